Background: an optimization exercise with open tools, aiming at small area. Do not read the settings as production practice. RTL that was checked went through simulation tests only; none was proved equivalent to the original. The runs stand in the order in which they began. Some may have run side by side, so a run need not build on the results above it, and the first need not be the original design. Some runs may be left out. An edit can pass the tests and still lose a function that they never use. Only the layout flow was run in runs 2 to 4; the RTL was not checked for function there. The flow treats the clock pin as an ideal source, which a real chip does not have. No activity file was given, so power comes from the tool's default toggle rates.

## run.sh

```bash
#!/bin/bash
# synth_recipe.tcl (not shown) runs the flow's synth.tcl, then flattens the netlist and writes it again
# the make line also repeats each setting of config.mk as NAME=value (left out here)
make -C /OpenROAD-flow-scripts/flow DESIGN_CONFIG=/design/flow/config.mk WORK_HOME=/design/flow/orfs CLKGATE_MAP_FILE= SYNTH_SCRIPT=/design/flow/synth_recipe.tcl finish
```

## config.mk

```make
export PLATFORM = sky130hd
export DESIGN_NAME = dataPath
export DESIGN_NICKNAME = dataPath
export VERILOG_FILES = /design/flow/design.v
export SDC_FILE = /design/flow/constraint.sdc
export NUM_CORES = 4
export LEC_CHECK = 0
export CAP_MARGIN = 20
export CORE_MARGIN = 2
export CORE_UTILIZATION = 40
export SLEW_MARGIN = 20
```

## constraint.sdc

```tcl
create_clock -name core_clock -period 10.0 [get_ports {CLK}]
set_input_delay 2.0000 -clock core_clock [delete_from_list [all_inputs] [get_ports {CLK}]]
set_output_delay 2.0000 -clock core_clock [all_outputs]
set_load 0.01 [all_outputs]
```

## design.v

```verilog
package aluPkg;
    localparam int OpWidth = 4;
    typedef enum logic [OpWidth-1:0] {
        opPassA = 4'h0,
        opPassB = 4'h1,
        opNotA  = 4'h2,
        opNotB  = 4'h3,
        opAdd   = 4'h4,
        opSub   = 4'h5,
        opMax   = 4'h6,
        opAnd   = 4'h7,
        opOr    = 4'h8,
        opNand  = 4'h9,
        opXor   = 4'hA,
        opLsl   = 4'hB,
        opLsr   = 4'hC,
        opAsl   = 4'hD,
        opAsr   = 4'hE,
        opRorc  = 4'hF
    } aluOp_t;
    typedef struct packed {
        logic zero;
        logic carry;
        logic negative;
        logic overflow;
    } aluFlags_t;
endpackage
package dpTypesPkg;
    localparam int DataWidth   = 8;
    localparam int AddrWidth   = 8;
    localparam int NumGenRegs  = 4;
    localparam int NumAddrRegs = 3;
    localparam int ArfPcIdx = 0;
    localparam int ArfArIdx = 1;
    localparam int ArfSpIdx = 2;
    typedef logic [DataWidth-1:0] data_t;
    typedef logic [AddrWidth-1:0] addr_t;
    typedef logic [$clog2(NumGenRegs)-1:0] regIdx_t;
    typedef enum logic [1:0] {regClear, regLoad, regDec, regInc} regFunc_t;
    typedef enum logic [1:0] {selAR = 2'd0, selSP = 2'd1, selPC = 2'd3} arfSel_t;
    typedef enum logic [1:0] {srcAlu, srcMem, srcImm, srcArf} srcSel_t;
    typedef struct packed {
        regIdx_t                 rfOutASel;
        regIdx_t                 rfOutBSel;
        regFunc_t                rfFunc;
        logic [NumGenRegs-1:0]   rfWrMask;
        logic [3:0]              aluOp;       
        arfSel_t                 arfOutCSel;
        arfSel_t                 arfOutDSel;
        regFunc_t                arfFunc;
        logic [NumAddrRegs-1:0]  arfWrMask;
        logic                    memWr;
        srcSel_t                 muxASel;
        srcSel_t                 muxBSel;
        logic                    muxCSel;     
        data_t                   immediate;
    } ctrlWord_t;
    function automatic data_t stepReg(regFunc_t func, data_t cur, data_t din);
        case (func)
            2'd0:     stepReg = {DataWidth{1'b0}};
            2'd1:     stepReg = din;
            2'd2:     stepReg = cur - 1'b1;
            default:  stepReg = cur + 1'b1;
        endcase
    endfunction
endpackage
`timescale 1ns/10ps
module regFile (
    input  logic                                 CLK,
    input  logic                                 rstN_i,
    input  logic                                 we_i,
    input  dpTypesPkg::regFunc_t                 func_i,
    input  logic [dpTypesPkg::NumGenRegs-1:0]    wrMask_i,
    input  dpTypesPkg::data_t                    wrData_i,
    input  dpTypesPkg::regIdx_t                  outASel_i,
    input  dpTypesPkg::regIdx_t                  outBSel_i,
    output dpTypesPkg::data_t                    outA_o,
    output dpTypesPkg::data_t                    outB_o
);
    dpTypesPkg::data_t regs [dpTypesPkg::NumGenRegs];
    always_ff @(posedge CLK) begin
        if (!rstN_i) begin
            for (int i = 0; i < dpTypesPkg::NumGenRegs; i++) begin
                regs[i] <= '0;
            end
        end else if (we_i) begin
            for (int i = 0; i < dpTypesPkg::NumGenRegs; i++) begin
                if (wrMask_i[i]) begin
                    regs[i] <= dpTypesPkg::stepReg(func_i, regs[i], wrData_i);
                end
            end
        end
    end
    assign outA_o = regs[outASel_i];
    assign outB_o = regs[outBSel_i];
endmodule
`timescale 1ns/10ps
module addrRegFile (
    input  logic                                  CLK,
    input  logic                                  rstN_i,
    input  logic                                  we_i,
    input  dpTypesPkg::regFunc_t                  func_i,
    input  logic [dpTypesPkg::NumAddrRegs-1:0]    wrMask_i,
    input  dpTypesPkg::data_t                     wrData_i,
    input  dpTypesPkg::arfSel_t                   outCSel_i,
    input  dpTypesPkg::arfSel_t                   outDSel_i,
    output dpTypesPkg::data_t                     outC_o,
    output dpTypesPkg::addr_t                     outD_o
);
    dpTypesPkg::data_t regs [dpTypesPkg::NumAddrRegs];
    function automatic dpTypesPkg::data_t readReg(dpTypesPkg::arfSel_t sel);
        case (sel)
            dpTypesPkg::selAR: readReg = regs[dpTypesPkg::ArfArIdx];
            dpTypesPkg::selSP: readReg = regs[dpTypesPkg::ArfSpIdx];
            default:           readReg = regs[dpTypesPkg::ArfPcIdx];
        endcase
    endfunction
    always_ff @(posedge CLK) begin
        if (!rstN_i) begin
            for (int i = 0; i < dpTypesPkg::NumAddrRegs; i++) begin
                regs[i] <= '0;
            end
        end else if (we_i) begin
            for (int i = 0; i < dpTypesPkg::NumAddrRegs; i++) begin
                if (wrMask_i[i]) begin
                    regs[i] <= dpTypesPkg::stepReg(func_i, regs[i], wrData_i);
                end
            end
        end
    end
    assign outC_o = readReg(outCSel_i);
    assign outD_o = dpTypesPkg::addr_t'(readReg(outDSel_i));   
endmodule
`timescale 1ns/10ps
module alu (
    input  logic                 CLK,
    input  logic                 rstN_i,
    input  logic                 we_i,
    input  aluPkg::aluOp_t       op_i,
    input  dpTypesPkg::data_t    a_i,
    input  dpTypesPkg::data_t    b_i,
    output dpTypesPkg::data_t    result_o,
    output aluPkg::aluFlags_t    flags_o
);
    localparam int Msb = dpTypesPkg::DataWidth - 1;
    dpTypesPkg::data_t           result;
    logic [dpTypesPkg::DataWidth:0] sum;
    aluPkg::aluFlags_t           flagsQ;
    aluPkg::aluFlags_t           nextFlags;
    assign sum = {1'b0, a_i} + {1'b0, b_i};
    always_comb begin
        result    = a_i;
        nextFlags = flagsQ;     
        case (op_i)
            aluPkg::opPassA: result = a_i;
            aluPkg::opPassB: result = b_i;
            aluPkg::opNotA:  result = ~a_i;
            aluPkg::opNotB:  result = ~b_i;
            aluPkg::opAdd: begin
                result             = sum[Msb:0];
                nextFlags.carry    = sum[Msb+1];
                nextFlags.overflow = (a_i[Msb] == b_i[Msb]) && (result[Msb] != a_i[Msb]);
            end
            aluPkg::opSub: begin
                result             = a_i - b_i;
                nextFlags.carry    = (a_i < b_i);     
                nextFlags.overflow = (a_i[Msb] != b_i[Msb]) && (result[Msb] != a_i[Msb]);
            end
            aluPkg::opMax:   result = (a_i > b_i) ? a_i : b_i;
            aluPkg::opAnd:   result = a_i & b_i;
            aluPkg::opOr:    result = a_i | b_i;
            aluPkg::opNand:  result = ~(a_i & b_i);
            aluPkg::opXor:   result = a_i ^ b_i;
            aluPkg::opLsl, aluPkg::opAsl: begin
                result          = {a_i[Msb-1:0], 1'b0};
                nextFlags.carry = a_i[Msb];
            end
            aluPkg::opLsr: begin
                result          = {1'b0, a_i[Msb:1]};
                nextFlags.carry = a_i[0];
            end
            aluPkg::opAsr: begin
                result          = {a_i[Msb], a_i[Msb:1]};    
                nextFlags.carry = a_i[0];
            end
            aluPkg::opRorc: begin
                result          = {flagsQ.carry, a_i[Msb:1]};
                nextFlags.carry = a_i[0];
            end
            default: result = a_i;
        endcase
        nextFlags.zero     = (result == '0);
        nextFlags.negative = result[Msb];
    end
    always_ff @(posedge CLK) begin
        if (!rstN_i) begin
            flagsQ <= '0;
        end else if (we_i) begin
            flagsQ <= nextFlags;
        end
    end
    assign result_o = result;
    assign flags_o  = flagsQ;
endmodule
`timescale 1ns/10ps
module dataPath (
    input  logic                   CLK,
    input  logic                   rstN_i,
    input  logic                   ctrlValid_i,
    input  dpTypesPkg::ctrlWord_t  ctrl_i,
    output dpTypesPkg::data_t      aluOut_o,
    output aluPkg::aluFlags_t      flags_o,
    output dpTypesPkg::addr_t      address_o,
    input  dpTypesPkg::data_t      memRdData_i,
    output logic                   memWe_o
);
    dpTypesPkg::data_t rfOutA;
    dpTypesPkg::data_t rfOutB;
    dpTypesPkg::data_t arfOutC;
    dpTypesPkg::addr_t arfOutD;
    dpTypesPkg::data_t memRdData;
    dpTypesPkg::data_t aluResult;
    dpTypesPkg::data_t muxAOut;
    dpTypesPkg::data_t muxBOut;
    dpTypesPkg::data_t muxCOut;
    function automatic dpTypesPkg::data_t pickSrc(
        dpTypesPkg::srcSel_t sel,
        dpTypesPkg::data_t   aluVal,
        dpTypesPkg::data_t   memVal,
        dpTypesPkg::data_t   immVal,
        dpTypesPkg::data_t   arfVal
    );
        case (sel)
            dpTypesPkg::srcAlu: pickSrc = aluVal;
            dpTypesPkg::srcMem: pickSrc = memVal;
            dpTypesPkg::srcImm: pickSrc = immVal;
            default:            pickSrc = arfVal;
        endcase
    endfunction
    assign muxAOut = pickSrc(ctrl_i.muxASel, aluResult, memRdData, ctrl_i.immediate, arfOutC);
    assign muxBOut = pickSrc(ctrl_i.muxBSel, aluResult, memRdData, ctrl_i.immediate, arfOutC);
    assign muxCOut = ctrl_i.muxCSel ? rfOutA : arfOutC;    
    regFile i_regFile (
        .CLK       (CLK),
        .rstN_i    (rstN_i),
        .we_i      (ctrlValid_i),
        .func_i    (ctrl_i.rfFunc),
        .wrMask_i  (ctrl_i.rfWrMask),
        .wrData_i  (muxAOut),
        .outASel_i (ctrl_i.rfOutASel),
        .outBSel_i (ctrl_i.rfOutBSel),
        .outA_o    (rfOutA),
        .outB_o    (rfOutB)
    );
    addrRegFile i_addrRegFile (
        .CLK       (CLK),
        .rstN_i    (rstN_i),
        .we_i      (ctrlValid_i),
        .func_i    (ctrl_i.arfFunc),
        .wrMask_i  (ctrl_i.arfWrMask),
        .wrData_i  (muxBOut),
        .outCSel_i (ctrl_i.arfOutCSel),
        .outDSel_i (ctrl_i.arfOutDSel),
        .outC_o    (arfOutC),
        .outD_o    (arfOutD)
    );
    alu i_alu (
        .CLK      (CLK),
        .rstN_i   (rstN_i),
        .we_i     (ctrlValid_i),
        .op_i     (ctrl_i.aluOp),
        .a_i      (muxCOut),
        .b_i      (rfOutB),
        .result_o (aluResult),
        .flags_o  (flags_o)
    );
    assign memRdData = memRdData_i;
    assign memWe_o   = ctrlValid_i & ctrl_i.memWr;    
    assign aluOut_o  = aluResult;
    assign address_o = arfOutD;
endmodule
```

==> run summary, run 1 <==
max layer used: met4
Cells after Synth: 997
Num CTS Buffers: 9
FF-to-FF path depth: 13
max_slew headroom: 35.9%
Crit Path Max Fanout: 18
Final Total Pwr: 1.08 mW
Die ar.: 0.0203 mm2
synth cell count leaders: 129 x a21oi_1, 95 x o21ai_0, 66 x ha_1, 60 x dfxtp_1, 60 x nand2_1
Final setup viols: 0
crit-path max cell delay: 760 ps
Static Leak: 3.57 nW
WS Path Type: input pin to output pin
Slew @ Worst Pin: 959 ps
I/O Buffers: 68
DR vias: 8030
mean post-synth cell area: 7.68 um2
ys flop type: dfxtp_1
first-pass GRT wire length: 41700 um
final hold viol count: 0
Ys Warns: 6
Starting DRT DRC Count: 786
Max Slew Vio Count: 0
#FFs+latches synth: 60
Critical Path AT: 6870 ps
critical path capture point type: output pin
Core ar.: 0.0188 mm2
total routed wire length on the met1 layer: 12000 um
final core area utilization: 46.9%
Yosys cell types: 80
wire per inst: 21.2 um
largest family of logic cells by synthesized area: compound AO/OA/AOI/OAI gates
# resized after CTS: 0
CTS tree: done
clock slew at reported path FFs: 50 ps
multiplexer share of the synthesized area: 9.63%
RSZ-0062 raised after global routing: false
complex-gate fraction of the synthesized area: 31.6%
sequential area share after synthesis: 15.7%
asr flop ratio synth: 0%
crit path time final: 8870 ps
residual DRC count: 0
post-CTS setup buffers: 0
P&R area growth vs syn: 15.0%
Final HPWL DP: 20500 um
status: no timing/DRC/antenna violations
All-Layer GR Usage: 26.5%
critical path required time: 8000 ps
drt via density: 6.36
Min Hold Slack: 497 ps
clock latency (worst-skew pair): 350 ps
crit path cell chain: clkdlybuf4s50_1 -> mux4_1 -> nand2_1 -> o21ai_0 -> ha_1 -> or4_1 -> nor2_1 -> a31oi_1 -> o32a_1 -> o211ai_1 -> clkdlybuf4s50_1
clock skew: 10.5 ps
final antenna-violating net count: 0
ratio of cells with drive above 1 in the final layout: 5.64%
Routed WL: 26800 um
CTS HTree Levels: 3
DRT Pass-1 Iters: 6
clk buf depth: 2
post-synthesis xor/xnor area fraction: 6.64%
global route overflow: 0
largest net degree at the start of global routing: 62
Worst path most repeated cell: clkdlybuf4s50_1
syn nets: 1120
fin area: 0.00881 mm2
Power Density: 122 mW/mm2
final net count: 1147
metal2 WL: 11900 um
top cell type's share of synthesized area: 15.7%
slowest stage cell, crit path: clkdlybuf4s50_1
area share of fa/ha/maj cells after synthesis: 13.1%
Max IR drop VDD: 0.0000821 V
CP startpoint kind: input pin
I/O Pins: 69
total negative slack: 0 ps
period utilisation layout: 88.7%
CTS root buf: clkbuf_16
Post-DP Area: 0.00844 mm2
simple-gate share of the synthesized area: 16.7%
Post-synth EDFFs: 0
Yosys top cell by area: dfxtp_1
RePlAce Congestion: 0.948
Routed met3 length: 1900 um
area of the multi-input gates: 0.00595 mm2
Mapped Area: 0.00765 mm2
max cap viols: 0
clock tree sinks: 60
initial antenna violation count: 0
count leader, synth: a21oi_1
die height: 142 um
largest cells by area after synthesis: dfxtp_1 16%, ha_1 11%, a21oi_1 8.4%
Hold Path Depth: 2
number of global-route vias before repair: 7583
Die Wd: 142 um
Worst Hold Class: register to register
diode count: 0
row count: 50
FMAX: 0.113 GHz
register area: 0.00120 mm2
initial core utilization: 40.8%
fillers: 1882
CTS Hold Bufs: 0
-- area by class of cell --
class	instances	share of cell area [%]
sequential	60	13.6
multi-input combinational	813	67.6
inverter	59	2.51
tap	234	3.32
timing repair buffer	81	8.78
clock buffer	12	2.80
clock inverter	4	1.36
-- sequential cells by signal, summed over array words and instances, names as in the netlist --
register	flops
i_addrRegFile.regs	24
i_alu.flagsQ	4
i_regFile.regs	32
-- metal layers --
layer	vias to the layer above	global-route usage [%]
met3	65	4.98
met1	3829	36.0
met5	-	0
met2	339	41.3
met4	0	10.9
li1	3797	-
-- kinds of logic (layout without fill, tap and decap cells) --
logic type	after synthesis	in the layout
muxes	50	50
AOI/OAI and AO/OA	388	388
DFF	60	60
adders and majority gates	75	75
xor gates and xnor gates	58	58
buffers and inverters	124	156
and+or+nand+nor	242	242
-- placed cells by master (no fill, tap or decap), types with 7 or more instances in the layout --
cell type / count
a21oi_1: 129
o21ai_0: 95
clkdlybuf4s50_1: 67
ha_1: 66
nand2_1: 60
dfxtp_1: 60
inv_1: 58
nor2_1: 40
xnor2_1: 39
nor3_1: 30
mux2i_1: 26
xor2_1: 19
and2_1: 18
a21o_1: 17
o211ai_1: 16
a31oi_1: 15
o21bai_1: 14
nand2b_1: 13
buf_4: 13
nand4_1: 12
a211oi_1: 12
o22ai_1: 11
nor2b_1: 10
a221oi_1: 10
nand3_1: 10
mux4_2: 9
fa_1: 9
clkbuf_16: 9
mux2_2: 8
and3_1: 8
mux4_1: 7
o21a_1: 7
a2111oi_0: 7
-- through the flow --
step                std cells  worst slack (ps)
floorplan                 997              2830
global placement         1247              1260
detailed placement       1247              1190
CTS                      1263              1180
global route             1263               872
finish                   1263              1130
-- worst paths after layout --
path	end	start	slack, ps
worst min register to register	i_alu.flagsQ[0]	i_alu.flagsQ[0]	500
worst max-delay path	aluOut_o[1]	ctrl_i[35]	1130
worst max register to register	i_alu.flagsQ[3]	i_addrRegFile.regs[2][5]	5260
worst min-delay path	i_alu.flagsQ[0]	i_alu.flagsQ[0]	500
-- worst max-delay path, delay by kind of cell --
family / cells / cell delay [ps]
AO/OA/AOI/OAI: 4 / 1320
buffers and inverters: 2 / 1420
adder cells (fa/ha/maj): 1 / 600
AND/OR/NAND/NOR: 3 / 880
multiplexers: 1 / 630
-- power breakdown --
group,switching [mW],internal [mW]
clock,0.117,0.276
combinational,0.236,0.169
sequential,0.0218,0.255
==> run 2, diff against run 1 <==
==> design.v (replaced) <==
package aluPkg;
    localparam int OpWidth = 4;
    typedef enum logic [OpWidth-1:0] {
        opPassA = 4'h0,
        opPassB = 4'h1,
        opNotA  = 4'h2,
        opNotB  = 4'h3,
        opAdd   = 4'h4,
        opSub   = 4'h5,
        opMax   = 4'h6,
        opAnd   = 4'h7,
        opOr    = 4'h8,
        opNand  = 4'h9,
        opXor   = 4'hA,
        opLsl   = 4'hB,
        opLsr   = 4'hC,
        opAsl   = 4'hD,
        opAsr   = 4'hE,
        opRorc  = 4'hF
    } aluOp_t;
    typedef struct packed {
        logic zero;
        logic carry;
        logic negative;
        logic overflow;
    } aluFlags_t;
endpackage
package dpTypesPkg;
    localparam int DataWidth   = 8;
    localparam int AddrWidth   = 8;
    localparam int NumGenRegs  = 4;
    localparam int NumAddrRegs = 3;
    localparam int ArfPcIdx = 0;
    localparam int ArfArIdx = 1;
    localparam int ArfSpIdx = 2;
    typedef logic [DataWidth-1:0] data_t;
    typedef logic [AddrWidth-1:0] addr_t;
    typedef logic [$clog2(NumGenRegs)-1:0] regIdx_t;
    typedef enum logic [1:0] {regClear, regLoad, regDec, regInc} regFunc_t;
    typedef enum logic [1:0] {selAR = 2'd0, selSP = 2'd1, selPC = 2'd3} arfSel_t;
    typedef enum logic [1:0] {srcAlu, srcMem, srcImm, srcArf} srcSel_t;
    typedef struct packed {
        regIdx_t                 rfOutASel;
        regIdx_t                 rfOutBSel;
        regFunc_t                rfFunc;
        logic [NumGenRegs-1:0]   rfWrMask;
        logic [3:0]              aluOp;       
        arfSel_t                 arfOutCSel;
        arfSel_t                 arfOutDSel;
        regFunc_t                arfFunc;
        logic [NumAddrRegs-1:0]  arfWrMask;
        logic                    memWr;
        srcSel_t                 muxASel;
        srcSel_t                 muxBSel;
        logic                    muxCSel;     
        data_t                   immediate;
    } ctrlWord_t;
    function automatic data_t stepReg(regFunc_t func, data_t cur, data_t din);
        case (func)
            2'd0:     stepReg = {DataWidth{1'b0}};
            2'd1:     stepReg = din;
            2'd2:     stepReg = cur - 1'b1;
            default:  stepReg = cur + 1'b1;
        endcase
    endfunction
endpackage
`timescale 1ns/10ps
module stepRegBits (
    input  logic       ld_i,       
    input  logic       step_i,     
    input  logic       up_i,       
    input  logic [7:0] ldData_i,
    input  logic [7:0] q_i,
    output logic [7:0] d_o
);
    logic [7:0] tog;
    always_comb begin
        tog[0] = step_i;
        for (int i = 1; i < 8; i++) begin
            tog[i] = tog[i-1] & ~(q_i[i-1] ^ up_i);
        end
    end
    assign d_o = ld_i ? ldData_i : (q_i ^ tog);
endmodule
`timescale 1ns/10ps
`timescale 1ns/10ps
module alu (
    input  logic                 CLK,
    input  logic                 rstN_i,
    input  logic                 we_i,
    input  logic [3:0]           op_i,
    input  logic [7:0]           a_i,
    input  logic [7:0]           b_i,
    output logic [7:0]           result_o,
    output logic [3:0]           flags_o
);
    logic       zQ, cQ, nQ, oQ;
    logic       sub, arith, shl, shr;
    logic [7:0] bx;
    logic [8:0] c;
    logic [7:0] x;
    logic [3:0] tt;
    logic [7:0] lut;
    logic       lt;
    logic       cNew, oNew, cUpd, oUpd;
    assign sub   = (op_i == 4'd5) | (op_i == 4'd6);
    assign arith = (op_i == 4'd4) | (op_i == 4'd5);
    assign shl   = (op_i == 4'd11) | (op_i == 4'd13);
    assign shr   = (op_i == 4'd12) | (op_i == 4'd14) | (op_i == 4'd15);
    assign bx = b_i ^ {8{sub}};
    always_comb begin
        c[0] = sub;
        for (int i = 0; i < 8; i++) begin
            c[i+1] = (a_i[i] ^ bx[i]) ? c[i] : a_i[i];
        end
    end
    assign lt = ~c[8];
    always_comb begin
        if (shl)      x = {a_i[6:0], 1'b0};
        else if (shr) x = {(op_i == 4'd14) ? a_i[7] : (op_i == 4'd15) ? cQ : 1'b0, a_i[7:1]};
        else          x = a_i;
    end
    always_comb begin
        case (op_i)
            4'd0:    tt = 4'b1100;
            4'd1:    tt = 4'b1010;
            4'd2:    tt = 4'b0011;
            4'd3:    tt = 4'b0101;
            4'd4:    tt = 4'b0110;
            4'd5:    tt = 4'b1001;
            4'd6:    tt = lt ? 4'b1010 : 4'b1100;
            4'd7:    tt = 4'b1000;
            4'd8:    tt = 4'b1110;
            4'd9:    tt = 4'b0111;
            4'd10:   tt = 4'b0110;
            default: tt = 4'b1100;
        endcase
    end
    always_comb begin
        for (int i = 0; i < 8; i++) lut[i] = tt[{x[i], b_i[i]}];
    end
    assign result_o = lut ^ ({8{arith}} & c[7:0]);
    always_comb begin
        cUpd = arith | shl | shr;
        oUpd = arith;
        if (arith)    cNew = c[8] ^ sub;
        else if (shl) cNew = a_i[7];
        else          cNew = a_i[0];
        oNew = c[8] ^ c[7];
    end
    always_ff @(posedge CLK) begin
        if (!rstN_i) begin
            {zQ, cQ, nQ, oQ} <= '0;
        end else if (we_i) begin
            zQ <= (result_o == 8'd0);
            nQ <= result_o[7];
            if (cUpd) cQ <= cNew;
            if (oUpd) oQ <= oNew;
        end
    end
    assign flags_o = {zQ, cQ, nQ, oQ};
endmodule
`timescale 1ns/10ps
module dataPath (
    input  logic                   CLK,
    input  logic                   rstN_i,
    input  logic                   ctrlValid_i,
    input  dpTypesPkg::ctrlWord_t  ctrl_i,
    output dpTypesPkg::data_t      aluOut_o,
    output aluPkg::aluFlags_t      flags_o,
    output dpTypesPkg::addr_t      address_o,
    input  dpTypesPkg::data_t      memRdData_i,
    output logic                   memWe_o
);
    logic [7:0] gr [4];      
    logic [7:0] ar [3];      
    logic [7:0] grD [4];
    logic [7:0] arD [3];
    logic [7:0] rfOutA, rfOutB, arfOutC, arfOutD, aluA, aluResult;
    logic [7:0] muxAOut, muxBOut, grLdData, arLdData;
    function automatic logic [7:0] pickArf(logic [1:0] sel, logic [7:0] pc, logic [7:0] a, logic [7:0] s);
        case (sel)
            2'd0:    pickArf = a;
            2'd1:    pickArf = s;
            default: pickArf = pc;
        endcase
    endfunction
    function automatic logic [7:0] pickSrc(logic [1:0] sel, logic [7:0] aluVal, logic [7:0] memVal,
                                           logic [7:0] immVal, logic [7:0] arfVal);
        case (sel)
            2'd0:    pickSrc = aluVal;
            2'd1:    pickSrc = memVal;
            2'd2:    pickSrc = immVal;
            default: pickSrc = arfVal;
        endcase
    endfunction
    assign rfOutA  = gr[ctrl_i.rfOutASel];
    assign rfOutB  = gr[ctrl_i.rfOutBSel];
    assign arfOutC = pickArf(ctrl_i.arfOutCSel, ar[0], ar[1], ar[2]);
    assign arfOutD = pickArf(ctrl_i.arfOutDSel, ar[0], ar[1], ar[2]);
    assign aluA    = ctrl_i.muxCSel ? rfOutA : arfOutC;
    alu i_alu (
        .CLK      (CLK),
        .rstN_i   (rstN_i),
        .we_i     (ctrlValid_i),
        .op_i     (ctrl_i.aluOp),
        .a_i      (aluA),
        .b_i      (rfOutB),
        .result_o (aluResult),
        .flags_o  (flags_o)
    );
    assign muxAOut = pickSrc(ctrl_i.muxASel, aluResult, memRdData_i, ctrl_i.immediate, arfOutC);
    assign muxBOut = pickSrc(ctrl_i.muxBSel, aluResult, memRdData_i, ctrl_i.immediate, arfOutC);
    assign grLdData = (rstN_i && ctrl_i.rfFunc  == 2'd1) ? muxAOut : 8'd0;
    assign arLdData = (rstN_i && ctrl_i.arfFunc == 2'd1) ? muxBOut : 8'd0;
    for (genvar r = 0; r < 4; r++) begin : g_gr
        logic en;
        assign en = ctrlValid_i & ctrl_i.rfWrMask[r];
        stepRegBits i_step (
            .ld_i     (~rstN_i | (en & ~ctrl_i.rfFunc[1])),
            .step_i   (rstN_i & en & ctrl_i.rfFunc[1]),
            .up_i     (ctrl_i.rfFunc[0]),
            .ldData_i (grLdData),
            .q_i      (gr[r]),
            .d_o      (grD[r])
        );
        always_ff @(posedge CLK) gr[r] <= grD[r];
    end
    for (genvar r = 0; r < 3; r++) begin : g_ar
        logic en;
        assign en = ctrlValid_i & ctrl_i.arfWrMask[r];
        stepRegBits i_step (
            .ld_i     (~rstN_i | (en & ~ctrl_i.arfFunc[1])),
            .step_i   (rstN_i & en & ctrl_i.arfFunc[1]),
            .up_i     (ctrl_i.arfFunc[0]),
            .ldData_i (arLdData),
            .q_i      (ar[r]),
            .d_o      (arD[r])
        );
        always_ff @(posedge CLK) ar[r] <= arD[r];
    end
    assign memWe_o   = ctrlValid_i & ctrl_i.memWr;
    assign aluOut_o  = aluResult;
    assign address_o = arfOutD;
endmodule
--- a/config.mk
+++ b/config.mk
@@ -6,6 +6,8 @@
 export NUM_CORES = 4
 export LEC_CHECK = 0
+export ABC_AREA = 1
 export CAP_MARGIN = 20
 export CORE_MARGIN = 2
-export CORE_UTILIZATION = 40
+export CORE_UTILIZATION = 65
+export CTS_BUF_LIST = sky130_fd_sc_hd__clkbuf_2 sky130_fd_sc_hd__clkbuf_4 sky130_fd_sc_hd__clkbuf_8
 export SLEW_MARGIN = 20
==> run 2 against run 1 <==
  * Power fell by 27%
  * Core utilization rose by 29 points
  * Cell count rose by 0.63%
  * Combinational power fell by about 30%
  * Critical path depth rose by 12
  * Largest power group unchanged
  * Routed wire length fell by 28%
  * Clock-buffer cell count fell by 2
  * Sequential power barely moved
  * First-iteration DRC count fell by 22%
  * Via count fell by 8.3%
  * Still clean
==> run summary, run 2 <==
Final setup viols: 0 (unchanged)
period utilisation layout: 75.1% (-14 points)
Mapped Area: 0.00598 mm2 (-22%)
Max IR drop VDD: 0.0000753 V (-8.2%)
Yosys top cell by area: nand2_1
clock slew at reported path FFs: 70 ps (+20 ps)
total negative slack: 0 ps (unchanged)
RSZ-0062 raised after global routing: false
r2r startpoint: ar[2][6]
Net Sw Power: 0.320 mW (-15%)
crit path cell chain: clkdlybuf4s50_1 -> nor2_2 -> nand2_1 -> nand3_1 -> nand2_1 -> nand2_1 -> nand3_1 -> nand2_1 -> nand2_1 -> nand2_1 -> nand3_2 -> nand3_1 -> nand3_1 -> nand3_1 -> nand3_1 -> nand3_1 -> nand2_2 -> nand2_1 -> nand2_1 -> nand2_1 -> nand2_1 -> nand2_2 -> clkdlybuf4s50_1
critical path capture point type: output pin
top cell type's share of synthesized area: 21.5% (+5.8 points)
wire per inst: 15.1 um (-29%)
syn nets: 1144 (+2.1%)
clk buf depth: 2 (unchanged)
initial antenna violation count: 0 (unchanged)
Slew @ Worst Pin: 908 ps (-50.0 ps)
clock latency (worst-skew pair): 350 ps (about the same)
Ys Warns: 9 (+3)
clock skew: 9.23 ps (-1.28 ps)
Power Density: 113 mW/mm2 (-7.4%)
complex-gate fraction of the synthesized area: 22.5% (-9.1 points)
row count: 35 (-30%)
Num CTS Buffers: 9 (unchanged)
Final HPWL DP: 14800 um (-28%)
max_slew headroom: 39.2% (+3.3 points)
Worst Hold Class: register to register
count leader, synth: nand2_1
Max Slew Vio Count: 0 (unchanged)
final antenna-violating net count: 0 (unchanged)
critical path required time: 8000 ps (about the same)
max reg flops: 32 (unchanged)
first-pass GRT wire length: 31700 um (-24%)
Static Leak: 3.32 nW (-7.2%)
I/O Buffers: 68 (unchanged)
#FFs+latches synth: 60 (unchanged)
combinational fraction of design power: 36.7% (-1.0 points)
asr flop ratio synth: 0% (unchanged)
simple-gate share of the synthesized area: 39.8% (+23 points)
I/O Pins: 69 (unchanged)
All-Layer GR Usage: 39.3% (+13 points)
commonest non-fill, non-tap cell in the layout: nand2_1
global route overflow: 0 (unchanged)
crit-path max cell delay: 650 ps (-110 ps)
# resized after CTS: 0 (unchanged)
Net Sw Frac: 41.0% (+6.2 points)
WHS Endpoint: i_alu.zQ
RePlAce Congestion: 0.987 (+4.1%)
DR vias: 7367 (-8.3%)
internal power: 0.460 mW (-34%)
Core ar.: 0.00906 mm2 (-52%)
Yosys cell types: 38 (-53%)
Hold Path Depth: 2 (unchanged)
largest family of logic cells by synthesized area: simple AND/OR/NAND/NOR gates
final core area utilization: 76.1% (+29 points)
Routed WL: 19200 um (-28%)
DRT Pass-1 Iters: 5 (-1)
Cells after Synth: 1096 (+9.9%)
post-synthesis xor/xnor area fraction: 5.27% (-1.4 points)
crit path time final: 7510 ps (-1350 ps)
clock tree sinks: 60 (unchanged)
most frequent cells in the layout: 343 x nand2_1, 152 x inv_1, 99 x o21ai_0, 99 x nand3_1, 85 x a21oi_1
drt via density: 5.80 (-8.8%)
diode count: 0 (unchanged)
FF-to-FF path depth: 22 (+9)
CTS HTree Levels: 3 (unchanged)
CP startpoint kind: input pin
clock network power share: 27.6% (-8.9 points)
ys flop type: dfxtp_1
sequential area share after synthesis: 20.1% (+4.4 points)
Worst R2R Setup Slack: 6910 ps (+1650 ps)
Worst path most repeated cell: nand2_1
Critical Path AT: 5510 ps (-1360 ps)
max cap viols: 0 (unchanged)
die height: 99.9 um (-30%)
Crit Path Max Fanout: 10 (-8)
largest cells by area after synthesis: nand2_1 22%, dfxtp_1 20%, inv_1 9.5%
register bank with the most flops: gr
P&R area growth vs syn: 15.3%
CTS Hold Bufs: 0 (unchanged)
FMAX: 0.133 GHz (+18%)
mean post-synth cell area: 5.46 um2 (-29%)
Starting DRT DRC Count: 615 (-22%)
ratio of cells with drive above 1 in the final layout: 5.60% (-0.033 points)
synth cell count leaders: 343 x nand2_1, 152 x inv_1, 99 x nand3_1, 99 x o21ai_0, 85 x a21oi_1
sequential share of power: 35.7% (+9.9 points)
CTS tree: done
number of global-route vias before repair: 6729 (-11%)
min-delay src: i_alu.zQ
Die Wd: 99.9 um (-30%)
area share of fa/ha/maj cells after synthesis: 0% (-13 points)
worst r2r dst: gr[1][4]
final hold viol count: 0 (unchanged)
WS Path Type: input pin to output pin
Post-synth EDFFs: 0 (unchanged)
residual DRC count: 0 (unchanged)
Top Registers: gr (32), ar (24)
CTS root buf: clkbuf_8
largest net degree at the start of global routing: 35 (-44%)
post-CTS setup buffers: 0 (unchanged)
multiplexer share of the synthesized area: 0% (-9.6 points)
status: no timing/DRC/antenna violations
final net count: 1203 (+4.9%)
slowest stage cell, crit path: clkdlybuf4s50_1
initial core utilization: 66.0% (+25 points)
Die ar.: 0.00998 mm2 (-51%)
==> run 2: cells by family (layout without fill, tap and decap cells) <==
group,after synthesis,count (layout)
buf+inv,189,253
flops,60,60
xor+xnor,36,36
compound gates,247,247
simple gates,564,564
==> run 2: how the worst max path moves through the flow <==
| stage | start | endpoint | slack (ps) | cells past startpoint |
|---|---|---|---|---|
| 2_1_floorplan | ctrl_i[22] | aluOut_o[6] | 4120 | 18 |
| 3_3_place_gp | ctrl_i[22] | aluOut_o[6] | 2690 | 20 |
| 3_5_place_dp | ctrl_i[22] | aluOut_o[6] | 2620 | 23 |
| 4_1_cts | ctrl_i[22] | aluOut_o[6] | 2570 | 23 |
| 5_1_grt | ctrl_i[22] | aluOut_o[6] | 2110 | 23 |
| 6_report | ctrl_i[22] | aluOut_o[7] | 2490 | 23 |
==> run 2: power groups by stage <==
stage                     Sequential, mW  Clock, mW  Combinational (mW)
after floorplan                    0.276          0               0.189
after global placement             0.283          0               0.274
after detailed placement           0.283          0               0.278
after CTS                          0.277      0.214               0.280
after global routing               0.281      0.223               0.319
final                              0.278      0.216               0.286
==> run 2: layout make-up <==
class | instances | area (um2)
clock buffer | 10 | 138
clock inverter | 6 | 48.8
fill | 815 | 2170
inverter | 166 | 623
multi-input combinational | 847 | 4040
sequential | 60 | 1200
tap | 111 | 139
timing repair buffer | 71 | 703
==> run 2: worst max-delay path, delay by kind of cell <==
family	cells	cell delay [ps]
AND/OR/NAND/NOR	21	2320
buffers and inverters	2	1190
==> run 2: routing by layer <==
layer | GRT usage [%] | up-vias | part of all wire, % | wire length (um)
met4 | 21.7 | 0 | 5.8 | 1120
met2 | 63.1 | 415 | 44 | 8480
met3 | 5.15 | 98 | 8.4 | 1610
met5 | 0 | - | 0 | 0
met1 | 51.3 | 3208 | 42 | 7960
li1 | - | 3646 | - | -
==> run 2: per-stage QoR <==
step	setup WS (ps)	hold WS (ps)	power (mW)	instance area, um2	instances
detailed placement	2620	487	0.561	6710	1255
CTS	2570	499	0.772	6900	1271
finish	2490	495	0.780	6900	1271
global placement	2690	481	0.557	6710	1255
global route	2110	506	0.823	6900	1271
floorplan	4120	444	0.465	5980	1096
==> run 3, diff against run 2 <==
--- a/config.mk
+++ b/config.mk
@@ -9,5 +9,4 @@
 export CAP_MARGIN = 20
 export CORE_MARGIN = 2
-export CORE_UTILIZATION = 65
-export CTS_BUF_LIST = sky130_fd_sc_hd__clkbuf_2 sky130_fd_sc_hd__clkbuf_4 sky130_fd_sc_hd__clkbuf_8
+export CORE_UTILIZATION = 40
 export SLEW_MARGIN = 20
==> run 3 against run 2 <==
  * Routed wire length grew 9.1%
  * Critical path type unchanged
  * Die area grew 60%
  * Sequential share of layout area shrank 0.67 points
==> run summary, run 3 <==
status: no timing/DRC/antenna violations
residual DRC count: 0 (unchanged)
most frequent cells in the layout: 343 x nand2_1, 152 x inv_1, 99 x o21ai_0, 99 x nand3_1, 85 x a21oi_1
Crit Path Max Fanout: 10 (unchanged)
clock slew at reported path FFs: 60 ps (about the same)
final hold viol count: 0 (unchanged)
syn nets: 1144 (unchanged)
clock network power share: 41.8% (+14 points)
largest net degree at the start of global routing: 35 (unchanged)
Yosys cell types: 38 (unchanged)
clock latency (worst-skew pair): 360 ps (about the same)
setup slack after layout: 2550 ps (+68.2 ps)
WS Path Type: input pin to output pin
CP startpoint kind: input pin
Starting DRT DRC Count: 695 (+13%)
synth cell count leaders: 343 x nand2_1, 152 x inv_1, 99 x nand3_1, 99 x o21ai_0, 85 x a21oi_1
largest cells by area after synthesis: nand2_1 22%, dfxtp_1 20%, inv_1 9.5%
CTS Hold Bufs: 0 (unchanged)
r2r startpoint: ar[2][6]
die height: 126 um (+26%)
Mapped Area: 0.00598 mm2 (unchanged)
CTS tree: done
final antenna-violating net count: 0 (unchanged)
Net Sw Power: 0.343 mW (+7.2%)
crit-path max cell delay: 700 ps (+50 ps)
row count: 44 (+26%)
simple-gate share of the synthesized area: 39.8% (unchanged)
Worst path most repeated cell: nand2_1
All-Layer GR Usage: 26.7% (-13 points)
max cap viols: 0 (unchanged)
Static Leak: 3.41 nW (+2.9%)
RSZ-0062 raised after global routing: false
mean post-synth cell area: 5.46 um2 (unchanged)
internal power: 0.633 mW (+38%)
asr flop ratio synth: 0% (unchanged)
Slew @ Worst Pin: 946 ps (+37.5 ps)
largest family of logic cells by synthesized area: simple AND/OR/NAND/NOR gates
max reg flops: 32 (unchanged)
Cells after Synth: 1096 (unchanged)
ys flop type: dfxtp_1
P&R area growth vs syn: 19.9%
number of global-route vias before repair: 6453 (-4.1%)
initial core utilization: 41.0% (-25 points)
complex-gate fraction of the synthesized area: 22.5% (unchanged)
multiplexer share of the synthesized area: 0% (unchanged)
first-pass GRT wire length: 33900 um (+7.1%)
RePlAce Congestion: 0.897 (-9.1%)
Power Density: 136 mW/mm2 (+20%)
Min Hold Slack: 478 ps (-17.0 ps)
diode count: 0 (unchanged)
crit path launch: ctrl_i[22]
crit path cell chain: clkdlybuf4s50_1 -> nor2_2 -> nand2_1 -> o211ai_1 -> o21ai_0 -> inv_1 -> nor2_1 -> inv_1 -> nand3_1 -> nand3_2 -> nand3_2 -> nand3_1 -> nand2_2 -> nand2_1 -> nand3_1 -> nand2_1 -> nand2_1 -> nand2_1 -> inv_2 -> clkdlybuf4s50_1
CTS HTree Levels: 3 (unchanged)
Core ar.: 0.0146 mm2 (+61%)
fillers: 1568 (+92%)
Final setup viols: 0 (unchanged)
I/O Buffers: 68 (unchanged)
worst path bufs/invs: 5 (+3)
drt via density: 5.23 (-9.7%)
Max IR drop VDD: 0.0000911 V (+21%)
Final Total Pwr: 0.976 mW (+25%)
critical path capture point type: output pin
Critical Path AT: 5450 ps (-60 ps)
initial antenna violation count: 0 (unchanged)
count leader, synth: nand2_1
register bank with the most flops: gr
critical path required time: 8000 ps (about the same)
area share of fa/ha/maj cells after synthesis: 0% (unchanged)
ratio of cells with drive above 1 in the final layout: 5.60% (unchanged)
I/O Pins: 69 (unchanged)
DR vias: 7034 (-4.5%)
min-delay src: i_alu.zQ
global route overflow: 0 (unchanged)
Routed WL: 20900 um (+9.1%)
FMAX: 0.134 GHz (+0.92%)
Die Wd: 126 um (+26%)
Top Registers: gr (32), ar (24)
Max Slew Vio Count: 0 (unchanged)
CTS root buf: clkbuf_16
#FFs+latches synth: 60 (unchanged)
Ys Warns: 9 (unchanged)
post-synthesis xor/xnor area fraction: 5.27% (unchanged)
total negative slack: 0 ps (unchanged)
post-CTS setup buffers: 0 (unchanged)
wire per inst: 15.6 um (+3.2%)
clk buf depth: 2 (unchanged)
Worst Hold Class: register to register
sequential share of power: 28.6% (-7.1 points)
# resized after CTS: 0 (unchanged)
slowest stage cell, crit path: clkdlybuf4s50_1
Die ar.: 0.0159 mm2 (+60%)
max_slew headroom: 36.7% (-2.5 points)
Final HPWL DP: 16500 um (+11%)
commonest non-fill, non-tap cell in the layout: nand2_1
Post-synth EDFFs: 0 (unchanged)
final net count: 1203 (unchanged)
Num CTS Buffers: 9 (unchanged)
DRT Pass-1 Iters: 7 (+2)
top cell type's share of synthesized area: 21.5% (unchanged)
sequential area share after synthesis: 20.1% (unchanged)
period utilisation layout: 74.5% (-0.68 points)
clock skew: 10.3 ps (+1.10 ps)
crit path time final: 7450 ps (-68.2 ps)
Yosys top cell by area: nand2_1
combinational fraction of design power: 29.6% (-7.1 points)
clock tree sinks: 60 (unchanged)
Net Sw Frac: 35.2% (-5.9 points)
CP top delay family: buffers and inverters
post-placement worst setup slack: 2610 ps (-3.03 ps)
run 3: kinds of logic (layout without fill, tap and decap cells):
family	Yosys count	count (layout)
xor gates and xnor gates	36	36
and+or+nand+nor	564	564
DFF	60	60
AOI/OAI and AO/OA	247	247
buffers and inverters	189	253
run 3: routing by layer:
metal  part of all wire (%)  track usage [%]  routed length [um]  up-vias
met3                    4.7             3.87                 978       38
met5                      0                0                   0        -
met2                     47             43.8                9760      194
li1                       -                -                   -     3657
met4                    2.2             7.82                 454        0
met1                     46             36.4                9710     3145
run 3: power groups by stage:
stage | sequential [mW] | clock (mW) | combinational [mW]
2_1_floorplan | 0.276 | 0 | 0.189
3_3_place_gp | 0.284 | 0 | 0.283
3_5_place_dp | 0.284 | 0 | 0.284
4_1_cts | 0.279 | 0.411 | 0.286
5_1_grt | 0.282 | 0.423 | 0.325
6_report | 0.279 | 0.408 | 0.289
run 3: final timing paths:
| kind | end | slack (ps) | depth (start not counted) |
|---|---|---|---|
| worst max-delay path | aluOut_o[6] | 2550 | 20 |
| worst min-delay path | i_alu.zQ | 480 | 2 |
| worst max register to register | gr[0][4] | 6900 | 22 |
| worst min register to register | i_alu.zQ | 480 | 2 |
run 3: per-stage QoR:
| step | std cells | cell area [um2] | utilization (%) |
|---|---|---|---|
| 2_1_floorplan | 1096 | 5980 | - |
| 6_report | 1344 | 7170 | 49.2 |
| 5_1_grt | 1344 | 7170 | 49.2 |
| 4_1_cts | 1344 | 7170 | 49.2 |
| 3_3_place_gp | 1328 | 6800 | 46.6 |
| 3_5_place_dp | 1328 | 6800 | 46.6 |
run 3: layout make-up:
cell class / instances / area, um2 / share of cell area (%)
clock buffer: 9 / 225 / 3.14
clock inverter: 7 / 146 / 2.04
inverter: 166 / 623 / 8.69
multi-input combinational: 847 / 4040 / 56.4
sequential: 60 / 1200 / 16.7
tap: 184 / 230 / 3.21
timing repair buffer: 71 / 703 / 9.80
run 3: worst register-to-register path: cells and delay by family (launching register included):
family	cells	cell delay, ps
AO/OA/AOI/OAI	3	540
AND/OR/NAND/NOR	15	1620
flip-flops	1	440
buffers and inverters	4	380
==> run 4, diff against run 3 <==
==> flow/run.sh (new file) <==
#!/bin/bash
# Own layout flow: the standard ORFS flow with three changes
#  - synthesis maps logic with an area-only ABC script (flow/abc_area_min.script)
#    instead of ORFS's abc_area.script, which also buffers and upsizes gates;
#    everything else in synthesis is the standard flow's own synth_recipe.tcl, so register
#    names and cells are those of the standard synthesis
#  - ports are buffered with sky130_fd_sc_hd__buf_1 (BUFFER_PORTS_ARGS)
#  - the rest is standard.sh unchanged
# Each tool's output goes to a log file of its own in this folder.
set -euo pipefail
W=$PWD
cat > "$W/own_synth.tcl" <<EOT
# synth_recipe.tcl with the ABC script swapped for flow/abc_area_min.script
proc abc {args} {
  set i [lsearch -exact \$args -script]
  if {\$i >= 0} { lset args [expr {\$i + 1}] $W/flow/abc_area_min.script }
  puts "own_synth: abc \$args"
  yosys abc {*}\$args
}
source $W/synth_recipe.tcl
EOT
sed "s#$W/synth_recipe.tcl#$W/own_synth.tcl#g" standard.sh > own_standard.sh
grep -q own_synth.tcl own_standard.sh
export BUFFER_PORTS_ARGS="-buffer_cell sky130_fd_sc_hd__buf_1"
bash own_standard.sh synth > "$W/log_synth.txt" 2>&1
grep -q "own_synth: abc -script $W/flow/abc_area_min.script" orfs/logs/*/dataPath/base/1_2_yosys.log
bash own_standard.sh > "$W/log_layout.txt" 2>&1
test -s out/final.def
==> flow/abc_area_min.script (new file) <==
strash
&get -n
&st
&dch
&nf -R 1000
&put
topo
==> standard.sh (new file) <==
#!/bin/bash
# synth_recipe.tcl (not shown) runs the flow's synth.tcl, then flattens the netlist and writes it again
# the make line also repeats each setting of config.mk as NAME=value (left out here)
make -C /OpenROAD-flow-scripts/flow DESIGN_CONFIG=/design/flow/config.mk WORK_HOME=/design/flow/orfs CLKGATE_MAP_FILE= SYNTH_SCRIPT=/design/flow/synth_recipe.tcl "${@:-finish}"
--- a/config.mk
+++ b/config.mk
@@ -9,4 +9,5 @@
 export CAP_MARGIN = 20
 export CORE_MARGIN = 2
-export CORE_UTILIZATION = 40
+export CORE_UTILIZATION = 65
+export CTS_BUF_LIST = sky130_fd_sc_hd__clkbuf_2 sky130_fd_sc_hd__clkbuf_4 sky130_fd_sc_hd__clkbuf_8
 export SLEW_MARGIN = 20
removed: run.sh
==> run 4 against run 3 <==
  * Clock-buffer cell count up 2
  * Critical path type unchanged
  * Largest cell class unchanged
  * Clock skew hardly changed
  * Synthesized cell count fell by 34%
  * Still clean
==> run summary, run 4 <==
r2r startpoint: ar[2][0]
clock slew at reported path FFs: 70 ps (about the same)
Starting DRT DRC Count: 626 (-9.9%)
Num CTS Buffers: 9 (unchanged)
period utilisation layout: 88.1% (+14 points)
worst r2r dst: gr[3][5]
Critical Path AT: 6810 ps (+1360 ps)
Crit Path Max Fanout: 12 (+2)
clock tree sinks: 60 (unchanged)
Final Total Pwr: 0.752 mW (-23%)
initial antenna violation count: 0 (unchanged)
register bank with the most flops: gr
diode count: 0 (unchanged)
Min Hold Slack: 518 ps (+40.1 ps)
number of global-route vias before repair: 5405 (-16%)
register area: 0.00120 mm2 (unchanged)
Die Wd: 91.7 um (-27%)
DRT Pass-1 Iters: 8 (+1)
total negative slack: 0 ps (unchanged)
RePlAce Congestion: 0.964 (+7.4%)
FF-to-FF path depth: 22 (unchanged)
All-Layer GR Usage: 36.7% (+10 points)
critical path capture point type: output pin
CTS HTree Levels: 3 (unchanged)
Max Slew Vio Count: 0 (unchanged)
FMAX: 0.113 GHz (-16%)
final core area utilization: 75.8% (+27 points)
top cell type's share of synthesized area: 24.0% (+2.5 points)
clk buf depth: 2 (unchanged)
CTS root buf: clkbuf_8
Yosys cell types: 36 (-5.3%)
synth cell count leaders: 143 x nand2_1, 84 x nor2_1, 83 x o21ai_0, 69 x a21oi_1, 60 x dfxtp_1
CTS Hold Bufs: 0 (unchanged)
Final setup viols: 0 (unchanged)
critical path required time: 8000 ps (about the same)
asr flop ratio synth: 0% (unchanged)
CP startpoint kind: input pin
min-delay src: i_alu.zQ
post-CTS setup buffers: 0 (unchanged)
# resized after CTS: 0 (unchanged)
fin area: 0.00558 mm2 (-22%)
wire per inst: 16.8 um (+8.2%)
WS Path Type: input pin to output pin
clock latency (worst-skew pair): 360 ps (about the same)
count leader, synth: nand2_1
residual DRC count: 0 (unchanged)
Top Registers: gr (32), ar (24)
Slew @ Worst Pin: 996 ps (+50.3 ps)
first-pass GRT wire length: 25300 um (-26%)
DR vias: 5673 (-19%)
fillers: 628 (-60%)
layer with the highest usage: met2
area of the multi-input gates: 0.00371 mm2 (-8.3%)
Die ar.: 0.00841 mm2 (-47%)
final antenna-violating net count: 0 (unchanged)
largest net degree at the start of global routing: 36 (+2.9%)
Power Density: 135 mW/mm2 (-1.0%)
most frequent cells in the layout: 143 x nand2_1, 84 x nor2_1, 83 x o21ai_0
Max IR drop VDD: 0.0000811 V (-11%)
GR Util met3: 5.18% (+1.3 points)
RSZ-0062 raised after global routing: false
max cap viols: 0 (unchanged)
commonest non-fill, non-tap cell in the layout: nand2_1
ys flop type: dfxtp_1
sequential area share after synthesis: 24.0% (+3.9 points)
Yosys top cell by area: dfxtp_1
global route overflow: 0 (unchanged)
#FFs+latches synth: 60 (unchanged)
ratio of cells with drive above 1 in the final layout: 2.61% (-3.0 points)
initial core utilization: 67.8% (+27 points)
die height: 91.7 um (-27%)
final net count: 849 (-29%)
row count: 31 (-30%)
mean post-synth cell area: 6.93 um2 (+27%)
syn nets: 769 (-33%)
max_slew headroom: 33.6% (-3.2 points)
Ys Warns: 9 (unchanged)
Static Leak: 2.16 nW (-37%)
drt via density: 6.28 (+20%)
Cells after Synth: 721 (-34%)
CTS tree: done
WHS Endpoint: i_alu.zQ
Post-synth EDFFs: 0 (unchanged)
P&R area growth vs syn: 11.7%
met2 Use GR: 62.7% (+19 points)
I/O Buffers: 68 (unchanged)
Worst R2R Setup Slack: 4720 ps (-2180 ps)
met1 Usage GRT: 45.0% (+8.6 points)
Worst Hold Class: register to register
Core ar.: 0.00737 mm2 (-49%)
final hold viol count: 0 (unchanged)
Final HPWL DP: 11500 um (-30%)
I/O Pins: 69 (unchanged)
Mapped Area: 0.00500 mm2 (-16%)
largest cells by area after synthesis: dfxtp_1 24%, nand2_1 11%, xor2_1 10%
clock skew: 10.7 ps (+0.391 ps)
Post-DP Area: 0.00539 mm2 (-21%)
crit path time final: 8810 ps (+1370 ps)
Routed WL: 15200 um (-27%)
status: no timing/DRC/antenna violations
Hold Path Depth: 2 (unchanged)
max reg flops: 32 (unchanged)
[run 4: cell count changes in the layout (fill, tap and decap cells not counted), moves of 16 or more]
cell / change
inv_1: -152
nand3_1: -89
clkdlybuf4s50_1: -68
a21oi_1: -16
buf_1: +67
o21ai_0: -16
xnor2_1: +38
nand2_1: -200
a222oi_1: +24
xor2_1: +39
o21ai_1: -22
[run 4: worst max-delay path, cell delays in order]
cell and delay [ps]:
buf_1 380, nor2b_1 170, a222oi_1 580, o21ai_0 300, a21oi_1 230, o21ai_0 130, a21oi_1 220, maj3_1 230
o21ai_0 110, maj3_1 390, a21oi_1 210, clkinv_1 130, nor2_1 140, a21oi_1 110, nor3b_1 190, nor4_1 240
buf_4 200, mux2i_1 70, o21ai_0 210, xor2_1 210, clkinv_1 190, buf_1 170
[run 4: worst max-delay path by stage]
stage / from / to / slack [ps] / cells after the start
2_1_floorplan: ctrl_i[34] / aluOut_o[7] / 1990 / 20
3_3_place_gp: ctrl_i[22] / aluOut_o[7] / 1600 / 22
3_5_place_dp: ctrl_i[22] / aluOut_o[7] / 1410 / 22
4_1_cts: ctrl_i[22] / aluOut_o[7] / 1390 / 22
5_1_grt: ctrl_i[22] / aluOut_o[7] / 810 / 22
6_report: ctrl_i[22] / aluOut_o[7] / 1190 / 22
[run 4: metal layers]
metal | vias to the layer above | wire [um]
met2 | 275 | 7430
met1 | 2629 | 6170
met4 | 0 | 457
met3 | 45 | 1150
met5 | - | 0
li1 | 2724 | -
[run 4: where the power goes]
part           leakage [nW]  switching [mW]  total [mW]  internal [mW]
logic                  1.58           0.146       0.234         0.0883
clock network        0.0948           0.106       0.229          0.123
registers             0.493          0.0297       0.288          0.259
total                  2.16           0.282       0.752          0.470
[run 4: logic make-up (layout without fill, tap and decap cells)]
kind of cell	count (synthesis)	count (layout)	synth area share (%)
and+or+nand+nor	301	301	25.7
AOI/OAI and AO/OA	211	211	25.5
xor gates and xnor gates	113	113	19.8
DFF	60	60	24.0
buffers and inverters	20	104	1.80
muxes	14	14	2.80
adders and majority gates	2	2	0.400
[run 4: final cells by class]
| type | instances | area share [%] |
|---|---|---|
| multi-input cells | 641 | 66.4 |
| flip-flops and latches | 60 | 21.5 |
| repair buffers | 73 | 5.27 |
| clock buffers | 11 | 2.60 |
| well taps | 99 | 2.22 |
| inverters | 16 | 1.08 |
| clock inverters | 4 | 0.896 |
[run 4: metrics by stage]
stage               instances  setup slack [ps]
floorplan                 721              1990
global placement          889              1600
detailed placement        889              1410
CTS                       904              1390
global route              904               815
finish                    904              1190
==> run 5, diff against run 4 <==
--- a/design.v
+++ b/design.v
@@ -85,4 +85,5 @@
 `timescale 1ns/10ps
 `timescale 1ns/10ps
+`timescale 1ns/10ps
 module alu (
     input  logic                 CLK,
@@ -138,5 +139,5 @@
     end
     always_comb begin
-        for (int i = 0; i < 8; i++) lut[i] = tt[{x[i], b_i[i]}];
+        for (int i = 0; i < 8; i++) lut[i] = (tt[3] & x[i] & b_i[i]) | (tt[2] & x[i] & ~b_i[i]) | (tt[1] & ~x[i] & b_i[i]) | (tt[0] & ~x[i] & ~b_i[i]);
     end
     assign result_o = lut ^ ({8{arith}} & c[7:0]);
@@ -177,27 +178,24 @@
     logic [7:0] grD [4];
     logic [7:0] arD [3];
-    logic [7:0] rfOutA, rfOutB, arfOutC, arfOutD, aluA, aluResult;
-    logic [7:0] muxAOut, muxBOut, grLdData, arLdData;
-    function automatic logic [7:0] pickArf(logic [1:0] sel, logic [7:0] pc, logic [7:0] a, logic [7:0] s);
-        case (sel)
-            2'd0:    pickArf = a;
-            2'd1:    pickArf = s;
-            default: pickArf = pc;
-        endcase
-    endfunction
-    function automatic logic [7:0] pickSrc(logic [1:0] sel, logic [7:0] aluVal, logic [7:0] memVal,
-                                           logic [7:0] immVal, logic [7:0] arfVal);
-        case (sel)
-            2'd0:    pickSrc = aluVal;
-            2'd1:    pickSrc = memVal;
-            2'd2:    pickSrc = immVal;
-            default: pickSrc = arfVal;
-        endcase
-    endfunction
-    assign rfOutA  = gr[ctrl_i.rfOutASel];
-    assign rfOutB  = gr[ctrl_i.rfOutBSel];
-    assign arfOutC = pickArf(ctrl_i.arfOutCSel, ar[0], ar[1], ar[2]);
-    assign arfOutD = pickArf(ctrl_i.arfOutDSel, ar[0], ar[1], ar[2]);
-    assign aluA    = ctrl_i.muxCSel ? rfOutA : arfOutC;
+    logic [7:0] rfOutB, arfOutC, arfOutD, aluA, aluResult;
+    logic [7:0] grLdData, arLdData;
+    logic [3:0] selA, selB, selLdA, selLdB;
+    logic [2:0] selC, selD;
+    logic       ldA, ldB;
+    assign selA = {4{ctrl_i.muxCSel}} & (4'b0001 << ctrl_i.rfOutASel);
+    assign selB = 4'b0001 << ctrl_i.rfOutBSel;
+    assign selC = {ctrl_i.arfOutCSel[1], ctrl_i.arfOutCSel == 2'd1, ctrl_i.arfOutCSel == 2'd0};
+    assign selD = {ctrl_i.arfOutDSel[1], ctrl_i.arfOutDSel == 2'd1, ctrl_i.arfOutDSel == 2'd0};
+    assign ldA    = rstN_i & (ctrl_i.rfFunc == 2'd1);
+    assign ldB    = rstN_i & (ctrl_i.arfFunc == 2'd1);
+    assign selLdA = {4{ldA}} & (4'b0001 << ctrl_i.muxASel);
+    assign selLdB = {4{ldB}} & (4'b0001 << ctrl_i.muxBSel);
+    assign arfOutC = ({8{selC[0]}} & ar[1]) | ({8{selC[1]}} & ar[2]) | ({8{selC[2]}} & ar[0]);
+    assign arfOutD = ({8{selD[0]}} & ar[1]) | ({8{selD[1]}} & ar[2]) | ({8{selD[2]}} & ar[0]);
+    assign rfOutB  = ({8{selB[0]}} & gr[0]) | ({8{selB[1]}} & gr[1]) |
+                     ({8{selB[2]}} & gr[2]) | ({8{selB[3]}} & gr[3]);
+    assign aluA    = ({8{selA[0]}} & gr[0]) | ({8{selA[1]}} & gr[1]) |
+                     ({8{selA[2]}} & gr[2]) | ({8{selA[3]}} & gr[3]) |
+                     ({8{~ctrl_i.muxCSel}} & arfOutC);
     alu i_alu (
         .CLK      (CLK),
@@ -210,8 +208,8 @@
         .flags_o  (flags_o)
     );
-    assign muxAOut = pickSrc(ctrl_i.muxASel, aluResult, memRdData_i, ctrl_i.immediate, arfOutC);
-    assign muxBOut = pickSrc(ctrl_i.muxBSel, aluResult, memRdData_i, ctrl_i.immediate, arfOutC);
-    assign grLdData = (rstN_i && ctrl_i.rfFunc  == 2'd1) ? muxAOut : 8'd0;
-    assign arLdData = (rstN_i && ctrl_i.arfFunc == 2'd1) ? muxBOut : 8'd0;
+    assign grLdData = ({8{selLdA[0]}} & aluResult) | ({8{selLdA[1]}} & memRdData_i) |
+                      ({8{selLdA[2]}} & ctrl_i.immediate) | ({8{selLdA[3]}} & arfOutC);
+    assign arLdData = ({8{selLdB[0]}} & aluResult) | ({8{selLdB[1]}} & memRdData_i) |
+                      ({8{selLdB[2]}} & ctrl_i.immediate) | ({8{selLdB[3]}} & arfOutC);
     for (genvar r = 0; r < 4; r++) begin : g_gr
         logic en;
==> run 5 against run 4 <==
  * Routed wire length down 0.66%
  * Critical path depth down 3
  * Largest power group unchanged
  * Core utilization up 0.051 points
  * Global-route usage up 0.22 points
  * Still clean
  * Synthesized cell count down 9.2%
  * Non-clock buffer count up 8
  * Die area down 3.5%
  * Clock skew down 3.4 ps
  * Critical path type unchanged
  * Sequential cell count unchanged
  * Clock power up 2%
  * Clock-buffer cell count up 1
  * Largest cell class unchanged
==> run summary, run 5 <==
status: no timing/DRC/antenna violations
ratio of cells with drive above 1 in the final layout: 4.01% (+1.4 points)
drt via density: 6.35 (+1.2%)
post-CTS setup buffers: 0 (unchanged)
count leader, synth: nand2_1
max reg flops: 32 (unchanged)
RSZ-0062 raised after global routing: false
Die ar.: 0.00811 mm2 (-3.5%)
Max IR drop VDD: 0.0000959 V (+18%)
# resized after CTS: 0 (unchanged)
Static Leak: 2.05 nW (-5.4%)
DRT Pass-1 Iters: 6 (-2)
clock tree sinks: 60 (unchanged)
diode count: 0 (unchanged)
CTS Hold Bufs: 0 (unchanged)
max cap viols: 0 (unchanged)
Max Slew Vio Count: 0 (unchanged)
CTS HTree Levels: 3 (unchanged)
synth cell count leaders: 115 x nand2_1, 82 x nor2_1, 67 x a21oi_1, 60 x dfxtp_1, 57 x xnor2_1
Num CTS Buffers: 9 (unchanged)
CP startpoint kind: input pin
Cells after Synth: 655 (-9.2%)
clk buf depth: 2 (unchanged)
total negative slack: 0 ps (unchanged)
row count: 31 (unchanged)
Yosys top cell by area: dfxtp_1
final hold viol count: 0 (unchanged)
#FFs+latches synth: 60 (unchanged)
DR vias: 5377 (-5.2%)
syn nets: 703 (-8.6%)
top cell type's share of synthesized area: 24.9% (+0.92 points)
die height: 90.1 um (-1.8%)
clock skew: 7.28 ps (-3.44 ps)
Routed WL: 15100 um (-0.66%)
Final HPWL DP: 11400 um (-0.73%)
clock latency (worst-skew pair): 350 ps (about the same)
final net count: 791 (-6.8%)
mean post-synth cell area: 7.35 um2 (+6.0%)
Power Density: 135 mW/mm2 (+0.54%)
CTS tree: done
period utilisation layout: 94.3% (+6.2 points)
Top Registers: gr (32), ar (24)
area of the multi-input gates: 0.00357 mm2 (-3.8%)
initial antenna violation count: 0 (unchanged)
CTS root buf: clkbuf_8
largest net degree at the start of global routing: 34 (-5.6%)
final core area utilization: 75.8% (about the same)
critical path required time: 8000 ps (about the same)
register bank with the most flops: gr
crit path time final: 9430 ps (+620 ps)
Crit Path Max Fanout: 12 (unchanged)
Ys Warns: 9 (unchanged)
Post-synth EDFFs: 0 (unchanged)
asr flop ratio synth: 0% (unchanged)
global route overflow: 0 (unchanged)
register area: 0.00120 mm2 (unchanged)
I/O Pins: 69 (unchanged)
clock slew at reported path FFs: 70 ps (about the same)
critical path capture point type: output pin
max_slew headroom: 34.1% (+0.54 points)
Die Wd: 90.1 um (-1.8%)
Starting DRT DRC Count: 469 (-25%)
Yosys cell types: 37 (+2.8%)
first-pass GRT wire length: 24400 um (-3.3%)
Core ar.: 0.00721 mm2 (-2.1%)
ys flop type: dfxtp_1
Critical Path AT: 7430 ps (+620 ps)
All-Layer GR Usage: 36.9% (+0.22 points)
largest cells by area after synthesis: dfxtp_1 25%, xnor2_1 10%, xor2_1 10%
Worst Hold Class: register to register
P&R area growth vs syn: 13.6%
Slew @ Worst Pin: 980 ps (-16.5 ps)
final antenna-violating net count: 0 (unchanged)
sequential area share after synthesis: 24.9% (+0.92 points)
wire per inst: 17.8 um (+6.0%)
Mapped Area: 0.00481 mm2 (-3.7%)
Final setup viols: 0 (unchanged)
RePlAce Congestion: 1.03 (+7.1%)
FMAX: 0.106 GHz (-6.6%)
fillers: 571 (-9.1%)
WS Path Type: input pin to output pin
Final Total Pwr: 0.740 mW (-1.5%)
number of global-route vias before repair: 4965 (-8.1%)
initial core utilization: 66.7% (-1.1 points)
most frequent cells in the layout: 115 x nand2_1, 82 x nor2_1, 67 x a21oi_1, 67 x buf_1, 60 x dfxtp_1
commonest non-fill, non-tap cell in the layout: nand2_1
I/O Buffers: 68 (unchanged)
residual DRC count: 0 (unchanged)
## run 5: area by class of cell
cell class | instances | share of cell area (%)
multi-input combinational | 587 | 65.2
sequential | 60 | 22.0
timing repair buffer | 81 | 6.47
clock buffer | 12 | 2.91
tap | 99 | 2.26
clock inverter | 4 | 0.869
inverter | 4 | 0.275
## run 5: power breakdown
part	switching [mW]	total (mW)	internal (mW)
Clock	0.103	0.233	0.131
Combinational	0.134	0.218	0.0839
Sequential	0.0297	0.289	0.259
Total	0.266	0.740	0.474
## run 5: final timing paths
kind,startpoint,endpoint,slack [ps],cells past startpoint
worst max-delay path,ctrl_i[8],aluOut_o[2],570,19
worst min-delay path,i_alu.zQ,i_alu.zQ,500,2
worst max register to register,ar[2][0],i_alu.zQ,4540,22
worst min register to register,i_alu.zQ,i_alu.zQ,500,2
## run 5: metal layers
layer  GRT usage [%]  up-vias  wire length, um
li1                -     2560                -
met1            44.1     2502             6060
met2            66.3      266             7580
met3            5.03       49              959
met4            15.4        0              503
met5               0        -                0
## run 5: logic make-up after synthesis
| logic type | count (synthesis) | share of synthesized area (%) |
|---|---|---|
| AO/OA/AOI/OAI | 194 | 25.8 |
| XOR/XNOR | 113 | 20.6 |
| adder cells (fa/ha/maj) | 4 | 0.832 |
| buffers and inverters | 8 | 0.935 |
| flip-flops | 60 | 24.9 |
| multiplexers | 22 | 4.57 |
| AND/OR/NAND/NOR | 254 | 22.3 |
## run 5: metrics by stage
| step | instances | hold slack, ps | worst slack (ps) | instance area (um2) |
|---|---|---|---|---|
| final | 847 | 497 | 568 | 5470 |
| after global routing | 847 | 509 | 288 | 5470 |
| after CTS | 847 | 497 | 840 | 5470 |
| after detailed placement | 831 | 482 | 859 | 5260 |
| after global placement | 831 | 474 | 1060 | 5260 |
| after floorplan | 655 | 454 | 2090 | 4810 |
## run 5: worst max-delay path: stages
cell	delay (ps)
buf_1	360
nor3b_1	810
a222oi_1	220
o211a_1	220
mux2i_1	230
maj3_1	260
a21oi_1	100
maj3_1	380
maj3_1	390
nand2_1	80
o21ai_0	110
maj3_1	450
nand2_1	80
o21ai_0	200
a21oi_1	590
a211oi_1	170
nor2_1	140
xor2_1	450
buf_1	200
==> run 6, diff against run 5 <==
--- a/config.mk
+++ b/config.mk
@@ -10,4 +10,4 @@
 export CORE_MARGIN = 2
 export CORE_UTILIZATION = 65
-export CTS_BUF_LIST = sky130_fd_sc_hd__clkbuf_2 sky130_fd_sc_hd__clkbuf_4 sky130_fd_sc_hd__clkbuf_8
+export CTS_BUF_LIST = sky130_fd_sc_hd__clkbuf_2 sky130_fd_sc_hd__clkbuf_4
 export SLEW_MARGIN = 20
==> run 6 against run 5 <==
  * Combinational power hardly changed
  * Largest power group unchanged
  * Hold slack better by 4.0 ps
  * Cell count is 0.12% higher
  * Global-route usage is 0.41 points lower
  * Power is 8.4% lower
  * Die area stayed put
==> run summary, run 6 <==
global route overflow: 0 (unchanged)
Mapped Area: 0.00481 mm2 (unchanged)
I/O Pins: 69 (unchanged)
Final Total Pwr: 0.678 mW (-8.4%)
ys flop type: dfxtp_1
mean post-synth cell area: 7.35 um2 (unchanged)
Max IR drop VDD: 0.0000884 V (-7.9%)
row count: 31 (unchanged)
final net count: 791 (unchanged)
Final HPWL DP: 11400 um (unchanged)
synth cell count leaders: 115 x nand2_1, 82 x nor2_1, 67 x a21oi_1, 60 x dfxtp_1, 57 x xnor2_1
critical path required time: 8000 ps (about the same)
P&R area growth vs syn: 12.1%
#FFs+latches synth: 60 (unchanged)
Power Density: 126 mW/mm2 (-7.1%)
largest net degree at the start of global routing: 34 (unchanged)
WS Path Type: input pin to output pin
largest cells by area after synthesis: dfxtp_1 25%, xnor2_1 10%, xor2_1 10%
Ys Warns: 9 (unchanged)
Core ar.: 0.00721 mm2 (unchanged)
sequential area share after synthesis: 24.9% (unchanged)
fillers: 584 (+2.3%)
Crit Path Max Fanout: 12 (unchanged)
Cells after DPL: 831 (unchanged)
All-Layer GR Usage: 36.5% (-0.41 points)
Slew @ Worst Pin: 984 ps (+3.77 ps)
Max Slew Vio Count: 0 (unchanged)
count leader, synth: nand2_1
post-synthesis xor/xnor area fraction: 20.6% (unchanged)
asr flop ratio synth: 0% (unchanged)
ratio of cells with drive above 1 in the final layout: 3.74% (-0.27 points)
Critical Path AT: 7370 ps (-60 ps)
crit path time final: 9370 ps (-63.6 ps)
total negative slack: 0 ps (unchanged)
complex-gate fraction of the synthesized area: 25.8% (unchanged)
Yosys cell types: 37 (unchanged)
Starting DRT DRC Count: 390 (-17%)
Final setup viols: 0 (unchanged)
RePlAce Congestion: 1.03 (unchanged)
multiplexer share of the synthesized area: 4.57% (unchanged)
max_slew headroom: 33.9% (-0.25 points)
area share of fa/ha/maj cells after synthesis: 0.832% (unchanged)
Routed WL: 14800 um (-1.9%)
CTS HTree Levels: 3 (unchanged)
Static Leak: 2.01 nW (-1.7%)
# resized after CTS: 0 (unchanged)
Die ar.: 0.00811 mm2 (unchanged)
most frequent cells in the layout: 115 x nand2_1, 82 x nor2_1, 67 x a21oi_1, 67 x buf_1, 60 x dfxtp_1
drt via density: 6.32 (-0.43%)
Die Wd: 90.1 um (unchanged)
status: no timing/DRC/antenna violations
DR vias: 5360 (-0.32%)
commonest non-fill, non-tap cell in the layout: nand2_1
CTS Hold Bufs: 0 (unchanged)
Cells after Synth: 655 (unchanged)
syn nets: 703 (unchanged)
initial antenna violation count: 1 (+1)
wire per inst: 17.5 um (-2.0%)
max reg flops: 32 (unchanged)
number of global-route vias before repair: 4911 (-1.1%)
Min Hold Slack: 501 ps (+4.00 ps)
residual DRC count: 0 (unchanged)
clk buf depth: 2 (unchanged)
I/O Buffers: 68 (unchanged)
critical path capture point type: output pin
register bank with the most flops: gr
Non-Filler Instances: 848 (+0.12%)
CTS root buf: clkbuf_4
CP startpoint kind: input pin
initial core utilization: 66.7% (unchanged)
final core area utilization: 74.8% (-1.0 points)
Post-synth EDFFs: 0 (unchanged)
post-CTS setup buffers: 0 (unchanged)
clock latency (worst-skew pair): 430 ps (+80 ps)
final antenna-violating net count: 0 (unchanged)
FMAX: 0.107 GHz (+0.68%)
CTS tree: done
max cap viols: 0 (unchanged)
top cell type's share of synthesized area: 24.9% (unchanged)
clock tree sinks: 60 (unchanged)
clock skew: 11.8 ps (+4.52 ps)
clock slew at reported path FFs: 100 ps (+30 ps)
die height: 90.1 um (unchanged)
DRT Pass-1 Iters: 6 (unchanged)
largest family of logic cells by synthesized area: compound AO/OA/AOI/OAI gates
simple-gate share of the synthesized area: 22.3% (unchanged)
final hold viol count: 0 (unchanged)
Num CTS Buffers: 9 (unchanged)
Yosys top cell by area: dfxtp_1
Top Registers: gr (32), ar (24)
Worst Hold Class: register to register
period utilisation layout: 93.7% (-0.64 points)
first-pass GRT wire length: 24200 um (-1.0%)
RSZ-0062 raised after global routing: false
run 6: cell counts after synthesis:
Identical to the previous run, type by type.
run 6: final timing paths:
kind / startpoint / end / slack, ps / depth (start not counted)
setup / recovery: ctrl_i[8] / aluOut_o[2] / 630 / 19
hold / removal: i_alu.zQ / i_alu.zQ / 500 / 2
setup reg to reg: ar[1][0] / i_alu.zQ / 4600 / 22
hold reg to reg: i_alu.zQ / i_alu.zQ / 500 / 2
run 6: stage by stage:
stage | area (um2) | setup slack, ps
floorplan | 4810 | 2090
global placement | 5260 | 1060
detailed placement | 5260 | 859
CTS | 5390 | 843
global route | 5400 | 244
finish | 5400 | 631
run 6: kinds of logic after synthesis:
group / count (synthesis)
buf+inv: 8
flops: 60
compound gates: 194
xor+xnor: 113
fa+ha+maj: 4
simple gates: 254
mux: 22
run 6: per-layer routing:
metal | track usage (%) | share of wire, % | wire length, um
met2 | 65.4 | 50 | 7440
met4 | 15.1 | 3.4 | 503
met1 | 43.5 | 40 | 5970
met3 | 5.28 | 6.2 | 913
met5 | 0 | 0 | 0
run 6: final cells by class:
type                    count  area, um2  share of cell area (%)
clock buffers              10       75.1                    1.39
multi-input cells         587       3570                    66.1
well taps                  99        124                    2.30
flip-flops and latches     60       1200                    22.3
clock inverters             6       55.1                    1.02
diodes                      1       2.50                  0.0464
repair buffers             81        354                    6.56
inverters                   4       15.0                   0.278
run 6: worst max-delay path, cell delays in order:
cell      delay [ps]
buf_1            340
nor3b_1          810
a222oi_1         240
o211a_1          220
mux2i_1          220
maj3_1           240
a21oi_1           90
maj3_1           380
maj3_1           390
nand2_1           80
o21ai_0          100
maj3_1           440
nand2_1           80
o21ai_0          200
a21oi_1          580
a211oi_1         170
nor2_1           140
xor2_1           440
buf_1            200
run 6: where the power goes:
group	leakage [nW]	switching, mW	internal, mW	total, mW
Clock	0.0712	0.0965	0.0765	0.173
Sequential	0.495	0.0292	0.259	0.289
Combinational	1.45	0.133	0.0839	0.217
==> run 7, diff against run 6 <==
--- a/flow/run.sh
+++ b/flow/run.sh
@@ -22,4 +22,5 @@
 sed "s#$W/synth_recipe.tcl#$W/own_synth.tcl#g" standard.sh > own_standard.sh
 grep -q own_synth.tcl own_standard.sh
+export CTS_ARGS="-sink_clustering_enable -repair_clock_nets -buf_list {sky130_fd_sc_hd__clkbuf_2 sky130_fd_sc_hd__clkbuf_4} -dont_use_dummy_load -sink_clustering_size 30 -sink_clustering_max_diameter 100"
 export BUFFER_PORTS_ARGS="-buffer_cell sky130_fd_sc_hd__buf_1"
 bash own_standard.sh synth > "$W/log_synth.txt" 2>&1
==> run 7 against run 6 <==
  * Register-to-register slack about the same
  * Global-route usage shrank 0.33 points
  * Sequential cell count unchanged
  * Sequential power hardly changed
  * Clock power decreased by 27%
  * Power shrank 7.1%
  * Sequential share of layout area increased by 0.26 points
  * Critical path depth is the same
  * Routed wire length is 1.0% lower
  * Clock-buffer cell count is 1 lower
  * Synthesized area stayed put
  * Critical path type unchanged
  * Critical endpoint unchanged
  * Largest cell class unchanged
==> run summary, run 7 <==
clock latency (worst-skew pair): 430 ps (about the same)
initial antenna violation count: 1 (unchanged)
Net Sw Frac: 38.9% (+0.82 points)
critical path capture point type: output pin
Post-DP Area: 0.00526 mm2 (unchanged)
Max IR drop VDD: 0.0000862 V (-2.5%)
Net Sw Power: 0.245 mW (-5.1%)
FF-to-FF path depth: 22 (unchanged)
Static Leak: 1.98 nW (-1.5%)
asr flop ratio synth: 0% (unchanged)
largest cells by area after synthesis: dfxtp_1 25%, xnor2_1 10%, xor2_1 10%
WS Path Type: input pin to output pin
period utilisation layout: 93.5% (-0.24 points)
clock tree sinks: 60 (unchanged)
max cap viols: 0 (unchanged)
Final Total Pwr: 0.630 mW (-7.1%)
clock network power share: 20.1% (-5.4 points)
synth cell count leaders: 115 x nand2_1, 82 x nor2_1, 67 x a21oi_1, 60 x dfxtp_1, 57 x xnor2_1
first-pass GRT wire length: 24000 um (-0.83%)
commonest non-fill, non-tap cell in the layout: nand2_1
status: no timing/DRC/antenna violations
Cells after DPL: 831 (unchanged)
worst r2r dst: i_alu.zQ
#FFs+latches synth: 60 (unchanged)
global route overflow: 0 (unchanged)
residual DRC count: 0 (unchanged)
combinational fraction of design power: 34.2% (+2.2 points)
Cells after Synth: 655 (unchanged)
RePlAce Congestion: 1.03 (unchanged)
register bank with the most flops: gr
Non-Filler Instances: 841 (-0.83%)
FMAX: 0.107 GHz (+0.25%)
Min Hold Slack: 498 ps (-2.60 ps)
die height: 90.1 um (unchanged)
final hold viol count: 0 (unchanged)
DRT Pass-1 Iters: 6 (unchanged)
row count: 31 (unchanged)
I/O Buffers: 68 (unchanged)
top cell type's share of synthesized area: 24.9% (unchanged)
Die Wd: 90.1 um (unchanged)
internal power: 0.385 mW (-8.3%)
ratio of cells with drive above 1 in the final layout: 3.10% (-0.64 points)
WHS Endpoint: i_alu.zQ
post-CTS setup buffers: 0 (unchanged)
Post-synth EDFFs: 0 (unchanged)
Worst R2R Setup Slack: 4600 ps (about the same)
Max Slew Vio Count: 0 (unchanged)
CTS Hold Bufs: 0 (unchanged)
All-Layer GR Usage: 36.2% (-0.33 points)
RSZ-0062 raised after global routing: false
clock slew at reported path FFs: 80 ps (-20 ps)
final net count: 791 (unchanged)
Critical Path AT: 7350 ps (-20 ps)
most frequent cells in the layout: 115 x nand2_1, 82 x nor2_1, 67 x a21oi_1, 67 x buf_1, 60 x dfxtp_1
Top Registers: gr (32), ar (24)
initial core utilization: 66.7% (unchanged)
Slew @ Worst Pin: 975 ps (-8.68 ps)
total negative slack: 0 ps (unchanged)
r2r startpoint: ar[1][0]
Yosys top cell by area: dfxtp_1
post-placement worst setup slack: 859 ps (unchanged)
sequential area share after synthesis: 24.9% (unchanged)
max_slew headroom: 34.5% (+0.58 points)
mean post-synth cell area: 7.35 um2 (unchanged)
Crit Path Max Fanout: 12 (unchanged)
final core area utilization: 73.9% (-0.87 points)
CTS tree: done
CTS HTree Levels: 3 (unchanged)
Final HPWL DP: 11400 um (unchanged)
fin area: 0.00533 mm2 (-1.2%)
DR vias: 5340 (-0.37%)
number of global-route vias before repair: 4878 (-0.67%)
final antenna-violating net count: 0 (unchanged)
setup slack after layout: 655 ps (+23.7 ps)
Hold Path Depth: 2 (unchanged)
largest net degree at the start of global routing: 34 (unchanged)
Starting DRT DRC Count: 436 (+12%)
Final setup viols: 0 (unchanged)
max reg flops: 32 (unchanged)
Ys Warns: 9 (unchanged)
Worst Hold Class: register to register
Power Density: 118 mW/mm2 (-6.0%)
drt via density: 6.35 (+0.46%)
I/O Pins: 69 (unchanged)
fillers: 598 (+2.4%)
clock skew: 24.3 ps (+12.5 ps)
Die ar.: 0.00811 mm2 (unchanged)
Mapped Area: 0.00481 mm2 (unchanged)
clk buf depth: 2 (unchanged)
sequential share of power: 45.7% (+3.2 points)
Yosys cell types: 37 (unchanged)
crit path time final: 9350 ps (-23.7 ps)
count leader, synth: nand2_1
min-delay src: i_alu.zQ
Core ar.: 0.00721 mm2 (unchanged)
Num CTS Buffers: 9 (unchanged)
ys flop type: dfxtp_1
P&R area growth vs syn: 10.8%
syn nets: 703 (unchanged)
# resized after CTS: 0 (unchanged)
wire per inst: 17.4 um (-0.20%)
critical path required time: 8000 ps (about the same)
CP startpoint kind: input pin
CTS root buf: clkbuf_4
Routed WL: 14700 um (-1.0%)
## run 7: layout make-up
| cell class | instances | area, um2 | share of cell area (%) |
|---|---|---|---|
| tap | 99 | 124 | 2.32 |
| timing repair buffer | 81 | 354 | 6.64 |
| inverter | 4 | 15.0 | 0.282 |
| multi-input combinational | 587 | 3570 | 66.9 |
| sequential | 60 | 1200 | 22.5 |
| clock buffer | 9 | 67.6 | 1.27 |
| antenna | 1 | 2.50 | 0.0469 |
## run 7: metal layers
| metal | vias up | part of all wire (%) | track usage [%] |
|---|---|---|---|
| met5 | - | 0 | 0 |
| li1 | 2554 | - | - |
| met3 | 45 | 6.8 | 5.36 |
| met2 | 262 | 50 | 64.8 |
| met4 | 0 | 3.1 | 14.2 |
| met1 | 2479 | 40 | 43.3 |
## run 7: worst max path at each step
| stage | endpoint | slack, ps | startpoint |
|---|---|---|---|
| floorplan | aluOut_o[1] | 2090 | ctrl_i[24] |
| global placement | aluOut_o[2] | 1060 | ctrl_i[8] |
| detailed placement | aluOut_o[2] | 860 | ctrl_i[8] |
| CTS | aluOut_o[2] | 840 | ctrl_i[8] |
| global route | aluOut_o[7] | 240 | ctrl_i[8] |
| finish | aluOut_o[2] | 650 | ctrl_i[8] |
## run 7: kinds of logic (layout without fill, tap and decap cells)
logic type               after synthesis  count (layout)  share of synthesized area [%]
XOR/XNOR                             113             113                           20.6
other                                  0               1                              0
buffers and inverters                  8              94                          0.935
adder cells (fa/ha/maj)                4               4                          0.832
AND/OR/NAND/NOR                      254             254                           22.3
multiplexers                          22              22                           4.57
flip-flops                            60              60                           24.9
AO/OA/AOI/OAI                        194             194                           25.8
## run 7: worst max-delay path, stage by stage
cell      delay [ps]
buf_1            350
nor3b_1          800
a222oi_1         220
o211a_1          220
mux2i_1          220
maj3_1           240
a21oi_1           90
maj3_1           380
maj3_1           400
nand2_1           80
o21ai_0          100
maj3_1           450
nand2_1           80
o21ai_0          200
a21oi_1          580
a211oi_1         160
nor2_1           140
xor2_1           420
buf_1            200
## run 7: power groups by stage
| stage | logic, mW | registers [mW] | clock network, mW |
|---|---|---|---|
| floorplan | 0.147 | 0.285 | 0 |
| global placement | 0.204 | 0.292 | 0 |
| detailed placement | 0.210 | 0.293 | 0 |
| CTS | 0.211 | 0.287 | 0.126 |
| global route | 0.237 | 0.291 | 0.135 |
| finish | 0.216 | 0.288 | 0.126 |
==> run 8, diff against run 7 <==
--- a/flow/run.sh
+++ b/flow/run.sh
@@ -22,5 +22,5 @@
 sed "s#$W/synth_recipe.tcl#$W/own_synth.tcl#g" standard.sh > own_standard.sh
 grep -q own_synth.tcl own_standard.sh
-export CTS_ARGS="-sink_clustering_enable -repair_clock_nets -buf_list {sky130_fd_sc_hd__clkbuf_2 sky130_fd_sc_hd__clkbuf_4} -dont_use_dummy_load -sink_clustering_size 30 -sink_clustering_max_diameter 100"
+export CTS_ARGS="-sink_clustering_enable -repair_clock_nets -buf_list {sky130_fd_sc_hd__clkbuf_2 sky130_fd_sc_hd__clkbuf_4} -dont_use_dummy_load"
 export BUFFER_PORTS_ARGS="-buffer_cell sky130_fd_sc_hd__buf_1"
 bash own_standard.sh synth > "$W/log_synth.txt" 2>&1
==> run 8 against run 7 <==
  * Maximum frequency unchanged
  * Still clean on timing, DRC and antenna
  * First-iteration DRC count unchanged
  * Worst setup slack unchanged
  * Critical path type unchanged
  * Critical endpoint unchanged
  * Largest cell class unchanged
  * Sequential power about the same
  * Power unchanged
  * Synthesized area unchanged
  * Hold slack unchanged
  * Non-clock buffer count unchanged
  * Clock skew unchanged
==> run summary, run 8 <==
Min Hold Slack: 498 ps (unchanged)
WS Path Type: input pin to output pin
max reg flops: 32 (unchanged)
synth cell count leaders: 115 x nand2_1, 82 x nor2_1, 67 x a21oi_1, 60 x dfxtp_1, 57 x xnor2_1
Mapped Area: 0.00481 mm2 (unchanged)
register area: 0.00120 mm2 (unchanged)
Yosys top cell by area: dfxtp_1
sequential area share after synthesis: 24.9% (unchanged)
Top Registers: gr (32), ar (24)
post-CTS setup buffers: 0 (unchanged)
clock tree sinks: 60 (unchanged)
row count: 31 (unchanged)
critical path capture point type: output pin
most frequent cells in the layout: 115 x nand2_1, 82 x nor2_1, 67 x a21oi_1, 67 x buf_1, 60 x dfxtp_1
CTS Hold Bufs: 0 (unchanged)
CTS root buf: clkbuf_4
status: no timing/DRC/antenna violations
syn nets: 703 (unchanged)
initial antenna violation count: 1 (unchanged)
total negative slack: 0 ps (unchanged)
Core ar.: 0.00721 mm2 (unchanged)
register bank with the most flops: gr
Power Density: 118 mW/mm2 (unchanged)
I/O Buffers: 68 (unchanged)
Final HPWL DP: 11400 um (unchanged)
P&R area growth vs syn: 10.8% (unchanged)
Slew @ Worst Pin: 975 ps (unchanged)
first-pass GRT wire length: 24000 um (unchanged)
#FFs+latches synth: 60 (unchanged)
DR vias: 5340 (unchanged)
Die ar.: 0.00811 mm2 (unchanged)
clock skew: 24.3 ps (unchanged)
All-Layer GR Usage: 36.2% (unchanged)
initial core utilization: 66.7% (unchanged)
I/O Pins: 69 (unchanged)
wire per inst: 17.4 um (unchanged)
Post-DP Area: 0.00526 mm2 (unchanged)
residual DRC count: 0 (unchanged)
global route overflow: 0 (unchanged)
final hold viol count: 0 (unchanged)
mean post-synth cell area: 7.35 um2 (unchanged)
Routed WL: 14700 um (unchanged)
Yosys cell types: 37 (unchanged)
Final Total Pwr: 0.630 mW (unchanged)
RSZ-0062 raised after global routing: false
ys flop type: dfxtp_1
max_slew headroom: 34.5% (unchanged)
drt via density: 6.35 (unchanged)
crit path time final: 9350 ps (unchanged)
Worst Hold Class: register to register
number of global-route vias before repair: 4878 (unchanged)
Ys Warns: 9 (unchanged)
DRT Pass-1 Iters: 6 (unchanged)
max cap viols: 0 (unchanged)
count leader, synth: nand2_1
ratio of cells with drive above 1 in the final layout: 3.10% (unchanged)
commonest non-fill, non-tap cell in the layout: nand2_1
RePlAce Congestion: 1.03 (unchanged)
clk buf depth: 2 (unchanged)
Num CTS Buffers: 9 (unchanged)
CTS HTree Levels: 3 (unchanged)
largest net degree at the start of global routing: 34 (unchanged)
Post-synth EDFFs: 0 (unchanged)
Die Wd: 90.1 um (unchanged)
CTS tree: done
Final setup viols: 0 (unchanged)
period utilisation layout: 93.5% (unchanged)
Crit Path Max Fanout: 12 (unchanged)
critical path required time: 8000 ps (about the same)
FMAX: 0.107 GHz (unchanged)
# resized after CTS: 0 (unchanged)
final net count: 791 (unchanged)
Critical Path AT: 7350 ps (about the same)
Max Slew Vio Count: 0 (unchanged)
Max IR drop VDD: 0.0000862 V (unchanged)
final antenna-violating net count: 0 (unchanged)
asr flop ratio synth: 0% (unchanged)
final core area utilization: 73.9% (unchanged)
clock latency (worst-skew pair): 430 ps (about the same)
Static Leak: 1.98 nW (unchanged)
die height: 90.1 um (unchanged)
fillers: 598 (unchanged)
clock slew at reported path FFs: 80 ps (about the same)
area of the multi-input gates: 0.00357 mm2 (unchanged)
Starting DRT DRC Count: 436 (unchanged)
largest cells by area after synthesis: dfxtp_1 25%, xnor2_1 10%, xor2_1 10%
Cells after Synth: 655 (unchanged)
fin area: 0.00533 mm2 (unchanged)
top cell type's share of synthesized area: 24.9% (unchanged)
CP startpoint kind: input pin
==> run 8: per-stage QoR <==
step / std cells / setup slack, ps
5_1_grt: 841 / 244
6_report: 841 / 655
4_1_cts: 840 / 843
3_5_place_dp: 831 / 859
3_3_place_gp: 831 / 1060
2_1_floorplan: 655 / 2090
==> run 8: cell families after synthesis <==
logic type,Yosys count,share of synthesized area (%)
simple gates,254,22.3
compound gates,194,25.8
xor+xnor,113,20.6
flops,60,24.9
mux,22,4.57
buf+inv,8,0.935
fa+ha+maj,4,0.832
==> run 8: final cells by class <==
type / instances / share of cell area (%)
Clock buffer: 9 / 1.27
Tap cell: 99 / 2.32
Multi-Input combinational cell: 587 / 66.9
Sequential cell: 60 / 22.5
Inverter: 4 / 0.282
Timing Repair Buffer: 81 / 6.64
Antenna cell: 1 / 0.0469
==> run 8: worst paths after layout <==
check | start | endpoint | slack (ps) | depth (start not counted)
setup / recovery | ctrl_i[8] | aluOut_o[2] | 650 | 19
hold / removal | i_alu.zQ | i_alu.zQ | 500 | 2
setup reg to reg | ar[1][0] | i_alu.zQ | 4600 | 22
hold reg to reg | i_alu.zQ | i_alu.zQ | 500 | 2
==> run 8: routing by layer <==
metal,GRT usage (%),wire [um],vias up,part of all wire [%]
li1,-,-,2554,-
met1,43.3,5880,2479,40
met2,64.8,7350,262,50
met3,5.36,996,45,6.8
met4,14.2,448,0,3.1
met5,0,0,-,0
==> run 8: power by group <==
part | internal, mW | switching [mW] | leakage, nW | total (mW)
Sequential | 0.259 | 0.0289 | 0.495 | 0.288
Clock | 0.0417 | 0.0847 | 0.0414 | 0.126
Combinational | 0.0838 | 0.132 | 1.45 | 0.216
==> run 8: worst max-delay path, stage by stage <==
cell and delay [ps]:
buf_1 350, nor3b_1 800, a222oi_1 220, o211a_1 220
mux2i_1 220, maj3_1 240, a21oi_1 90, maj3_1 380
maj3_1 400, nand2_1 80, o21ai_0 100, maj3_1 450
nand2_1 80, o21ai_0 200, a21oi_1 580, a211oi_1 160
nor2_1 140, xor2_1 420, buf_1 200
==> run 9, diff against run 8 <==
--- a/config.mk
+++ b/config.mk
@@ -11,3 +11,4 @@
 export CORE_UTILIZATION = 65
 export CTS_BUF_LIST = sky130_fd_sc_hd__clkbuf_2 sky130_fd_sc_hd__clkbuf_4
+export GPL_TIMING_DRIVEN = 0
 export SLEW_MARGIN = 20
==> run 9 against run 8 <==
  * Global-route usage fell by 1.3 points
  * Sequential cell count did not move
  * Clock-buffer cell count stayed put
  * Critical path type unchanged
  * Routed wire length fell by 3.2%
  * Worst setup slack got worse by 180 ps
  * Synthesized cell count did not move
  * First-iteration DRC count is 1.8% higher
  * Still clean
  * Largest cell class unchanged
  * Non-clock buffer count shrank 5
  * Cell count down 0.71%
  * Critical path depth grew 3
  * Via count shrank 1.7%
==> run summary, run 9 <==
die height: 90.1 um (unchanged)
critical path required time: 8000 ps (about the same)
mean post-synth cell area: 7.35 um2 (unchanged)
P&R area growth vs syn: 10.8% (about the same)
initial core utilization: 66.7% (unchanged)
post-CTS setup buffers: 0 (unchanged)
#FFs+latches synth: 60 (unchanged)
syn nets: 703 (unchanged)
commonest non-fill, non-tap cell in the layout: nand2_1
WS Path Type: input pin to output pin
synth cell count leaders: 115 x nand2_1, 82 x nor2_1, 67 x a21oi_1, 60 x dfxtp_1, 57 x xnor2_1
register bank with the most flops: gr
CTS root buf: clkbuf_4
Routed WL: 14200 um (-3.2%)
Crit Path Max Fanout: 9 (-3)
clk buf depth: 2 (unchanged)
fillers: 587 (-1.8%)
clock tree sinks: 60 (unchanged)
Core ar.: 0.00721 mm2 (unchanged)
total negative slack: 0 ps (unchanged)
CTS HTree Levels: 3 (unchanged)
Yosys top cell by area: dfxtp_1
period utilisation layout: 95.3% (+1.8 points)
clock skew: 37.3 ps (+13.0 ps)
I/O Buffers: 68 (unchanged)
Cells after DPL: 826 (-0.60%)
max cap viols: 0 (unchanged)
Max IR drop VDD: 0.0000741 V (-14%)
Static Leak: 1.97 nW (-0.49%)
drt via density: 6.29 (-1.0%)
Min Hold Slack: 516 ps (+18.2 ps)
Non-Filler Instances: 835 (-0.71%)
status: no timing/DRC/antenna violations
Num CTS Buffers: 9 (unchanged)
All-Layer GR Usage: 34.9% (-1.3 points)
Final HPWL DP: 10800 um (-5.1%)
Yosys cell types: 37 (unchanged)
RePlAce Congestion: 1.03 (-0.35%)
top cell type's share of synthesized area: 24.9% (unchanged)
clock latency (worst-skew pair): 430 ps (about the same)
CTS Hold Bufs: 0 (unchanged)
asr flop ratio synth: 0% (unchanged)
largest net degree at the start of global routing: 33 (-2.9%)
crit path time final: 9530 ps (+182 ps)
clock slew at reported path FFs: 80 ps (about the same)
max_slew headroom: 29.9% (-4.6 points)
Cells after Synth: 655 (unchanged)
wire per inst: 17.0 um (-2.5%)
Mapped Area: 0.00481 mm2 (unchanged)
FMAX: 0.105 GHz (-1.9%)
Critical Path AT: 7530 ps (+180 ps)
global route overflow: 0 (unchanged)
diode count: 0 (-1)
Die ar.: 0.00811 mm2 (unchanged)
Max Slew Vio Count: 0 (unchanged)
initial antenna violation count: 0 (-1)
Ys Warns: 9 (unchanged)
CTS tree: done
critical path capture point type: output pin
max reg flops: 32 (unchanged)
Starting DRT DRC Count: 444 (+1.8%)
number of global-route vias before repair: 4908 (+0.62%)
final hold viol count: 0 (unchanged)
DR vias: 5249 (-1.7%)
row count: 31 (unchanged)
most frequent cells in the layout: 115 x nand2_1, 82 x nor2_1, 67 x a21oi_1
sequential area share after synthesis: 24.9% (unchanged)
final antenna-violating net count: 0 (unchanged)
I/O Pins: 69 (unchanged)
Worst Hold Class: register to register
count leader, synth: nand2_1
largest cells by area after synthesis: dfxtp_1 25%, xnor2_1 10%, xor2_1 10%
CP startpoint kind: input pin
register area: 0.00120 mm2 (unchanged)
final net count: 786 (-0.63%)
area of the multi-input gates: 0.00360 mm2 (+0.81%)
Final setup viols: 0 (unchanged)
residual DRC count: 0 (unchanged)
Power Density: 118 mW/mm2 (-0.38%)
Die Wd: 90.1 um (unchanged)
Post-synth EDFFs: 0 (unchanged)
first-pass GRT wire length: 23400 um (-2.5%)
RSZ-0062 raised after global routing: false
ys flop type: dfxtp_1
Top Registers: gr (32), ar (24)
Slew @ Worst Pin: 1050 ps (+73.3 ps)
Final Total Pwr: 0.628 mW (-0.33%)
ratio of cells with drive above 1 in the final layout: 3.26% (+0.16 points)
DRT Pass-1 Iters: 6 (unchanged)
-- run 9: cell counts after synthesis --
Identical to the previous run, type by type.
-- run 9: where the power goes --
part	leakage, nW	internal (mW)	switching (mW)	total, mW
registers	0.495	0.259	0.0278	0.287
logic	1.44	0.0830	0.135	0.218
clock network	0.0414	0.0417	0.0813	0.123
-- run 9: what timing repair did --
item	in CTS	in global routing
setup endpoints to repair	0	2
endpoints found under the hold margin	0	0
gates resized for setup	0	1
-- run 9: routing by layer --
metal,GRT usage [%],wire length [um]
met5,0,0
met4,14.2,437
met3,6.12,969
met2,60.5,6940
met1,42.7,5860
-- run 9: cell families (layout without fill, tap and decap cells) --
logic type	count (synthesis)	after routing	share of synthesized area (%)
AND/OR/NAND/NOR	254	254	22.3
AO/OA/AOI/OAI	194	194	25.8
XOR/XNOR	113	113	20.6
flip-flops	60	60	24.9
multiplexers	22	22	4.57
buffers and inverters	8	89	0.935
adder cells (fa/ha/maj)	4	4	0.832
-- run 9: final timing paths --
path,start,end,cells after the start,slack [ps]
hold / removal,i_alu.zQ,i_alu.zQ,2,520
setup reg to reg,ar[1][0],gr[3][3],21,4340
hold reg to reg,i_alu.zQ,i_alu.zQ,2,520
setup / recovery,ctrl_i[24],aluOut_o[2],22,470
-- run 9: metrics by stage --
stage / utilization, % / area [um2] / worst slack, ps
floorplan: - / 4810 / 2090
global placement: 72.0 / 5190 / 568
detailed placement: 72.6 / 5240 / 421
CTS: 73.6 / 5310 / 390
global route: 74.0 / 5340 / 166
finish: 74.0 / 5340 / 473
-- run 9: cell type report --
| type | count | area share [%] |
|---|---|---|
| inverter | 4 | 0.281 |
| clock buffer | 9 | 1.27 |
| sequential | 60 | 22.5 |
| buffer | 4 | 0.563 |
| multi-input combinational | 587 | 67.4 |
| timing repair buffer | 72 | 5.63 |
| tap | 99 | 2.32 |
-- run 9: critical path, cell delays in order --
cell and delay [ps]:
buf_1 180, clkinv_1 200, nand2_1 210, nor2_1 100
nor2_1 800, mux2i_1 240, maj3_1 440, a21oi_1 260
maj3_1 250, maj3_1 200, nand2_1 50, o21ai_0 130
maj3_1 310, nand2_1 60, o21ai_0 230, nor4_1 100
or4_1 650, o21ai_0 210, a21oi_1 60, nor2_1 170
xor2_1 460, buf_1 200
==> run 10, diff against run 9 <==
==> flow/abc_area_min.script (replaced) <==
strash
&get -n
&st
&dch
&nf -R 1000 -C 32
&put
topo
--- a/config.mk
+++ b/config.mk
@@ -7,8 +7,7 @@
 export LEC_CHECK = 0
 export ABC_AREA = 1
-export CAP_MARGIN = 20
+export CAP_MARGIN = 0
 export CORE_MARGIN = 2
 export CORE_UTILIZATION = 65
 export CTS_BUF_LIST = sky130_fd_sc_hd__clkbuf_2 sky130_fd_sc_hd__clkbuf_4
-export GPL_TIMING_DRIVEN = 0
-export SLEW_MARGIN = 20
+export SLEW_MARGIN = 0
==> run 10 against run 9 <==
  * Still clean on timing, DRC and antenna
  * Sequential share of layout area grew 0.43 points
  * Clock skew shrank 6.6 ps
  * Cell count shrank 0.60%
  * Synthesized area shrank 1.7%
  * Worst setup slack gained 230 ps
  * Routed wire length grew 1.3%
  * Non-clock buffer count grew 3
  * Critical path type unchanged
  * Critical endpoint is now aluOut_o[7]
  * Largest cell class unchanged
==> run summary, run 10 <==
status: no timing/DRC/antenna violations
critical path required time: 8000 ps (about the same)
diode count: 0 (unchanged)
area of the multi-input gates: 0.00344 mm2 (-4.4%)
All-Layer GR Usage: 36.0% (+1.1 points)
Die ar.: 0.00798 mm2 (-1.6%)
Power Density: 108 mW/mm2 (-8.5%)
asr flop ratio synth: 0% (unchanged)
met2 Use GR: 60.9% (+0.42 points)
min-delay src: i_alu.oQ
WS Path Type: input pin to output pin
Worst R2R Setup Slack: 4470 ps (+130 ps)
Final HPWL DP: 11000 um (+2.3%)
Routed WL: 14400 um (+1.3%)
final net count: 781 (-0.64%)
Final setup viols: 0 (unchanged)
sequential area share after synthesis: 25.4% (+0.42 points)
clock skew: 30.7 ps (-6.62 ps)
GR Util met3: 6.74% (+0.62 points)
critical path capture point type: output pin
residual DRC count: 0 (unchanged)
Max Slew Vio Count: 0 (unchanged)
Die Wd: 89.3 um (-0.80%)
Worst Hold Class: register to register
total negative slack: 0 ps (unchanged)
layer with the highest usage: met2
mean post-synth cell area: 7.32 um2 (-0.45%)
crit path launch: ctrl_i[8]
Critical Path AT: 7300 ps (-230 ps)
I/O Pins: 69 (unchanged)
met1 Usage GRT: 45.6% (+3.0 points)
CP top delay family: compound AO/OA/AOI/OAI gates
global route overflow: 0 (unchanged)
final hold viol count: 0 (unchanged)
Mapped Area: 0.00473 mm2 (-1.7%)
max cap viols: 0 (unchanged)
initial core utilization: 66.3% (-0.40 points)
Ys Warns: 9 (unchanged)
# resized after CTS: 0 (unchanged)
syn nets: 695 (-1.1%)
worst r2r dst: gr[0][5]
initial antenna violation count: 0 (unchanged)
Slew @ Worst Pin: 1220 ps (+176 ps)
synth cell count leaders: 129 x nand2_1, 101 x o21ai_0, 61 x xor2_1, 60 x dfxtp_1, 58 x nor2_1
CP Capture Point: aluOut_o[7]
RePlAce Congestion: 0.982 (-4.6%)
clock tree sinks: 60 (unchanged)
crit-path max cell delay: 770 ps (-30 ps)
final antenna-violating net count: 0 (unchanged)
clk buf depth: 2 (unchanged)
FMAX: 0.108 GHz (+2.5%)
Starting DRT DRC Count: 581 (+31%)
row count: 31 (unchanged)
max_slew headroom: 17.6% (-12 points)
Top Registers: gr (32), ar (24)
die height: 89.3 um (-0.80%)
critical path depth: 20 (-9.1%)
r2r startpoint: gr[2][0]
Min Hold Slack: 557 ps (+41.1 ps)
worst path bufs/invs: 3 (unchanged)
commonest non-fill, non-tap cell in the layout: nand2_1
wire per inst: 17.3 um (+1.9%)
Num CTS Buffers: 9 (unchanged)
slowest stage cell, crit path: nor3b_1
largest net degree at the start of global routing: 34 (+3.0%)
period utilisation layout: 93.0% (-2.3 points)
CTS Hold Bufs: 0 (unchanged)
CP startpoint kind: input pin
CTS root buf: clkbuf_4
RSZ-0062 raised after global routing: false
clock slew at reported path FFs: 90 ps (about the same)
post-CTS setup buffers: 0 (unchanged)
FF-to-FF path depth: 22 (+4.8%)
P&R area growth vs syn: 10.6%
Max IR drop VDD: 0.0000720 V (-2.9%)
Cells after Synth: 647 (-1.2%)
CTS tree: done
fillers: 638 (+8.7%)
crit path time final: 9300 ps (-231 ps)
Post-synth EDFFs: 0 (unchanged)
ratio of cells with drive above 1 in the final layout: 2.87% (-0.39 points)
Core ar.: 0.00714 mm2 (-1.1%)
max reg flops: 32 (unchanged)
top cell type's share of synthesized area: 25.4% (+0.42 points)
number of global-route vias before repair: 4710 (-4.0%)
CTS HTree Levels: 3 (unchanged)
largest cells by area after synthesis: dfxtp_1 25%, xor2_1 11%, o21ai_0 11%
Crit Path Max Fanout: 12 (+3)
register area: 0.00120 mm2 (unchanged)
#FFs+latches synth: 60 (unchanged)
ys flop type: dfxtp_1
Yosys cell types: 35 (-5.4%)
Static Leak: 1.71 nW (-13%)
crit path cell chain: buf_1 -> nor3b_1 -> a222oi_1 -> o211a_1 -> mux2i_1 -> maj3_1 -> a21oi_1 -> maj3_1 -> maj3_1 -> o21a_1 -> a21oi_1 -> maj3_1 -> clkinv_1 -> nand2_1 -> o21ai_0 -> a21oi_1 -> a21oi_1 -> nor2_1 -> xor2_1 -> buf_1
drt via density: 6.48 (+3.0%)
most frequent cells in the layout: 129 x nand2_1, 100 x o21ai_0, 67 x buf_1
DR vias: 5375 (+2.4%)
count leader, synth: nand2_1
clock latency (worst-skew pair): 440 ps (about the same)
Yosys top cell by area: dfxtp_1
DRT Pass-1 Iters: 7 (+1)
I/O Buffers: 68 (unchanged)
first-pass GRT wire length: 22600 um (-3.3%)
register bank with the most flops: gr
-- run 10: layout make-up --
cell class	instances	share of cell area, %
clock buffers	9	1.29
inverters	17	1.22
multi-input cells	566	65.7
flip-flops and latches	60	22.9
well taps	99	2.37
repair buffers	79	6.48
-- run 10: worst register-to-register path, cell delays in order (launching register included) --
cell,delay (ps)
dfxtp_1,400
a222oi_1,330
nand2_1,220
mux2i_1,250
maj3_1,230
a21oi_1,90
maj3_1,390
maj3_1,390
o21a_1,120
a21oi_1,180
maj3_1,240
clkinv_1,100
nand2_1,60
o21ai_0,190
a21oi_1,640
a21oi_1,160
nor2_1,150
xor2_1,190
clkinv_1,170
a222oi_1,240
o21ai_0,370
nand2_1,180
o21ai_0,110
-- run 10: power breakdown --
part / switching [mW] / internal [mW]
Clock: 0.0863 / 0.0418
Sequential: 0.0199 / 0.252
Combinational: 0.104 / 0.0597
-- run 10: logic make-up (layout without fill, tap and decap cells) --
group                      count (synthesis)  after routing  synth area share [%]
and+or+nand+nor                          240            240                  21.4
AOI/OAI and AO/OA                        202            202                  28.1
xor gates and xnor gates                 116            116                  21.5
DFF                                       60             60                  25.4
buffers and inverters                     21            105                  1.98
adders and majority gates                  4              4                 0.846
muxes                                      4              4                 0.872
-- run 10: through the flow --
stage               area (um2)  util [%]  instances  worst slack (ps)  power, mW
finish                    5240      73.4        830               704      0.564
global route              5240      73.4        830               351      0.594
CTS                       5240      73.4        830               909      0.558
detailed placement        5170      72.4        821               906      0.436
global placement          5170      72.4        821              1100      0.430
floorplan                 4730         -        647              1690      0.377
-- run 10: metal layers --
metal  part of all wire [%]  vias up
li1                       -     2541
met3                    9.5       53
met5                      0        -
met2                     46      333
met4                    3.7        0
met1                     41     2448
-- run 10: worst min path at each step --
stage | cells after the start | to
finish | 2 | i_alu.oQ
global route | 2 | i_alu.oQ
CTS | 2 | i_alu.nQ
detailed placement | 2 | i_alu.nQ
global placement | 2 | i_alu.oQ
floorplan | 2 | i_alu.cQ
==> run 11, diff against run 10 <==
--- a/flow/run.sh
+++ b/flow/run.sh
@@ -22,5 +22,5 @@
 sed "s#$W/synth_recipe.tcl#$W/own_synth.tcl#g" standard.sh > own_standard.sh
 grep -q own_synth.tcl own_standard.sh
-export CTS_ARGS="-sink_clustering_enable -repair_clock_nets -buf_list {sky130_fd_sc_hd__clkbuf_2 sky130_fd_sc_hd__clkbuf_4} -dont_use_dummy_load"
+export CTS_ARGS="-sink_clustering_enable -repair_clock_nets -buf_list {sky130_fd_sc_hd__clkbuf_4} -dont_use_dummy_load"
 export BUFFER_PORTS_ARGS="-buffer_cell sky130_fd_sc_hd__buf_1"
 bash own_standard.sh synth > "$W/log_synth.txt" 2>&1
--- a/config.mk
+++ b/config.mk
@@ -10,4 +10,4 @@
 export CORE_MARGIN = 2
 export CORE_UTILIZATION = 65
-export CTS_BUF_LIST = sky130_fd_sc_hd__clkbuf_2 sky130_fd_sc_hd__clkbuf_4
-export SLEW_MARGIN = 0
+export CTS_BUF_LIST = sky130_fd_sc_hd__clkbuf_4
+export SLEW_MARGIN = 20
==> run 11 against run 10 <==
  * Still clean on timing, DRC and antenna
  * Clock-buffer cell count is the same
  * Sequential cell count stayed put
  * Combinational power about the same
  * Clock power hardly changed
  * Non-clock buffer count stayed put
  * Core utilization is 0.088 points higher
  * Maximum frequency is 0.35% higher
  * Cell count stayed put
  * Critical path depth did not move
  * Critical endpoint unchanged
  * Largest cell class unchanged
  * Highest routed layer unchanged
==> run summary, run 11 <==
CP startpoint kind: input pin
crit path time final: 9260 ps (-32.8 ps)
RePlAce Congestion: 0.982 (unchanged)
mean post-synth cell area: 7.32 um2 (unchanged)
Die ar.: 0.00798 mm2 (unchanged)
number of global-route vias before repair: 4710 (unchanged)
initial antenna violation count: 0 (unchanged)
clock skew: 33.2 ps (+2.49 ps)
Crit Path Max Fanout: 12 (unchanged)
FF-to-FF path depth: 22 (unchanged)
register bank with the most flops: gr
clk buf depth: 2 (unchanged)
commonest non-fill, non-tap cell in the layout: nand2_1
sequential area share after synthesis: 25.4% (unchanged)
WS Path Type: input pin to output pin
Static Leak: 1.71 nW (about the same)
Final HPWL DP: 11000 um (unchanged)
DRT Pass-1 Iters: 8 (+1)
Min Hold Slack: 558 ps (+0.369 ps)
residual DRC count: 0 (unchanged)
DR vias: 5319 (-1.0%)
final net count: 781 (unchanged)
clock tree sinks: 60 (unchanged)
Post-synth EDFFs: 0 (unchanged)
Top Registers: gr (32), ar (24)
#FFs+latches synth: 60 (unchanged)
total negative slack: 0 ps (unchanged)
clock slew at reported path FFs: 90 ps (about the same)
Power Density: 108 mW/mm2 (about the same)
Worst Hold Class: register to register
FMAX: 0.108 GHz (+0.35%)
CP Capture Point: aluOut_o[7]
met2 Use GR: 60.9% (unchanged)
Mapped Area: 0.00473 mm2 (unchanged)
ratio of cells with drive above 1 in the final layout: 3.01% (+0.14 points)
All-Layer GR Usage: 36.0% (unchanged)
Final setup viols: 0 (unchanged)
row count: 31 (unchanged)
first-pass GRT wire length: 22600 um (unchanged)
Starting DRT DRC Count: 691 (+19%)
Cells after Synth: 647 (unchanged)
CTS Hold Bufs: 0 (unchanged)
global route overflow: 0 (unchanged)
largest cells by area after synthesis: dfxtp_1 25%, xor2_1 11%, o21ai_0 11%
asr flop ratio synth: 0% (unchanged)
largest net degree at the start of global routing: 34 (unchanged)
final core area utilization: 73.4% (+0.088 points)
clock latency (worst-skew pair): 440 ps (about the same)
Non-Filler Instances: 830 (unchanged)
# resized after CTS: 0 (unchanged)
final hold viol count: 0 (unchanged)
met1 Usage GRT: 45.6% (unchanged)
Yosys cell types: 35 (unchanged)
drt via density: 6.41 (-1.0%)
Worst R2R Setup Slack: 4490 ps (+20 ps)
post-placement worst setup slack: 906 ps (unchanged)
count leader, synth: nand2_1
max_slew headroom: 20.5% (+2.9 points)
Die Wd: 89.3 um (unchanged)
GR Util met3: 6.74% (unchanged)
RSZ-0062 raised after global routing: false
critical path capture point type: output pin
die height: 89.3 um (unchanged)
I/O Pins: 69 (unchanged)
post-CTS setup buffers: 0 (unchanged)
critical path required time: 8000 ps (about the same)
Max IR drop VDD: 0.0000720 V (about the same)
crit path launch: ctrl_i[8]
Yosys top cell by area: dfxtp_1
synth cell count leaders: 129 x nand2_1, 101 x o21ai_0, 61 x xor2_1, 60 x dfxtp_1, 58 x nor2_1
I/O Buffers: 68 (unchanged)
Critical Path AT: 7260 ps (-40 ps)
CTS HTree Levels: 3 (unchanged)
Num CTS Buffers: 9 (unchanged)
period utilisation layout: 92.6% (-0.33 points)
diode count: 0 (unchanged)
layer with the highest usage: met2
wire per inst: 17.3 um (-0.22%)
r2r startpoint: gr[2][0]
Ys Warns: 9 (unchanged)
Core ar.: 0.00714 mm2 (unchanged)
final antenna-violating net count: 0 (unchanged)
fillers: 634 (-0.63%)
worst r2r dst: gr[0][5]
syn nets: 695 (unchanged)
top cell type's share of synthesized area: 25.4% (unchanged)
CTS root buf: clkbuf_4
CTS tree: done
max reg flops: 32 (unchanged)
setup slack after layout: 737 ps (+32.8 ps)
Cells after DPL: 821 (unchanged)
ys flop type: dfxtp_1
P&R area growth vs syn: 10.7%
max cap viols: 0 (unchanged)
Routed WL: 14400 um (-0.22%)
Max Slew Vio Count: 0 (unchanged)
Slew @ Worst Pin: 1180 ps (-43.6 ps)
status: no timing/DRC/antenna violations
most frequent cells in the layout: 129 x nand2_1, 100 x o21ai_0, 67 x buf_1
initial core utilization: 66.3% (unchanged)
==> run 11: cell counts after synthesis <==
No cell type changed its count.
==> run 11: metrics by stage <==
step / total power [mW] / instance area (um2)
2_1_floorplan: 0.377 / 4730
4_1_cts: 0.558 / 5240
6_report: 0.564 / 5240
3_3_place_gp: 0.430 / 5170
3_5_place_dp: 0.436 / 5170
5_1_grt: 0.594 / 5240
==> run 11: how the worst min path moves through the flow <==
stage / start / endpoint / slack, ps / cells past startpoint
after floorplan: i_alu.cQ / i_alu.cQ / 500 / 2
after global placement: i_alu.oQ / i_alu.oQ / 520 / 2
after detailed placement: i_alu.nQ / i_alu.nQ / 540 / 2
after CTS: i_alu.nQ / i_alu.nQ / 570 / 2
after global routing: i_alu.oQ / i_alu.oQ / 600 / 2
final: i_alu.oQ / i_alu.oQ / 560 / 2
==> run 11: area by class of cell <==
| cell class | count | area (um2) | share of cell area [%] |
|---|---|---|---|
| Multi-Input combinational cell | 566 | 3450 | 65.7 |
| Sequential cell | 60 | 1200 | 22.9 |
| Timing Repair Buffer | 79 | 339 | 6.47 |
| Tap cell | 99 | 124 | 2.36 |
| Clock buffer | 9 | 67.6 | 1.29 |
| Inverter | 17 | 63.8 | 1.22 |
==> run 11: critical path, stage by stage <==
cell and delay [ps]:
buf_1 360, nor3b_1 750, a222oi_1 210, o211a_1 210, mux2i_1 200, maj3_1 230, a21oi_1 90, maj3_1 380
maj3_1 390, o21a_1 120, a21oi_1 170, maj3_1 240, clkinv_1 100, nand2_1 60, o21ai_0 190, a21oi_1 630
a21oi_1 150, nor2_1 130, xor2_1 420, buf_1 210
==> run 11: metal layers <==
metal / vias to the layer above / wire [um]
li1: 2546 / -
met1: 2461 / 5950
met2: 269 / 6740
met3: 43 / 1270
met4: 0 / 389
met5: - / 0
==> run 11: cell families (layout without fill, tap and decap cells) <==
logic type,after synthesis,count (layout),synth area share (%)
and+or+nand+nor,240,240,21.4
AOI/OAI and AO/OA,202,202,28.1
muxes,4,4,0.872
xor gates and xnor gates,116,116,21.5
adders and majority gates,4,4,0.846
buffers and inverters,21,105,1.98
DFF,60,60,25.4
==> run 11: power breakdown <==
| group | internal, mW | leakage [nW] | switching, mW |
|---|---|---|---|
| Clock | 0.0418 | 0.0414 | 0.0866 |
| Sequential | 0.252 | 0.488 | 0.0197 |
| Combinational | 0.0597 | 1.18 | 0.104 |
| Total | 0.354 | 1.71 | 0.210 |
==> run 12, diff against run 11 <==
--- a/config.mk
+++ b/config.mk
@@ -7,5 +7,5 @@
 export LEC_CHECK = 0
 export ABC_AREA = 1
-export CAP_MARGIN = 0
+export CAP_MARGIN = 20
 export CORE_MARGIN = 2
 export CORE_UTILIZATION = 65
==> run 12 against run 11 <==
  * Still clean on timing, DRC and antenna
  * Hold slack unchanged
  * Worst setup slack stayed put
  * Synthesized cell count unchanged
  * Sequential share of layout area did not move
  * Global-route usage unchanged
  * Largest cell class unchanged
  * Highest routed layer unchanged
==> run summary, run 12 <==
drt via density: 6.41 (unchanged)
DRT Pass-1 Iters: 8 (unchanged)
largest cells by area after synthesis: dfxtp_1 25%, xor2_1 11%, o21ai_0 11%
layer with the highest usage: met2
CP startpoint kind: input pin
Post-synth EDFFs: 0 (unchanged)
diode count: 0 (unchanged)
global route overflow: 0 (unchanged)
WS Path Type: input pin to output pin
max cap viols: 0 (unchanged)
most frequent cells in the layout: 129 x nand2_1, 100 x o21ai_0, 67 x buf_1
Worst R2R Setup Slack: 4490 ps (about the same)
RSZ-0062 raised after global routing: false
Top Registers: gr (32), ar (24)
Routed WL: 14400 um (unchanged)
register bank with the most flops: gr
largest net degree at the start of global routing: 34 (unchanged)
Final Total Pwr: 0.564 mW (unchanged)
FMAX: 0.108 GHz (unchanged)
Crit Path Max Fanout: 12 (unchanged)
RePlAce Congestion: 0.982 (unchanged)
die height: 89.3 um (unchanged)
clock skew: 33.2 ps (unchanged)
ys flop type: dfxtp_1
CTS root buf: clkbuf_4
CTS HTree Levels: 3 (unchanged)
Max Slew Vio Count: 0 (unchanged)
initial antenna violation count: 0 (unchanged)
max_slew headroom: 20.5% (unchanged)
Cells after Synth: 647 (unchanged)
mean post-synth cell area: 7.32 um2 (unchanged)
Core ar.: 0.00714 mm2 (unchanged)
ratio of cells with drive above 1 in the final layout: 3.01% (unchanged)
fillers: 634 (unchanged)
Final setup viols: 0 (unchanged)
status: no timing/DRC/antenna violations
final antenna-violating net count: 0 (unchanged)
post-CTS setup buffers: 0 (unchanged)
first-pass GRT wire length: 22600 um (unchanged)
# resized after CTS: 0 (unchanged)
Critical Path AT: 7260 ps (about the same)
Static Leak: 1.71 nW (unchanged)
All-Layer GR Usage: 36.0% (unchanged)
I/O Buffers: 68 (unchanged)
crit path time final: 9260 ps (unchanged)
number of global-route vias before repair: 4710 (unchanged)
Power Density: 108 mW/mm2 (unchanged)
wire per inst: 17.3 um (unchanged)
max reg flops: 32 (unchanged)
P&R area growth vs syn: 10.7% (unchanged)
initial core utilization: 66.3% (unchanged)
residual DRC count: 0 (unchanged)
Max IR drop VDD: 0.0000720 V (unchanged)
GR Util met3: 6.74% (unchanged)
Ys Warns: 9 (unchanged)
met2 Use GR: 60.9% (unchanged)
Yosys cell types: 35 (unchanged)
critical path required time: 8000 ps (about the same)
Final HPWL DP: 11000 um (unchanged)
Yosys top cell by area: dfxtp_1
DR vias: 5319 (unchanged)
Die Wd: 89.3 um (unchanged)
CTS Hold Bufs: 0 (unchanged)
row count: 31 (unchanged)
syn nets: 695 (unchanged)
I/O Pins: 69 (unchanged)
commonest non-fill, non-tap cell in the layout: nand2_1
final net count: 781 (unchanged)
CTS tree: done
Slew @ Worst Pin: 1180 ps (unchanged)
met1 Usage GRT: 45.6% (unchanged)
period utilisation layout: 92.6% (unchanged)
clock tree sinks: 60 (unchanged)
Mapped Area: 0.00473 mm2 (unchanged)
Die ar.: 0.00798 mm2 (unchanged)
#FFs+latches synth: 60 (unchanged)
final hold viol count: 0 (unchanged)
clk buf depth: 2 (unchanged)
asr flop ratio synth: 0% (unchanged)
sequential area share after synthesis: 25.4% (unchanged)
Num CTS Buffers: 9 (unchanged)
count leader, synth: nand2_1
clock slew at reported path FFs: 90 ps (about the same)
clock latency (worst-skew pair): 440 ps (about the same)
Worst Hold Class: register to register
total negative slack: 0 ps (unchanged)
Starting DRT DRC Count: 691 (unchanged)
critical path capture point type: output pin
synth cell count leaders: 129 x nand2_1, 101 x o21ai_0, 61 x xor2_1, 60 x dfxtp_1, 58 x nor2_1
top cell type's share of synthesized area: 25.4% (unchanged)
==> run 12: cells by family (layout without fill, tap and decap cells) <==
group	after synthesis	after routing	synth area share, %
AOI/OAI and AO/OA	202	202	28.1
xor gates and xnor gates	116	116	21.5
adders and majority gates	4	4	0.846
buffers and inverters	21	105	1.98
DFF	60	60	25.4
muxes	4	4	0.872
and+or+nand+nor	240	240	21.4
==> run 12: where the power goes <==
| part | leakage (nW) | total (mW) | internal [mW] | switching [mW] |
|---|---|---|---|---|
| Clock | 0.0414 | 0.128 | 0.0418 | 0.0866 |
| Combinational | 1.18 | 0.164 | 0.0597 | 0.104 |
| Sequential | 0.488 | 0.272 | 0.252 | 0.0197 |
| Total | 1.71 | 0.564 | 0.354 | 0.210 |
==> run 12: per-stage QoR <==
step	area, um2	setup slack (ps)	utilization [%]	hold slack [ps]	instances
finish	5240	737	73.4	558	830
global route	5240	351	73.4	596	830
CTS	5240	909	73.4	566	830
detailed placement	5170	906	72.4	542	821
global placement	5170	1100	72.4	520	821
floorplan	4730	1690	-	497	647
==> run 12: critical path, cell delays in order <==
cell and delay [ps]:
buf_1 360, nor3b_1 750, a222oi_1 210, o211a_1 210
mux2i_1 200, maj3_1 230, a21oi_1 90, maj3_1 380
maj3_1 390, o21a_1 120, a21oi_1 170, maj3_1 240
clkinv_1 100, nand2_1 60, o21ai_0 190, a21oi_1 630
a21oi_1 150, nor2_1 130, xor2_1 420, buf_1 210
==> run 12: final timing paths <==
check                end  cells after the start      start
max reg2reg     gr[0][5]                     22   gr[2][0]
min             i_alu.oQ                      2   i_alu.oQ
min reg2reg     i_alu.oQ                      2   i_alu.oQ
max          aluOut_o[7]                     20  ctrl_i[8]
==> run 12: per-layer routing <==
metal / up-vias / wire [um]
met2: 269 / 6740
met4: 0 / 389
met5: - / 0
li1: 2546 / -
met1: 2461 / 5950
met3: 43 / 1270
==> run 12: final cells by class <==
cell class | instances | area (um2) | share of cell area, %
timing repair buffer | 79 | 339 | 6.47
clock buffer | 9 | 67.6 | 1.29
tap | 99 | 124 | 2.36
inverter | 17 | 63.8 | 1.22
sequential | 60 | 1200 | 22.9
multi-input combinational | 566 | 3450 | 65.7
==> run 13, diff against run 12 <==
--- a/flow/run.sh
+++ b/flow/run.sh
@@ -1,9 +1,12 @@
 #!/bin/bash
-# Own layout flow: the standard ORFS flow with three changes
-#  - synthesis maps logic with an area-only ABC script (flow/abc_area_min.script)
+# Own layout flow: the standard ORFS flow with these changes
+#  - synthesis maps logic with an area-oriented ABC script (flow/abc_area_min.script)
 #    instead of ORFS's abc_area.script, which also buffers and upsizes gates;
 #    everything else in synthesis is the standard flow's own synth_recipe.tcl, so register
 #    names and cells are those of the standard synthesis
 #  - ports are buffered with sky130_fd_sc_hd__buf_1 (BUFFER_PORTS_ARGS)
+#  - clock tree synthesis uses only sky130_fd_sc_hd__clkbuf_4 and no dummy
+#    loads (CTS_ARGS); afterwards flow/post_cts.tcl upsizes to clkbuf_8 any
+#    clock buffer whose flip-flop clock pins see a slew over 100 ps
 #  - the rest is standard.sh unchanged
 # Each tool's output goes to a log file of its own in this folder.
@@ -23,4 +26,5 @@
 grep -q own_synth.tcl own_standard.sh
 export CTS_ARGS="-sink_clustering_enable -repair_clock_nets -buf_list {sky130_fd_sc_hd__clkbuf_4} -dont_use_dummy_load"
+export POST_CTS_TCL="$W/flow/post_cts.tcl"
 export BUFFER_PORTS_ARGS="-buffer_cell sky130_fd_sc_hd__buf_1"
 bash own_standard.sh synth > "$W/log_synth.txt" 2>&1
==> flow/post_cts.tcl (new file) <==
set_propagated_clock [all_clocks]
estimate_parasitics -placement
array set worst {}
foreach p [all_registers -clock_pins -edge_triggered] {
  set s 0
  foreach k {slew_max_rise slew_max_fall} {
    set v [get_property $p $k]
    if { [string is double -strict $v] && $v > $s } { set s $v }
  }
  set net [get_nets -of_objects $p]
  foreach d [get_pins -of_objects $net -filter "direction == output"] {
    set inst [get_full_name [get_cells -of_objects $d]]
    if { ![info exists worst($inst)] || $s > $worst($inst) } { set worst($inst) $s }
  }
}
set upsized 0
foreach inst [array names worst] {
  set c [get_cells $inst]
  if { $worst($inst) > 0.100 && [get_property $c ref_name] eq "sky130_fd_sc_hd__clkbuf_4" } {
    puts "post_cts: $inst drives clock pins with slew $worst($inst) ns; now clkbuf_8"
    replace_cell $c sky130_fd_sc_hd__clkbuf_8
    incr upsized
  }
}
puts "post_cts: upsized $upsized clock buffers"
if { $upsized > 0 } {
  detailed_placement
  check_placement -verbose
  estimate_parasitics -placement
}
==> run 13 against run 12 <==
  * Still clean
  * Sequential cell count is the same
  * Largest power group unchanged
  * Clock power grew 4%
  * Core utilization grew 0.088 points
  * Cell area grew 0.12%
  * Via count down 0.24%
==> run summary, run 13 <==
#FFs+latches synth: 60 (unchanged)
max_slew headroom: 22.7% (+2.2 points)
status: no timing/DRC/antenna violations
final core area utilization: 73.5% (+0.088 points)
Net Sw Power: 0.211 mW (+0.27%)
Power Density: 108 mW/mm2 (+0.72%)
Die Wd: 89.3 um (unchanged)
wire per inst: 17.3 um (-0.22%)
Routed WL: 14300 um (-0.22%)
commonest non-fill, non-tap cell in the layout: nand2_1
Net Sw Frac: 37.1% (-0.21 points)
Post-DP Area: 0.00517 mm2 (unchanged)
combinational fraction of design power: 28.8% (-0.2 points)
Post-synth EDFFs: 0 (unchanged)
internal power: 0.358 mW (+1.2%)
clock slew at reported path FFs: 90 ps (about the same)
residual DRC count: 0 (unchanged)
WS Path Type: input pin to output pin
count leader, synth: nand2_1
Ys Warns: 9 (unchanged)
I/O Buffers: 68 (unchanged)
crit path time final: 9280 ps (+14.8 ps)
I/O Pins: 69 (unchanged)
Yosys top cell by area: dfxtp_1
Crit Path Max Fanout: 12 (unchanged)
sequential area share after synthesis: 25.4% (unchanged)
number of global-route vias before repair: 4710 (unchanged)
final antenna-violating net count: 0 (unchanged)
CTS tree: done
setup slack after layout: 722 ps (-14.8 ps)
FMAX: 0.108 GHz (-0.16%)
clock skew: 22.0 ps (-11.2 ps)
synth cell count leaders: 129 x nand2_1, 101 x o21ai_0, 61 x xor2_1, 60 x dfxtp_1, 58 x nor2_1
Starting DRT DRC Count: 670 (-3.0%)
row count: 31 (unchanged)
Worst Hold Class: register to register
asr flop ratio synth: 0% (unchanged)
max layer used: met4
diode count: 0 (unchanged)
initial antenna violation count: 0 (unchanged)
clock network power share: 23.4% (+0.7 points)
Max IR drop VDD: 0.0000720 V (about the same)
Yosys cell types: 35 (unchanged)
top cell type's share of synthesized area: 25.4% (unchanged)
ys flop type: dfxtp_1
RSZ-0062 raised after global routing: false
Slew @ Worst Pin: 1150 ps (-32.6 ps)
Mapped Area: 0.00473 mm2 (unchanged)
drt via density: 6.39 (-0.24%)
RePlAce Congestion: 0.982 (unchanged)
Routed met3 length: 1250 um (-1.9%)
most frequent cells in the layout: 129 x nand2_1, 100 x o21ai_0, 67 x buf_1
critical path required time: 8000 ps (about the same)
global route overflow: 0 (unchanged)
register bank with the most flops: gr
Cells after Synth: 647 (unchanged)
syn nets: 695 (unchanged)
die height: 89.3 um (unchanged)
Die ar.: 0.00798 mm2 (unchanged)
final hold viol count: 0 (unchanged)
period utilisation layout: 92.8% (+0.15 points)
largest cells by area after synthesis: dfxtp_1 25%, xor2_1 11%, o21ai_0 11%
critical path capture point type: output pin
Core ar.: 0.00714 mm2 (unchanged)
Critical Path AT: 7280 ps (+20 ps)
sequential share of power: 47.8% (-0.4 points)
mean post-synth cell area: 7.32 um2 (unchanged)
P&R area growth vs syn: 10.8%
fin area: 0.00525 mm2 (+0.12%)
max cap viols: 0 (unchanged)
max reg flops: 32 (unchanged)
Final HPWL DP: 11000 um (unchanged)
Final setup viols: 0 (unchanged)
metal2 WL: 6740 um (about the same)
FF-to-FF path depth: 22 (unchanged)
DR vias: 5306 (-0.24%)
ratio of cells with drive above 1 in the final layout: 3.01% (unchanged)
DRT Pass-1 Iters: 9 (+1)
Worst R2R Setup Slack: 4530 ps (+40 ps)
total routed wire length on the met1 layer: 5940 um (-0.18%)
largest net degree at the start of global routing: 34 (unchanged)
Hold Path Depth: 2 (unchanged)
initial core utilization: 66.3% (unchanged)
Max Slew Vio Count: 0 (unchanged)
Top Registers: gr (32), ar (24)
first-pass GRT wire length: 22600 um (unchanged)
CP startpoint kind: input pin
post-placement worst setup slack: 906 ps (unchanged)
clock tree sinks: 60 (unchanged)
All-Layer GR Usage: 36.0% (unchanged)
Static Leak: 1.71 nW (+0.15%)
fillers: 632 (-0.32%)
clock latency (worst-skew pair): 420 ps (-20 ps)
total negative slack: 0 ps (unchanged)
final net count: 781 (unchanged)
## run 13: cell counts after synthesis
Identical to the previous run, type by type.
## run 13: metal layers
metal | track usage [%] | vias to the layer above
li1 | - | 2544
met1 | 45.6 | 2444
met2 | 60.9 | 271
met3 | 6.74 | 47
met4 | 13.0 | 0
met5 | 0 | -
## run 13: logic make-up after synthesis
logic type | count (synthesis) | share of synthesized area (%)
compound gates | 202 | 28.1
flops | 60 | 25.4
fa+ha+maj | 4 | 0.846
simple gates | 240 | 21.4
buf+inv | 21 | 1.98
xor+xnor | 116 | 21.5
mux | 4 | 0.872
## run 13: worst paths after layout
path | start | endpoint
max reg2reg | ar[1][0] | gr[0][5]
min | i_alu.oQ | i_alu.oQ
min reg2reg | i_alu.oQ | i_alu.oQ
max | ctrl_i[8] | aluOut_o[7]
## run 13: power groups by stage
| stage | clock, mW | sequential (mW) | combinational [mW] |
|---|---|---|---|
| after floorplan | 0 | 0.271 | 0.106 |
| after global placement | 0 | 0.277 | 0.153 |
| after detailed placement | 0 | 0.277 | 0.159 |
| after global routing | 0.145 | 0.274 | 0.181 |
| final | 0.133 | 0.272 | 0.164 |
## run 13: through the flow
| step | cells | power, mW | hold slack (ps) |
|---|---|---|---|
| 2_1_floorplan | 647 | 0.377 | 497 |
| 3_3_place_gp | 821 | 0.430 | 520 |
| 3_5_place_dp | 821 | 0.436 | 542 |
| 5_1_grt | 830 | 0.599 | 596 |
| 6_report | 830 | 0.569 | 558 |
## run 13: layout make-up
class,instances,area (um2),area share [%]
Clock buffer,9,73.8,1.41
Multi-Input combinational cell,566,3450,65.7
Inverter,17,63.8,1.22
Sequential cell,60,1200,22.9
Tap cell,99,124,2.36
Timing Repair Buffer,79,339,6.46
## run 13: worst max-delay path, cell delays in order
cell and delay, ps:
buf_1 360, nor3b_1 750, a222oi_1 210, o211a_1 220, mux2i_1 200, maj3_1 230, a21oi_1 90, maj3_1 380
maj3_1 390, o21a_1 120, a21oi_1 170, maj3_1 240, clkinv_1 100, nand2_1 60, o21ai_0 190, a21oi_1 640
a21oi_1 150, nor2_1 130, xor2_1 430, buf_1 210
==> run 14, diff against run 13 <==
--- a/flow/run.sh
+++ b/flow/run.sh
@@ -2,5 +2,6 @@
 # Own layout flow: the standard ORFS flow with these changes
 #  - synthesis maps logic with an area-oriented ABC script (flow/abc_area_min.script)
-#    instead of ORFS's abc_area.script, which also buffers and upsizes gates;
+#    instead of ORFS's abc_area.script, which also buffers and upsizes gates,
+#    and without the weak _0 cells;
 #    everything else in synthesis is the standard flow's own synth_recipe.tcl, so register
 #    names and cells are those of the standard synthesis
@@ -18,4 +19,6 @@
   set i [lsearch -exact \$args -script]
   if {\$i >= 0} { lset args [expr {\$i + 1}] $W/flow/abc_area_min.script }
+  # the _0 cells are as large as the _1 ones but drive less
+  lappend args -dont_use {sky130_fd_sc_hd__*_0}
   puts "own_synth: abc \$args"
   yosys abc {*}\$args
==> run 14 against run 13 <==
  * Still clean
  * Synthesized area is 0.11% higher
  * Register-to-register slack better by 80 ps
  * Clock skew is 9.5 ps higher
  * Clock-buffer cell count stayed put
  * Cell count is 0.84% lower
  * Global-route usage is 0.37 points higher
  * Critical endpoint unchanged
  * Largest cell class unchanged
  * Largest power group unchanged
==> run summary, run 14 <==
status: no timing/DRC/antenna violations
Final setup viols: 0 (unchanged)
register bank with the most flops: gr
critical path required time: 8000 ps (about the same)
DRT Pass-1 Iters: 11 (+2)
clock tree sinks: 60 (unchanged)
Max IR drop VDD: 0.0000747 V (+3.7%)
WS Path Type: input pin to output pin
number of global-route vias before repair: 4643 (-1.4%)
max reg flops: 32 (unchanged)
crit path cell chain: buf_1 -> nor3b_1 -> a222oi_1 -> o211a_1 -> mux2i_1 -> maj3_1 -> a21oi_1 -> maj3_1 -> maj3_1 -> o21a_1 -> a21oi_1 -> maj3_1 -> clkinv_1 -> nand2_1 -> o21ai_1 -> a21oi_1 -> a21oi_1 -> nor2_1 -> xor2_1 -> buf_1
first-pass GRT wire length: 22800 um (+0.70%)
area of the multi-input gates: 0.00347 mm2 (+0.76%)
Static Leak: 1.69 nW (-1.3%)
Core ar.: 0.00714 mm2 (unchanged)
ys flop type: dfxtp_1
sequential share of power: 47.2% (-0.6 points)
P&R area growth vs syn: 10.3%
wire per inst: 17.8 um (+3.1%)
max cap viols: 0 (unchanged)
Routed WL: 14600 um (+2.2%)
clock latency (worst-skew pair): 420 ps (about the same)
clock slew at reported path FFs: 70 ps (-20 ps)
top cell type's share of synthesized area: 25.3% (-0.027 points)
crit-path max cell delay: 810 ps (+60 ps)
total negative slack: 0 ps (unchanged)
Net Sw Power: 0.216 mW (+2.3%)
I/O Pins: 69 (unchanged)
diode count: 0 (unchanged)
clock network power share: 24.0% (+0.6 points)
largest net degree at the start of global routing: 34 (unchanged)
final hold viol count: 0 (unchanged)
Top Registers: gr (32), ar (24)
clock skew: 31.5 ps (+9.46 ps)
final core area utilization: 73.2% (-0.28 points)
FMAX: 0.107 GHz (-0.34%)
Cells after DPL: 814 (-0.85%)
Final HPWL DP: 11200 um (+1.1%)
Hold Path Depth: 2 (unchanged)
DR vias: 5319 (+0.25%)
sequential area share after synthesis: 25.3% (-0.027 points)
mean post-synth cell area: 7.33 um2 (+0.11%)
Die ar.: 0.00799 mm2 (+0.10%)
initial antenna violation count: 0 (unchanged)
Net Sw Frac: 37.3% (+0.27 points)
Mapped Area: 0.00474 mm2 (+0.11%)
global route overflow: 0 (unchanged)
most frequent cells in the layout: 124 x nand2_1, 98 x o21ai_1, 67 x buf_1
residual DRC count: 0 (unchanged)
final antenna-violating net count: 0 (unchanged)
Die Wd: 89.4 um (about the same)
slowest stage cell, crit path: nor3b_1
Worst Hold Class: register to register
#FFs+latches synth: 60 (unchanged)
All-Layer GR Usage: 36.4% (+0.37 points)
largest cells by area after synthesis: dfxtp_1 25%, xor2_1 11%, o21ai_1 11%
Cells after Synth: 647 (unchanged)
syn nets: 695 (unchanged)
Post-synth EDFFs: 0 (unchanged)
initial core utilization: 66.4% (+0.070 points)
RePlAce Congestion: 0.934 (-4.9%)
RSZ-0062 raised after global routing: false
FF-to-FF path depth: 21 (-4.5%)
die height: 89.4 um (about the same)
combinational fraction of design power: 28.8% (about the same)
crit path time final: 9310 ps (+32.0 ps)
Ys Warns: 9 (unchanged)
Power Density: 111 mW/mm2 (+1.9%)
drt via density: 6.46 (+1.1%)
CTS tree: done
Critical Path AT: 7310 ps (+30 ps)
row count: 31 (unchanged)
synth cell count leaders: 124 x nand2_1, 102 x o21ai_1, 62 x xor2_1, 60 x dfxtp_1, 60 x nor2_1
max_slew headroom: 29.9% (+7.1 points)
critical path capture point type: output pin
period utilisation layout: 93.1% (+0.32 points)
asr flop ratio synth: 0% (unchanged)
I/O Buffers: 68 (unchanged)
commonest non-fill, non-tap cell in the layout: nand2_1
Yosys top cell by area: dfxtp_1
final net count: 774 (-0.90%)
fillers: 610 (-3.5%)
ratio of cells with drive above 1 in the final layout: 2.76% (-0.25 points)
register area: 0.00120 mm2 (unchanged)
Starting DRT DRC Count: 799 (+19%)
Crit Path Max Fanout: 12 (unchanged)
count leader, synth: nand2_1
Max Slew Vio Count: 0 (unchanged)
Yosys cell types: 34 (-2.9%)
Slew @ Worst Pin: 1040 ps (-104 ps)
Non-Filler Instances: 823 (-0.84%)
CP startpoint kind: input pin
internal power: 0.362 mW (+1.1%)
[run 14: power groups by stage]
stage	registers, mW	clock network [mW]	logic (mW)
after detailed placement	0.277	0	0.161
after floorplan	0.271	0	0.111
after global routing	0.274	0.145	0.184
final	0.273	0.139	0.167
after global placement	0.277	0	0.156
[run 14: worst max-delay path, delay by kind of cell]
kind	cells	cell delay (ps)
xor+xnor	1	380
mux	1	190
fa+ha+maj	4	1250
simple gates	3	1020
buf+inv	3	690
compound gates	8	1770
[run 14: cells by family after synthesis]
logic type | after synthesis | synth area share [%]
multiplexers | 4 | 0.871
buffers and inverters | 21 | 1.98
AO/OA/AOI/OAI | 202 | 28.0
adder cells (fa/ha/maj) | 4 | 0.845
XOR/XNOR | 116 | 21.4
AND/OR/NAND/NOR | 240 | 21.5
flip-flops | 60 | 25.3
[run 14: final timing paths]
kind / from / end / slack, ps
min: i_alu.nQ / i_alu.nQ / 530
max reg2reg: ar[0][1] / gr[0][6] / 4610
max: ctrl_i[8] / aluOut_o[7] / 690
min reg2reg: i_alu.nQ / i_alu.nQ / 530
[run 14: layout make-up]
class | instances | share of cell area (%)
multi-input cells | 566 | 66.4
flip-flops and latches | 60 | 23.0
repair buffers | 72 | 5.48
well taps | 99 | 2.37
clock buffers | 9 | 1.53
inverters | 17 | 1.22
[run 14: per-layer routing]
metal	track usage, %	share of wire (%)	vias to the layer above
met1	46.2	41	2437
met5	0	0	-
met2	61.6	47	308
li1	-	-	2529
met3	6.46	9.5	45
met4	13.3	2.6	0
[run 14: stage by stage]
stage	instance area, um2	power [mW]	setup WS, ps	hold WS, ps
6_report	5230	0.578	690	527
5_1_grt	5230	0.603	369	600
3_5_place_dp	5120	0.438	965	514
3_3_place_gp	5120	0.433	1210	506
2_1_floorplan	4740	0.382	1710	484
==> run 15, diff against run 14 <==
==> flow/abc_area_min.script (replaced) <==
strash
&get -n
&st
&dch
&nf -R 1000 -C 32
&put
mfs3 -aer
topo
==> run 15 against run 14 <==
  * The flow now stops in synthesis (1_2_yosys)
==> run summary, run 15 <==
Ys Warns: 9 (unchanged)
Halt Stage: synthesis (1_2_yosys)
status: aborted with a tool error
Error: ERROR: ABC failed with status 6
==> run 16, diff against run 15 <==
--- a/design.v
+++ b/design.v
@@ -85,5 +85,4 @@
 `timescale 1ns/10ps
 `timescale 1ns/10ps
-`timescale 1ns/10ps
 module alu (
     input  logic                 CLK,
@@ -97,29 +96,24 @@
 );
     logic       zQ, cQ, nQ, oQ;
-    logic       sub, arith, shl, shr;
-    logic [7:0] bx;
+    logic       sub, arith, shl, shr, pass;
+    logic [7:0] bx, s;
     logic [8:0] c;
-    logic [7:0] x;
     logic [3:0] tt;
     logic [7:0] lut;
-    logic       lt;
-    logic       cNew, oNew, cUpd, oUpd;
+    logic       lt, msbIn;
+    logic       cNew;
     assign sub   = (op_i == 4'd5) | (op_i == 4'd6);
     assign arith = (op_i == 4'd4) | (op_i == 4'd5);
     assign shl   = (op_i == 4'd11) | (op_i == 4'd13);
     assign shr   = (op_i == 4'd12) | (op_i == 4'd14) | (op_i == 4'd15);
+    assign pass  = ~(shl | shr);
     assign bx = b_i ^ {8{sub}};
     always_comb begin
         c[0] = sub;
-        for (int i = 0; i < 8; i++) begin
-            c[i+1] = (a_i[i] ^ bx[i]) ? c[i] : a_i[i];
-        end
+        for (int i = 0; i < 8; i++) c[i+1] = (a_i[i] & bx[i]) | (a_i[i] & c[i]) | (bx[i] & c[i]);
     end
     assign lt = ~c[8];
-    always_comb begin
-        if (shl)      x = {a_i[6:0], 1'b0};
-        else if (shr) x = {(op_i == 4'd14) ? a_i[7] : (op_i == 4'd15) ? cQ : 1'b0, a_i[7:1]};
-        else          x = a_i;
-    end
+    assign msbIn = ((op_i == 4'd14) & a_i[7]) | ((op_i == 4'd15) & cQ);
+    assign s = ({8{pass}} & b_i) | ({8{shl}} & {a_i[6:0], 1'b0}) | ({8{shr}} & {msbIn, a_i[7:1]});
     always_comb begin
         case (op_i)
@@ -135,19 +129,10 @@
             4'd9:    tt = 4'b0111;
             4'd10:   tt = 4'b0110;
-            default: tt = 4'b1100;
+            default: tt = 4'b1010;
         endcase
     end
-    always_comb begin
-        for (int i = 0; i < 8; i++) lut[i] = (tt[3] & x[i] & b_i[i]) | (tt[2] & x[i] & ~b_i[i]) | (tt[1] & ~x[i] & b_i[i]) | (tt[0] & ~x[i] & ~b_i[i]);
-    end
+    assign lut = ({8{tt[3]}} & a_i & s) | ({8{tt[2]}} & a_i & ~s) | ({8{tt[1]}} & ~a_i & s) | ({8{tt[0]}} & ~a_i & ~s);
     assign result_o = lut ^ ({8{arith}} & c[7:0]);
-    always_comb begin
-        cUpd = arith | shl | shr;
-        oUpd = arith;
-        if (arith)    cNew = c[8] ^ sub;
-        else if (shl) cNew = a_i[7];
-        else          cNew = a_i[0];
-        oNew = c[8] ^ c[7];
-    end
+    assign cNew = (arith & (c[8] ^ sub)) | (shl & a_i[7]) | (shr & a_i[0]) | (~(arith | shl | shr) & cQ);
     always_ff @(posedge CLK) begin
         if (!rstN_i) begin
@@ -156,6 +141,6 @@
             zQ <= (result_o == 8'd0);
             nQ <= result_o[7];
-            if (cUpd) cQ <= cNew;
-            if (oUpd) oQ <= oNew;
+            cQ <= cNew;
+            if (arith) oQ <= c[8] ^ c[7];
         end
     end
==> flow/abc_area_min.script (replaced) <==
strash
&get -n
&st
&dch
&nf -R 1000 -C 32
&put
mfs3 -ae
topo
==> run 16 against run 15 <==
  * The run now finishes clean
==> run summary, run 16 <==
Final setup viols: 0
Critical Path AT: 7570 ps
register bank with the most flops: gr
commonest non-fill, non-tap cell in the layout: nand2_1
Cells after Synth: 620
clock latency (worst-skew pair): 410 ps
largest net degree at the start of global routing: 32
ys flop type: dfxtp_1
critical path required time: 8000 ps
Post-DP Area: 0.00498 mm2
DR vias: 5181
Slew @ Worst Pin: 1070 ps
#FFs+latches synth: 60
final net count: 747
FMAX: 0.105 GHz
slowest stage cell, crit path: nor2_1
CP startpoint kind: input pin
diode count: 0
Worst Hold Class: register to register
worst path bufs/invs: 2
final antenna-violating net count: 0
max cap viols: 0
crit path time final: 9570 ps
All-Layer GR Usage: 37.1%
critical path capture point type: output pin
final hold viol count: 0
residual DRC count: 0
row count: 30
Yosys cell types: 35
clock tree sinks: 60
period utilisation layout: 95.7%
Max IR drop VDD: 0.0000947 V
crit path cell chain: buf_1 -> nand2_1 -> nor2_1 -> a222oi_1 -> o211a_1 -> mux2i_1 -> a21oi_1 -> maj3_1 -> maj3_1 -> maj3_1 -> maj3_1 -> maj3_1 -> maj3_1 -> o31ai_1 -> nor2_1 -> nor2_2 -> a21oi_1 -> nor2_1 -> xor2_1 -> buf_1
post-placement worst setup slack: 439 ps
syn nets: 668
crit-path max cell delay: 440 ps
asr flop ratio synth: 0%
DRT Pass-1 Iters: 10
die height: 88.2 um
largest cells by area after synthesis: dfxtp_1 26%, xor2_1 12%, xnor2_1 11%
Mapped Area: 0.00461 mm2
mean post-synth cell area: 7.43 um2
Yosys top cell by area: dfxtp_1
clock slew at reported path FFs: 80 ps
Crit Path Max Fanout: 12
Post-synth EDFFs: 0
max reg flops: 32
I/O Pins: 69
Die ar.: 0.00778 mm2
count leader, synth: nand2_1
top cell type's share of synthesized area: 26.1%
setup slack after layout: 434 ps
final core area utilization: 74.5%
Starting DRT DRC Count: 981
Die Wd: 88.2 um
Static Leak: 1.66 nW
clock skew: 30.7 ps
RSZ-0062 raised after global routing: false
P&R area growth vs syn: 10.5%
number of global-route vias before repair: 4673
status: no timing/DRC/antenna violations
RePlAce Congestion: 0.957
Worst path most repeated cell: maj3_1
Core ar.: 0.00683 mm2
Final HPWL DP: 10700 um
fin area: 0.00509 mm2
I/O Buffers: 68
wire per inst: 18.1 um
drt via density: 6.53
ratio of cells with drive above 1 in the final layout: 2.58%
initial core utilization: 67.5%
Routed WL: 14300 um
WS Path Type: input pin to output pin
Max Slew Vio Count: 0
Top Registers: gr (32), ar (24)
sequential area share after synthesis: 26.1%
Ys Warns: 9 (unchanged)
first-pass GRT wire length: 22500 um
max_slew headroom: 28.4%
CP top delay family: adder cells
CTS tree: done
Power Density: 136 mW/mm2
global route overflow: 0
initial antenna violation count: 0
most frequent cells in the layout: 119 x nand2_1, 91 x o21ai_1, 71 x nor2_1
synth cell count leaders: 119 x nand2_1, 94 x o21ai_1, 72 x nor2_1, 62 x xor2_1, 60 x dfxtp_1
total negative slack: 0 ps
## run 16: path summary, 6_finish.rpt
check | start | end | slack [ps] | cells after the start
worst max-delay path | ctrl_i[8] | aluOut_o[1] | 430 | 20
worst max register to register | gr[1][0] | gr[1][7] | 3800 | 20
worst min register to register | i_alu.nQ | i_alu.nQ | 510 | 2
worst min-delay path | i_alu.nQ | i_alu.nQ | 510 | 2
## run 16: worst min-delay path, cell delays in order, from the launching register on
cell,delay [ps]
dfxtp_1,330
o21ai_1,70
nor2_1,80
## run 16: cell type report
| type | count | area, um2 |
|---|---|---|
| multi-input cells | 544 | 3350 |
| fillers | 570 | 1740 |
| repair buffers | 72 | 287 |
| inverters | 12 | 45.0 |
| flip-flops and latches | 60 | 1200 |
| well taps | 96 | 120 |
| clock buffers | 9 | 92.6 |
## run 16: kinds of logic after synthesis
group | after synthesis | synth area share (%)
xor+xnor | 119 | 22.6
flops | 60 | 26.1
fa+ha+maj | 6 | 1.30
compound gates | 183 | 26.9
mux | 2 | 0.462
buf+inv | 16 | 1.63
simple gates | 234 | 21.0
## run 16: layer usage
layer  vias to the layer above  GRT usage (%)  routed length [um]
li1                       2433              -                   -
met1                      2332           44.6                5410
met2                       346           63.2                6910
met3                        70           9.61                1500
met4                         0           14.5                 522
met5                         -              0                   0
## run 16: stage by stage
step / cells / power (mW) / hold WS, ps
floorplan: 620 / 0.468 / 462
global placement: 784 / 0.534 / 479
detailed placement: 784 / 0.542 / 492
global route: 793 / 0.729 / 544
finish: 793 / 0.691 / 512
## run 16: power breakdown
group	total, mW	leakage, nW	internal [mW]	switching (mW)
logic	0.243	1.12	0.0950	0.148
clock network	0.144	0.0518	0.0586	0.0858
registers	0.304	0.492	0.265	0.0393
==> run 17, diff against run 16 <==
==> design.v: back to that of run 5 <==
==> run 17 against run 16 <==
  * Non-clock buffer count fell by 2
  * Register-to-register slack improved by 590 ps
  * Power rose by 0.63%
  * Global-route usage fell by 1.4 points
  * Clock power fell by 6%
  * Highest routed layer unchanged
  * Worst setup slack improved by 150 ps
  * First-iteration DRC count fell by 27%
  * Clock-buffer cell count did not move
  * Hold slack improved by 21 ps
==> run summary, run 17 <==
status: no timing/DRC/antenna violations
#FFs+latches synth: 60 (unchanged)
number of global-route vias before repair: 4531 (-3.0%)
final antenna-violating net count: 0 (unchanged)
fin area: 0.00512 mm2 (+0.59%)
clock slew at reported path FFs: 80 ps (about the same)
DRT Pass-1 Iters: 9 (-1)
FMAX: 0.106 GHz (+1.6%)
RSZ-0062 raised after global routing: false
fillers: 575 (+0.88%)
crit path time final: 9420 ps (-150 ps)
simple-gate share of the synthesized area: 20.0% (-0.98 points)
Mapped Area: 0.00466 mm2 (+1.1%)
Post-synth EDFFs: 0 (unchanged)
I/O Buffers: 68 (unchanged)
Critical Path AT: 7420 ps (-150 ps)
top cell type's share of synthesized area: 25.8% (-0.29 points)
Power Density: 136 mW/mm2 (about the same)
die height: 88.7 um (+0.53%)
diode count: 0 (unchanged)
Yosys top cell by area: dfxtp_1
complex-gate fraction of the synthesized area: 28.7% (+1.7 points)
CP startpoint kind: input pin
final hold viol count: 0 (unchanged)
area share of fa/ha/maj cells after synthesis: 0.859% (-0.44 points)
first-pass GRT wire length: 21900 um (-2.7%)
clock network power share: 19.4% (-1.5 points)
clock skew: 28.3 ps (-2.42 ps)
period utilisation layout: 94.2% (-1.5 points)
initial antenna violation count: 0 (unchanged)
register bank with the most flops: gr
final net count: 754 (+0.94%)
Top Registers: gr (32), ar (24)
count leader, synth: nand2_1
post-synthesis xor/xnor area fraction: 21.8% (-0.81 points)
synth cell count leaders: 121 x nand2_1, 102 x o21ai_1, 60 x dfxtp_1, 60 x xor2_1, 56 x xnor2_1
Max IR drop VDD: 0.0000790 V (-17%)
Final HPWL DP: 10500 um (-1.7%)
largest cells by area after synthesis: dfxtp_1 26%, xor2_1 11%, o21ai_1 11%
Worst Hold Class: register to register
syn nets: 677 (+1.3%)
sequential area share after synthesis: 25.8% (-0.29 points)
clock tree sinks: 60 (unchanged)
final core area utilization: 74.6% (about the same)
Final Total Pwr: 0.696 mW (+0.63%)
total negative slack: 0 ps (unchanged)
sequential share of power: 43.8% (-0.2 points)
I/O Pins: 69 (unchanged)
max_slew headroom: 28.1% (-0.29 points)
area of the multi-input gates: 0.00340 mm2 (+1.5%)
All-Layer GR Usage: 35.7% (-1.4 points)
Slew @ Worst Pin: 1070 ps (+4.29 ps)
Ys Warns: 9 (unchanged)
max cap viols: 0 (unchanged)
Net Sw Frac: 40.3% (+0.77 points)
drt via density: 6.34 (-3.0%)
most frequent cells in the layout: 121 x nand2_1, 98 x o21ai_1, 67 x buf_1
WS Path Type: input pin to output pin
combinational fraction of design power: 36.9% (+1.8 points)
register area: 0.00120 mm2 (unchanged)
Core ar.: 0.00687 mm2 (+0.55%)
commonest non-fill, non-tap cell in the layout: nand2_1
Cells after Synth: 629 (+1.5%)
Static Leak: 1.70 nW (+2.1%)
CTS tree: done
Yosys cell types: 35 (unchanged)
initial core utilization: 67.8% (+0.38 points)
Routed WL: 13700 um (-4.2%)
DR vias: 5068 (-2.2%)
max reg flops: 32 (unchanged)
largest family of logic cells by synthesized area: compound AO/OA/AOI/OAI gates
RePlAce Congestion: 0.948 (-1.0%)
asr flop ratio synth: 0% (unchanged)
ys flop type: dfxtp_1
multiplexer share of the synthesized area: 1.10% (+0.64 points)
Crit Path Max Fanout: 12 (unchanged)
largest net degree at the start of global routing: 34 (+6.3%)
critical path required time: 8000 ps (about the same)
mean post-synth cell area: 7.41 um2 (-0.33%)
wire per inst: 17.2 um (-5.1%)
Die Wd: 88.7 um (+0.53%)
Post-DP Area: 0.00502 mm2 (+0.73%)
internal power: 0.416 mW (-0.65%)
Die ar.: 0.00786 mm2 (+1.1%)
ratio of cells with drive above 1 in the final layout: 2.41% (-0.17 points)
Max Slew Vio Count: 0 (unchanged)
critical path capture point type: output pin
P&R area growth vs syn: 9.91%
Starting DRT DRC Count: 721 (-27%)
Final setup viols: 0 (unchanged)
residual DRC count: 0 (unchanged)
row count: 30 (unchanged)
global route overflow: 0 (unchanged)
clock latency (worst-skew pair): 430 ps (+20 ps)
Net Sw Power: 0.280 mW (+2.6%)
[run 17: cell count changes after synthesis, moves of 3 or more]
cell | previous run | this run
a211oi_1 | 2 | 7
a21oi_1 | 18 | 27
and3_1 | 2 | 5
mux2i_1 | 1 | 4
nor2_1 | 72 | 55
nor4_1 | 2 | 6
o21a_1 | 0 | 3
o21ai_1 | 94 | 102
o221ai_1 | 7 | 0
[run 17: worst max-delay path, stage by stage]
cell and delay [ps]:
buf_1 390, nand2_1 120, nor2_1 450, a222oi_1 220
o211a_1 190, mux2i_1 200, maj3_1 240, a21oi_1 90
maj3_1 380, maj3_1 390, o21a_1 120, a21oi_1 160
maj3_1 260, a21o_1 120, o21ai_1 110, o41ai_1 270
buf_4 230, a21oi_1 80, a21boi_1 520, nand2_1 110
o211ai_1 100, nand2_1 90, xnor2_1 380, buf_1 200
[run 17: final timing paths]
| kind | from | end | slack, ps | cells past startpoint |
|---|---|---|---|---|
| setup reg to reg | ar[0][0] | gr[1][7] | 4390 | 23 |
| hold / removal | i_alu.oQ | i_alu.oQ | 530 | 2 |
| hold reg to reg | i_alu.oQ | i_alu.oQ | 530 | 2 |
| setup / recovery | ctrl_i[8] | aluOut_o[1] | 580 | 24 |
[run 17: final cells by class]
class                   instances  area share (%)
well taps                      96            2.35
inverters                      14            1.03
multi-input cells             551            66.3
clock buffers                   9            1.56
repair buffers                 70            5.30
flip-flops and latches         60            23.5
[run 17: stage by stage]
stage / instances / hold slack [ps] / worst slack, ps
floorplan: 629 / 485 / 1300
global placement: 791 / 507 / 858
detailed placement: 791 / 514 / 468
global route: 800 / 567 / 88.6
finish: 800 / 533 / 584
[run 17: power by group through the flow]
stage                     clock (mW)  sequential, mW  combinational, mW
final                          0.135           0.305              0.256
after global routing           0.144           0.307              0.283
after floorplan                    0           0.298              0.184
after detailed placement           0           0.308              0.249
after global placement             0           0.307              0.242
[run 17: layer usage]
metal	global-route usage (%)	wire [um]	vias up
li1	-	-	2460
met1	43.9	5610	2342
met2	62.3	6790	237
met3	6.53	1090	29
met4	12.3	242	0
met5	0	0	-
[run 17: cells by family (layout without fill, tap and decap cells)]
| logic type | after synthesis | after routing |
|---|---|---|
| mux | 5 | 5 |
| buf+inv | 18 | 93 |
| simple gates | 223 | 223 |
| xor+xnor | 116 | 116 |
| fa+ha+maj | 4 | 4 |
| compound gates | 203 | 203 |
| flops | 60 | 60 |
==> run 18, diff against run 17 <==
==> design.v: back to that of run 16 <==
--- a/config.mk
+++ b/config.mk
@@ -9,5 +9,5 @@
 export CAP_MARGIN = 20
 export CORE_MARGIN = 2
-export CORE_UTILIZATION = 65
+export CORE_UTILIZATION = 55
 export CTS_BUF_LIST = sky130_fd_sc_hd__clkbuf_4
 export SLEW_MARGIN = 20
==> run 18 against run 17 <==
  * Still clean on timing, DRC and antenna
  * Core utilization decreased by 12 points
  * Synthesized cell count fell by 1.4%
  * Sequential share of layout area is essentially flat
  * Non-clock buffer count grew 5
  * Clock-buffer cell count unchanged
  * Sequential cell count stayed put
  * Global-route usage shrank 3.1 points
  * Cell area fell by 0.20%
  * Synthesized area shrank 1.1%
  * Critical endpoint unchanged
==> run summary, run 18 <==
status: no timing/DRC/antenna violations
largest cells by area after synthesis: dfxtp_1 26%, xor2_1 12%, xnor2_1 11%
area share of fa/ha/maj cells after synthesis: 1.30% (+0.44 points)
asr flop ratio synth: 0% (unchanged)
most frequent cells in the layout: 119 x nand2_1, 93 x o21ai_1, 71 x nor2_1
drt via density: 6.22 (-1.8%)
RSZ-0062 raised after global routing: false
largest family of logic cells by synthesized area: compound AO/OA/AOI/OAI gates
Yosys top cell by area: dfxtp_1
number of global-route vias before repair: 4693 (+3.6%)
I/O Buffers: 68 (unchanged)
critical path capture point type: output pin
Starting DRT DRC Count: 537 (-26%)
RePlAce Congestion: 0.912 (-3.7%)
Non-Filler Instances: 805 (+0.63%)
clock network power share: 20.8% (+1.4 points)
top cell type's share of synthesized area: 26.1% (+0.29 points)
period utilisation layout: 96.6% (+2.4 points)
Max Slew Vio Count: 0 (unchanged)
largest net degree at the start of global routing: 32 (-5.9%)
Power Density: 135 mW/mm2 (-0.66%)
commonest non-fill, non-tap cell in the layout: nand2_1
crit path time final: 9660 ps (+243 ps)
Final setup viols: 0 (unchanged)
count leader, synth: nand2_1
critical path required time: 8000 ps (about the same)
final hold viol count: 0 (unchanged)
FMAX: 0.104 GHz (-2.5%)
crit-path max cell delay: 450 ps (-70 ps)
initial antenna violation count: 0 (unchanged)
diode count: 0 (unchanged)
internal power: 0.415 mW (-0.20%)
total negative slack: 0 ps (unchanged)
multiplexer share of the synthesized area: 0.462% (-0.64 points)
crit path cell chain: buf_1 -> nand2_1 -> nor2_1 -> a222oi_1 -> o211a_1 -> mux2i_1 -> a21oi_1 -> maj3_1 -> maj3_1 -> maj3_1 -> maj3_1 -> maj3_1 -> maj3_1 -> o31ai_1 -> nor2_1 -> nor2_2 -> a21oi_1 -> nor2_1 -> xor2_1 -> buf_1
final net count: 750 (-0.53%)
clock slew at reported path FFs: 90 ps (about the same)
DR vias: 5009 (-1.2%)
Slew @ Worst Pin: 1060 ps (-12.8 ps)
Max IR drop VDD: 0.0000721 V (-8.7%)
slowest stage cell, crit path: nor2_1
initial core utilization: 56.4% (-11 points)
max_slew headroom: 29.0% (+0.86 points)
CP startpoint kind: input pin
Cells after Synth: 620 (-1.4%)
global route overflow: 0 (unchanged)
Cells after DPL: 795 (+0.51%)
Post-DP Area: 0.00501 mm2 (-0.20%)
max cap viols: 0 (unchanged)
Yosys cell types: 35 (unchanged)
All-Layer GR Usage: 32.5% (-3.1 points)
Final HPWL DP: 11300 um (+8.0%)
wire per inst: 18.3 um (+6.7%)
Die Wd: 95.5 um (+7.7%)
CP top delay family: adder cells
Net Sw Frac: 39.9% (-0.40 points)
clock skew: 28.3 ps (+0.0321 ps)
max reg flops: 32 (unchanged)
Core ar.: 0.00818 mm2 (+19%)
Routed WL: 14700 um (+7.4%)
Post-synth EDFFs: 0 (unchanged)
combinational fraction of design power: 35.1% (-1.8 points)
Static Leak: 1.67 nW (-1.5%)
synth cell count leaders: 119 x nand2_1, 94 x o21ai_1, 72 x nor2_1, 62 x xor2_1, 60 x dfxtp_1
first-pass GRT wire length: 23100 um (+5.3%)
worst path bufs/invs: 2 (-1)
Net Sw Power: 0.275 mW (-1.8%)
I/O Pins: 69 (unchanged)
Critical Path AT: 7660 ps (+240 ps)
Ys Warns: 9 (unchanged)
Crit Path Max Fanout: 12 (unchanged)
row count: 33 (+10%)
P&R area growth vs syn: 10.9%
ratio of cells with drive above 1 in the final layout: 2.71% (+0.30 points)
ys flop type: dfxtp_1
Worst Hold Class: register to register
die height: 95.5 um (+7.7%)
simple-gate share of the synthesized area: 21.0% (+0.98 points)
Die ar.: 0.00913 mm2 (+16%)
#FFs+latches synth: 60 (unchanged)
Mapped Area: 0.00461 mm2 (-1.1%)
Top Registers: gr (32), ar (24)
final antenna-violating net count: 0 (unchanged)
clock latency (worst-skew pair): 420 ps (about the same)
sequential share of power: 44.2% (+0.4 points)
syn nets: 668 (-1.3%)
post-synthesis xor/xnor area fraction: 22.6% (+0.81 points)
Worst path most repeated cell: maj3_1
DRT Pass-1 Iters: 9 (unchanged)
mean post-synth cell area: 7.43 um2 (+0.33%)
residual DRC count: 0 (unchanged)
register bank with the most flops: gr
sequential area share after synthesis: 26.1% (+0.29 points)
clock tree sinks: 60 (unchanged)
complex-gate fraction of the synthesized area: 26.9% (-1.7 points)
fin area: 0.00511 mm2 (-0.20%)
WS Path Type: input pin to output pin
CTS tree: done
## run 18: cell count changes after synthesis, sizes merged, moves of 3 or more
cell / delta
mux2i: -3
nor4: -4
o21ai: -8
o21a: -3
and3: -3
o221ai: +7
a21oi: -9
a211oi: -5
nor2: +17
## run 18: final cells by class
| cell class | count | area [um2] |
|---|---|---|
| repair buffers | 75 | 309 |
| multi-input cells | 544 | 3340 |
| inverters | 12 | 45.0 |
| flip-flops and latches | 60 | 1200 |
| well taps | 105 | 131 |
| fillers | 784 | 3060 |
| clock buffers | 9 | 86.3 |
## run 18: cell families (layout without fill, tap and decap cells)
logic type / count (synthesis) / in the layout
muxes: 2 / 2
DFF: 60 / 60
xor gates and xnor gates: 119 / 119
AOI/OAI and AO/OA: 183 / 183
buffers and inverters: 16 / 96
adders and majority gates: 6 / 6
and+or+nand+nor: 234 / 234
## run 18: metal layers
| layer | wire [um] | GRT usage, % | up-vias |
|---|---|---|---|
| li1 | - | - | 2418 |
| met1 | 5980 | 38.8 | 2318 |
| met2 | 7200 | 56.2 | 232 |
| met3 | 1070 | 6.48 | 41 |
| met4 | 497 | 14.5 | 0 |
| met5 | 0 | 0 | - |
## run 18: worst min-delay path: cells and delay by family (launching register included)
kind               cells  cell delay [ps]
AOI/OAI and AO/OA      1               70
DFF                    1              330
and+or+nand+nor        1               80
## run 18: stage by stage
stage	util, %	total power [mW]	hold slack, ps	worst slack [ps]
after global routing	62.5	0.729	553	48.3
after detailed placement	61.3	0.545	495	432
after global placement	61.3	0.538	474	632
final	62.5	0.690	514	341
after floorplan	-	0.468	462	964
## run 18: power by group through the flow
stage          Clock (mW)  Combinational (mW)  Sequential [mW]
6_report            0.143               0.242            0.305
3_5_place_dp            0               0.237            0.308
2_1_floorplan           0               0.171            0.297
3_3_place_gp            0               0.230            0.308
5_1_grt             0.155               0.267            0.308
## run 18: path summary, 6_finish.rpt
path | slack [ps] | to | depth (start not counted) | from
worst max-delay path | 340 | aluOut_o[1] | 20 | ctrl_i[8]
worst min-delay path | 510 | i_alu.nQ | 2 | i_alu.nQ
worst max register to register | 3850 | gr[2][6] | 20 | gr[1][0]
worst min register to register | 510 | i_alu.nQ | 2 | i_alu.nQ
==> run 19, diff against run 18 <==
--- a/flow/run.sh
+++ b/flow/run.sh
@@ -9,5 +9,6 @@
 #  - clock tree synthesis uses only sky130_fd_sc_hd__clkbuf_4 and no dummy
 #    loads (CTS_ARGS); afterwards flow/post_cts.tcl upsizes to clkbuf_8 any
-#    clock buffer whose flip-flop clock pins see a slew over 100 ps
+#    clock buffer whose flip-flop clock pins see a slew over 110 ps
+#  - after global routing, gates with timing slack are downsized (RECOVER_POWER)
 #  - the rest is standard.sh unchanged
 # Each tool's output goes to a log file of its own in this folder.
@@ -30,4 +31,5 @@
 export CTS_ARGS="-sink_clustering_enable -repair_clock_nets -buf_list {sky130_fd_sc_hd__clkbuf_4} -dont_use_dummy_load"
 export POST_CTS_TCL="$W/flow/post_cts.tcl"
+export RECOVER_POWER=100
 export BUFFER_PORTS_ARGS="-buffer_cell sky130_fd_sc_hd__buf_1"
 bash own_standard.sh synth > "$W/log_synth.txt" 2>&1
--- a/flow/post_cts.tcl
+++ b/flow/post_cts.tcl
@@ -17,5 +17,5 @@
 foreach inst [array names worst] {
   set c [get_cells $inst]
-  if { $worst($inst) > 0.100 && [get_property $c ref_name] eq "sky130_fd_sc_hd__clkbuf_4" } {
+  if { $worst($inst) > 0.110 && [get_property $c ref_name] eq "sky130_fd_sc_hd__clkbuf_4" } {
     puts "post_cts: $inst drives clock pins with slew $worst($inst) ns; now clkbuf_8"
     replace_cell $c sky130_fd_sc_hd__clkbuf_8
--- a/config.mk
+++ b/config.mk
@@ -9,5 +9,6 @@
 export CAP_MARGIN = 20
 export CORE_MARGIN = 2
-export CORE_UTILIZATION = 55
+export CORE_UTILIZATION = 45
 export CTS_BUF_LIST = sky130_fd_sc_hd__clkbuf_4
+export PLACE_DENSITY = 0.5
 export SLEW_MARGIN = 20
==> run 19 against run 18 <==
  * Global-route usage is 5.6 points lower
  * Die area up 21%
  * Sequential power barely moved
  * Sequential cell count stayed put
  * Critical path type unchanged
  * Critical endpoint unchanged
  * Largest cell class unchanged
==> run summary, run 19 <==
DRT Pass-1 Iters: 12 (+3)
Static Leak: 1.67 nW (-0.26%)
global route overflow: 0 (unchanged)
multiplexer share of the synthesized area: 0.462% (unchanged)
commonest non-fill, non-tap cell in the layout: nand2_1
die height: 105 um (+10%)
critical path required time: 8000 ps (about the same)
Worst R2R Setup Slack: 3580 ps (-270 ps)
RSZ-0062 raised after global routing: false
syn nets: 668 (unchanged)
Critical Path AT: 7620 ps (-40 ps)
clock slew at reported path FFs: 90 ps (about the same)
P&R area growth vs syn: 11.3%
Routed WL: 14900 um (+1.0%)
diode count: 0 (unchanged)
Core ar.: 0.00986 mm2 (+21%)
r2r startpoint: gr[2][0]
min-delay src: i_alu.nQ
register bank with the most flops: gr
Hold Path Depth: 2 (unchanged)
Ys Warns: 9 (unchanged)
Post-synth EDFFs: 0 (unchanged)
max reg flops: 32 (unchanged)
max_slew headroom: 29.0% (-0.035 points)
max cap viols: 0 (unchanged)
Worst path most repeated cell: maj3_1
fin area: 0.00513 mm2 (+0.32%)
period utilisation layout: 96.2% (-0.38 points)
RePlAce Congestion: 0.914 (+0.22%)
Cells after Synth: 620 (unchanged)
Final setup viols: 0 (unchanged)
wire per inst: 17.9 um (-2.1%)
Max IR drop VDD: 0.0000633 V (-12%)
count leader, synth: nand2_1
Mapped Area: 0.00461 mm2 (unchanged)
Top Registers: gr (32), ar (24)
clock network power share: 19.8% (-1.0 points)
Slew @ Worst Pin: 1060 ps (+0.520 ps)
Max Slew Vio Count: 0 (unchanged)
DR vias: 4916 (-1.9%)
most frequent cells in the layout: 119 x nand2_1, 70 x nor2_1, 64 x buf_1
Yosys top cell by area: dfxtp_1
ratio of cells with drive above 1 in the final layout: 2.87% (+0.15 points)
clock tree sinks: 60 (unchanged)
top cell type's share of synthesized area: 26.1% (unchanged)
Net Sw Power: 0.271 mW (-1.3%)
crit path launch: ctrl_i[8]
Final HPWL DP: 11600 um (+2.2%)
crit path time final: 9620 ps (-38.2 ps)
Worst Hold Class: register to register
post-synthesis xor/xnor area fraction: 22.6% (unchanged)
mean post-synth cell area: 7.43 um2 (unchanged)
largest cells by area after synthesis: dfxtp_1 26%, xor2_1 12%, xnor2_1 11%
total negative slack: 0 ps (unchanged)
final net count: 748 (-0.27%)
initial antenna violation count: 0 (unchanged)
complex-gate fraction of the synthesized area: 26.9% (unchanged)
clock latency (worst-skew pair): 420 ps (about the same)
clock skew: 24.8 ps (-3.54 ps)
CTS tree: done
first-pass GRT wire length: 23800 um (+3.4%)
combinational fraction of design power: 35.3% (+0.2 points)
sequential share of power: 44.9% (+0.7 points)
synth cell count leaders: 119 x nand2_1, 94 x o21ai_1, 72 x nor2_1, 62 x xor2_1, 60 x dfxtp_1
row count: 36 (+9.1%)
worst r2r dst: ar[2][7]
Post-DP Area: 0.00504 mm2 (+0.55%)
critical path capture point type: output pin
asr flop ratio synth: 0% (unchanged)
initial core utilization: 46.7% (-9.7 points)
I/O Pins: 69 (unchanged)
area share of fa/ha/maj cells after synthesis: 1.30% (unchanged)
CP startpoint kind: input pin
Power Density: 132 mW/mm2 (-2.3%)
Yosys cell types: 35 (unchanged)
Die Wd: 105 um (+10%)
FF-to-FF path depth: 20 (unchanged)
sequential area share after synthesis: 26.1% (unchanged)
internal power: 0.405 mW (-2.5%)
crit path cell chain: clkbuf_1 -> nand2_1 -> nor2_1 -> a222oi_1 -> o211a_1 -> mux2i_1 -> a21oi_1 -> maj3_1 -> maj3_1 -> maj3_1 -> maj3_1 -> maj3_1 -> maj3_1 -> o31ai_1 -> nor2_1 -> nor2_2 -> a21oi_1 -> nor2_1 -> xor2_1 -> buf_1
largest family of logic cells by synthesized area: compound AO/OA/AOI/OAI gates
Starting DRT DRC Count: 608 (+13%)
WHS Endpoint: i_alu.nQ
final antenna-violating net count: 0 (unchanged)
status: no timing/DRC/antenna violations
residual DRC count: 0 (unchanged)
FMAX: 0.104 GHz (+0.40%)
drt via density: 5.92 (-4.9%)
number of global-route vias before repair: 4606 (-1.9%)
Net Sw Frac: 40.1% (+0.28 points)
ys flop type: dfxtp_1
largest net degree at the start of global routing: 32 (unchanged)
slowest stage cell, crit path: nor2_1
simple-gate share of the synthesized area: 21.0% (unchanged)
WS Path Type: input pin to output pin
Crit Path Max Fanout: 12 (unchanged)
final hold viol count: 0 (unchanged)
All-Layer GR Usage: 26.9% (-5.6 points)
Die ar.: 0.0111 mm2 (+21%)
Final Total Pwr: 0.676 mW (-2.0%)
#FFs+latches synth: 60 (unchanged)
crit-path max cell delay: 450 ps (about the same)
I/O Buffers: 68 (unchanged)
## run 19: cell types whose count changed in the layout (fill, tap and decap cells not counted), sizes merged
cell    before  now
clkbuf      10   13
buf         74   69
## run 19: cell families after synthesis
logic type                 count (synthesis)
DFF                                       60
AOI/OAI and AO/OA                        183
buffers and inverters                     16
adders and majority gates                  6
and+or+nand+nor                          234
muxes                                      2
xor gates and xnor gates                 119
## run 19: power by group through the flow
stage | clock network, mW | logic (mW) | registers (mW)
3_5_place_dp | 0 | 0.237 | 0.308
3_3_place_gp | 0 | 0.232 | 0.308
6_report | 0.134 | 0.239 | 0.303
2_1_floorplan | 0 | 0.171 | 0.297
5_1_grt | 0.147 | 0.264 | 0.307
## run 19: stage by stage
stage / util [%] / worst slack, ps / cells / hold slack, ps
6_report: 52.0 / 379 / 831 / 514
5_1_grt: 52.0 / 58.5 / 831 / 545
3_5_place_dp: 51.1 / 415 / 822 / 490
3_3_place_gp: 51.1 / 648 / 822 / 479
2_1_floorplan: - / 964 / 620 / 462
## run 19: metal layers
metal | wire (um) | vias up | global-route usage [%]
met5 | 0 | - | 0
met4 | 181 | 0 | 7.71
met3 | 780 | 14 | 4.37
met2 | 7460 | 178 | 47.8
met1 | 6480 | 2305 | 33.3
li1 | - | 2419 | -
## run 19: critical path: cells and delay by family
family | cells | cell delay (ps)
buffers and inverters | 2 | 600
adder cells (fa/ha/maj) | 6 | 2400
multiplexers | 1 | 210
AND/OR/NAND/NOR | 5 | 1060
AO/OA/AOI/OAI | 5 | 950
XOR/XNOR | 1 | 380
## run 19: worst max-delay path by stage
| stage | slack (ps) | endpoint | cells after the start |
|---|---|---|---|
| floorplan | 960 | aluOut_o[1] | 17 |
| global placement | 650 | aluOut_o[0] | 20 |
| detailed placement | 410 | aluOut_o[1] | 19 |
| global route | 60 | aluOut_o[0] | 20 |
| finish | 380 | aluOut_o[1] | 20 |
## run 19: cell type report
cell class | count | area [um2]
repair buffers | 73 | 294
well taps | 133 | 166
flip-flops and latches | 60 | 1200
fillers | 1017 | 4740
clock buffers | 9 | 73.8
multi-input cells | 544 | 3350
inverters | 12 | 45.0
==> run 20, diff against run 19 <==
==> flow/abc_area_min.script (replaced) <==
strash
&get -n
&st
&dch -x
&nf -R 1000 -C 32
&put
mfs3 -ae
topo
==> run 20 against run 19 <==
  * Critical path depth is 1 lower
  * Clock power is 4% higher
  * Worst setup slack better by 17 ps
  * Global-route usage is 0.28 points lower
  * Still clean
  * Die area is 0.49% lower
  * Sequential share of layout area hardly changed
  * Via count is 0.57% higher
  * Sequential cell count stayed put
  * Clock skew is 15 ps higher
  * Core utilization is 0.29 points higher
==> run summary, run 20 <==
sequential area share after synthesis: 26.2% (+0.14 points)
max cap viols: 0 (unchanged)
Cells after Synth: 616 (-0.65%)
clock slew at reported path FFs: 80 ps (about the same)
worst path bufs/invs: 2 (unchanged)
register bank with the most flops: gr
FMAX: 0.104 GHz (+0.18%)
#FFs+latches synth: 60 (unchanged)
global route overflow: 0 (unchanged)
largest net degree at the start of global routing: 30 (-6.3%)
max_slew headroom: 40.9% (+12 points)
slowest stage cell, crit path: nor2_1
Core ar.: 0.00982 mm2 (-0.46%)
initial antenna violation count: 0 (unchanged)
Yosys cell types: 33 (-5.7%)
Top Registers: gr (32), ar (24)
Starting DRT DRC Count: 560 (-7.9%)
number of global-route vias before repair: 4534 (-1.6%)
critical path capture point type: output pin
count leader, synth: nand2_1
final net count: 748 (unchanged)
I/O Pins: 69 (unchanged)
Slew @ Worst Pin: 880 ps (-178 ps)
RSZ-0062 raised after global routing: false
Cells after DPL: 821 (-0.12%)
Mapped Area: 0.00458 mm2 (-0.52%)
status: no timing/DRC/antenna violations
worst r2r dst: gr[0][7]
Worst path most repeated cell: maj3_1
residual DRC count: 0 (unchanged)
ratio of cells with drive above 1 in the final layout: 3.15% (+0.29 points)
wire per inst: 17.5 um (-2.3%)
All-Layer GR Usage: 26.7% (-0.28 points)
WS Path Type: input pin to output pin
clock latency (worst-skew pair): 430 ps (about the same)
crit path launch: ctrl_i[22]
period utilisation layout: 96.0% (-0.17 points)
multiplexer share of the synthesized area: 0.464% (+0.0024 points)
total negative slack: 0 ps (unchanged)
I/O Buffers: 68 (unchanged)
area share of fa/ha/maj cells after synthesis: 1.31% (+0.0068 points)
clock tree sinks: 60 (unchanged)
crit path cell chain: clkbuf_1 -> nor2_1 -> a222oi_1 -> o211a_1 -> mux2i_1 -> a21oi_1 -> maj3_1 -> maj3_1 -> maj3_1 -> maj3_1 -> maj3_1 -> maj3_1 -> o31ai_1 -> nor2_1 -> nor2_1 -> a21oi_1 -> nor2_1 -> xor2_1 -> buf_1
Worst Hold Class: register to register
critical path depth: 19 (-5.0%)
Max Slew Vio Count: 0 (unchanged)
final hold viol count: 0 (unchanged)
post-synthesis xor/xnor area fraction: 23.1% (+0.50 points)
simple-gate share of the synthesized area: 20.6% (-0.41 points)
max reg flops: 32 (unchanged)
P&R area growth vs syn: 12.0%
FF-to-FF path depth: 20 (unchanged)
Final HPWL DP: 11300 um (-3.0%)
Final setup viols: 0 (unchanged)
drt via density: 5.95 (+0.57%)
Worst R2R Setup Slack: 3440 ps (-140 ps)
row count: 36 (unchanged)
final antenna-violating net count: 0 (unchanged)
DRT Pass-1 Iters: 12 (unchanged)
crit path time final: 9600 ps (-17.5 ps)
Die Wd: 105 um (-0.25%)
Critical Path AT: 7600 ps (-20 ps)
Yosys top cell by area: dfxtp_1
die height: 105 um (-0.25%)
synth cell count leaders: 122 x nand2_1, 94 x o21ai_1, 72 x nor2_1, 63 x xor2_1, 60 x dfxtp_1
CTS tree: done
syn nets: 664 (-0.60%)
CP startpoint kind: input pin
asr flop ratio synth: 0% (unchanged)
critical path required time: 8000 ps (about the same)
crit-path max cell delay: 470 ps (+20 ps)
DR vias: 4944 (+0.57%)
Die ar.: 0.0110 mm2 (-0.49%)
Non-Filler Instances: 831 (unchanged)
top cell type's share of synthesized area: 26.2% (+0.14 points)
ys flop type: dfxtp_1
Ys Warns: 9 (unchanged)
complex-gate fraction of the synthesized area: 26.7% (-0.24 points)
r2r startpoint: gr[1][0]
mean post-synth cell area: 7.44 um2 (+0.13%)
largest cells by area after synthesis: dfxtp_1 26%, xor2_1 12%, xnor2_1 11%
Power Density: 132 mW/mm2 (+0.24%)
clock skew: 39.8 ps (+15.0 ps)
Max IR drop VDD: 0.0000542 V (-14%)
Routed WL: 14600 um (-2.3%)
diode count: 0 (unchanged)
CP top delay family: adder cells
most frequent cells in the layout: 122 x nand2_1, 72 x nor2_1, 64 x buf_1
CP Capture Point: aluOut_o[1]
initial core utilization: 46.7% (about the same)
first-pass GRT wire length: 23600 um (-0.99%)
largest family of logic cells by synthesized area: compound AO/OA/AOI/OAI gates
Crit Path Max Fanout: 10 (-2)
RePlAce Congestion: 0.926 (+1.3%)
Post-synth EDFFs: 0 (unchanged)
Static Leak: 1.69 nW (+0.92%)
commonest non-fill, non-tap cell in the layout: nand2_1
-- run 20: changes by cell type after synthesis, sizes merged, moves of 2 or more --
cell   before  now
nand2     119  122
or3         2    0
a21oi      18   16
nand3       5    3
-- run 20: power by group --
group,switching (mW),internal (mW)
clock,0.0897,0.0502
sequential,0.0369,0.265
combinational,0.143,0.0938
-- run 20: layout make-up --
cell class | count | area (um2)
Multi-Input combinational cell | 540 | 3320
Inverter | 12 | 45.0
Timing Repair Buffer | 77 | 322
Tap cell | 133 | 166
Fill cell | 1061 | 4690
Sequential cell | 60 | 1200
Clock buffer | 9 | 80.1
-- run 20: logic make-up after synthesis --
logic type	count (synthesis)
and+or+nand+nor	231
adders and majority gates	6
xor gates and xnor gates	121
DFF	60
muxes	2
buffers and inverters	16
AOI/OAI and AO/OA	180
-- run 20: how the worst min path moves through the flow --
stage	slack (ps)	startpoint	depth (start not counted)	to
after floorplan	460	i_alu.nQ	2	i_alu.nQ
after global placement	490	i_alu.nQ	2	i_alu.nQ
after detailed placement	500	i_alu.nQ	2	i_alu.nQ
after global routing	550	i_alu.nQ	2	i_alu.nQ
final	530	i_alu.nQ	2	i_alu.nQ
-- run 20: metrics by stage --
step	hold WS (ps)	worst slack (ps)	instance area (um2)	power [mW]	utilization, %
after global routing	548	77.1	5130	0.720	52.3
after floorplan	462	964	4580	0.465	-
after detailed placement	499	487	5040	0.542	51.3
final	525	397	5130	0.678	52.3
after global placement	492	680	5040	0.538	51.3
-- run 20: worst reg2reg max path: stages (launching register included) --
cell      delay, ps
dfxtp_1         390
a222oi_1        330
a21boi_1        350
mux2i_1         270
a21oi_1         110
maj3_1          390
maj3_1          400
maj3_1          390
maj3_1          400
maj3_1          420
maj3_1          430
o31ai_1         330
nor2_1           70
nor2_1          470
a21oi_1         150
nor2_1          130
xnor2_1         160
a222oi_1        480
o21ai_0         430
nand2_1         170
o21ai_0          90
-- run 20: layer usage --
metal / GRT usage (%) / part of all wire, % / vias to the layer above
met3: 4.93 / 5.8 / 30
li1: - / - / 2407
met2: 45.4 / 49 / 188
met4: 8.67 / 1.9 / 0
met5: 0 / 0 / -
met1: 33.9 / 43 / 2319
==> run 21, diff against run 20 <==
==> flow/abc_area_min.script (replaced) <==
strash
&get -n
&st
&dch
&nf -R 1000 -C 32
&put
mfs3 -ae
topo
--- a/config.mk
+++ b/config.mk
@@ -11,4 +11,5 @@
 export CORE_UTILIZATION = 45
 export CTS_BUF_LIST = sky130_fd_sc_hd__clkbuf_4
+export GPL_TIMING_DRIVEN = 0
 export PLACE_DENSITY = 0.5
 export SLEW_MARGIN = 20
==> run 21 against run 20 <==
  * Still clean on timing, DRC and antenna
  * Critical path depth unchanged
  * Non-clock buffer count shrank 3
  * Clock-buffer cell count stayed put
  * Maximum frequency down 0.17%
  * Cell count grew 0.12%
  * Power up 0.48%
  * Hold slack worse by 17 ps
  * Sequential cell count stayed put
  * Core utilization up 0.61 points
  * Critical path type unchanged
  * Largest power group unchanged
==> run summary, run 21 <==
FMAX: 0.104 GHz (-0.17%)
post-placement worst setup slack: -783 ps (-1270 ps)
Mapped Area: 0.00461 mm2 (+0.52%)
max_slew headroom: 37.5% (-3.4 points)
DRT Pass-1 Iters: 13 (+1)
setup slack after layout: 381 ps (-16.0 ps)
syn nets: 668 (+0.60%)
row count: 36 (unchanged)
largest cells by area after synthesis: dfxtp_1 26%, xor2_1 12%, xnor2_1 11%
ratio of cells with drive above 1 in the final layout: 4.58% (+1.4 points)
status: no timing/DRC/antenna violations
FF-to-FF path depth: 20 (unchanged)
clock network power share: 20.3% (-0.3 points)
critical path required time: 8000 ps (about the same)
Top Registers: gr (32), ar (24)
Final setup viols: 0 (unchanged)
ys flop type: dfxtp_1
Critical Path AT: 7620 ps (+20 ps)
clock skew: 34.6 ps (-5.16 ps)
#FFs+latches synth: 60 (unchanged)
final antenna-violating net count: 0 (unchanged)
Cells after Synth: 620 (+0.65%)
max reg flops: 32 (unchanged)
asr flop ratio synth: 0% (unchanged)
Final Total Pwr: 0.681 mW (+0.48%)
Net Sw Power: 0.270 mW (+0.32%)
top cell type's share of synthesized area: 26.1% (-0.14 points)
clock latency (worst-skew pair): 430 ps (about the same)
Max Slew Vio Count: 0 (unchanged)
Post-synth EDFFs: 0 (unchanged)
synth cell count leaders: 119 x nand2_1, 94 x o21ai_1, 72 x nor2_1, 62 x xor2_1, 60 x dfxtp_1
CP Capture Point: aluOut_o[0]
Core ar.: 0.00986 mm2 (+0.46%)
final net count: 749 (+0.13%)
number of global-route vias before repair: 4608 (+1.6%)
clock tree sinks: 60 (unchanged)
die height: 105 um (+0.25%)
first-pass GRT wire length: 23600 um (about the same)
Die Wd: 105 um (+0.25%)
crit path time final: 9620 ps (+16.0 ps)
drt via density: 5.93 (-0.36%)
min-delay src: i_alu.nQ
Power Density: 131 mW/mm2 (-1.1%)
worst r2r dst: gr[0][7]
Yosys top cell by area: dfxtp_1
period utilisation layout: 96.2% (+0.16 points)
I/O Buffers: 68 (unchanged)
critical path capture point type: output pin
final hold viol count: 0 (unchanged)
most frequent cells in the layout: 119 x nand2_1, 68 x nor2_1, 62 x xor2_1, 62 x buf_1, 60 x dfxtp_1
combinational fraction of design power: 35.5% (+0.6 points)
internal power: 0.411 mW (+0.59%)
r2r startpoint: gr[1][0]
Worst Hold Class: register to register
diode count: 0 (unchanged)
Slew @ Worst Pin: 931 ps (+51.3 ps)
wire per inst: 17.3 um (-1.5%)
CP startpoint kind: input pin
Starting DRT DRC Count: 581 (+3.8%)
WS Path Type: input pin to output pin
Static Leak: 1.71 nW (+1.5%)
RePlAce Congestion: 0.878 (-5.3%)
I/O Pins: 69 (unchanged)
global route overflow: 0 (unchanged)
residual DRC count: 0 (unchanged)
Ys Warns: 9 (unchanged)
clock slew at reported path FFs: 70 ps (about the same)
CTS tree: done
max cap viols: 0 (unchanged)
crit path launch: ctrl_i[33]
initial core utilization: 46.7% (about the same)
RSZ-0062 raised after global routing: false
Worst R2R Setup Slack: 3450 ps (about the same)
Net Sw Frac: 39.7% (-0.064 points)
Routed WL: 14400 um (-1.4%)
P&R area growth vs syn: 13.2%
Yosys cell types: 35 (+6.1%)
register bank with the most flops: gr
All-Layer GR Usage: 26.6% (-0.062 points)
commonest non-fill, non-tap cell in the layout: nand2_1
mean post-synth cell area: 7.43 um2 (-0.13%)
Die ar.: 0.0111 mm2 (+0.50%)
sequential share of power: 44.2% (-0.3 points)
initial antenna violation count: 0 (unchanged)
Final HPWL DP: 11000 um (-2.0%)
largest net degree at the start of global routing: 26 (-13%)
Max IR drop VDD: 0.0000630 V (+16%)
Crit Path Max Fanout: 8 (-2)
count leader, synth: nand2_1
sequential area share after synthesis: 26.1% (-0.14 points)
DR vias: 4932 (-0.24%)
-- run 21: cell count changes after synthesis, sizes merged --
cell    change
nand2       -3
xnor2       -1
nor4        +1
nand3       +2
a21oi       +2
xor2        -1
or3         +2
o211ai      +1
nand4       +1
-- run 21: power groups by stage --
| stage | registers [mW] | logic, mW | clock network, mW |
|---|---|---|---|
| final | 0.301 | 0.242 | 0.139 |
| after global routing | 0.305 | 0.270 | 0.151 |
| after detailed placement | 0.305 | 0.239 | 0 |
| after global placement | 0.305 | 0.234 | 0 |
| after floorplan | 0.297 | 0.171 | 0 |
-- run 21: metal layers --
metal | wire length (um) | vias to the layer above | global-route usage (%)
li1 | - | 2427 | -
met1 | 6210 | 2278 | 34.5
met2 | 7000 | 191 | 44.8
met3 | 758 | 36 | 3.56
met4 | 398 | 0 | 9.81
met5 | 0 | - | 0
-- run 21: worst min path at each step --
stage	endpoint	slack [ps]	cells past startpoint
after floorplan	i_alu.nQ	460	2
final	i_alu.nQ	510	2
after global placement	i_alu.nQ	480	2
after global routing	i_alu.zQ	550	2
after detailed placement	i_alu.nQ	490	2
-- run 21: layout make-up --
type	count	area (um2)
inverters	12	45.0
multi-input cells	544	3410
plain buffers	4	30.0
repair buffers	70	287
clock buffers	9	80.1
well taps	133	166
flip-flops and latches	60	1200
fillers	1005	4650
-- run 21: stage by stage --
step           utilization, %  setup TNS [ps]  hold WS (ps)  std cells  area (um2)
2_1_floorplan               -               0           462        620        4610
3_3_place_gp             51.0           -6260           481        821        5030
3_5_place_dp             51.2           -5690           494        822        5050
5_1_grt                  52.9               0           553        832        5220
6_report                 52.9               0           508        832        5220
-- run 21: critical path: stages --
cell and delay [ps]:
buf_1 110, nor2b_2 220, a222oi_1 390, a21boi_2 340, mux2i_1 270, a21oi_1 130, maj3_1 390, maj3_1 400
maj3_1 390, maj3_1 400, maj3_1 430, maj3_1 470, o31ai_4 430, nor2_1 100, nor2_2 350, a21oi_1 110
nor2_1 120, xor2_1 370, buf_1 200
-- run 21: cell families (layout without fill, tap and decap cells) --
group / count (synthesis) / after routing / share of synthesized area [%]
AO/OA/AOI/OAI: 183 / 183 / 26.9
XOR/XNOR: 119 / 119 / 22.6
adder cells (fa/ha/maj): 6 / 6 / 1.30
buffers and inverters: 16 / 95 / 1.63
flip-flops: 60 / 60 / 26.1
multiplexers: 2 / 2 / 0.462
AND/OR/NAND/NOR: 234 / 234 / 21.0
==> run 22, diff against run 21 <==
--- a/flow/run.sh
+++ b/flow/run.sh
@@ -11,4 +11,5 @@
 #    clock buffer whose flip-flop clock pins see a slew over 110 ps
 #  - after global routing, gates with timing slack are downsized (RECOVER_POWER)
+#  - global placement's timing repair may use only buf_1 and buf_2 (flow/pre_gpl.tcl)
 #  - the rest is standard.sh unchanged
 # Each tool's output goes to a log file of its own in this folder.
@@ -32,4 +33,5 @@
 export POST_CTS_TCL="$W/flow/post_cts.tcl"
 export RECOVER_POWER=100
+export PRE_GLOBAL_PLACE_TCL="$W/flow/pre_gpl.tcl"
 export BUFFER_PORTS_ARGS="-buffer_cell sky130_fd_sc_hd__buf_1"
 bash own_standard.sh synth > "$W/log_synth.txt" 2>&1
==> flow/pre_gpl.tcl (new file) <==
set_dont_use {sky130_fd_sc_hd__buf_4 sky130_fd_sc_hd__buf_6 sky130_fd_sc_hd__buf_8 sky130_fd_sc_hd__buf_12 sky130_fd_sc_hd__buf_16}
--- a/config.mk
+++ b/config.mk
@@ -11,5 +11,4 @@
 export CORE_UTILIZATION = 45
 export CTS_BUF_LIST = sky130_fd_sc_hd__clkbuf_4
-export GPL_TIMING_DRIVEN = 0
 export PLACE_DENSITY = 0.5
 export SLEW_MARGIN = 20
==> run 22 against run 21 <==
  * Non-clock buffer count grew 3
  * Sequential share of layout area grew 0.16 points
  * Synthesized cell count is the same
  * Critical endpoint is now aluOut_o[6]
==> run summary, run 22 <==
register bank with the most flops: gr
Net Sw Frac: 40.2% (+0.47 points)
max cap viols: 0 (unchanged)
RePlAce Congestion: 0.945 (+7.6%)
initial core utilization: 46.7% (unchanged)
Net Sw Power: 0.274 mW (+1.5%)
Max Slew Vio Count: 0 (unchanged)
ys flop type: dfxtp_1
synth cell count leaders: 119 x nand2_1, 94 x o21ai_1, 72 x nor2_1, 62 x xor2_1, 60 x dfxtp_1
Die ar.: 0.0111 mm2 (unchanged)
Min Hold Slack: 516 ps (+7.94 ps)
total negative slack: 0 ps (unchanged)
final antenna-violating net count: 0 (unchanged)
#FFs+latches synth: 60 (unchanged)
count leader, synth: nand2_1
Yosys top cell by area: dfxtp_1
number of global-route vias before repair: 4760 (+3.3%)
Crit Path Max Fanout: 10 (+2)
FF-to-FF path depth: 20 (unchanged)
max_slew headroom: 35.5% (-2.0 points)
I/O Pins: 69 (unchanged)
wire per inst: 18.1 um (+5.0%)
residual DRC count: 0 (unchanged)
global route overflow: 0 (unchanged)
Slew @ Worst Pin: 961 ps (+29.1 ps)
Top Registers: gr (32), ar (24)
clock slew at reported path FFs: 80 ps (about the same)
clock tree sinks: 60 (unchanged)
Ys Warns: 9 (unchanged)
top cell type's share of synthesized area: 26.1% (unchanged)
Worst Hold Class: register to register
clock network power share: 20.4% (about the same)
Post-synth EDFFs: 0 (unchanged)
Power Density: 132 mW/mm2 (+0.97%)
Max IR drop VDD: 0.0000757 V (+20%)
largest net degree at the start of global routing: 17 (-35%)
mean post-synth cell area: 7.43 um2 (unchanged)
max reg flops: 32 (unchanged)
period utilisation layout: 97.0% (+0.84 points)
crit path time final: 9700 ps (+83.6 ps)
Critical Path AT: 7700 ps (+80 ps)
status: no timing/DRC/antenna violations
initial antenna violation count: 0 (unchanged)
Cells after Synth: 620 (unchanged)
drt via density: 5.96 (+0.55%)
CTS tree: done
diode count: 0 (unchanged)
most frequent cells in the layout: 119 x nand2_1, 71 x nor2_1, 63 x buf_1
FMAX: 0.103 GHz (-0.86%)
asr flop ratio synth: 0% (unchanged)
row count: 36 (unchanged)
sequential share of power: 44.5% (+0.3 points)
CP startpoint kind: input pin
Final setup viols: 0 (unchanged)
Final HPWL DP: 11900 um (+7.6%)
DRT Pass-1 Iters: 9 (-4)
syn nets: 668 (unchanged)
clock skew: 28.6 ps (-6.04 ps)
I/O Buffers: 68 (unchanged)
Yosys cell types: 35 (unchanged)
Final Total Pwr: 0.683 mW (+0.29%)
Mapped Area: 0.00461 mm2 (unchanged)
fillers: 1023 (+1.8%)
Static Leak: 1.72 nW (+0.32%)
Hold Path Depth: 2 (unchanged)
combinational fraction of design power: 35.1% (-0.4 points)
largest cells by area after synthesis: dfxtp_1 26%, xor2_1 12%, xnor2_1 11%
WS Path Type: input pin to output pin
Starting DRT DRC Count: 634 (+9.1%)
final hold viol count: 0 (unchanged)
critical path required time: 8000 ps (about the same)
Core ar.: 0.00986 mm2 (unchanged)
internal power: 0.409 mW (-0.49%)
critical path capture point type: output pin
sequential area share after synthesis: 26.1% (unchanged)
Die Wd: 105 um (unchanged)
P&R area growth vs syn: 12.4%
die height: 105 um (unchanged)
Routed WL: 15100 um (+5.4%)
ratio of cells with drive above 1 in the final layout: 2.42% (-2.2 points)
All-Layer GR Usage: 27.7% (+1.1 points)
commonest non-fill, non-tap cell in the layout: nand2_1
clock latency (worst-skew pair): 430 ps (about the same)
RSZ-0062 raised after global routing: false
DR vias: 4977 (+0.91%)
first-pass GRT wire length: 24400 um (+3.6%)
final net count: 752 (+0.40%)
-- run 22: kinds of logic (layout without fill, tap and decap cells) --
kind of cell / count (synthesis) / in the layout / synth area share, %
adder cells (fa/ha/maj): 6 / 6 / 1.30
AND/OR/NAND/NOR: 234 / 234 / 21.0
flip-flops: 60 / 60 / 26.1
AO/OA/AOI/OAI: 183 / 183 / 26.9
multiplexers: 2 / 2 / 0.462
XOR/XNOR: 119 / 119 / 22.6
buffers and inverters: 16 / 98 / 1.63
-- run 22: cell type report --
type	count	area [um2]	area share, %
repair buffers	77	337	6.50
well taps	133	166	3.21
clock buffers	9	80.1	1.55
inverters	12	45.0	0.869
multi-input cells	544	3350	64.7
flip-flops and latches	60	1200	23.2
-- run 22: per-stage QoR --
step	instances	utilization [%]	setup slack (ps)	instance area (um2)
final	835	52.5	297	5180
after global routing	835	52.5	34.3	5180
after detailed placement	826	51.5	391	5080
after global placement	826	51.5	462	5080
after floorplan	620	-	964	4610
-- run 22: final timing paths --
| path | start | end | slack, ps |
|---|---|---|---|
| setup reg to reg | gr[1][0] | gr[1][6] | 3680 |
| hold / removal | i_alu.nQ | i_alu.nQ | 520 |
| setup / recovery | ctrl_i[22] | aluOut_o[6] | 300 |
| hold reg to reg | i_alu.nQ | i_alu.nQ | 520 |
-- run 22: power by group through the flow --
| stage | sequential [mW] | combinational, mW | clock (mW) |
|---|---|---|---|
| global route | 0.307 | 0.266 | 0.153 |
| floorplan | 0.297 | 0.171 | 0 |
| global placement | 0.308 | 0.235 | 0 |
| detailed placement | 0.308 | 0.239 | 0 |
| finish | 0.304 | 0.240 | 0.139 |
-- run 22: layer usage --
layer  vias up  GRT usage [%]  wire length (um)
met5         -              0                 0
met1      2301           34.3              6510
li1       2431              -                 -
met2       209           48.8              7450
met3        36           5.05               834
met4         0           7.81               348
-- run 22: worst max-delay path, cell delays in order --
cell           delay (ps)
clkbuf_1              210
nor2_1                450
a222oi_1              260
o211a_1               340
mux2i_1               190
a21oi_1               120
maj3_1                390
maj3_1                390
maj3_1                390
maj3_1                390
maj3_1                420
maj3_1                440
o31ai_1               300
dlygate4sd1_1         410
nor2_1                 90
nor3_1                170
nor2_1                 80
xnor2_1               470
buf_1                 210
==> run 23, diff against run 22 <==
--- a/flow/run.sh
+++ b/flow/run.sh
@@ -11,5 +11,4 @@
 #    clock buffer whose flip-flop clock pins see a slew over 110 ps
 #  - after global routing, gates with timing slack are downsized (RECOVER_POWER)
-#  - global placement's timing repair may use only buf_1 and buf_2 (flow/pre_gpl.tcl)
 #  - the rest is standard.sh unchanged
 # Each tool's output goes to a log file of its own in this folder.
@@ -33,5 +32,4 @@
 export POST_CTS_TCL="$W/flow/post_cts.tcl"
 export RECOVER_POWER=100
-export PRE_GLOBAL_PLACE_TCL="$W/flow/pre_gpl.tcl"
 export BUFFER_PORTS_ARGS="-buffer_cell sky130_fd_sc_hd__buf_1"
 bash own_standard.sh synth > "$W/log_synth.txt" 2>&1
--- a/config.mk
+++ b/config.mk
@@ -9,6 +9,5 @@
 export CAP_MARGIN = 20
 export CORE_MARGIN = 2
-export CORE_UTILIZATION = 45
+export CORE_UTILIZATION = 65
 export CTS_BUF_LIST = sky130_fd_sc_hd__clkbuf_4
-export PLACE_DENSITY = 0.5
 export SLEW_MARGIN = 20
removed: flow/pre_gpl.tcl
==> run 23 against run 22 <==
  * Worst setup slack improved by 120 ps
  * Via count increased by 4.4%
  * Sequential share of layout area increased by 0.49 points
  * Critical path depth increased by 1
  * Clock skew increased by 7.1 ps
  * Sequential power about the same
  * Register-to-register slack about the same
  * Clock-buffer cell count unchanged
  * Die area decreased by 30%
  * Largest cell class unchanged
  * Largest power group unchanged
==> run summary, run 23 <==
DR vias: 5195 (+4.4%)
Starting DRT DRC Count: 915 (+44%)
clock slew at reported path FFs: 110 ps (+30 ps)
commonest non-fill, non-tap cell in the layout: nand2_1
clock latency (worst-skew pair): 420 ps (about the same)
largest family of logic cells by synthesized area: compound AO/OA/AOI/OAI gates
total negative slack: 0 ps (unchanged)
die height: 88.2 um (-16%)
Core ar.: 0.00683 mm2 (-31%)
Power Density: 133 mW/mm2 (+0.80%)
slowest stage cell, crit path: nor2_1
Static Leak: 1.67 nW (-2.9%)
critical path required time: 8000 ps (about the same)
max_slew headroom: 31.8% (-3.8 points)
Yosys cell types: 35 (unchanged)
CTS tree: done
crit path launch: ctrl_i[8]
Max Slew Vio Count: 0 (unchanged)
CP startpoint kind: input pin
ratio of cells with drive above 1 in the final layout: 2.73% (+0.30 points)
worst path bufs/invs: 3 (unchanged)
final antenna-violating net count: 0 (unchanged)
crit path cell chain: clkbuf_1 -> nand2_1 -> nor2_1 -> a222oi_1 -> o211a_1 -> mux2i_1 -> a21oi_1 -> maj3_1 -> maj3_1 -> maj3_1 -> maj3_1 -> maj3_1 -> maj3_1 -> o31ai_1 -> clkbuf_2 -> nor2_1 -> nor3_1 -> nor2_1 -> xnor2_1 -> buf_1
crit path time final: 9580 ps (-122 ps)
asr flop ratio synth: 0% (unchanged)
initial core utilization: 67.5% (+21 points)
P&R area growth vs syn: 10.1%
mean post-synth cell area: 7.43 um2 (unchanged)
I/O Buffers: 68 (unchanged)
ys flop type: dfxtp_1
critical path capture point type: output pin
Routed WL: 14400 um (-5.0%)
simple-gate share of the synthesized area: 21.0% (unchanged)
Yosys top cell by area: dfxtp_1
max cap viols: 0 (unchanged)
Max IR drop VDD: 0.0000938 V (+24%)
initial antenna violation count: 0 (unchanged)
diode count: 0 (unchanged)
Critical Path AT: 7580 ps (-120 ps)
sequential area share after synthesis: 26.1% (unchanged)
Mapped Area: 0.00461 mm2 (unchanged)
fillers: 569 (-44%)
Die ar.: 0.00778 mm2 (-30%)
clock skew: 35.6 ps (+7.06 ps)
Slew @ Worst Pin: 1020 ps (+56.2 ps)
Final setup viols: 0 (unchanged)
#FFs+latches synth: 60 (unchanged)
Post-synth EDFFs: 0 (unchanged)
Worst path most repeated cell: maj3_1
top cell type's share of synthesized area: 26.1% (unchanged)
wire per inst: 18.1 um (about the same)
synth cell count leaders: 119 x nand2_1, 94 x o21ai_1, 72 x nor2_1, 62 x xor2_1, 60 x dfxtp_1
Final Total Pwr: 0.675 mW (-1.3%)
period utilisation layout: 95.8% (-1.2 points)
Top Registers: gr (32), ar (24)
Final HPWL DP: 10700 um (-9.8%)
most frequent cells in the layout: 119 x nand2_1, 71 x nor2_1, 64 x buf_1
post-synthesis xor/xnor area fraction: 22.6% (unchanged)
area share of fa/ha/maj cells after synthesis: 1.30% (unchanged)
CP top delay family: adder cells
multiplexer share of the synthesized area: 0.462% (unchanged)
WS Path Type: input pin to output pin
global route overflow: 0 (unchanged)
final net count: 747 (-0.66%)
max reg flops: 32 (unchanged)
first-pass GRT wire length: 22400 um (-8.4%)
Die Wd: 88.2 um (-16%)
final hold viol count: 0 (unchanged)
FMAX: 0.104 GHz (+1.3%)
row count: 30 (-17%)
syn nets: 668 (unchanged)
largest cells by area after synthesis: dfxtp_1 26%, xor2_1 12%, xnor2_1 11%
largest net degree at the start of global routing: 32 (+15)
residual DRC count: 0 (unchanged)
number of global-route vias before repair: 4665 (-2.0%)
RSZ-0062 raised after global routing: false
All-Layer GR Usage: 36.8% (+9.1 points)
DRT Pass-1 Iters: 15 (+6)
register bank with the most flops: gr
Cells after Synth: 620 (unchanged)
Min Hold Slack: 521 ps (+5.01 ps)
crit-path max cell delay: 440 ps (-30 ps)
RePlAce Congestion: 0.957 (+1.3%)
min-delay src: i_alu.nQ
status: no timing/DRC/antenna violations
clock tree sinks: 60 (unchanged)
Worst Hold Class: register to register
r2r startpoint: gr[1][0]
Ys Warns: 9 (unchanged)
complex-gate fraction of the synthesized area: 26.9% (unchanged)
I/O Pins: 69 (unchanged)
drt via density: 6.55 (+9.9%)
count leader, synth: nand2_1
Crit Path Max Fanout: 12 (+2)
-- run 23: cell type report --
type / instances / area [um2] / area share [%]
Timing Repair Buffer: 72 / 284 / 5.60
Inverter: 12 / 45.0 / 0.888
Clock buffer: 9 / 73.8 / 1.45
Tap cell: 96 / 120 / 2.37
Sequential cell: 60 / 1200 / 23.7
Multi-Input combinational cell: 544 / 3350 / 66.0
-- run 23: tightest hold or removal path, delay by kind of cell, from the launching register on --
| kind | cells | cell delay [ps] |
|---|---|---|
| AOI/OAI and AO/OA | 1 | 70 |
| DFF | 1 | 350 |
| and+or+nand+nor | 1 | 70 |
-- run 23: kinds of logic after synthesis --
kind of cell | Yosys count
simple gates | 234
compound gates | 183
xor+xnor | 119
flops | 60
buf+inv | 16
fa+ha+maj | 6
mux | 2
-- run 23: per-stage QoR --
stage	setup WS, ps	std cells	area (um2)	util, %
after global placement	616	784	4980	73.0
after floorplan	964	620	4610	-
final	420	793	5070	74.3
after global routing	47.6	793	5070	74.3
after detailed placement	439	784	4980	73.0
-- run 23: layer usage --
layer / global-route usage, % / routed length, um
met2: 63.0 / 6880
met4: 14.9 / 571
met5: 0 / 0
met3: 8.48 / 1380
met1: 44.5 / 5550
-- run 23: final timing paths --
kind / end / slack (ps) / cells after the start
setup / recovery: aluOut_o[4] / 420 / 20
setup reg to reg: gr[1][7] / 3680 / 20
hold reg to reg: i_alu.nQ / 520 / 2
hold / removal: i_alu.nQ / 520 / 2
-- run 23: power by group --
| part | total (mW) | switching [mW] | internal [mW] |
|---|---|---|---|
| clock network | 0.132 | 0.0856 | 0.0460 |
| logic | 0.239 | 0.145 | 0.0933 |
| registers | 0.304 | 0.0395 | 0.265 |
| total | 0.675 | 0.271 | 0.404 |

==> re-timing with driven ports <==
No port has a modelled driver above. Below, the same layouts with a new extraction and two added sets of constraints.
Step 1: set_driving_cell puts a clkbuf_16 on CLK and a buf_2 on each other input, an assumption about the parent block.
Step 2 adds t to the input delays and takes it off the output delays; t is the mean of the earliest and latest rising clock arrival at the registers after step 1. Input paths then give back, and output paths get back, about the clock's delay inside the block.
a / b / c = no drivers / after step 1 / after step 2; a / b = the first two.
run	t (ns)	setup WS [ns]	worst setup path after step 2	latest minus earliest clock arrival (ns)	worst data-port slew with drivers (ns)
run 1	0.386	1.132 / 1.100 / 1.100	input to output	0.011 / 0.011	0.04
run 2	0.383	2.486 / 2.466 / 2.466	input to output	0.009 / 0.010	0.05
run 3	0.391	2.555 / 2.528 / 2.528	input to output	0.011 / 0.010	0.05
run 4	0.384	1.188 / 1.158 / 1.158	input to output	0.011 / 0.011	0.04
run 5	0.382	0.568 / 0.529 / 0.529	input to output	0.007 / 0.008	0.04
run 6	0.457	0.631 / 0.594 / 0.594	input to output	0.012 / 0.012	0.04
run 7	0.451	0.655 / 0.618 / 0.618	input to output	0.024 / 0.024	0.04
run 8	0.451	0.655 / 0.618 / 0.618	input to output	0.024 / 0.024	0.04
run 9	0.438	0.473 / 0.449 / 0.449	input to output	0.037 / 0.038	0.04
run 10	0.450	0.704 / 0.682 / 0.682	input to output	0.030 / 0.030	0.06
run 11	0.451	0.737 / 0.715 / 0.715	input to output	0.033 / 0.033	0.06
run 12	0.451	0.737 / 0.715 / 0.715	input to output	0.033 / 0.033	0.06
run 13	0.439	0.722 / 0.700 / 0.700	input to output	0.022 / 0.022	0.06
run 14	0.440	0.690 / 0.667 / 0.667	input to output	0.031 / 0.031	0.06
run 16	0.427	0.434 / 0.398 / 0.398	input to output	0.030 / 0.031	0.05
run 17	0.451	0.584 / 0.560 / 0.560	input to output	0.028 / 0.028	0.05
run 18	0.434	0.341 / 0.319 / 0.319	input to output	0.029 / 0.029	0.05
run 19	0.440	0.379 / 0.353 / 0.353	input to output	0.025 / 0.025	0.05
run 20	0.443	0.397 / 0.372 / 0.372	input to output	0.040 / 0.039	0.06
run 21	0.446	0.381 / 0.360 / 0.360	input to output	0.034 / 0.035	0.05
run 22	0.450	0.297 / 0.269 / 0.269	input to output	0.029 / 0.028	0.04
run 23	0.434	0.420 / 0.383 / 0.383	input to output	0.036 / 0.036	0.05
After both steps every run listed still meets setup and hold. The setup slack of run 5, which loses most, moves by -0.039 ns with the drivers and by -0.039 ns with both steps.
